Background: an optimization exercise with open tools, aiming at small area, a short achievable clock period and few clock cycles per item. Do not read the settings as production practice. In this exercise RTL edits were held to simulation tests only and were not proved equivalent to the original. Order is by start time. A run may have started before the one above it ended, and the first run may already hold edits. The series may have gaps, and a smaller design here may also do less where the tests do not look.

$ cat flow/config.mk
export PLATFORM = sky130hd
export DESIGN_NAME = conv_row_stationary_top
export DESIGN_NICKNAME = conv_row_stationary_top
export VERILOG_FILES = /design/flow/design.v
export SDC_FILE = /design/flow/constraint.sdc
export NUM_CORES = 4
export LEC_CHECK = 0
export CAP_MARGIN = 20
export CORE_MARGIN = 2
export CORE_UTILIZATION = 40
export SLEW_MARGIN = 20
$ cat flow/constraint.sdc
create_clock -name core_clock -period 10.0 [get_ports {clk}]
set_input_delay 2.0000 -clock core_clock [delete_from_list [all_inputs] [get_ports {clk}]]
set_output_delay 2.0000 -clock core_clock [all_outputs]
set_load 0.01 [all_outputs]
$ cat flow/design.v
package conv_geom_pkg;
  typedef logic [8-1:0] pixel_t;
  typedef logic [3*8-1:0] window_t;
  typedef logic [3*3*8-1:0] filter_t;
  typedef logic [18-1:0] psum_t;
  typedef logic [20-1:0] osum_t;
endpackage
package conv_ctrl_pkg;
  typedef enum logic {
    IDLE,
    RUN
  } seq_state_t;
  typedef logic [$clog2(8)-1:0] row_idx_t;
  typedef logic [$clog2(8)-1:0] col_idx_t;
  typedef logic [(((8 - 3 + 1) / 3) > 1 ? $clog2(((8 - 3 + 1) / 3)) : 1)-1:0] grp_idx_t;
endpackage
`timescale 1ns/100ps
module image_row_buffer (
  input  logic                     clk,
  input  logic                     rst_n,
  input  logic                     i_we,
  input  conv_ctrl_pkg::row_idx_t  i_wr_row,
  input  conv_ctrl_pkg::col_idx_t  i_wr_col,
  input  conv_geom_pkg::pixel_t    i_wr_data,
  input  logic                     i_busy,
  input  logic                     i_rd,
  input  conv_ctrl_pkg::row_idx_t  i_rd_row_base,
  input  conv_ctrl_pkg::col_idx_t  i_rd_col,
  output conv_geom_pkg::window_t   o_win0,
  output conv_geom_pkg::window_t   o_win1,
  output conv_geom_pkg::window_t   o_win2,
  output conv_geom_pkg::window_t   o_win3,
  output conv_geom_pkg::window_t   o_win4
);
  conv_geom_pkg::pixel_t img [8*8];
  conv_geom_pkg::window_t  rd_win [2*3-1];
  always_comb
  begin
    for (int k = 0; k < 2*3-1; k++)
    begin
      conv_ctrl_pkg::row_idx_t row;
      row = i_rd_row_base + k;
      for (int j = 0; j < 3; j++)
        rd_win[k][(3-1-j)*8 +: 8] =
          img[int'(row) * 8 + int'(i_rd_col) + j];
    end
  end
  always_ff @(posedge clk)
  begin
    if (i_we && !i_busy)
    begin
      img[int'(i_wr_row) * 8 + int'(i_wr_col)] <= i_wr_data;
    end
  end
  always_ff @(posedge clk or negedge rst_n)
  begin
    if (!rst_n)
    begin
      o_win0 <= '0;
      o_win1 <= '0;
      o_win2 <= '0;
      o_win3 <= '0;
      o_win4 <= '0;
    end
    else if (i_rd)
    begin
      o_win0 <= rd_win[0];
      o_win1 <= rd_win[1];
      o_win2 <= rd_win[2];
      o_win3 <= rd_win[3];
      o_win4 <= rd_win[4];
    end
  end
endmodule
`timescale 1ns/100ps
module window_sequencer (
  input  logic                     clk,
  input  logic                     rst_n,
  input  logic                     i_start,
  input  conv_geom_pkg::filter_t   i_filter,
  input  conv_geom_pkg::window_t   i_win3,
  input  conv_geom_pkg::window_t   i_win4,
  output logic                     o_busy,
  output logic                     o_rd,
  output conv_ctrl_pkg::row_idx_t  o_rd_row_base,
  output conv_ctrl_pkg::col_idx_t  o_rd_col,
  output conv_geom_pkg::window_t   o_win3_d,
  output conv_geom_pkg::window_t   o_win4_d,
  output conv_geom_pkg::window_t   o_frow0,
  output conv_geom_pkg::window_t   o_frow1,
  output conv_geom_pkg::window_t   o_frow2,
  output logic                     o_valid,
  output conv_ctrl_pkg::grp_idx_t  o_grp,
  output conv_ctrl_pkg::col_idx_t  o_col,
  output logic                     o_done
);
  localparam conv_ctrl_pkg::grp_idx_t LAST_GRP = ((8 - 3 + 1) / 3) - 1;
  localparam conv_ctrl_pkg::col_idx_t LAST_COL = (8 - 3 + 1) - 1;
  conv_ctrl_pkg::seq_state_t state;
  conv_ctrl_pkg::grp_idx_t   grp_cnt;
  conv_ctrl_pkg::col_idx_t   col_cnt;
  logic                      start_ok;
  logic                      last_cnt;
  logic                      iss_vld;
  conv_ctrl_pkg::grp_idx_t   iss_grp;
  conv_ctrl_pkg::col_idx_t   iss_col;
  conv_geom_pkg::window_t    win4_d1;
  logic [6-1:0]  vld_pipe;
  conv_ctrl_pkg::grp_idx_t   grp_pipe [6];
  conv_ctrl_pkg::col_idx_t   col_pipe [6];
  assign start_ok = i_start && !o_busy;
  assign last_cnt = (grp_cnt == LAST_GRP) && (col_cnt == LAST_COL);
  always_ff @(posedge clk or negedge rst_n)
  begin
    if (!rst_n)
    begin
      state   <= conv_ctrl_pkg::IDLE;
      grp_cnt <= '0;
      col_cnt <= '0;
      o_busy  <= 1'b0;
      iss_vld <= 1'b0;
      iss_grp <= '0;
      iss_col <= '0;
    end
    else
    begin
      iss_vld <= (state == conv_ctrl_pkg::RUN);
      iss_grp <= grp_cnt;
      iss_col <= col_cnt;
      if (start_ok)
        o_busy <= 1'b1;
      else if (o_done)
        o_busy <= 1'b0;
      case (state)
        conv_ctrl_pkg::IDLE:
        begin
          if (start_ok)
          begin
            state   <= conv_ctrl_pkg::RUN;
            grp_cnt <= '0;
            col_cnt <= '0;
          end
        end
        default:
        begin
          if (col_cnt == LAST_COL)
          begin
            col_cnt <= '0;
            grp_cnt <= grp_cnt + 1'b1;
          end
          else
          begin
            col_cnt <= col_cnt + 1'b1;
          end
          if (last_cnt)
            state <= conv_ctrl_pkg::IDLE;
        end
      endcase
    end
  end
  always_ff @(posedge clk or negedge rst_n)
  begin
    if (!rst_n)
    begin
      o_rd          <= 1'b0;
      o_rd_row_base <= '0;
      o_rd_col      <= '0;
      o_win3_d      <= '0;
      win4_d1       <= '0;
      o_win4_d      <= '0;
      o_frow0       <= '0;
      o_frow1       <= '0;
      o_frow2       <= '0;
    end
    else
    begin
      o_rd          <= iss_vld;
      o_rd_row_base <= iss_grp * 3;
      o_rd_col      <= iss_col;
      o_win3_d      <= i_win3;
      win4_d1       <= i_win4;
      o_win4_d      <= win4_d1;
      if (start_ok)
      begin
        o_frow0 <= i_filter[2*3*8 +: 3*8];
        o_frow1 <= i_filter[1*3*8 +: 3*8];
        o_frow2 <= i_filter[0*3*8 +: 3*8];
      end
    end
  end
  always_ff @(posedge clk or negedge rst_n)
  begin
    if (!rst_n)
    begin
      vld_pipe <= '0;
      for (int i = 0; i < 6; i++)
      begin
        grp_pipe[i] <= '0;
        col_pipe[i] <= '0;
      end
    end
    else
    begin
      vld_pipe    <= {vld_pipe[6-2:0], iss_vld};
      grp_pipe[0] <= iss_grp;
      col_pipe[0] <= iss_col;
      for (int i = 1; i < 6; i++)
      begin
        grp_pipe[i] <= grp_pipe[i-1];
        col_pipe[i] <= col_pipe[i-1];
      end
    end
  end
  assign o_valid = vld_pipe[6-1];
  assign o_grp   = grp_pipe[6-1];
  assign o_col   = col_pipe[6-1];
  assign o_done  = o_valid && (o_grp == LAST_GRP) && (o_col == LAST_COL);
endmodule
`timescale 1ns/100ps
module conv_pe (
  input  logic                    clk,
  input  logic                    rst_n,
  input  conv_geom_pkg::window_t  i_win,
  input  conv_geom_pkg::window_t  i_frow,
  output conv_geom_pkg::window_t  o_win_fwd,
  output conv_geom_pkg::psum_t    o_psum
);
  conv_geom_pkg::psum_t dot;
  always_comb
  begin
    dot = '0;
    for (int j = 0; j < 3; j++)
    begin
      dot += 18'(i_win[(3-1-j)*8 +: 8]) *
             18'(i_frow[(3-1-j)*8 +: 8]);
    end
  end
  always_ff @(posedge clk or negedge rst_n)
  begin
    if (!rst_n)
    begin
      o_psum    <= '0;
      o_win_fwd <= '0;
    end
    else
    begin
      o_psum    <= dot;
      o_win_fwd <= i_win;
    end
  end
endmodule
`timescale 1ns/100ps
module pe_array (
  input  logic                    clk,
  input  logic                    rst_n,
  input  conv_geom_pkg::window_t  i_win0,
  input  conv_geom_pkg::window_t  i_win1,
  input  conv_geom_pkg::window_t  i_win2,
  input  conv_geom_pkg::window_t  i_win3_d,
  input  conv_geom_pkg::window_t  i_win4_d,
  input  conv_geom_pkg::window_t  i_frow0,
  input  conv_geom_pkg::window_t  i_frow1,
  input  conv_geom_pkg::window_t  i_frow2,
  output conv_geom_pkg::osum_t    o_sum0,
  output conv_geom_pkg::osum_t    o_sum1,
  output conv_geom_pkg::osum_t    o_sum2
);
  conv_geom_pkg::window_t entry   [2*3-1];
  conv_geom_pkg::window_t frow    [3];
  conv_geom_pkg::window_t pe_win  [3][3];
  conv_geom_pkg::window_t pe_fwd  [3][3];
  conv_geom_pkg::psum_t   pe_psum [3][3];
  conv_geom_pkg::psum_t   pe_al   [3][3];
  conv_geom_pkg::osum_t   col_sum [3];
  assign entry[0] = i_win0;
  assign entry[1] = i_win1;
  assign entry[2] = i_win2;
  assign entry[3] = i_win3_d;
  assign entry[4] = i_win4_d;
  assign frow[0] = i_frow0;
  assign frow[1] = i_frow1;
  assign frow[2] = i_frow2;
  for (genvar r = 0; r < 3; r++)
  begin : g_row
    for (genvar c = 0; c < 3; c++)
    begin : g_col
      if (c == 0)
      begin : g_left
        assign pe_win[r][c] = entry[r];
      end
      else if (r == 3 - 1)
      begin : g_bottom
        assign pe_win[r][c] = entry[3 - 1 + c];
      end
      else
      begin : g_diag
        assign pe_win[r][c] = pe_fwd[r+1][c-1];
      end
      conv_pe u_pe (
        .clk       (clk),
        .rst_n     (rst_n),
        .i_win     (pe_win[r][c]),
        .i_frow    (frow[r]),
        .o_win_fwd (pe_fwd[r][c]),
        .o_psum    (pe_psum[r][c])
      );
      if (c == 3 - 1)
      begin : g_nodly
        assign pe_al[r][c] = pe_psum[r][c];
      end
      else
      begin : g_dly
        conv_geom_pkg::psum_t dly_q [3-1-c];
        always_ff @(posedge clk or negedge rst_n)
        begin
          if (!rst_n)
          begin
            for (int i = 0; i < 3-1-c; i++)
              dly_q[i] <= '0;
          end
          else
          begin
            dly_q[0] <= pe_psum[r][c];
            for (int i = 1; i < 3-1-c; i++)
              dly_q[i] <= dly_q[i-1];
          end
        end
        assign pe_al[r][c] = dly_q[3-2-c];
      end
    end
  end
  always_comb
  begin
    for (int c = 0; c < 3; c++)
    begin
      col_sum[c] = '0;
      for (int r = 0; r < 3; r++)
        col_sum[c] += 20'(pe_al[r][c]);
    end
  end
  always_ff @(posedge clk or negedge rst_n)
  begin
    if (!rst_n)
    begin
      o_sum0 <= '0;
      o_sum1 <= '0;
      o_sum2 <= '0;
    end
    else
    begin
      o_sum0 <= col_sum[0];
      o_sum1 <= col_sum[1];
      o_sum2 <= col_sum[2];
    end
  end
endmodule
`timescale 1ns/100ps
module conv_row_stationary_top (
  input  logic                     clk,
  input  logic                     rst_n,
  input  logic                     i_pix_we,
  input  conv_ctrl_pkg::row_idx_t  i_pix_row,
  input  conv_ctrl_pkg::col_idx_t  i_pix_col,
  input  conv_geom_pkg::pixel_t    i_pix_data,
  input  logic                     i_start,
  input  conv_geom_pkg::filter_t   i_filter,
  output logic                     o_busy,
  output logic                     o_valid,
  output conv_ctrl_pkg::grp_idx_t  o_grp,
  output conv_ctrl_pkg::col_idx_t  o_col,
  output conv_geom_pkg::osum_t     o_sum0,
  output conv_geom_pkg::osum_t     o_sum1,
  output conv_geom_pkg::osum_t     o_sum2,
  output logic                     o_done
);
  logic                     rd;
  conv_ctrl_pkg::row_idx_t  rd_row_base;
  conv_ctrl_pkg::col_idx_t  rd_col;
  conv_geom_pkg::window_t   win0;
  conv_geom_pkg::window_t   win1;
  conv_geom_pkg::window_t   win2;
  conv_geom_pkg::window_t   win3;
  conv_geom_pkg::window_t   win4;
  conv_geom_pkg::window_t   win3_d;
  conv_geom_pkg::window_t   win4_d;
  conv_geom_pkg::window_t   frow0;
  conv_geom_pkg::window_t   frow1;
  conv_geom_pkg::window_t   frow2;
  image_row_buffer u_buf (
    .clk           (clk),
    .rst_n         (rst_n),
    .i_we          (i_pix_we),
    .i_wr_row      (i_pix_row),
    .i_wr_col      (i_pix_col),
    .i_wr_data     (i_pix_data),
    .i_busy        (o_busy),
    .i_rd          (rd),
    .i_rd_row_base (rd_row_base),
    .i_rd_col      (rd_col),
    .o_win0        (win0),
    .o_win1        (win1),
    .o_win2        (win2),
    .o_win3        (win3),
    .o_win4        (win4)
  );
  window_sequencer u_seq (
    .clk           (clk),
    .rst_n         (rst_n),
    .i_start       (i_start),
    .i_filter      (i_filter),
    .i_win3        (win3),
    .i_win4        (win4),
    .o_busy        (o_busy),
    .o_rd          (rd),
    .o_rd_row_base (rd_row_base),
    .o_rd_col      (rd_col),
    .o_win3_d      (win3_d),
    .o_win4_d      (win4_d),
    .o_frow0       (frow0),
    .o_frow1       (frow1),
    .o_frow2       (frow2),
    .o_valid       (o_valid),
    .o_grp         (o_grp),
    .o_col         (o_col),
    .o_done        (o_done)
  );
  pe_array u_array (
    .clk      (clk),
    .rst_n    (rst_n),
    .i_win0   (win0),
    .i_win1   (win1),
    .i_win2   (win2),
    .i_win3_d (win3_d),
    .i_win4_d (win4_d),
    .i_frow0  (frow0),
    .i_frow1  (frow1),
    .i_frow2  (frow2),
    .o_sum0   (o_sum0),
    .o_sum1   (o_sum1),
    .o_sum2   (o_sum2)
  );
endmodule
$ cat flow/run.sh
#!/bin/bash
# synth_recipe.tcl (not shown) runs the flow's synth.tcl, then flattens the netlist and writes it again
# the make line also repeats each setting of config.mk as NAME=value (left out here)
make -C /OpenROAD-flow-scripts/flow DESIGN_CONFIG=/design/flow/config.mk WORK_HOME=/design/flow/orfs CLKGATE_MAP_FILE= SYNTH_SCRIPT=/design/flow/synth_recipe.tcl finish
==> out/summary.txt, run 1 <==
Syn_nets: 13260
Multi-input gate area in the final layout: 76080 µm²
M1 GR Usage: 0.3214
Final instance count without filler cells: 14890
Post-cts repair resize count: 0
R2r setup slk: 1.55 ns
Total die area: 303300 µm²
Grt ovf: 0
Final wirelength: 357700 µm
Max-Slew Margin vs Limit: 0.2264
Largest area contributor in the netlist: fa_1
Routing usage on met2: 0.3811
Fillers: 27470
Critical path's most frequent cell: fa_1
Number of global-route vias before repair: 84440
Area contributors post-synth: fa_1 (22%), dfrtp_1 (16%), edfxtp_1 (13%), ha_1 (11%), mux4_2 (7.6%)
Yosys reg bits: 1297
Met3 Use GR: 0.03325
Flip-flop and latch area: 35040 µm²
CP endpoint kind: register
Pre-Repair DR Iteration Count: 6
Clk buf depth: 4
EDFF count, synth: 512
Crit Path Max Fanout: 25
Worst clock skew: 0.1085 ns
Max-capacitance violation count: 0
WL/cell: 24.03 µm
Slew @ Worst Pin: 1.156 ns
CTS Root Cell: clkbuf_16
Number of top-level pins: 157
Crit path kind: reg -> reg
Delay-heaviest family, CP: adder cells
Buf/Inv on CP: 5
Remaining antenna violation count: 0
DRC errors left: 0
Gr usage total: 0.2382
IO buf count: 156
Die width: 550.7 µm
Post-synth top flop: dfrtp_1
Starting Density: 0.4025
RSZ-0062 raised after global routing: no
Post-synthesis sequential area ratio: 0.2929
GR peak layer: met2
Slowest CP cell: dfrtp_1
Top cell type's share of synthesized area: 0.2240
Worst r2r path cells: 28
GPL Wtd Cong: 0.9336
Hold Crit Class: reg -> reg
Worst-Skew Late Latency: 0.90 ns
Fmax: 118.4 MHz
Hold-fix buffers, CTS: 0
Largest net degree at the start of global routing: 175
Synth Instances: 10770
Vias: 80730
H-Tree Depth: 4
Antenna violations before repair: 38
CTS clock-pin slew for the worst setup and hold paths: 0.06 ns
Reg2reg start: u_seq.o_frow1[21]$_DFFE_PN0P_
Final worst path period need: 8.448 ns
First-pass GRT wire length: 538000 µm
Std cell rows: 200
CP startpoint: u_seq.o_frow1[21]$_DFFE_PN0P_
Final WS setup: 1.552 ns
Post-Place Setup Slack: 1.639 ns
Clk sink count: 1297
Fin. max-slew vios: 0
Synthesized area per cell: 11.11 µm²
Post-DP HPWL: 277800 µm
Library cells used by synthesis: 80
CORE AREA: 297000 µm²
Run status: finished clean
CP max stage delay: 0.93 ns
Vias per cell: 5.423
Die height: 550.7 µm
Placed cells: 14560
CTS tree: done
Asr flop ratio synth: 0.6052
WHS Endpoint: u_array.g_row[0].g_col[0].g_dly.dly_q[0][7]$_DFF_PN0_
Period utilization: 0.8448
Required time of the critical path: 10.71 ns
Final setup viols: 0
Syn-to-layout area delta: 9.226%
Post-route setup TNS: 0 ns
Initial DRC Count: 6796
Synth warn: 31
Final hold vios: 0
Mapped Area: 119600 µm²
CTS Buf Count: 158
R2r endpoint: u_array.g_row[1].g_col[0].u_pe.o_psum[17]$_DFF_PN0_
Crit start category: register
Worst hold start: u_array.g_row[0].g_col[0].u_pe.o_psum[7]$_DFF_PN0_
Hold path depth: 0
Fin nets: 13280
Data arrival, critical path: 9.16 ns
Postcts setup bufs: 0
Share of layout cells above drive strength 1: 0.08697
==> through the flow <==
| stage | cell area (µm²) | hold WS, ns | utilization |
|---|---|---|---|
| after floorplan | 119600 | 0.3312 | - |
| after global placement | 125300 | 0.3313 | 0.4217 |
| after detailed placement | 125300 | 0.3347 | 0.4218 |
| after CTS | 130500 | 0.3382 | 0.4394 |
| after global routing | 130600 | 0.3437 | 0.4396 |
| final | 130600 | 0.3404 | 0.4397 |
==> metal layers <==
metal  routed length [µm]  vias up
li1                     -    35430
met1               150300    41860
met2               164600     2875
met3                24000      551
met4                18720       10
met5                   70        -
==> logic make-up (layout without fill, tap and decap cells) <==
kind of cell    count (synthesis)  count (layout)  share of synthesized area
simple gates                 2716            2716                     0.1155
fa+ha+maj                    2406            2406                     0.3358
buf+inv                      2228            2374                    0.07139
flops                        1297            1297                     0.2929
compound gates               1105            1105                    0.05901
mux                           728             728                     0.1046
xor+xnor                      286             286                    0.02095
other cells                     0              35                          0
==> layout by cell type (no fill, tap or decap), drive strengths merged, types with 194 or more instances in the layout <==
master     n
inv     1854
fa      1338
and2    1131
ha      1068
nand2    854
dfrtp    785
edfxtp   512
mux4     402
nor2     367
a21oi    353
xnor2    223
clkbuf   201
o21ai    194
==> state kept, by name (all words and copies together) (netlist names), 96 cells and up <==
| register | cells |
|---|---|
| u_array.g_row.g_col.u_pe.o_psum | 162 |
| u_buf.img | 512 |
| u_array.g_row.g_col.u_pe.o_win_fwd | 96 |
| u_array.g_row.g_col.g_dly.dly_q | 162 |
==> synthesized netlist by cell type, drive strengths merged, types with 24 or more instances <==
master and n:
o21ai 194, nand2b 53, a21oi 353, buf 133
o21a 63, o211ai 45, a21o 109, o21bai 24
o22ai 33, nand2 854, fa 1338, mux2i 178
a211oi 94, mux2 148, nor2b 66, xnor2 223
dfrtp 785, xor2 63, clkbuf 256, nor2 367
mux4 402, nor3 67, edfxtp 512, inv 1834
ha 1068, nand3 75, and2 1131
==> worst max-delay path by stage <==
| stage | end | slack (ns) | cells after the start |
|---|---|---|---|
| 6_report | u_array.g_row[1].g_col[0].u_pe.o_psum[17]$_DFF_PN0_ | 1.55 | 28 |
| 5_1_grt | u_array.g_row[0].g_col[0].u_pe.o_psum[17]$_DFF_PN0_ | 1.15 | 26 |
| 4_1_cts | u_array.g_row[1].g_col[0].u_pe.o_psum[17]$_DFF_PN0_ | 1.60 | 28 |
| 3_5_place_dp | u_array.g_row[1].g_col[0].u_pe.o_psum[17]$_DFF_PN0_ | 1.64 | 28 |
| 3_3_place_gp | u_array.g_row[1].g_col[0].u_pe.o_psum[17]$_DFF_PN0_ | 1.56 | 28 |
| 2_1_floorplan | u_array.g_row[1].g_col[0].u_pe.o_psum[17]$_DFF_PN0_ | 2.52 | 29 |
==> area by class of cell <==
type                            instances  area share
Timing Repair Buffer                  247     0.01792
Clock inverter                         87    0.006505
Antenna cell                           35   0.0006706
Multi-Input combinational cell       7241      0.5826
Tap cell                             3939     0.03774
Sequential cell                      1297      0.2683
Inverter                             1839     0.05285
Clock buffer                          201     0.03346
Testbench counts, summed over its fixed seeds: cycles 8,152, runs 256.
Power of run 1 is left out: the tool's default activity adds up to more than one toggle a clock period on the data nets, which glitch-free logic cannot reach.
==> run 2: too many edits to list; what changed since run 1 <==
flow/design.v: 442 -> 4809 lines; modules unchanged: 0
  image_row_buffer: edited, 57 -> 37 lines
  window_sequencer: edited, 143 -> 202 lines
  window_digits: new, 34 lines
  pe_array: edited, 104 -> 4447 lines, shown in part
  conv_row_stationary_top: edited, 85 -> 68 lines
  removed: conv_pe
==> module image_row_buffer as of run 2 <==
module image_row_buffer (
  input  logic          clk,
  input  logic          rst_n,
  input  logic          i_we,         
  input  logic [2:0]    i_wr_row,
  input  logic [2:0]    i_wr_col,
  input  logic [7:0]    i_wr_data,
  output logic [2:0]    o_phase,
  output logic [319:0]  o_taps        
);
  logic [2:0]   ph;
  logic [2:0]   wslot;
  logic [511:0] img;                  
  assign o_phase = ph;
  assign wslot   = i_wr_col - ph - 3'd1;
  always_ff @(posedge clk or negedge rst_n)
  begin
    if (!rst_n)
      ph <= '0;
    else
      ph <= ph + 3'd1;
  end
  always_ff @(posedge clk)
  begin
    for (int r = 0; r < 8; r++)
      for (int s = 0; s < 8; s++)
        img[(r*8+s)*8 +: 8] <= ~((i_we && i_wr_row == 3'(r) && wslot == 3'(s)) ?
                                 ((s % 2 == 1) ? i_wr_data : ~i_wr_data) :
                                 img[(r*8+((s+1)%8))*8 +: 8]);
  end
  always_comb
  begin
    for (int r = 0; r < 8; r++)
      for (int s = 0; s < 5; s++)
        o_taps[(r*5+s)*8 +: 8] = img[(r*8+s)*8 +: 8];
  end
endmodule
==> module window_sequencer as of run 2 <==
module window_sequencer (
  input  logic                     clk,
  input  logic                     rst_n,
  input  logic                     i_start,
  input  conv_geom_pkg::filter_t   i_filter,
  input  logic [2:0]               i_phase,
  output logic                     o_busy,
  output logic                     o_grp_sel,
  output logic                     o_ofs_sel,
  output logic [71:0]              o_f,
  output logic [89:0]              o_f3,
  output logic                     o_valid,
  output conv_ctrl_pkg::grp_idx_t  o_grp,
  output conv_ctrl_pkg::col_idx_t  o_col,
  output logic                     o_done
);
  logic        start_ok;
  logic        running;               
  logic [2:0]  phi;                   
  logic [3:0]  cnt;                   
  logic [1:0]  pick;                  
  logic [1:0]  pick_start;            
  logic [1:0]  pick_other;            
  logic [2:0]  idx_phase;
  logic [3:0]  idx_step;
  logic        t0_v, t0_g, t0_last, t1_v, t1_g, t1_last;
  logic [2:0]  t0_c, t1_c;
  assign start_ok  = i_start && !o_busy;
  assign running   = o_busy && cnt != 4'd12;
  assign o_grp_sel = pick[1];
  assign o_ofs_sel = pick[0];
  assign idx_phase = running ? phi : i_phase + 3'd1;
  assign idx_step  = running ? cnt + 4'd1 : 4'd0;
  always_comb
  begin
    case ({i_phase, 4'd1})
      7'd1  : pick_start = 2'b00;
      7'd17 : pick_start = 2'b00;
      7'd33 : pick_start = 2'b00;
      7'd49 : pick_start = 2'b00;
      7'd65 : pick_start = 2'b00;
      7'd81 : pick_start = 2'b01;
      7'd97 : pick_start = 2'b01;
      7'd113: pick_start = 2'b00;
      default: pick_start = 2'b00;
    endcase
    case ({idx_phase, idx_step})
      7'd0  : pick_other = 2'b00;
      7'd1  : pick_other = 2'b00;
      7'd2  : pick_other = 2'b00;
      7'd3  : pick_other = 2'b00;
      7'd4  : pick_other = 2'b00;
      7'd5  : pick_other = 2'b00;
      7'd6  : pick_other = 2'b11;
      7'd7  : pick_other = 2'b11;
      7'd8  : pick_other = 2'b11;
      7'd9  : pick_other = 2'b11;
      7'd10 : pick_other = 2'b11;
      7'd11 : pick_other = 2'b11;
      7'd16 : pick_other = 2'b00;
      7'd17 : pick_other = 2'b00;
      7'd18 : pick_other = 2'b00;
      7'd19 : pick_other = 2'b00;
      7'd20 : pick_other = 2'b00;
      7'd21 : pick_other = 2'b01;
      7'd22 : pick_other = 2'b11;
      7'd23 : pick_other = 2'b10;
      7'd24 : pick_other = 2'b11;
      7'd25 : pick_other = 2'b10;
      7'd26 : pick_other = 2'b11;
      7'd27 : pick_other = 2'b10;
      7'd32 : pick_other = 2'b00;
      7'd33 : pick_other = 2'b00;
      7'd34 : pick_other = 2'b00;
      7'd35 : pick_other = 2'b00;
      7'd36 : pick_other = 2'b01;
      7'd37 : pick_other = 2'b01;
      7'd38 : pick_other = 2'b10;
      7'd39 : pick_other = 2'b10;
      7'd40 : pick_other = 2'b10;
      7'd41 : pick_other = 2'b10;
      7'd42 : pick_other = 2'b10;
      7'd43 : pick_other = 2'b10;
      7'd48 : pick_other = 2'b00;
      7'd49 : pick_other = 2'b00;
      7'd50 : pick_other = 2'b00;
      7'd51 : pick_other = 2'b01;
      7'd52 : pick_other = 2'b01;
      7'd53 : pick_other = 2'b01;
      7'd54 : pick_other = 2'b10;
      7'd55 : pick_other = 2'b10;
      7'd56 : pick_other = 2'b10;
      7'd57 : pick_other = 2'b10;
      7'd58 : pick_other = 2'b10;
      7'd59 : pick_other = 2'b11;
      7'd64 : pick_other = 2'b00;
      7'd65 : pick_other = 2'b00;
      7'd66 : pick_other = 2'b01;
      7'd67 : pick_other = 2'b01;
      7'd68 : pick_other = 2'b01;
      7'd69 : pick_other = 2'b01;
      7'd70 : pick_other = 2'b10;
      7'd71 : pick_other = 2'b10;
      7'd72 : pick_other = 2'b10;
      7'd73 : pick_other = 2'b10;
      7'd74 : pick_other = 2'b11;
      7'd75 : pick_other = 2'b11;
      7'd80 : pick_other = 2'b00;
      7'd81 : pick_other = 2'b01;
      7'd82 : pick_other = 2'b01;
      7'd83 : pick_other = 2'b01;
      7'd84 : pick_other = 2'b01;
      7'd85 : pick_other = 2'b01;
      7'd86 : pick_other = 2'b10;
      7'd87 : pick_other = 2'b10;
      7'd88 : pick_other = 2'b10;
      7'd89 : pick_other = 2'b11;
      7'd90 : pick_other = 2'b11;
      7'd91 : pick_other = 2'b11;
      7'd96 : pick_other = 2'b01;
      7'd97 : pick_other = 2'b01;
      7'd98 : pick_other = 2'b01;
      7'd99 : pick_other = 2'b01;
      7'd100: pick_other = 2'b01;
      7'd101: pick_other = 2'b01;
      7'd102: pick_other = 2'b10;
      7'd103: pick_other = 2'b10;
      7'd104: pick_other = 2'b11;
      7'd105: pick_other = 2'b11;
      7'd106: pick_other = 2'b11;
      7'd107: pick_other = 2'b11;
      7'd112: pick_other = 2'b01;
      7'd113: pick_other = 2'b00;
      7'd114: pick_other = 2'b01;
      7'd115: pick_other = 2'b00;
      7'd116: pick_other = 2'b01;
      7'd117: pick_other = 2'b00;
      7'd118: pick_other = 2'b10;
      7'd119: pick_other = 2'b11;
      7'd120: pick_other = 2'b11;
      7'd121: pick_other = 2'b11;
      7'd122: pick_other = 2'b11;
      7'd123: pick_other = 2'b11;
      default: pick_other = 2'b00;
    endcase
  end
  always_ff @(posedge clk or negedge rst_n)
  begin
    if (!rst_n)
    begin
      o_busy  <= 1'b0;
      phi     <= '0;
      cnt     <= '0;
      pick    <= '0;
      t0_v    <= 1'b0;
      t0_last <= 1'b0;
      t1_v    <= 1'b0;
      t1_last <= 1'b0;
      o_valid <= 1'b0;
      o_done  <= 1'b0;
    end
    else
    begin
      if (start_ok)
        o_busy <= 1'b1;
      else if (o_done)
        o_busy <= 1'b0;
      if (start_ok)
      begin
        phi <= i_phase;
        cnt <= 4'd1;
      end
      else if (running)
        cnt <= cnt + 4'd1;
      pick    <= start_ok ? pick_start : pick_other;
      t0_v    <= start_ok || running;
      t0_last <= running && cnt == 4'd11;
      t1_v    <= t0_v;
      t1_last <= t0_last;
      o_valid <= t1_v;
      o_done  <= t1_v && t1_last;
    end
  end
  always_ff @(posedge clk)
  begin
    t0_g  <= pick[1];
    t0_c  <= i_phase + {pick[0], 1'b0};
    t1_g  <= t0_g;
    t1_c  <= t0_c;
    o_grp <= t1_g;
    o_col <= t1_c;
  end
  always_ff @(posedge clk)
  begin
    if (!o_busy)
    begin
      o_f <= i_filter;
      for (int t = 0; t < 9; t++)
        o_f3[t*10 +: 10] <= 10'(i_filter[t*8 +: 8]) + {1'b0, i_filter[t*8 +: 8], 1'b0};
    end
  end
endmodule
==> module window_digits as of run 2 <==
module window_digits (
  input  logic          clk,
  input  logic [319:0]  i_taps,       
  input  logic          i_grp,        
  input  logic          i_ofs,        
  output logic [179:0]  o_sel         
);
  logic [7:0]   px [15];
  logic [179:0] sel;
  always_comb
  begin
    for (int x = 0; x < 5; x++)
      for (int j = 0; j < 3; j++)
        case ({i_grp, i_ofs})
          2'b00:   px[3*x+j] = i_taps[((x  )*5+j  )*8 +: 8];
          2'b01:   px[3*x+j] = i_taps[((x  )*5+j+2)*8 +: 8];
          2'b10:   px[3*x+j] = i_taps[((x+3)*5+j  )*8 +: 8];
          default: px[3*x+j] = i_taps[((x+3)*5+j+2)*8 +: 8];
        endcase
    for (int p = 0; p < 15; p++)
    begin
      if (p % 3 == 1)
        px[p] = ~px[p];
      for (int d = 0; d < 4; d++)
      begin
        sel[(p*4+d)*3 + 0] =  px[p][2*d] & ~px[p][2*d+1];
        sel[(p*4+d)*3 + 1] = ~px[p][2*d] &  px[p][2*d+1];
        sel[(p*4+d)*3 + 2] =  px[p][2*d] &  px[p][2*d+1];
      end
    end
  end
  always_ff @(posedge clk)
    o_sel <= sel;
endmodule
==> module pe_array, changes in run 2, first 55 of 4549 lines <==
@@ -1,104 +1,4447 @@
 module pe_array (
-  input  logic                    clk,
-  input  logic                    rst_n,
-  input  conv_geom_pkg::window_t  i_win0,
-  input  conv_geom_pkg::window_t  i_win1,
-  input  conv_geom_pkg::window_t  i_win2,
-  input  conv_geom_pkg::window_t  i_win3_d,
-  input  conv_geom_pkg::window_t  i_win4_d,
-  input  conv_geom_pkg::window_t  i_frow0,
-  input  conv_geom_pkg::window_t  i_frow1,
-  input  conv_geom_pkg::window_t  i_frow2,
-  output conv_geom_pkg::osum_t    o_sum0,
-  output conv_geom_pkg::osum_t    o_sum1,
-  output conv_geom_pkg::osum_t    o_sum2
+  input  logic         clk,
+  input  logic [179:0] i_sel,    
+  input  logic [71:0]  i_f,      
+  input  logic [89:0]  i_f3,     
+  output logic [19:0]  o_sum0,
+  output logic [19:0]  o_sum1,
+  output logic [19:0]  o_sum2
 );
-  conv_geom_pkg::window_t entry   [2*3-1];
-  conv_geom_pkg::window_t frow    [3];
-  conv_geom_pkg::window_t pe_win  [3][3];
-  conv_geom_pkg::window_t pe_fwd  [3][3];
-  conv_geom_pkg::psum_t   pe_psum [3][3];
-  conv_geom_pkg::psum_t   pe_al   [3][3];
-  conv_geom_pkg::osum_t   col_sum [3];
-  assign entry[0] = i_win0;
-  assign entry[1] = i_win1;
-  assign entry[2] = i_win2;
-  assign entry[3] = i_win3_d;
-  assign entry[4] = i_win4_d;
-  assign frow[0] = i_frow0;
-  assign frow[1] = i_frow1;
-  assign frow[2] = i_frow2;
-  for (genvar r = 0; r < 3; r++)
-  begin : g_row
-    for (genvar c = 0; c < 3; c++)
-    begin : g_col
-      if (c == 0)
-      begin : g_left
-        assign pe_win[r][c] = entry[r];
-      end
-      else if (r == 3 - 1)
-      begin : g_bottom
-        assign pe_win[r][c] = entry[3 - 1 + c];
-      end
-      else
-      begin : g_diag
-        assign pe_win[r][c] = pe_fwd[r+1][c-1];
-      end
-      conv_pe u_pe (
==> module conv_row_stationary_top as of run 2 <==
module conv_row_stationary_top (
  input  logic                     clk,
  input  logic                     rst_n,
  input  logic                     i_pix_we,
  input  conv_ctrl_pkg::row_idx_t  i_pix_row,
  input  conv_ctrl_pkg::col_idx_t  i_pix_col,
  input  conv_geom_pkg::pixel_t    i_pix_data,
  input  logic                     i_start,
  input  conv_geom_pkg::filter_t   i_filter,
  output logic                     o_busy,
  output logic                     o_valid,
  output conv_ctrl_pkg::grp_idx_t  o_grp,
  output conv_ctrl_pkg::col_idx_t  o_col,
  output conv_geom_pkg::osum_t     o_sum0,
  output conv_geom_pkg::osum_t     o_sum1,
  output conv_geom_pkg::osum_t     o_sum2,
  output logic                     o_done
);
  logic [2:0]    phase;
  logic [319:0]  taps;
  logic          grp_sel;
  logic          ofs_sel;
  logic [179:0]  sel;
  logic [71:0]   f;
  logic [89:0]   f3;
  image_row_buffer u_buf (
    .clk       (clk),
    .rst_n     (rst_n),
    .i_we      (i_pix_we && !o_busy),
    .i_wr_row  (i_pix_row),
    .i_wr_col  (i_pix_col),
    .i_wr_data (i_pix_data),
    .o_phase   (phase),
    .o_taps    (taps)
  );
  window_sequencer u_seq (
    .clk       (clk),
    .rst_n     (rst_n),
    .i_start   (i_start),
    .i_filter  (i_filter),
    .i_phase   (phase),
    .o_busy    (o_busy),
    .o_grp_sel (grp_sel),
    .o_ofs_sel (ofs_sel),
    .o_f       (f),
    .o_f3      (f3),
    .o_valid   (o_valid),
    .o_grp     (o_grp),
    .o_col     (o_col),
    .o_done    (o_done)
  );
  window_digits u_win (
    .clk    (clk),
    .i_taps (taps),
    .i_grp  (grp_sel),
    .i_ofs  (ofs_sel),
    .o_sel  (sel)
  );
  pe_array u_array (
    .clk    (clk),
    .i_sel  (sel),
    .i_f    (f),
    .i_f3   (f3),
    .o_sum0 (o_sum0),
    .o_sum1 (o_sum1),
    .o_sum2 (o_sum2)
  );
endmodule
removed: flow/run.sh
==> flow/flow/run.sh (new file) <==
#!/bin/bash
set -e
here=$(pwd)
{
  echo "include $here/config.mk"
  echo "export DONT_USE_CELLS += sky130_fd_sc_hd__a222oi_1 sky130_fd_sc_hd__a22oi_1"
  echo "export SETUP_SLACK_MARGIN = 6.5"
} > flow_config.mk
bash standard.sh DESIGN_CONFIG=$here/flow_config.mk finish > standard.log 2>&1
==> flow/standard.sh (new file) <==
#!/bin/bash
# synth_recipe.tcl (not shown) runs the flow's synth.tcl, then flattens the netlist and writes it again
# the make line also repeats each setting of config.mk as NAME=value (left out here)
make -C /OpenROAD-flow-scripts/flow DESIGN_CONFIG=/design/flow/config.mk WORK_HOME=/design/flow/orfs CLKGATE_MAP_FILE= SYNTH_SCRIPT=/design/flow/synth_recipe.tcl "${@:-finish}"
==> run 2 against run 1 <==
  * Die area decreased by 32%
  * Clock skew fell by 0.035 ns
  * Maximum frequency increased by 120%
  * Worst hold slack worse by 0.013 ns
  * Final cell count fell by 25%
  * Highest routed layer unchanged
==> out/summary.txt, run 2 <==
Run status: finished clean
Most flops, register: u_buf.img
Final wirelength: 374000 µm
GPL Wtd Cong: 1.035
Asr flop ratio synth: 0.01530
R2r setup slk: 6.08 ns
Library cells used by synthesis: 75
CP startpoint: u_seq.o_f[55]$_DFFE_PN_
Area contributors post-synth: dfxtp_1 (27%), fa_1 (24%), a22o_1 (6.8%), a21oi_1 (6.7%), edfxtp_1 (5.7%)
Data arrival, critical path: 4.63 ns
Placed cells: 10520
Pre-Repair DR Iteration Count: 13
Share of layout cells above drive strength 1: 0.1893
Commonest cells in the netlist: a21oi_1 (1085), dfxtp_1 (1070), fa_1 (982)
R2r endpoint: u_array.q2_5[47]$_DFF_P_
Vias: 68670
Reg2reg start: u_seq.o_f[55]$_DFFE_PN_
Top flop regs: u_buf.img (512), u_win.o_sel (180)
Commonest cells after routing, fill and taps aside: dfxtp_1 (1026), inv_1 (891), a21oi_1 (859), fa_1 (807), a22o_1 (625)
Worst-Skew Late Latency: 0.87 ns
DRC errors left: 0
CTS clock-pin slew for the worst setup and hold paths: 0.06 ns
CTS Buf Count: 141
Gr usage total: 0.3563
Design area: 96740 µm²
WL/cell: 33.65 µm
IO buf count: 156
Grt ovf: 0
Max reg flops: 512
Delay-heaviest family, CP: adder cells
Clk buf depth: 3
Antenna violations before repair: 33
Die width: 452.6 µm
Number of global-route vias before repair: 67300
Max-Slew Margin vs Limit: 0.3377
Vias per cell: 6.178
Fin nets: 9565
RSZ-0062 raised after global routing: yes
Starting Density: 0.4028
Post-synth top flop: dfxtp_1
Post-synthesis sequential area ratio: 0.3290
Max-capacitance violation count: 0
Max Used Layer: met5
Mapped Area: 80510 µm²
CORE AREA: 199900 µm²
Final setup viols: 0
Post-route setup TNS: 0 ns
Worst path cell trace: buf_12 > buf_12 > a22o_1 > a21oi_2 > fa_2 > fa_2 > fa_2 > fa_2 > fa_2 > inv_1
Top cell type's share of synthesized area: 0.2661
Final worst path period need: 3.917 ns
Hold Crit Class: reg -> reg
Slew @ Worst Pin: 0.9831 ns
Period utilization: 0.3917
Initial DRC Count: 10390
Remaining antenna violation count: 0
Buf/Inv on CP: 3
Synth Instances: 8125
CTS tree: done
H-Tree Depth: 4
Number of top-level pins: 157
Largest area contributor in the netlist: dfxtp_1
WHS Endpoint: u_seq.o_col[1]$_DFF_P_
WL met1: 134700 µm
Worst clock skew: 0.07341 ns
Synth warn: 5
Crit Path Max Fanout: 8
Largest net degree at the start of global routing: 99
CP max stage delay: 0.60 ns
Final hold vios: 0
CP endpoint kind: register
Syn_nets: 9387
First-pass GRT wire length: 512100 µm
Worst hold start: u_seq.t1_c[1]$_DFF_P_
Std cell rows: 164
Clk sink count: 1242
Final instance count without filler cells: 11110
Die height: 452.6 µm
Count leader, synth: a21oi_1
Syn-to-layout area delta: 20.16%
Critical path's most frequent cell: fa_2
Required time of the critical path: 10.71 ns
Fin. max-slew vios: 0
EDFF count, synth: 153
Post-DP HPWL: 243400 µm
Hold path depth: 0
Commonest non-fill, non-tap cell in the layout: dfxtp_1
Worst r2r path cells: 10
Slowest CP cell: fa_2
Crit path kind: reg -> reg
Metal3 WL: 55970 µm
Met2 WL post-DR: 147900 µm
Post-Route Hold Slack: 0.3272 ns
Synthesized area per cell: 9.909 µm²
Yosys reg bits: 1242
Crit start category: register
Placed standard-cell area: 85370 µm²
CTS Root Cell: clkbuf_16
Total die area: 204900 µm²
Fmax: 255.3 MHz
==> run 2: cell count changes after synthesis, sizes merged, moves of 359 or more <==
cell / change
dfxtp: +1070
and2: -964
ha: -878
inv: -877
dfrtp: -766
a21oi: +732
a22o: +617
edfxtp: -359
==> run 2: worst register-to-register path, cell delays in order (launching register included) <==
cell and delay, ns:
edfxtp_1 0.43, buf_12 0.20, buf_12 0.15, a22o_1 0.23
a21oi_2 0.17, fa_2 0.48, fa_2 0.45, fa_2 0.60
fa_2 0.48, fa_2 0.57, inv_1 0.03
==> run 2: cell type report <==
cell class,count,area [µm²]
Multi-Input combinational cell,5264,50700
Fill cell,18230,103100
Tap cell,2656,3323
Sequential cell,1242,26580
Inverter,958,3603
Clock buffer,198,4163
Antenna cell,38,95.09
Clock inverter,62,676.9
Timing Repair Buffer,696,7596
==> run 2: timing repair <==
action	4_1_cts	5_1_grt
gates cloned	18	2
endpoints found under the setup margin	818	420
hold buffers	0	0
gates resized for setup	677	300
pin swaps	246	214
setup buffers	211	66
==> run 2: through the flow <==
stage | utilization | setup slack [ns]
2_1_floorplan | - | 6.121
3_3_place_gp | 0.4271 | 4.721
3_5_place_dp | 0.4271 | 4.709
4_1_cts | 0.4757 | 6.155
5_1_grt | 0.4837 | 6.054
6_report | 0.4840 | 6.083
==> run 2: cell families (layout without fill, tap and decap cells) <==
family	Yosys count	count (layout)	synth area share
compound gates	2031	2031	0.1613
buf+inv	1619	1914	0.07589
simple gates	1550	1550	0.08868
flops	1242	1242	0.3290
fa+ha+maj	1172	1172	0.2737
mux	413	413	0.06056
xor+xnor	98	98	0.01085
other cells	0	38	0
==> run 2: worst max path at each step <==
| stage | endpoint | slack, ns | depth (start not counted) |
|---|---|---|---|
| 3_3_place_gp | u_buf.img[500]$_DFF_P_ | 4.72 | 9 |
| 3_5_place_dp | u_buf.img[497]$_DFF_P_ | 4.71 | 9 |
| 5_1_grt | u_array.q1_5[59]$_DFF_P_ | 6.05 | 10 |
| 2_1_floorplan | u_buf.img[264]$_DFF_P_ | 6.12 | 7 |
| 6_report | u_array.q2_5[47]$_DFF_P_ | 6.08 | 10 |
| 4_1_cts | u_array.q1_5[47]$_DFF_P_ | 6.16 | 12 |
==> run 2: layer usage <==
| layer | global-route usage | vias to the layer above |
|---|---|---|
| met4 | 0.2549 | 29 |
| met2 | 0.4895 | 5937 |
| met1 | 0.4273 | 33610 |
| li1 | - | 27280 |
| met5 | 0.01493 | - |
| met3 | 0.1780 | 1806 |
Testbench counts for the RTL of run 2, summed over its fixed seeds: cycles 7,152, runs 256.
Power of run 2 is left out for the same reason.
==> run 3: changes to the inputs <==
==> flow/flow/run.sh (replaced) <==
#!/bin/bash
set -e
here=$(pwd)
{
  echo "include $here/config.mk"
  echo "export DONT_USE_CELLS += sky130_fd_sc_hd__a222oi_1 sky130_fd_sc_hd__a22oi_1"
  echo "export SETUP_SLACK_MARGIN = 6.1"
} > flow_config.mk
bash standard.sh DESIGN_CONFIG=$here/flow_config.mk finish > standard.log 2>&1
--- a/flow/config.mk
+++ b/flow/config.mk
@@ -8,4 +8,6 @@
 export CAP_MARGIN = 20
 export CORE_MARGIN = 2
-export CORE_UTILIZATION = 40
+export CORE_UTILIZATION = 45
+export CTS_BUF_LIST = sky130_fd_sc_hd__clkbuf_8
 export SLEW_MARGIN = 20
+export TNS_END_PERCENT = 20
==> run 3 against run 2 <==
  * First-iteration DRC count is 9.8% lower
  * Register-to-register slack worse by 0.16 ns
  * Area after synthesis stayed put
  * Via count is 3.8% lower
  * Maximum frequency is 6.3% lower
  * Count of clock-buffer cells in the layout is 58 higher
  * Die area is 11% lower
  * Final cell count is 3.9% lower
  * Core utilization is 2.1 points higher
  * Critical path depth is 2 lower
  * Clock skew is 0.041 ns higher
  * Sequential share of layout area is 2.1 points higher
==> out/summary.txt, run 3 <==
Run status: finished clean
Post-synth top flop: dfxtp_1
Mapped Area: 80510 µm²
RSZ-0062 raised after global routing: yes
CP max stage delay: 0.71 ns
Asr flop ratio synth: 0.01530
Commonest cells in the netlist: a21oi_1 (1085), dfxtp_1 (1070), fa_1 (982)
Vias: 66050
Synthesized area per cell: 9.909 µm²
Starting Density: 0.4522
Number of global-route vias before repair: 65110
Library cells used by synthesis: 75
GPL Wtd Cong: 1.060
Commonest non-fill, non-tap cell in the layout: a21oi_1
Top cell type's share of synthesized area: 0.2661
Std cell rows: 155
WHS Endpoint: u_seq.o_col[1]$_DFF_P_
CTS tree: done
Die height: 427.0 µm
Max-capacitance violation count: 0
Data arrival, critical path: 5.00 ns
CTS Root Cell: clkbuf_8
Worst path cell trace: clkdlybuf4s50_1 > ha_1 > inv_1 > fa_2 > nand2b_1 > nor2_1 > nand2_1 > mux2i_1
Area contributors post-synth: dfxtp_1 (27%), fa_1 (24%), a22o_1 (6.8%), a21oi_1 (6.7%), edfxtp_1 (5.7%)
Synth warn: 5
Number of top-level pins: 157
Antenna violations before repair: 19
Die width: 427.0 µm
Final instance count without filler cells: 10680
Hold Crit Class: reg -> reg
Initial DRC Count: 9374
Slew @ Worst Pin: 1.324 ns
Slowest CP cell: nor2_1
Fmax: 239.3 MHz
DRC errors left: 0
Worst-Skew Late Latency: 1.08 ns
IO buf count: 156
EDFF count, synth: 153
Fin. max-slew vios: 0
Top flop regs: u_buf.img (512), u_win.o_sel (180)
Final setup viols: 0
R2r endpoint: u_array.q1_5[53]$_DFF_P_
CTS Buf Count: 206
Max-Slew Margin vs Limit: 0.1173
First-pass GRT wire length: 488900 µm
Post-Route Hold Slack: 0.3226 ns
Most flops, register: u_buf.img
Fin nets: 9393
Grt ovf: 0
Share of layout cells above drive strength 1: 0.09756
Fillers: 16390
Clk buf depth: 3
Post-synthesis sequential area ratio: 0.3290
Count leader, synth: a21oi_1
Crit Path Max Fanout: 8
Commonest cells after routing, fill and taps aside: a21oi_1 (1076), dfxtp_1 (1044), inv_1 (1008), fa_1 (977), a22o_1 (626)
WL/cell: 33.01 µm
Required time of the critical path: 10.82 ns
Remaining antenna violation count: 0
Pre-Repair DR Iteration Count: 9
CORE AREA: 178000 µm²
Vias per cell: 6.185
H-Tree Depth: 4
Synth Instances: 8125
Yosys reg bits: 1242
Util after Layout: 0.5050
CP endpoint kind: register
Placed cells: 10220
Total die area: 182300 µm²
Final hold vios: 0
Reg2reg start: u_win.o_sel[63]$_DFF_P_
Gr usage total: 0.3836
Clk sink count: 1242
Worst hold start: u_seq.t1_c[1]$_DFF_P_
CTS clock-pin slew for the worst setup and hold paths: 0.06 ns
Syn-to-layout area delta: 11.67%
R2r setup slk: 5.92 ns
Post-DP HPWL: 239500 µm
Largest net degree at the start of global routing: 124
Crit path kind: in -> reg
Syn_nets: 9387
Period utilization: 0.4179
Worst r2r path cells: 8
Final wirelength: 352500 µm
Final worst path period need: 4.179 ns
Largest area contributor in the netlist: dfxtp_1
Post-route setup TNS: 0 ns
Max reg flops: 512
Crit start category: input port
Hold path depth: 0
Worst clock skew: 0.1142 ns
==> run 3: per-layer routing <==
layer / vias up / part of all wire / wire length [µm] / GRT usage
met2: 5322 / 0.40 / 139800 / 0.5308
li1: 26930 / - / - / -
met5: - / 0.00013 / 45 / 0.001852
met1: 32390 / 0.37 / 131400 / 0.4827
met4: 8 / 0.086 / 30260 / 0.2631
met3: 1406 / 0.14 / 51030 / 0.1619
==> run 3: timing repair <==
item | 4_1_cts | 5_1_grt
endpoints found under the setup margin | 502 | 526
hold buffers | 0 | 0
setup buffers | 52 | 2
gates resized for setup | 82 | 16
pin swaps | 13 | 3
==> run 3: logic make-up after synthesis <==
group	after synthesis	share of synthesized area
compound gates	2031	0.1613
mux	413	0.06056
buf+inv	1619	0.07589
simple gates	1550	0.08868
xor+xnor	98	0.01085
flops	1242	0.3290
fa+ha+maj	1172	0.2737
==> run 3: cell type report <==
cell class,count,area (µm²),area share
inverters,958,3601,0.04005
clock inverters,124,991.0,0.01102
diodes,21,52.55,0.0005845
clock buffers,256,3523,0.03919
multi-input cells,5264,48070,0.5346
flip-flops and latches,1242,26550,0.2953
well taps,2355,2947,0.03277
repair buffers,459,4173,0.04641
==> run 3: stage by stage <==
stage                     worst slack, ns  area [µm²]
after CTS                           5.858       89750
final                               5.821       89910
after global placement              4.665       84400
after floorplan                     5.990       80520
after detailed placement            4.666       84400
after global routing                5.790       89860
==> run 3: worst max-delay path by stage <==
stage | start | end | slack, ns | depth (start not counted)
after global routing | i_pix_col[0] | u_buf.img[395]$_DFF_P_ | 5.79 | 8
after global placement | i_pix_col[0] | u_buf.img[448]$_DFF_P_ | 4.67 | 9
after detailed placement | i_pix_col[0] | u_buf.img[385]$_DFF_P_ | 4.67 | 9
after floorplan | i_pix_col[0] | u_buf.img[184]$_DFF_P_ | 5.99 | 9
after CTS | u_array.q0_5[87]$_DFF_P_ | u_array.o_sum0[17]$_DFF_P_ | 5.86 | 12
final | i_pix_col[0] | u_buf.img[62]$_DFF_P_ | 5.82 | 8
==> run 3: critical path: cells and delay by family <==
family / cells / cell delay, ns
multiplexers: 1 / 0.22
adder cells (fa/ha/maj): 2 / 0.75
AND/OR/NAND/NOR: 3 / 1.49
buffers and inverters: 2 / 0.53
Power of run 3 is left out for the same reason.
==> run 4: changes to the inputs <==
--- a/flow/design.v
+++ b/flow/design.v
@@ -79,6 +79,6 @@
   logic [2:0]  idx_phase;
   logic [3:0]  idx_step;
-  logic        t0_v, t0_g, t0_last, t1_v, t1_g, t1_last;
-  logic [2:0]  t0_c, t1_c;
+  logic        t0_v, t0_g, t0_last, t1_v, t1_g, t1_last, t2_v, t2_g, t2_last;
+  logic [2:0]  t0_c, t1_c, t2_c;
   assign start_ok  = i_start && !o_busy;
   assign running   = o_busy && cnt != 4'd12;
@@ -212,4 +212,6 @@
       t1_v    <= 1'b0;
       t1_last <= 1'b0;
+      t2_v    <= 1'b0;
+      t2_last <= 1'b0;
       o_valid <= 1'b0;
       o_done  <= 1'b0;
@@ -233,6 +235,8 @@
       t1_v    <= t0_v;
       t1_last <= t0_last;
-      o_valid <= t1_v;
-      o_done  <= t1_v && t1_last;
+      t2_v    <= t1_v;
+      t2_last <= t1_last;
+      o_valid <= t2_v;
+      o_done  <= t2_v && t2_last;
     end
   end
@@ -243,6 +247,8 @@
     t1_g  <= t0_g;
     t1_c  <= t0_c;
-    o_grp <= t1_g;
-    o_col <= t1_c;
+    t2_g  <= t1_g;
+    t2_c  <= t1_c;
+    o_grp <= t2_g;
+    o_col <= t2_c;
   end
   always_ff @(posedge clk)
@@ -3146,170 +3152,170 @@
   logic s0_4_15_212, c0_4_15_212;
   assign {c0_4_15_212, s0_4_15_212} = n0_20_3_9 + n0_21_3_9 + n0_22_3_9;
+  logic [146:0] q0_4;
+  always_ff @(posedge clk) q0_4 <= {n0_00_0_0, n0_01_0_0, n0_02_0_0, n0_10_0_0, n0_11_0_0, n0_12_0_0, n0_20_0_0, n0_21_0_0, n0_22_0_0, n0_00_0_1, n0_01_0_1, n0_02_0_1, n0_10_0_1, n0_11_0_1, n0_12_0_1, n0_20_0_1, n0_21_0_1, n0_22_0_1, n0_21_0_2, n0_21_1_0, n0_22_0_2, n0_22_1_0, s0_3_2_96, s0_3_2_97, s0_3_2_5h, s0_4_2_162, s0_4_2_163, s0_3_3_101, c0_3_2_96, c0_3_2_97, c0_3_2_5h, s0_4_3_164, s0_4_3_165, s0_4_3_166, c0_4_2_162, c0_4_2_163, c0_3_3_100, c0_3_3_101, s0_4_4_167, s0_4_4_168, s0_4_4_169, s0_4_4_7h, c0_4_3_164, c0_4_3_165, c0_4_3_166, c0_3_4_106, s0_4_5_170, s0_4_5_171, s0_4_5_172, s0_4_5_173, c0_4_4_167, c0_4_4_168, c0_4_4_169, c0_4_4_7h, c0_3_5_6h, s0_4_6_174, s0_4_6_175, s0_4_6_176, s0_4_6_177, c0_4_5_170, c0_4_5_171, c0_4_5_172, c0_4_5_173, c0_3_6_117, s0_4_7_178, s0_4_7_179, s0_4_7_180, s0_4_7_181, c0_4_6_174, c0_4_6_175, c0_4_6_176, c0_4_6_177, c0_3_7_123, s0_4_8_182, s0_4_8_183, s0_4_8_184, s0_4_8_185, c0_4_7_178, c0_4_7_179, c0_4_7_180, c0_4_7_181, c0_3_8_129, s0_4_9_186, s0_4_9_187, s0_4_9_188, s0_4_9_189, c0_4_8_182, c0_4_8_183, c0_4_8_184, c0_4_8_185, c0_3_9_135, s0_4_10_190, s0_4_10_191, s0_4_10_192, s0_4_10_193, c0_4_9_186, c0_4_9_187, c0_4_9_188, c0_4_9_189, c0_3_10_141, s0_4_11_194, s0_4_11_195, s0_4_11_196, s0_4_11_197, c0_4_10_190, c0_4_10_191, c0_4_10_192, c0_4_10_193, c0_3_11_147, s0_4_12_198, s0_4_12_199, s0_4_12_200, s0_4_12_201, c0_4_11_194, c0_4_11_195, c0_4_11_196, c0_4_11_197, c0_3_12_153, s0_4_13_202, s0_4_13_203, s0_4_13_204, s0_4_13_205, c0_4_12_198, c0_4_12_199, c0_4_12_200, c0_4_12_201, c0_3_13_159, s0_4_14_206, s0_4_14_207, s0_4_14_208, s0_4_14_209, c0_4_13_202, c0_4_13_203, c0_4_13_204, c0_4_13_205, c0_3_14_160, c0_3_14_161, s0_4_15_210, s0_4_15_211, s0_4_15_212, c0_4_14_206, c0_4_14_207, c0_4_14_208, c0_4_14_209, c0_4_15_210, c0_4_15_211, c0_4_15_212};
   logic s0_5_0_213, c0_5_0_213;
-  assign {c0_5_0_213, s0_5_0_213} = n0_00_0_0 + n0_01_0_0 + n0_02_0_0;
+  assign {c0_5_0_213, s0_5_0_213} = q0_4[146] + q0_4[145] + q0_4[144];
   logic s0_5_0_8h, c0_5_0_8h;
-  assign {c0_5_0_8h, s0_5_0_8h} = n0_10_0_0 + n0_11_0_0;
+  assign {c0_5_0_8h, s0_5_0_8h} = q0_4[143] + q0_4[142];
   logic s0_5_1_214, c0_5_1_214;
-  assign {c0_5_1_214, s0_5_1_214} = n0_00_0_1 + n0_01_0_1 + n0_02_0_1;
+  assign {c0_5_1_214, s0_5_1_214} = q0_4[137] + q0_4[136] + q0_4[135];
   logic s0_5_1_215, c0_5_1_215;
-  assign {c0_5_1_215, s0_5_1_215} = n0_10_0_1 + n0_11_0_1 + n0_12_0_1;
+  assign {c0_5_1_215, s0_5_1_215} = q0_4[134] + q0_4[133] + q0_4[132];
   logic s0_5_1_9h, c0_5_1_9h;
-  assign {c0_5_1_9h, s0_5_1_9h} = n0_20_0_1 + n0_21_0_1;
+  assign {c0_5_1_9h, s0_5_1_9h} = q0_4[131] + q0_4[130];
   logic s0_5_2_216, c0_5_2_216;
-  assign {c0_5_2_216, s0_5_2_216} = n0_21_0_2 + n0_21_1_0 + n0_22_0_2;
+  assign {c0_5_2_216, s0_5_2_216} = q0_4[128] + q0_4[127] + q0_4[126];
   logic s0_5_2_217, c0_5_2_217;
-  assign {c0_5_2_217, s0_5_2_217} = n0_22_1_0 + s0_3_2_96 + s0_3_2_97;
+  assign {c0_5_2_217, s0_5_2_217} = q0_4[125] + q0_4[124] + q0_4[123];
   logic s0_5_2_218, c0_5_2_218;
-  assign {c0_5_2_218, s0_5_2_218} = s0_3_2_5h + s0_4_2_162 + s0_4_2_163;
+  assign {c0_5_2_218, s0_5_2_218} = q0_4[122] + q0_4[121] + q0_4[120];
   logic s0_5_3_219, c0_5_3_219;
-  assign {c0_5_3_219, s0_5_3_219} = s0_3_3_101 + c0_3_2_96 + c0_3_2_97;
+  assign {c0_5_3_219, s0_5_3_219} = q0_4[119] + q0_4[118] + q0_4[117];
   logic s0_5_3_220, c0_5_3_220;
-  assign {c0_5_3_220, s0_5_3_220} = c0_3_2_5h + s0_4_3_164 + s0_4_3_165;
+  assign {c0_5_3_220, s0_5_3_220} = q0_4[116] + q0_4[115] + q0_4[114];
   logic s0_5_3_221, c0_5_3_221;
-  assign {c0_5_3_221, s0_5_3_221} = s0_4_3_166 + c0_4_2_162 + c0_4_2_163;
+  assign {c0_5_3_221, s0_5_3_221} = q0_4[113] + q0_4[112] + q0_4[111];
   logic s0_5_4_222, c0_5_4_222;
-  assign {c0_5_4_222, s0_5_4_222} = c0_3_3_100 + c0_3_3_101 + s0_4_4_167;
+  assign {c0_5_4_222, s0_5_4_222} = q0_4[110] + q0_4[109] + q0_4[108];
   logic s0_5_4_223, c0_5_4_223;
-  assign {c0_5_4_223, s0_5_4_223} = s0_4_4_168 + s0_4_4_169 + s0_4_4_7h;
+  assign {c0_5_4_223, s0_5_4_223} = q0_4[107] + q0_4[106] + q0_4[105];
   logic s0_5_4_224, c0_5_4_224;
-  assign {c0_5_4_224, s0_5_4_224} = c0_4_3_164 + c0_4_3_165 + c0_4_3_166;
+  assign {c0_5_4_224, s0_5_4_224} = q0_4[104] + q0_4[103] + q0_4[102];
   logic s0_5_5_225, c0_5_5_225;
-  assign {c0_5_5_225, s0_5_5_225} = c0_3_4_106 + s0_4_5_170 + s0_4_5_171;
+  assign {c0_5_5_225, s0_5_5_225} = q0_4[101] + q0_4[100] + q0_4[99];
   logic s0_5_5_226, c0_5_5_226;
-  assign {c0_5_5_226, s0_5_5_226} = s0_4_5_172 + s0_4_5_173 + c0_4_4_167;
+  assign {c0_5_5_226, s0_5_5_226} = q0_4[98] + q0_4[97] + q0_4[96];
   logic s0_5_5_227, c0_5_5_227;
-  assign {c0_5_5_227, s0_5_5_227} = c0_4_4_168 + c0_4_4_169 + c0_4_4_7h;
+  assign {c0_5_5_227, s0_5_5_227} = q0_4[95] + q0_4[94] + q0_4[93];
   logic s0_5_6_228, c0_5_6_228;
-  assign {c0_5_6_228, s0_5_6_228} = c0_3_5_6h + s0_4_6_174 + s0_4_6_175;
+  assign {c0_5_6_228, s0_5_6_228} = q0_4[92] + q0_4[91] + q0_4[90];
   logic s0_5_6_229, c0_5_6_229;
-  assign {c0_5_6_229, s0_5_6_229} = s0_4_6_176 + s0_4_6_177 + c0_4_5_170;
+  assign {c0_5_6_229, s0_5_6_229} = q0_4[89] + q0_4[88] + q0_4[87];
   logic s0_5_6_230, c0_5_6_230;
-  assign {c0_5_6_230, s0_5_6_230} = c0_4_5_171 + c0_4_5_172 + c0_4_5_173;
+  assign {c0_5_6_230, s0_5_6_230} = q0_4[86] + q0_4[85] + q0_4[84];
   logic s0_5_7_231, c0_5_7_231;
-  assign {c0_5_7_231, s0_5_7_231} = c0_3_6_117 + s0_4_7_178 + s0_4_7_179;
+  assign {c0_5_7_231, s0_5_7_231} = q0_4[83] + q0_4[82] + q0_4[81];
   logic s0_5_7_232, c0_5_7_232;
-  assign {c0_5_7_232, s0_5_7_232} = s0_4_7_180 + s0_4_7_181 + c0_4_6_174;
+  assign {c0_5_7_232, s0_5_7_232} = q0_4[80] + q0_4[79] + q0_4[78];
   logic s0_5_7_233, c0_5_7_233;
-  assign {c0_5_7_233, s0_5_7_233} = c0_4_6_175 + c0_4_6_176 + c0_4_6_177;
+  assign {c0_5_7_233, s0_5_7_233} = q0_4[77] + q0_4[76] + q0_4[75];
   logic s0_5_8_234, c0_5_8_234;
-  assign {c0_5_8_234, s0_5_8_234} = c0_3_7_123 + s0_4_8_182 + s0_4_8_183;
+  assign {c0_5_8_234, s0_5_8_234} = q0_4[74] + q0_4[73] + q0_4[72];
   logic s0_5_8_235, c0_5_8_235;
-  assign {c0_5_8_235, s0_5_8_235} = s0_4_8_184 + s0_4_8_185 + c0_4_7_178;
+  assign {c0_5_8_235, s0_5_8_235} = q0_4[71] + q0_4[70] + q0_4[69];
   logic s0_5_8_236, c0_5_8_236;
-  assign {c0_5_8_236, s0_5_8_236} = c0_4_7_179 + c0_4_7_180 + c0_4_7_181;
+  assign {c0_5_8_236, s0_5_8_236} = q0_4[68] + q0_4[67] + q0_4[66];
   logic s0_5_9_237, c0_5_9_237;
-  assign {c0_5_9_237, s0_5_9_237} = c0_3_8_129 + s0_4_9_186 + s0_4_9_187;
+  assign {c0_5_9_237, s0_5_9_237} = q0_4[65] + q0_4[64] + q0_4[63];
   logic s0_5_9_238, c0_5_9_238;
-  assign {c0_5_9_238, s0_5_9_238} = s0_4_9_188 + s0_4_9_189 + c0_4_8_182;
+  assign {c0_5_9_238, s0_5_9_238} = q0_4[62] + q0_4[61] + q0_4[60];
   logic s0_5_9_239, c0_5_9_239;
-  assign {c0_5_9_239, s0_5_9_239} = c0_4_8_183 + c0_4_8_184 + c0_4_8_185;
+  assign {c0_5_9_239, s0_5_9_239} = q0_4[59] + q0_4[58] + q0_4[57];
   logic s0_5_10_240, c0_5_10_240;
-  assign {c0_5_10_240, s0_5_10_240} = c0_3_9_135 + s0_4_10_190 + s0_4_10_191;
+  assign {c0_5_10_240, s0_5_10_240} = q0_4[56] + q0_4[55] + q0_4[54];
   logic s0_5_10_241, c0_5_10_241;
-  assign {c0_5_10_241, s0_5_10_241} = s0_4_10_192 + s0_4_10_193 + c0_4_9_186;
+  assign {c0_5_10_241, s0_5_10_241} = q0_4[53] + q0_4[52] + q0_4[51];
   logic s0_5_10_242, c0_5_10_242;
-  assign {c0_5_10_242, s0_5_10_242} = c0_4_9_187 + c0_4_9_188 + c0_4_9_189;
+  assign {c0_5_10_242, s0_5_10_242} = q0_4[50] + q0_4[49] + q0_4[48];
   logic s0_5_11_243, c0_5_11_243;
-  assign {c0_5_11_243, s0_5_11_243} = c0_3_10_141 + s0_4_11_194 + s0_4_11_195;
+  assign {c0_5_11_243, s0_5_11_243} = q0_4[47] + q0_4[46] + q0_4[45];
   logic s0_5_11_244, c0_5_11_244;
-  assign {c0_5_11_244, s0_5_11_244} = s0_4_11_196 + s0_4_11_197 + c0_4_10_190;
+  assign {c0_5_11_244, s0_5_11_244} = q0_4[44] + q0_4[43] + q0_4[42];
   logic s0_5_11_245, c0_5_11_245;
-  assign {c0_5_11_245, s0_5_11_245} = c0_4_10_191 + c0_4_10_192 + c0_4_10_193;
+  assign {c0_5_11_245, s0_5_11_245} = q0_4[41] + q0_4[40] + q0_4[39];
   logic s0_5_12_246, c0_5_12_246;
-  assign {c0_5_12_246, s0_5_12_246} = c0_3_11_147 + s0_4_12_198 + s0_4_12_199;
+  assign {c0_5_12_246, s0_5_12_246} = q0_4[38] + q0_4[37] + q0_4[36];
   logic s0_5_12_247, c0_5_12_247;
-  assign {c0_5_12_247, s0_5_12_247} = s0_4_12_200 + s0_4_12_201 + c0_4_11_194;
+  assign {c0_5_12_247, s0_5_12_247} = q0_4[35] + q0_4[34] + q0_4[33];
   logic s0_5_12_248, c0_5_12_248;
-  assign {c0_5_12_248, s0_5_12_248} = c0_4_11_195 + c0_4_11_196 + c0_4_11_197;
+  assign {c0_5_12_248, s0_5_12_248} = q0_4[32] + q0_4[31] + q0_4[30];
   logic s0_5_13_249, c0_5_13_249;
-  assign {c0_5_13_249, s0_5_13_249} = c0_3_12_153 + s0_4_13_202 + s0_4_13_203;
+  assign {c0_5_13_249, s0_5_13_249} = q0_4[29] + q0_4[28] + q0_4[27];
   logic s0_5_13_250, c0_5_13_250;
-  assign {c0_5_13_250, s0_5_13_250} = s0_4_13_204 + s0_4_13_205 + c0_4_12_198;
+  assign {c0_5_13_250, s0_5_13_250} = q0_4[26] + q0_4[25] + q0_4[24];
   logic s0_5_13_251, c0_5_13_251;
-  assign {c0_5_13_251, s0_5_13_251} = c0_4_12_199 + c0_4_12_200 + c0_4_12_201;
+  assign {c0_5_13_251, s0_5_13_251} = q0_4[23] + q0_4[22] + q0_4[21];
   logic s0_5_14_252, c0_5_14_252;
-  assign {c0_5_14_252, s0_5_14_252} = c0_3_13_159 + s0_4_14_206 + s0_4_14_207;
+  assign {c0_5_14_252, s0_5_14_252} = q0_4[20] + q0_4[19] + q0_4[18];
   logic s0_5_14_253, c0_5_14_253;
-  assign {c0_5_14_253, s0_5_14_253} = s0_4_14_208 + s0_4_14_209 + c0_4_13_202;
+  assign {c0_5_14_253, s0_5_14_253} = q0_4[17] + q0_4[16] + q0_4[15];
   logic s0_5_14_254, c0_5_14_254;
-  assign {c0_5_14_254, s0_5_14_254} = c0_4_13_203 + c0_4_13_204 + c0_4_13_205;
+  assign {c0_5_14_254, s0_5_14_254} = q0_4[14] + q0_4[13] + q0_4[12];
   logic s0_5_15_255, c0_5_15_255;
-  assign {c0_5_15_255, s0_5_15_255} = c0_3_14_160 + c0_3_14_161 + s0_4_15_210;
+  assign {c0_5_15_255, s0_5_15_255} = q0_4[11] + q0_4[10] + q0_4[9];
   logic s0_5_15_256, c0_5_15_256;
-  assign {c0_5_15_256, s0_5_15_256} = s0_4_15_211 + s0_4_15_212 + c0_4_14_206;
+  assign {c0_5_15_256, s0_5_15_256} = q0_4[8] + q0_4[7] + q0_4[6];
   logic s0_5_15_257, c0_5_15_257;
-  assign {c0_5_15_257, s0_5_15_257} = c0_4_14_207 + c0_4_14_208 + c0_4_14_209;
-  logic [101:0] q0_5;
-  always_ff @(posedge clk) q0_5 <= {n0_12_0_0, n0_20_0_0, n0_21_0_0, n0_22_0_0, s0_5_0_213, s0_5_0_8h, n0_22_0_1, s0_5_1_214, s0_5_1_215, s0_5_1_9h, c0_5_0_213, c0_5_0_8h, s0_5_2_216, s0_5_2_217, s0_5_2_218, c0_5_1_214, c0_5_1_215, c0_5_1_9h, s0_5_3_219, s0_5_3_220, s0_5_3_221, c0_5_2_216, c0_5_2_217, c0_5_2_218, s0_5_4_222, s0_5_4_223, s0_5_4_224, c0_5_3_219, c0_5_3_220, c0_5_3_221, s0_5_5_225, s0_5_5_226, s0_5_5_227, c0_5_4_222, c0_5_4_223, c0_5_4_224, s0_5_6_228, s0_5_6_229, s0_5_6_230, c0_5_5_225, c0_5_5_226, c0_5_5_227, s0_5_7_231, s0_5_7_232, s0_5_7_233, c0_5_6_228, c0_5_6_229, c0_5_6_230, s0_5_8_234, s0_5_8_235, s0_5_8_236, c0_5_7_231, c0_5_7_232, c0_5_7_233, s0_5_9_237, s0_5_9_238, s0_5_9_239, c0_5_8_234, c0_5_8_235, c0_5_8_236, s0_5_10_240, s0_5_10_241, s0_5_10_242, c0_5_9_237, c0_5_9_238, c0_5_9_239, s0_5_11_243, s0_5_11_244, s0_5_11_245, c0_5_10_240, c0_5_10_241, c0_5_10_242, s0_5_12_246, s0_5_12_247, s0_5_12_248, c0_5_11_243, c0_5_11_244, c0_5_11_245, s0_5_13_249, s0_5_13_250, s0_5_13_251, c0_5_12_246, c0_5_12_247, c0_5_12_248, s0_5_14_252, s0_5_14_253, s0_5_14_254, c0_5_13_249, c0_5_13_250, c0_5_13_251, s0_5_15_255, s0_5_15_256, s0_5_15_257, c0_5_14_252, c0_5_14_253, c0_5_14_254, c0_4_15_210, c0_4_15_211, c0_4_15_212, c0_5_15_255, c0_5_15_256, c0_5_15_257};
+  assign {c0_5_15_257, s0_5_15_257} = q0_4[5] + q0_4[4] + q0_4[3];
   logic s0_6_0_258, c0_6_0_258;
-  assign {c0_6_0_258, s0_6_0_258} = q0_5[101] + q0_5[100] + q0_5[99];
+  assign {c0_6_0_258, s0_6_0_258} = q0_4[141] + q0_4[140] + q0_4[139];
   logic s0_6_1_259, c0_6_1_259;
-  assign {c0_6_1_259, s0_6_1_259} = q0_5[95] + q0_5[94] + q0_5[93];
+  assign {c0_6_1_259, s0_6_1_259} = q0_4[129] + s0_5_1_214 + s0_5_1_215;
   logic s0_6_1_10h, c0_6_1_10h;
-  assign {c0_6_1_10h, s0_6_1_10h} = q0_5[92] + q0_5[91];
+  assign {c0_6_1_10h, s0_6_1_10h} = s0_5_1_9h + c0_5_0_213;
   logic s0_6_2_260, c0_6_2_260;
-  assign {c0_6_2_260, s0_6_2_260} = q0_5[89] + q0_5[88] + q0_5[87];
+  assign {c0_6_2_260, s0_6_2_260} = s0_5_2_216 + s0_5_2_217 + s0_5_2_218;
   logic s0_6_2_261, c0_6_2_261;
-  assign {c0_6_2_261, s0_6_2_261} = q0_5[86] + q0_5[85] + q0_5[84];
+  assign {c0_6_2_261, s0_6_2_261} = c0_5_1_214 + c0_5_1_215 + c0_5_1_9h;
   logic s0_6_3_262, c0_6_3_262;
-  assign {c0_6_3_262, s0_6_3_262} = q0_5[83] + q0_5[82] + q0_5[81];
+  assign {c0_6_3_262, s0_6_3_262} = s0_5_3_219 + s0_5_3_220 + s0_5_3_221;
   logic s0_6_3_263, c0_6_3_263;
-  assign {c0_6_3_263, s0_6_3_263} = q0_5[80] + q0_5[79] + q0_5[78];
+  assign {c0_6_3_263, s0_6_3_263} = c0_5_2_216 + c0_5_2_217 + c0_5_2_218;
   logic s0_6_4_264, c0_6_4_264;
-  assign {c0_6_4_264, s0_6_4_264} = q0_5[77] + q0_5[76] + q0_5[75];
+  assign {c0_6_4_264, s0_6_4_264} = s0_5_4_222 + s0_5_4_223 + s0_5_4_224;
   logic s0_6_4_265, c0_6_4_265;
-  assign {c0_6_4_265, s0_6_4_265} = q0_5[74] + q0_5[73] + q0_5[72];
+  assign {c0_6_4_265, s0_6_4_265} = c0_5_3_219 + c0_5_3_220 + c0_5_3_221;
   logic s0_6_5_266, c0_6_5_266;
-  assign {c0_6_5_266, s0_6_5_266} = q0_5[71] + q0_5[70] + q0_5[69];
+  assign {c0_6_5_266, s0_6_5_266} = s0_5_5_225 + s0_5_5_226 + s0_5_5_227;
   logic s0_6_5_267, c0_6_5_267;
-  assign {c0_6_5_267, s0_6_5_267} = q0_5[68] + q0_5[67] + q0_5[66];
+  assign {c0_6_5_267, s0_6_5_267} = c0_5_4_222 + c0_5_4_223 + c0_5_4_224;
   logic s0_6_6_268, c0_6_6_268;
-  assign {c0_6_6_268, s0_6_6_268} = q0_5[65] + q0_5[64] + q0_5[63];
+  assign {c0_6_6_268, s0_6_6_268} = s0_5_6_228 + s0_5_6_229 + s0_5_6_230;
   logic s0_6_6_269, c0_6_6_269;
-  assign {c0_6_6_269, s0_6_6_269} = q0_5[62] + q0_5[61] + q0_5[60];
+  assign {c0_6_6_269, s0_6_6_269} = c0_5_5_225 + c0_5_5_226 + c0_5_5_227;
   logic s0_6_7_270, c0_6_7_270;
-  assign {c0_6_7_270, s0_6_7_270} = q0_5[59] + q0_5[58] + q0_5[57];
+  assign {c0_6_7_270, s0_6_7_270} = s0_5_7_231 + s0_5_7_232 + s0_5_7_233;
   logic s0_6_7_271, c0_6_7_271;
-  assign {c0_6_7_271, s0_6_7_271} = q0_5[56] + q0_5[55] + q0_5[54];
+  assign {c0_6_7_271, s0_6_7_271} = c0_5_6_228 + c0_5_6_229 + c0_5_6_230;
   logic s0_6_8_272, c0_6_8_272;
-  assign {c0_6_8_272, s0_6_8_272} = q0_5[53] + q0_5[52] + q0_5[51];
+  assign {c0_6_8_272, s0_6_8_272} = s0_5_8_234 + s0_5_8_235 + s0_5_8_236;
   logic s0_6_8_273, c0_6_8_273;
-  assign {c0_6_8_273, s0_6_8_273} = q0_5[50] + q0_5[49] + q0_5[48];
+  assign {c0_6_8_273, s0_6_8_273} = c0_5_7_231 + c0_5_7_232 + c0_5_7_233;
   logic s0_6_9_274, c0_6_9_274;
-  assign {c0_6_9_274, s0_6_9_274} = q0_5[47] + q0_5[46] + q0_5[45];
+  assign {c0_6_9_274, s0_6_9_274} = s0_5_9_237 + s0_5_9_238 + s0_5_9_239;
   logic s0_6_9_275, c0_6_9_275;
-  assign {c0_6_9_275, s0_6_9_275} = q0_5[44] + q0_5[43] + q0_5[42];
+  assign {c0_6_9_275, s0_6_9_275} = c0_5_8_234 + c0_5_8_235 + c0_5_8_236;
   logic s0_6_10_276, c0_6_10_276;
-  assign {c0_6_10_276, s0_6_10_276} = q0_5[41] + q0_5[40] + q0_5[39];
+  assign {c0_6_10_276, s0_6_10_276} = s0_5_10_240 + s0_5_10_241 + s0_5_10_242;
   logic s0_6_10_277, c0_6_10_277;
-  assign {c0_6_10_277, s0_6_10_277} = q0_5[38] + q0_5[37] + q0_5[36];
+  assign {c0_6_10_277, s0_6_10_277} = c0_5_9_237 + c0_5_9_238 + c0_5_9_239;
   logic s0_6_11_278, c0_6_11_278;
-  assign {c0_6_11_278, s0_6_11_278} = q0_5[35] + q0_5[34] + q0_5[33];
+  assign {c0_6_11_278, s0_6_11_278} = s0_5_11_243 + s0_5_11_244 + s0_5_11_245;
   logic s0_6_11_279, c0_6_11_279;
-  assign {c0_6_11_279, s0_6_11_279} = q0_5[32] + q0_5[31] + q0_5[30];
+  assign {c0_6_11_279, s0_6_11_279} = c0_5_10_240 + c0_5_10_241 + c0_5_10_242;
   logic s0_6_12_280, c0_6_12_280;
-  assign {c0_6_12_280, s0_6_12_280} = q0_5[29] + q0_5[28] + q0_5[27];
+  assign {c0_6_12_280, s0_6_12_280} = s0_5_12_246 + s0_5_12_247 + s0_5_12_248;
   logic s0_6_12_281, c0_6_12_281;
-  assign {c0_6_12_281, s0_6_12_281} = q0_5[26] + q0_5[25] + q0_5[24];
+  assign {c0_6_12_281, s0_6_12_281} = c0_5_11_243 + c0_5_11_244 + c0_5_11_245;
   logic s0_6_13_282, c0_6_13_282;
-  assign {c0_6_13_282, s0_6_13_282} = q0_5[23] + q0_5[22] + q0_5[21];
+  assign {c0_6_13_282, s0_6_13_282} = s0_5_13_249 + s0_5_13_250 + s0_5_13_251;
   logic s0_6_13_283, c0_6_13_283;
-  assign {c0_6_13_283, s0_6_13_283} = q0_5[20] + q0_5[19] + q0_5[18];
+  assign {c0_6_13_283, s0_6_13_283} = c0_5_12_246 + c0_5_12_247 + c0_5_12_248;
   logic s0_6_14_284, c0_6_14_284;
-  assign {c0_6_14_284, s0_6_14_284} = q0_5[17] + q0_5[16] + q0_5[15];
+  assign {c0_6_14_284, s0_6_14_284} = s0_5_14_252 + s0_5_14_253 + s0_5_14_254;
   logic s0_6_14_285, c0_6_14_285;
-  assign {c0_6_14_285, s0_6_14_285} = q0_5[14] + q0_5[13] + q0_5[12];
+  assign {c0_6_14_285, s0_6_14_285} = c0_5_13_249 + c0_5_13_250 + c0_5_13_251;
   logic s0_6_15_286, c0_6_15_286;
-  assign {c0_6_15_286, s0_6_15_286} = q0_5[11] + q0_5[10] + q0_5[9];
+  assign {c0_6_15_286, s0_6_15_286} = s0_5_15_255 + s0_5_15_256 + s0_5_15_257;
   logic s0_6_15_287, c0_6_15_287;
-  assign {c0_6_15_287, s0_6_15_287} = q0_5[8] + q0_5[7] + q0_5[6];
+  assign {c0_6_15_287, s0_6_15_287} = c0_5_14_252 + c0_5_14_253 + c0_5_14_254;
   logic s0_6_16_288, c0_6_16_288;
-  assign {c0_6_16_288, s0_6_16_288} = q0_5[5] + q0_5[4] + q0_5[3];
+  assign {c0_6_16_288, s0_6_16_288} = q0_4[2] + q0_4[1] + q0_4[0];
   logic s0_6_16_289, c0_6_16_289;
-  assign {c0_6_16_289, s0_6_16_289} = q0_5[2] + q0_5[1] + q0_5[0];
+  assign {c0_6_16_289, s0_6_16_289} = c0_5_15_255 + c0_5_15_256 + c0_5_15_257;
   logic s0_7_0_11h, c0_7_0_11h;
-  assign {c0_7_0_11h, s0_7_0_11h} = q0_5[98] + q0_5[97];
+  assign {c0_7_0_11h, s0_7_0_11h} = q0_4[138] + s0_5_0_213;
   logic s0_7_1_290, c0_7_1_290;
-  assign {c0_7_1_290, s0_7_1_290} = q0_5[90] + s0_6_1_259 + s0_6_1_10h;
+  assign {c0_7_1_290, s0_7_1_290} = c0_5_0_8h + s0_6_1_259 + s0_6_1_10h;
   logic s0_7_2_291, c0_7_2_291;
   assign {c0_7_2_291, s0_7_2_291} = s0_6_2_260 + s0_6_2_261 + c0_6_1_259;
@@ -3343,5 +3349,5 @@
   assign {c0_7_16_305, s0_7_16_305} = s0_6_16_288 + s0_6_16_289 + c0_6_15_286;
   logic s0_8_0_12h, c0_8_0_12h;
-  assign {c0_8_0_12h, s0_8_0_12h} = q0_5[96] + s0_6_0_258;
+  assign {c0_8_0_12h, s0_8_0_12h} = s0_5_0_8h + s0_6_0_258;
   logic s0_8_1_306, c0_8_1_306;
   assign {c0_8_1_306, s0_8_1_306} = c0_6_0_258 + s0_7_1_290 + c0_7_0_11h;
@@ -3378,7 +3384,9 @@
   logic s0_8_17_322, c0_8_17_322;
   assign {c0_8_17_322, s0_8_17_322} = c0_6_16_288 + c0_6_16_289 + c0_7_16_305;
+  logic [36:0] q0_8;
+  always_ff @(posedge clk) q0_8 <= {s0_7_0_11h, s0_8_0_12h, s0_8_1_306, c0_8_0_12h, s0_8_2_307, c0_8_1_306, s0_8_3_308, c0_8_2_307, s0_8_4_309, c0_8_3_308, s0_8_5_310, c0_8_4_309, s0_8_6_311, c0_8_5_310, s0_8_7_312, c0_8_6_311, s0_8_8_313, c0_8_7_312, s0_8_9_314, c0_8_8_313, s0_8_10_315, c0_8_9_314, s0_8_11_316, c0_8_10_315, s0_8_12_317, c0_8_11_316, s0_8_13_318, c0_8_12_317, s0_8_14_319, c0_8_13_318, s0_8_15_320, c0_8_14_319, s0_8_16_321, c0_8_15_320, s0_8_17_322, c0_8_16_321, c0_8_17_322};
   logic [19:0] ra0, rb0;
-  assign ra0 = {1'b0, c0_8_17_322, s0_8_17_322, s0_8_16_321, s0_8_15_320, s0_8_14_319, s0_8_13_318, s0_8_12_317, s0_8_11_316, s0_8_10_315, s0_8_9_314, s0_8_8_313, s0_8_7_312, s0_8_6_311, s0_8_5_310, s0_8_4_309, s0_8_3_308, s0_8_2_307, s0_8_1_306, s0_7_0_11h};
-  assign rb0 = {1'b0, 1'b0, c0_8_16_321, c0_8_15_320, c0_8_14_319, c0_8_13_318, c0_8_12_317, c0_8_11_316, c0_8_10_315, c0_8_9_314, c0_8_8_313, c0_8_7_312, c0_8_6_311, c0_8_5_310, c0_8_4_309, c0_8_3_308, c0_8_2_307, c0_8_1_306, c0_8_0_12h, s0_8_0_12h};
+  assign ra0 = {1'b0, q0_8[0], q0_8[2], q0_8[4], q0_8[6], q0_8[8], q0_8[10], q0_8[12], q0_8[14], q0_8[16], q0_8[18], q0_8[20], q0_8[22], q0_8[24], q0_8[26], q0_8[28], q0_8[30], q0_8[32], q0_8[34], q0_8[36]};
+  assign rb0 = {1'b0, 1'b0, q0_8[1], q0_8[3], q0_8[5], q0_8[7], q0_8[9], q0_8[11], q0_8[13], q0_8[15], q0_8[17], q0_8[19], q0_8[21], q0_8[23], q0_8[25], q0_8[27], q0_8[29], q0_8[31], q0_8[33], q0_8[35]};
   always_ff @(posedge clk) o_sum0 <= ra0 + rb0;
   logic s1_1_6_0, c1_1_6_0;
@@ -3824,170 +3832,170 @@
   logic s1_4_15_212, c1_4_15_212;
   assign {c1_4_15_212, s1_4_15_212} = n1_20_3_9 + n1_21_3_9 + n1_22_3_9;
+  logic [146:0] q1_4;
+  always_ff @(posedge clk) q1_4 <= {n1_00_0_0, n1_01_0_0, n1_02_0_0, n1_10_0_0, n1_11_0_0, n1_12_0_0, n1_20_0_0, n1_21_0_0, n1_22_0_0, n1_00_0_1, n1_01_0_1, n1_02_0_1, n1_10_0_1, n1_11_0_1, n1_12_0_1, n1_20_0_1, n1_21_0_1, n1_22_0_1, n1_21_0_2, n1_21_1_0, n1_22_0_2, n1_22_1_0, s1_3_2_96, s1_3_2_97, s1_3_2_5h, s1_4_2_162, s1_4_2_163, s1_3_3_101, c1_3_2_96, c1_3_2_97, c1_3_2_5h, s1_4_3_164, s1_4_3_165, s1_4_3_166, c1_4_2_162, c1_4_2_163, c1_3_3_100, c1_3_3_101, s1_4_4_167, s1_4_4_168, s1_4_4_169, s1_4_4_7h, c1_4_3_164, c1_4_3_165, c1_4_3_166, c1_3_4_106, s1_4_5_170, s1_4_5_171, s1_4_5_172, s1_4_5_173, c1_4_4_167, c1_4_4_168, c1_4_4_169, c1_4_4_7h, c1_3_5_6h, s1_4_6_174, s1_4_6_175, s1_4_6_176, s1_4_6_177, c1_4_5_170, c1_4_5_171, c1_4_5_172, c1_4_5_173, c1_3_6_117, s1_4_7_178, s1_4_7_179, s1_4_7_180, s1_4_7_181, c1_4_6_174, c1_4_6_175, c1_4_6_176, c1_4_6_177, c1_3_7_123, s1_4_8_182, s1_4_8_183, s1_4_8_184, s1_4_8_185, c1_4_7_178, c1_4_7_179, c1_4_7_180, c1_4_7_181, c1_3_8_129, s1_4_9_186, s1_4_9_187, s1_4_9_188, s1_4_9_189, c1_4_8_182, c1_4_8_183, c1_4_8_184, c1_4_8_185, c1_3_9_135, s1_4_10_190, s1_4_10_191, s1_4_10_192, s1_4_10_193, c1_4_9_186, c1_4_9_187, c1_4_9_188, c1_4_9_189, c1_3_10_141, s1_4_11_194, s1_4_11_195, s1_4_11_196, s1_4_11_197, c1_4_10_190, c1_4_10_191, c1_4_10_192, c1_4_10_193, c1_3_11_147, s1_4_12_198, s1_4_12_199, s1_4_12_200, s1_4_12_201, c1_4_11_194, c1_4_11_195, c1_4_11_196, c1_4_11_197, c1_3_12_153, s1_4_13_202, s1_4_13_203, s1_4_13_204, s1_4_13_205, c1_4_12_198, c1_4_12_199, c1_4_12_200, c1_4_12_201, c1_3_13_159, s1_4_14_206, s1_4_14_207, s1_4_14_208, s1_4_14_209, c1_4_13_202, c1_4_13_203, c1_4_13_204, c1_4_13_205, c1_3_14_160, c1_3_14_161, s1_4_15_210, s1_4_15_211, s1_4_15_212, c1_4_14_206, c1_4_14_207, c1_4_14_208, c1_4_14_209, c1_4_15_210, c1_4_15_211, c1_4_15_212};
   logic s1_5_0_213, c1_5_0_213;
-  assign {c1_5_0_213, s1_5_0_213} = n1_00_0_0 + n1_01_0_0 + n1_02_0_0;
+  assign {c1_5_0_213, s1_5_0_213} = q1_4[146] + q1_4[145] + q1_4[144];
   logic s1_5_0_8h, c1_5_0_8h;
-  assign {c1_5_0_8h, s1_5_0_8h} = n1_10_0_0 + n1_11_0_0;
+  assign {c1_5_0_8h, s1_5_0_8h} = q1_4[143] + q1_4[142];
   logic s1_5_1_214, c1_5_1_214;
-  assign {c1_5_1_214, s1_5_1_214} = n1_00_0_1 + n1_01_0_1 + n1_02_0_1;
+  assign {c1_5_1_214, s1_5_1_214} = q1_4[137] + q1_4[136] + q1_4[135];
   logic s1_5_1_215, c1_5_1_215;
-  assign {c1_5_1_215, s1_5_1_215} = n1_10_0_1 + n1_11_0_1 + n1_12_0_1;
+  assign {c1_5_1_215, s1_5_1_215} = q1_4[134] + q1_4[133] + q1_4[132];
   logic s1_5_1_9h, c1_5_1_9h;
-  assign {c1_5_1_9h, s1_5_1_9h} = n1_20_0_1 + n1_21_0_1;
+  assign {c1_5_1_9h, s1_5_1_9h} = q1_4[131] + q1_4[130];
   logic s1_5_2_216, c1_5_2_216;
-  assign {c1_5_2_216, s1_5_2_216} = n1_21_0_2 + n1_21_1_0 + n1_22_0_2;
+  assign {c1_5_2_216, s1_5_2_216} = q1_4[128] + q1_4[127] + q1_4[126];
   logic s1_5_2_217, c1_5_2_217;
-  assign {c1_5_2_217, s1_5_2_217} = n1_22_1_0 + s1_3_2_96 + s1_3_2_97;
+  assign {c1_5_2_217, s1_5_2_217} = q1_4[125] + q1_4[124] + q1_4[123];
   logic s1_5_2_218, c1_5_2_218;
-  assign {c1_5_2_218, s1_5_2_218} = s1_3_2_5h + s1_4_2_162 + s1_4_2_163;
+  assign {c1_5_2_218, s1_5_2_218} = q1_4[122] + q1_4[121] + q1_4[120];
   logic s1_5_3_219, c1_5_3_219;
-  assign {c1_5_3_219, s1_5_3_219} = s1_3_3_101 + c1_3_2_96 + c1_3_2_97;
+  assign {c1_5_3_219, s1_5_3_219} = q1_4[119] + q1_4[118] + q1_4[117];
   logic s1_5_3_220, c1_5_3_220;
-  assign {c1_5_3_220, s1_5_3_220} = c1_3_2_5h + s1_4_3_164 + s1_4_3_165;
+  assign {c1_5_3_220, s1_5_3_220} = q1_4[116] + q1_4[115] + q1_4[114];
   logic s1_5_3_221, c1_5_3_221;
-  assign {c1_5_3_221, s1_5_3_221} = s1_4_3_166 + c1_4_2_162 + c1_4_2_163;
+  assign {c1_5_3_221, s1_5_3_221} = q1_4[113] + q1_4[112] + q1_4[111];
   logic s1_5_4_222, c1_5_4_222;
-  assign {c1_5_4_222, s1_5_4_222} = c1_3_3_100 + c1_3_3_101 + s1_4_4_167;
+  assign {c1_5_4_222, s1_5_4_222} = q1_4[110] + q1_4[109] + q1_4[108];
   logic s1_5_4_223, c1_5_4_223;
-  assign {c1_5_4_223, s1_5_4_223} = s1_4_4_168 + s1_4_4_169 + s1_4_4_7h;
+  assign {c1_5_4_223, s1_5_4_223} = q1_4[107] + q1_4[106] + q1_4[105];
   logic s1_5_4_224, c1_5_4_224;
-  assign {c1_5_4_224, s1_5_4_224} = c1_4_3_164 + c1_4_3_165 + c1_4_3_166;
+  assign {c1_5_4_224, s1_5_4_224} = q1_4[104] + q1_4[103] + q1_4[102];
   logic s1_5_5_225, c1_5_5_225;
-  assign {c1_5_5_225, s1_5_5_225} = c1_3_4_106 + s1_4_5_170 + s1_4_5_171;
+  assign {c1_5_5_225, s1_5_5_225} = q1_4[101] + q1_4[100] + q1_4[99];
   logic s1_5_5_226, c1_5_5_226;
-  assign {c1_5_5_226, s1_5_5_226} = s1_4_5_172 + s1_4_5_173 + c1_4_4_167;
+  assign {c1_5_5_226, s1_5_5_226} = q1_4[98] + q1_4[97] + q1_4[96];
   logic s1_5_5_227, c1_5_5_227;
-  assign {c1_5_5_227, s1_5_5_227} = c1_4_4_168 + c1_4_4_169 + c1_4_4_7h;
+  assign {c1_5_5_227, s1_5_5_227} = q1_4[95] + q1_4[94] + q1_4[93];
   logic s1_5_6_228, c1_5_6_228;
-  assign {c1_5_6_228, s1_5_6_228} = c1_3_5_6h + s1_4_6_174 + s1_4_6_175;
+  assign {c1_5_6_228, s1_5_6_228} = q1_4[92] + q1_4[91] + q1_4[90];
   logic s1_5_6_229, c1_5_6_229;
-  assign {c1_5_6_229, s1_5_6_229} = s1_4_6_176 + s1_4_6_177 + c1_4_5_170;
+  assign {c1_5_6_229, s1_5_6_229} = q1_4[89] + q1_4[88] + q1_4[87];
   logic s1_5_6_230, c1_5_6_230;
-  assign {c1_5_6_230, s1_5_6_230} = c1_4_5_171 + c1_4_5_172 + c1_4_5_173;
+  assign {c1_5_6_230, s1_5_6_230} = q1_4[86] + q1_4[85] + q1_4[84];
   logic s1_5_7_231, c1_5_7_231;
-  assign {c1_5_7_231, s1_5_7_231} = c1_3_6_117 + s1_4_7_178 + s1_4_7_179;
+  assign {c1_5_7_231, s1_5_7_231} = q1_4[83] + q1_4[82] + q1_4[81];
   logic s1_5_7_232, c1_5_7_232;
-  assign {c1_5_7_232, s1_5_7_232} = s1_4_7_180 + s1_4_7_181 + c1_4_6_174;
+  assign {c1_5_7_232, s1_5_7_232} = q1_4[80] + q1_4[79] + q1_4[78];
   logic s1_5_7_233, c1_5_7_233;
-  assign {c1_5_7_233, s1_5_7_233} = c1_4_6_175 + c1_4_6_176 + c1_4_6_177;
+  assign {c1_5_7_233, s1_5_7_233} = q1_4[77] + q1_4[76] + q1_4[75];
   logic s1_5_8_234, c1_5_8_234;
-  assign {c1_5_8_234, s1_5_8_234} = c1_3_7_123 + s1_4_8_182 + s1_4_8_183;
+  assign {c1_5_8_234, s1_5_8_234} = q1_4[74] + q1_4[73] + q1_4[72];
   logic s1_5_8_235, c1_5_8_235;
-  assign {c1_5_8_235, s1_5_8_235} = s1_4_8_184 + s1_4_8_185 + c1_4_7_178;
+  assign {c1_5_8_235, s1_5_8_235} = q1_4[71] + q1_4[70] + q1_4[69];
   logic s1_5_8_236, c1_5_8_236;
-  assign {c1_5_8_236, s1_5_8_236} = c1_4_7_179 + c1_4_7_180 + c1_4_7_181;
+  assign {c1_5_8_236, s1_5_8_236} = q1_4[68] + q1_4[67] + q1_4[66];
   logic s1_5_9_237, c1_5_9_237;
-  assign {c1_5_9_237, s1_5_9_237} = c1_3_8_129 + s1_4_9_186 + s1_4_9_187;
+  assign {c1_5_9_237, s1_5_9_237} = q1_4[65] + q1_4[64] + q1_4[63];
   logic s1_5_9_238, c1_5_9_238;
-  assign {c1_5_9_238, s1_5_9_238} = s1_4_9_188 + s1_4_9_189 + c1_4_8_182;
+  assign {c1_5_9_238, s1_5_9_238} = q1_4[62] + q1_4[61] + q1_4[60];
   logic s1_5_9_239, c1_5_9_239;
-  assign {c1_5_9_239, s1_5_9_239} = c1_4_8_183 + c1_4_8_184 + c1_4_8_185;
+  assign {c1_5_9_239, s1_5_9_239} = q1_4[59] + q1_4[58] + q1_4[57];
   logic s1_5_10_240, c1_5_10_240;
-  assign {c1_5_10_240, s1_5_10_240} = c1_3_9_135 + s1_4_10_190 + s1_4_10_191;
+  assign {c1_5_10_240, s1_5_10_240} = q1_4[56] + q1_4[55] + q1_4[54];
   logic s1_5_10_241, c1_5_10_241;
-  assign {c1_5_10_241, s1_5_10_241} = s1_4_10_192 + s1_4_10_193 + c1_4_9_186;
+  assign {c1_5_10_241, s1_5_10_241} = q1_4[53] + q1_4[52] + q1_4[51];
   logic s1_5_10_242, c1_5_10_242;
-  assign {c1_5_10_242, s1_5_10_242} = c1_4_9_187 + c1_4_9_188 + c1_4_9_189;
+  assign {c1_5_10_242, s1_5_10_242} = q1_4[50] + q1_4[49] + q1_4[48];
   logic s1_5_11_243, c1_5_11_243;
-  assign {c1_5_11_243, s1_5_11_243} = c1_3_10_141 + s1_4_11_194 + s1_4_11_195;
+  assign {c1_5_11_243, s1_5_11_243} = q1_4[47] + q1_4[46] + q1_4[45];
   logic s1_5_11_244, c1_5_11_244;
-  assign {c1_5_11_244, s1_5_11_244} = s1_4_11_196 + s1_4_11_197 + c1_4_10_190;
+  assign {c1_5_11_244, s1_5_11_244} = q1_4[44] + q1_4[43] + q1_4[42];
   logic s1_5_11_245, c1_5_11_245;
-  assign {c1_5_11_245, s1_5_11_245} = c1_4_10_191 + c1_4_10_192 + c1_4_10_193;
+  assign {c1_5_11_245, s1_5_11_245} = q1_4[41] + q1_4[40] + q1_4[39];
   logic s1_5_12_246, c1_5_12_246;
-  assign {c1_5_12_246, s1_5_12_246} = c1_3_11_147 + s1_4_12_198 + s1_4_12_199;
+  assign {c1_5_12_246, s1_5_12_246} = q1_4[38] + q1_4[37] + q1_4[36];
   logic s1_5_12_247, c1_5_12_247;
-  assign {c1_5_12_247, s1_5_12_247} = s1_4_12_200 + s1_4_12_201 + c1_4_11_194;
+  assign {c1_5_12_247, s1_5_12_247} = q1_4[35] + q1_4[34] + q1_4[33];
   logic s1_5_12_248, c1_5_12_248;
-  assign {c1_5_12_248, s1_5_12_248} = c1_4_11_195 + c1_4_11_196 + c1_4_11_197;
+  assign {c1_5_12_248, s1_5_12_248} = q1_4[32] + q1_4[31] + q1_4[30];
   logic s1_5_13_249, c1_5_13_249;
-  assign {c1_5_13_249, s1_5_13_249} = c1_3_12_153 + s1_4_13_202 + s1_4_13_203;
+  assign {c1_5_13_249, s1_5_13_249} = q1_4[29] + q1_4[28] + q1_4[27];
   logic s1_5_13_250, c1_5_13_250;
-  assign {c1_5_13_250, s1_5_13_250} = s1_4_13_204 + s1_4_13_205 + c1_4_12_198;
+  assign {c1_5_13_250, s1_5_13_250} = q1_4[26] + q1_4[25] + q1_4[24];
   logic s1_5_13_251, c1_5_13_251;
-  assign {c1_5_13_251, s1_5_13_251} = c1_4_12_199 + c1_4_12_200 + c1_4_12_201;
+  assign {c1_5_13_251, s1_5_13_251} = q1_4[23] + q1_4[22] + q1_4[21];
   logic s1_5_14_252, c1_5_14_252;
-  assign {c1_5_14_252, s1_5_14_252} = c1_3_13_159 + s1_4_14_206 + s1_4_14_207;
+  assign {c1_5_14_252, s1_5_14_252} = q1_4[20] + q1_4[19] + q1_4[18];
   logic s1_5_14_253, c1_5_14_253;
-  assign {c1_5_14_253, s1_5_14_253} = s1_4_14_208 + s1_4_14_209 + c1_4_13_202;
+  assign {c1_5_14_253, s1_5_14_253} = q1_4[17] + q1_4[16] + q1_4[15];
   logic s1_5_14_254, c1_5_14_254;
-  assign {c1_5_14_254, s1_5_14_254} = c1_4_13_203 + c1_4_13_204 + c1_4_13_205;
+  assign {c1_5_14_254, s1_5_14_254} = q1_4[14] + q1_4[13] + q1_4[12];
   logic s1_5_15_255, c1_5_15_255;
-  assign {c1_5_15_255, s1_5_15_255} = c1_3_14_160 + c1_3_14_161 + s1_4_15_210;
+  assign {c1_5_15_255, s1_5_15_255} = q1_4[11] + q1_4[10] + q1_4[9];
   logic s1_5_15_256, c1_5_15_256;
-  assign {c1_5_15_256, s1_5_15_256} = s1_4_15_211 + s1_4_15_212 + c1_4_14_206;
+  assign {c1_5_15_256, s1_5_15_256} = q1_4[8] + q1_4[7] + q1_4[6];
   logic s1_5_15_257, c1_5_15_257;
-  assign {c1_5_15_257, s1_5_15_257} = c1_4_14_207 + c1_4_14_208 + c1_4_14_209;
-  logic [101:0] q1_5;
-  always_ff @(posedge clk) q1_5 <= {n1_12_0_0, n1_20_0_0, n1_21_0_0, n1_22_0_0, s1_5_0_213, s1_5_0_8h, n1_22_0_1, s1_5_1_214, s1_5_1_215, s1_5_1_9h, c1_5_0_213, c1_5_0_8h, s1_5_2_216, s1_5_2_217, s1_5_2_218, c1_5_1_214, c1_5_1_215, c1_5_1_9h, s1_5_3_219, s1_5_3_220, s1_5_3_221, c1_5_2_216, c1_5_2_217, c1_5_2_218, s1_5_4_222, s1_5_4_223, s1_5_4_224, c1_5_3_219, c1_5_3_220, c1_5_3_221, s1_5_5_225, s1_5_5_226, s1_5_5_227, c1_5_4_222, c1_5_4_223, c1_5_4_224, s1_5_6_228, s1_5_6_229, s1_5_6_230, c1_5_5_225, c1_5_5_226, c1_5_5_227, s1_5_7_231, s1_5_7_232, s1_5_7_233, c1_5_6_228, c1_5_6_229, c1_5_6_230, s1_5_8_234, s1_5_8_235, s1_5_8_236, c1_5_7_231, c1_5_7_232, c1_5_7_233, s1_5_9_237, s1_5_9_238, s1_5_9_239, c1_5_8_234, c1_5_8_235, c1_5_8_236, s1_5_10_240, s1_5_10_241, s1_5_10_242, c1_5_9_237, c1_5_9_238, c1_5_9_239, s1_5_11_243, s1_5_11_244, s1_5_11_245, c1_5_10_240, c1_5_10_241, c1_5_10_242, s1_5_12_246, s1_5_12_247, s1_5_12_248, c1_5_11_243, c1_5_11_244, c1_5_11_245, s1_5_13_249, s1_5_13_250, s1_5_13_251, c1_5_12_246, c1_5_12_247, c1_5_12_248, s1_5_14_252, s1_5_14_253, s1_5_14_254, c1_5_13_249, c1_5_13_250, c1_5_13_251, s1_5_15_255, s1_5_15_256, s1_5_15_257, c1_5_14_252, c1_5_14_253, c1_5_14_254, c1_4_15_210, c1_4_15_211, c1_4_15_212, c1_5_15_255, c1_5_15_256, c1_5_15_257};
+  assign {c1_5_15_257, s1_5_15_257} = q1_4[5] + q1_4[4] + q1_4[3];
   logic s1_6_0_258, c1_6_0_258;
-  assign {c1_6_0_258, s1_6_0_258} = q1_5[101] + q1_5[100] + q1_5[99];
+  assign {c1_6_0_258, s1_6_0_258} = q1_4[141] + q1_4[140] + q1_4[139];
   logic s1_6_1_259, c1_6_1_259;
-  assign {c1_6_1_259, s1_6_1_259} = q1_5[95] + q1_5[94] + q1_5[93];
+  assign {c1_6_1_259, s1_6_1_259} = q1_4[129] + s1_5_1_214 + s1_5_1_215;
   logic s1_6_1_10h, c1_6_1_10h;
-  assign {c1_6_1_10h, s1_6_1_10h} = q1_5[92] + q1_5[91];
+  assign {c1_6_1_10h, s1_6_1_10h} = s1_5_1_9h + c1_5_0_213;
   logic s1_6_2_260, c1_6_2_260;
-  assign {c1_6_2_260, s1_6_2_260} = q1_5[89] + q1_5[88] + q1_5[87];
+  assign {c1_6_2_260, s1_6_2_260} = s1_5_2_216 + s1_5_2_217 + s1_5_2_218;
   logic s1_6_2_261, c1_6_2_261;
-  assign {c1_6_2_261, s1_6_2_261} = q1_5[86] + q1_5[85] + q1_5[84];
+  assign {c1_6_2_261, s1_6_2_261} = c1_5_1_214 + c1_5_1_215 + c1_5_1_9h;
   logic s1_6_3_262, c1_6_3_262;
-  assign {c1_6_3_262, s1_6_3_262} = q1_5[83] + q1_5[82] + q1_5[81];
+  assign {c1_6_3_262, s1_6_3_262} = s1_5_3_219 + s1_5_3_220 + s1_5_3_221;
   logic s1_6_3_263, c1_6_3_263;
-  assign {c1_6_3_263, s1_6_3_263} = q1_5[80] + q1_5[79] + q1_5[78];
+  assign {c1_6_3_263, s1_6_3_263} = c1_5_2_216 + c1_5_2_217 + c1_5_2_218;
   logic s1_6_4_264, c1_6_4_264;
-  assign {c1_6_4_264, s1_6_4_264} = q1_5[77] + q1_5[76] + q1_5[75];
+  assign {c1_6_4_264, s1_6_4_264} = s1_5_4_222 + s1_5_4_223 + s1_5_4_224;
   logic s1_6_4_265, c1_6_4_265;
-  assign {c1_6_4_265, s1_6_4_265} = q1_5[74] + q1_5[73] + q1_5[72];
+  assign {c1_6_4_265, s1_6_4_265} = c1_5_3_219 + c1_5_3_220 + c1_5_3_221;
   logic s1_6_5_266, c1_6_5_266;
-  assign {c1_6_5_266, s1_6_5_266} = q1_5[71] + q1_5[70] + q1_5[69];
+  assign {c1_6_5_266, s1_6_5_266} = s1_5_5_225 + s1_5_5_226 + s1_5_5_227;
   logic s1_6_5_267, c1_6_5_267;
-  assign {c1_6_5_267, s1_6_5_267} = q1_5[68] + q1_5[67] + q1_5[66];
+  assign {c1_6_5_267, s1_6_5_267} = c1_5_4_222 + c1_5_4_223 + c1_5_4_224;
   logic s1_6_6_268, c1_6_6_268;
-  assign {c1_6_6_268, s1_6_6_268} = q1_5[65] + q1_5[64] + q1_5[63];
+  assign {c1_6_6_268, s1_6_6_268} = s1_5_6_228 + s1_5_6_229 + s1_5_6_230;
   logic s1_6_6_269, c1_6_6_269;
-  assign {c1_6_6_269, s1_6_6_269} = q1_5[62] + q1_5[61] + q1_5[60];
+  assign {c1_6_6_269, s1_6_6_269} = c1_5_5_225 + c1_5_5_226 + c1_5_5_227;
   logic s1_6_7_270, c1_6_7_270;
-  assign {c1_6_7_270, s1_6_7_270} = q1_5[59] + q1_5[58] + q1_5[57];
+  assign {c1_6_7_270, s1_6_7_270} = s1_5_7_231 + s1_5_7_232 + s1_5_7_233;
   logic s1_6_7_271, c1_6_7_271;
-  assign {c1_6_7_271, s1_6_7_271} = q1_5[56] + q1_5[55] + q1_5[54];
+  assign {c1_6_7_271, s1_6_7_271} = c1_5_6_228 + c1_5_6_229 + c1_5_6_230;
   logic s1_6_8_272, c1_6_8_272;
-  assign {c1_6_8_272, s1_6_8_272} = q1_5[53] + q1_5[52] + q1_5[51];
+  assign {c1_6_8_272, s1_6_8_272} = s1_5_8_234 + s1_5_8_235 + s1_5_8_236;
   logic s1_6_8_273, c1_6_8_273;
-  assign {c1_6_8_273, s1_6_8_273} = q1_5[50] + q1_5[49] + q1_5[48];
+  assign {c1_6_8_273, s1_6_8_273} = c1_5_7_231 + c1_5_7_232 + c1_5_7_233;
   logic s1_6_9_274, c1_6_9_274;
-  assign {c1_6_9_274, s1_6_9_274} = q1_5[47] + q1_5[46] + q1_5[45];
+  assign {c1_6_9_274, s1_6_9_274} = s1_5_9_237 + s1_5_9_238 + s1_5_9_239;
   logic s1_6_9_275, c1_6_9_275;
-  assign {c1_6_9_275, s1_6_9_275} = q1_5[44] + q1_5[43] + q1_5[42];
+  assign {c1_6_9_275, s1_6_9_275} = c1_5_8_234 + c1_5_8_235 + c1_5_8_236;
   logic s1_6_10_276, c1_6_10_276;
-  assign {c1_6_10_276, s1_6_10_276} = q1_5[41] + q1_5[40] + q1_5[39];
+  assign {c1_6_10_276, s1_6_10_276} = s1_5_10_240 + s1_5_10_241 + s1_5_10_242;
   logic s1_6_10_277, c1_6_10_277;
-  assign {c1_6_10_277, s1_6_10_277} = q1_5[38] + q1_5[37] + q1_5[36];
+  assign {c1_6_10_277, s1_6_10_277} = c1_5_9_237 + c1_5_9_238 + c1_5_9_239;
   logic s1_6_11_278, c1_6_11_278;
-  assign {c1_6_11_278, s1_6_11_278} = q1_5[35] + q1_5[34] + q1_5[33];
+  assign {c1_6_11_278, s1_6_11_278} = s1_5_11_243 + s1_5_11_244 + s1_5_11_245;
   logic s1_6_11_279, c1_6_11_279;
-  assign {c1_6_11_279, s1_6_11_279} = q1_5[32] + q1_5[31] + q1_5[30];
+  assign {c1_6_11_279, s1_6_11_279} = c1_5_10_240 + c1_5_10_241 + c1_5_10_242;
   logic s1_6_12_280, c1_6_12_280;
-  assign {c1_6_12_280, s1_6_12_280} = q1_5[29] + q1_5[28] + q1_5[27];
+  assign {c1_6_12_280, s1_6_12_280} = s1_5_12_246 + s1_5_12_247 + s1_5_12_248;
   logic s1_6_12_281, c1_6_12_281;
-  assign {c1_6_12_281, s1_6_12_281} = q1_5[26] + q1_5[25] + q1_5[24];
+  assign {c1_6_12_281, s1_6_12_281} = c1_5_11_243 + c1_5_11_244 + c1_5_11_245;
   logic s1_6_13_282, c1_6_13_282;
-  assign {c1_6_13_282, s1_6_13_282} = q1_5[23] + q1_5[22] + q1_5[21];
+  assign {c1_6_13_282, s1_6_13_282} = s1_5_13_249 + s1_5_13_250 + s1_5_13_251;
   logic s1_6_13_283, c1_6_13_283;
-  assign {c1_6_13_283, s1_6_13_283} = q1_5[20] + q1_5[19] + q1_5[18];
+  assign {c1_6_13_283, s1_6_13_283} = c1_5_12_246 + c1_5_12_247 + c1_5_12_248;
   logic s1_6_14_284, c1_6_14_284;
-  assign {c1_6_14_284, s1_6_14_284} = q1_5[17] + q1_5[16] + q1_5[15];
+  assign {c1_6_14_284, s1_6_14_284} = s1_5_14_252 + s1_5_14_253 + s1_5_14_254;
   logic s1_6_14_285, c1_6_14_285;
-  assign {c1_6_14_285, s1_6_14_285} = q1_5[14] + q1_5[13] + q1_5[12];
+  assign {c1_6_14_285, s1_6_14_285} = c1_5_13_249 + c1_5_13_250 + c1_5_13_251;
   logic s1_6_15_286, c1_6_15_286;
-  assign {c1_6_15_286, s1_6_15_286} = q1_5[11] + q1_5[10] + q1_5[9];
+  assign {c1_6_15_286, s1_6_15_286} = s1_5_15_255 + s1_5_15_256 + s1_5_15_257;
   logic s1_6_15_287, c1_6_15_287;
-  assign {c1_6_15_287, s1_6_15_287} = q1_5[8] + q1_5[7] + q1_5[6];
+  assign {c1_6_15_287, s1_6_15_287} = c1_5_14_252 + c1_5_14_253 + c1_5_14_254;
   logic s1_6_16_288, c1_6_16_288;
-  assign {c1_6_16_288, s1_6_16_288} = q1_5[5] + q1_5[4] + q1_5[3];
+  assign {c1_6_16_288, s1_6_16_288} = q1_4[2] + q1_4[1] + q1_4[0];
   logic s1_6_16_289, c1_6_16_289;
-  assign {c1_6_16_289, s1_6_16_289} = q1_5[2] + q1_5[1] + q1_5[0];
+  assign {c1_6_16_289, s1_6_16_289} = c1_5_15_255 + c1_5_15_256 + c1_5_15_257;
   logic s1_7_0_11h, c1_7_0_11h;
-  assign {c1_7_0_11h, s1_7_0_11h} = q1_5[98] + q1_5[97];
+  assign {c1_7_0_11h, s1_7_0_11h} = q1_4[138] + s1_5_0_213;
   logic s1_7_1_290, c1_7_1_290;
-  assign {c1_7_1_290, s1_7_1_290} = q1_5[90] + s1_6_1_259 + s1_6_1_10h;
+  assign {c1_7_1_290, s1_7_1_290} = c1_5_0_8h + s1_6_1_259 + s1_6_1_10h;
   logic s1_7_2_291, c1_7_2_291;
   assign {c1_7_2_291, s1_7_2_291} = s1_6_2_260 + s1_6_2_261 + c1_6_1_259;
@@ -4021,5 +4029,5 @@
   assign {c1_7_16_305, s1_7_16_305} = s1_6_16_288 + s1_6_16_289 + c1_6_15_286;
   logic s1_8_0_12h, c1_8_0_12h;
-  assign {c1_8_0_12h, s1_8_0_12h} = q1_5[96] + s1_6_0_258;
+  assign {c1_8_0_12h, s1_8_0_12h} = s1_5_0_8h + s1_6_0_258;
   logic s1_8_1_306, c1_8_1_306;
   assign {c1_8_1_306, s1_8_1_306} = c1_6_0_258 + s1_7_1_290 + c1_7_0_11h;
@@ -4056,7 +4064,9 @@
   logic s1_8_17_322, c1_8_17_322;
   assign {c1_8_17_322, s1_8_17_322} = c1_6_16_288 + c1_6_16_289 + c1_7_16_305;
+  logic [36:0] q1_8;
+  always_ff @(posedge clk) q1_8 <= {s1_7_0_11h, s1_8_0_12h, s1_8_1_306, c1_8_0_12h, s1_8_2_307, c1_8_1_306, s1_8_3_308, c1_8_2_307, s1_8_4_309, c1_8_3_308, s1_8_5_310, c1_8_4_309, s1_8_6_311, c1_8_5_310, s1_8_7_312, c1_8_6_311, s1_8_8_313, c1_8_7_312, s1_8_9_314, c1_8_8_313, s1_8_10_315, c1_8_9_314, s1_8_11_316, c1_8_10_315, s1_8_12_317, c1_8_11_316, s1_8_13_318, c1_8_12_317, s1_8_14_319, c1_8_13_318, s1_8_15_320, c1_8_14_319, s1_8_16_321, c1_8_15_320, s1_8_17_322, c1_8_16_321, c1_8_17_322};
   logic [19:0] ra1, rb1;
-  assign ra1 = {1'b0, c1_8_17_322, s1_8_17_322, s1_8_16_321, s1_8_15_320, s1_8_14_319, s1_8_13_318, s1_8_12_317, s1_8_11_316, s1_8_10_315, s1_8_9_314, s1_8_8_313, s1_8_7_312, s1_8_6_311, s1_8_5_310, s1_8_4_309, s1_8_3_308, s1_8_2_307, s1_8_1_306, s1_7_0_11h};
-  assign rb1 = {1'b0, 1'b0, c1_8_16_321, c1_8_15_320, c1_8_14_319, c1_8_13_318, c1_8_12_317, c1_8_11_316, c1_8_10_315, c1_8_9_314, c1_8_8_313, c1_8_7_312, c1_8_6_311, c1_8_5_310, c1_8_4_309, c1_8_3_308, c1_8_2_307, c1_8_1_306, c1_8_0_12h, s1_8_0_12h};
+  assign ra1 = {1'b0, q1_8[0], q1_8[2], q1_8[4], q1_8[6], q1_8[8], q1_8[10], q1_8[12], q1_8[14], q1_8[16], q1_8[18], q1_8[20], q1_8[22], q1_8[24], q1_8[26], q1_8[28], q1_8[30], q1_8[32], q1_8[34], q1_8[36]};
+  assign rb1 = {1'b0, 1'b0, q1_8[1], q1_8[3], q1_8[5], q1_8[7], q1_8[9], q1_8[11], q1_8[13], q1_8[15], q1_8[17], q1_8[19], q1_8[21], q1_8[23], q1_8[25], q1_8[27], q1_8[29], q1_8[31], q1_8[33], q1_8[35]};
   always_ff @(posedge clk) o_sum1 <= ra1 + rb1;
   logic s2_1_6_0, c2_1_6_0;
@@ -4502,170 +4512,170 @@
   logic s2_4_15_212, c2_4_15_212;
   assign {c2_4_15_212, s2_4_15_212} = n2_20_3_9 + n2_21_3_9 + n2_22_3_9;
+  logic [146:0] q2_4;
+  always_ff @(posedge clk) q2_4 <= {n2_00_0_0, n2_01_0_0, n2_02_0_0, n2_10_0_0, n2_11_0_0, n2_12_0_0, n2_20_0_0, n2_21_0_0, n2_22_0_0, n2_00_0_1, n2_01_0_1, n2_02_0_1, n2_10_0_1, n2_11_0_1, n2_12_0_1, n2_20_0_1, n2_21_0_1, n2_22_0_1, n2_21_0_2, n2_21_1_0, n2_22_0_2, n2_22_1_0, s2_3_2_96, s2_3_2_97, s2_3_2_5h, s2_4_2_162, s2_4_2_163, s2_3_3_101, c2_3_2_96, c2_3_2_97, c2_3_2_5h, s2_4_3_164, s2_4_3_165, s2_4_3_166, c2_4_2_162, c2_4_2_163, c2_3_3_100, c2_3_3_101, s2_4_4_167, s2_4_4_168, s2_4_4_169, s2_4_4_7h, c2_4_3_164, c2_4_3_165, c2_4_3_166, c2_3_4_106, s2_4_5_170, s2_4_5_171, s2_4_5_172, s2_4_5_173, c2_4_4_167, c2_4_4_168, c2_4_4_169, c2_4_4_7h, c2_3_5_6h, s2_4_6_174, s2_4_6_175, s2_4_6_176, s2_4_6_177, c2_4_5_170, c2_4_5_171, c2_4_5_172, c2_4_5_173, c2_3_6_117, s2_4_7_178, s2_4_7_179, s2_4_7_180, s2_4_7_181, c2_4_6_174, c2_4_6_175, c2_4_6_176, c2_4_6_177, c2_3_7_123, s2_4_8_182, s2_4_8_183, s2_4_8_184, s2_4_8_185, c2_4_7_178, c2_4_7_179, c2_4_7_180, c2_4_7_181, c2_3_8_129, s2_4_9_186, s2_4_9_187, s2_4_9_188, s2_4_9_189, c2_4_8_182, c2_4_8_183, c2_4_8_184, c2_4_8_185, c2_3_9_135, s2_4_10_190, s2_4_10_191, s2_4_10_192, s2_4_10_193, c2_4_9_186, c2_4_9_187, c2_4_9_188, c2_4_9_189, c2_3_10_141, s2_4_11_194, s2_4_11_195, s2_4_11_196, s2_4_11_197, c2_4_10_190, c2_4_10_191, c2_4_10_192, c2_4_10_193, c2_3_11_147, s2_4_12_198, s2_4_12_199, s2_4_12_200, s2_4_12_201, c2_4_11_194, c2_4_11_195, c2_4_11_196, c2_4_11_197, c2_3_12_153, s2_4_13_202, s2_4_13_203, s2_4_13_204, s2_4_13_205, c2_4_12_198, c2_4_12_199, c2_4_12_200, c2_4_12_201, c2_3_13_159, s2_4_14_206, s2_4_14_207, s2_4_14_208, s2_4_14_209, c2_4_13_202, c2_4_13_203, c2_4_13_204, c2_4_13_205, c2_3_14_160, c2_3_14_161, s2_4_15_210, s2_4_15_211, s2_4_15_212, c2_4_14_206, c2_4_14_207, c2_4_14_208, c2_4_14_209, c2_4_15_210, c2_4_15_211, c2_4_15_212};
   logic s2_5_0_213, c2_5_0_213;
-  assign {c2_5_0_213, s2_5_0_213} = n2_00_0_0 + n2_01_0_0 + n2_02_0_0;
+  assign {c2_5_0_213, s2_5_0_213} = q2_4[146] + q2_4[145] + q2_4[144];
   logic s2_5_0_8h, c2_5_0_8h;
-  assign {c2_5_0_8h, s2_5_0_8h} = n2_10_0_0 + n2_11_0_0;
+  assign {c2_5_0_8h, s2_5_0_8h} = q2_4[143] + q2_4[142];
   logic s2_5_1_214, c2_5_1_214;
-  assign {c2_5_1_214, s2_5_1_214} = n2_00_0_1 + n2_01_0_1 + n2_02_0_1;
+  assign {c2_5_1_214, s2_5_1_214} = q2_4[137] + q2_4[136] + q2_4[135];
   logic s2_5_1_215, c2_5_1_215;
-  assign {c2_5_1_215, s2_5_1_215} = n2_10_0_1 + n2_11_0_1 + n2_12_0_1;
+  assign {c2_5_1_215, s2_5_1_215} = q2_4[134] + q2_4[133] + q2_4[132];
   logic s2_5_1_9h, c2_5_1_9h;
-  assign {c2_5_1_9h, s2_5_1_9h} = n2_20_0_1 + n2_21_0_1;
+  assign {c2_5_1_9h, s2_5_1_9h} = q2_4[131] + q2_4[130];
   logic s2_5_2_216, c2_5_2_216;
-  assign {c2_5_2_216, s2_5_2_216} = n2_21_0_2 + n2_21_1_0 + n2_22_0_2;
+  assign {c2_5_2_216, s2_5_2_216} = q2_4[128] + q2_4[127] + q2_4[126];
   logic s2_5_2_217, c2_5_2_217;
-  assign {c2_5_2_217, s2_5_2_217} = n2_22_1_0 + s2_3_2_96 + s2_3_2_97;
+  assign {c2_5_2_217, s2_5_2_217} = q2_4[125] + q2_4[124] + q2_4[123];
   logic s2_5_2_218, c2_5_2_218;
-  assign {c2_5_2_218, s2_5_2_218} = s2_3_2_5h + s2_4_2_162 + s2_4_2_163;
+  assign {c2_5_2_218, s2_5_2_218} = q2_4[122] + q2_4[121] + q2_4[120];
   logic s2_5_3_219, c2_5_3_219;
-  assign {c2_5_3_219, s2_5_3_219} = s2_3_3_101 + c2_3_2_96 + c2_3_2_97;
+  assign {c2_5_3_219, s2_5_3_219} = q2_4[119] + q2_4[118] + q2_4[117];
   logic s2_5_3_220, c2_5_3_220;
-  assign {c2_5_3_220, s2_5_3_220} = c2_3_2_5h + s2_4_3_164 + s2_4_3_165;
+  assign {c2_5_3_220, s2_5_3_220} = q2_4[116] + q2_4[115] + q2_4[114];
   logic s2_5_3_221, c2_5_3_221;
-  assign {c2_5_3_221, s2_5_3_221} = s2_4_3_166 + c2_4_2_162 + c2_4_2_163;
+  assign {c2_5_3_221, s2_5_3_221} = q2_4[113] + q2_4[112] + q2_4[111];
   logic s2_5_4_222, c2_5_4_222;
-  assign {c2_5_4_222, s2_5_4_222} = c2_3_3_100 + c2_3_3_101 + s2_4_4_167;
+  assign {c2_5_4_222, s2_5_4_222} = q2_4[110] + q2_4[109] + q2_4[108];
   logic s2_5_4_223, c2_5_4_223;
-  assign {c2_5_4_223, s2_5_4_223} = s2_4_4_168 + s2_4_4_169 + s2_4_4_7h;
+  assign {c2_5_4_223, s2_5_4_223} = q2_4[107] + q2_4[106] + q2_4[105];
   logic s2_5_4_224, c2_5_4_224;
-  assign {c2_5_4_224, s2_5_4_224} = c2_4_3_164 + c2_4_3_165 + c2_4_3_166;
+  assign {c2_5_4_224, s2_5_4_224} = q2_4[104] + q2_4[103] + q2_4[102];
   logic s2_5_5_225, c2_5_5_225;
-  assign {c2_5_5_225, s2_5_5_225} = c2_3_4_106 + s2_4_5_170 + s2_4_5_171;
+  assign {c2_5_5_225, s2_5_5_225} = q2_4[101] + q2_4[100] + q2_4[99];
   logic s2_5_5_226, c2_5_5_226;
-  assign {c2_5_5_226, s2_5_5_226} = s2_4_5_172 + s2_4_5_173 + c2_4_4_167;
+  assign {c2_5_5_226, s2_5_5_226} = q2_4[98] + q2_4[97] + q2_4[96];
   logic s2_5_5_227, c2_5_5_227;
-  assign {c2_5_5_227, s2_5_5_227} = c2_4_4_168 + c2_4_4_169 + c2_4_4_7h;
+  assign {c2_5_5_227, s2_5_5_227} = q2_4[95] + q2_4[94] + q2_4[93];
   logic s2_5_6_228, c2_5_6_228;
-  assign {c2_5_6_228, s2_5_6_228} = c2_3_5_6h + s2_4_6_174 + s2_4_6_175;
+  assign {c2_5_6_228, s2_5_6_228} = q2_4[92] + q2_4[91] + q2_4[90];
   logic s2_5_6_229, c2_5_6_229;
-  assign {c2_5_6_229, s2_5_6_229} = s2_4_6_176 + s2_4_6_177 + c2_4_5_170;
+  assign {c2_5_6_229, s2_5_6_229} = q2_4[89] + q2_4[88] + q2_4[87];
   logic s2_5_6_230, c2_5_6_230;
-  assign {c2_5_6_230, s2_5_6_230} = c2_4_5_171 + c2_4_5_172 + c2_4_5_173;
+  assign {c2_5_6_230, s2_5_6_230} = q2_4[86] + q2_4[85] + q2_4[84];
   logic s2_5_7_231, c2_5_7_231;
-  assign {c2_5_7_231, s2_5_7_231} = c2_3_6_117 + s2_4_7_178 + s2_4_7_179;
+  assign {c2_5_7_231, s2_5_7_231} = q2_4[83] + q2_4[82] + q2_4[81];
   logic s2_5_7_232, c2_5_7_232;
-  assign {c2_5_7_232, s2_5_7_232} = s2_4_7_180 + s2_4_7_181 + c2_4_6_174;
+  assign {c2_5_7_232, s2_5_7_232} = q2_4[80] + q2_4[79] + q2_4[78];
   logic s2_5_7_233, c2_5_7_233;
-  assign {c2_5_7_233, s2_5_7_233} = c2_4_6_175 + c2_4_6_176 + c2_4_6_177;
+  assign {c2_5_7_233, s2_5_7_233} = q2_4[77] + q2_4[76] + q2_4[75];
   logic s2_5_8_234, c2_5_8_234;
-  assign {c2_5_8_234, s2_5_8_234} = c2_3_7_123 + s2_4_8_182 + s2_4_8_183;
+  assign {c2_5_8_234, s2_5_8_234} = q2_4[74] + q2_4[73] + q2_4[72];
   logic s2_5_8_235, c2_5_8_235;
-  assign {c2_5_8_235, s2_5_8_235} = s2_4_8_184 + s2_4_8_185 + c2_4_7_178;
+  assign {c2_5_8_235, s2_5_8_235} = q2_4[71] + q2_4[70] + q2_4[69];
   logic s2_5_8_236, c2_5_8_236;
-  assign {c2_5_8_236, s2_5_8_236} = c2_4_7_179 + c2_4_7_180 + c2_4_7_181;
+  assign {c2_5_8_236, s2_5_8_236} = q2_4[68] + q2_4[67] + q2_4[66];
   logic s2_5_9_237, c2_5_9_237;
-  assign {c2_5_9_237, s2_5_9_237} = c2_3_8_129 + s2_4_9_186 + s2_4_9_187;
+  assign {c2_5_9_237, s2_5_9_237} = q2_4[65] + q2_4[64] + q2_4[63];
   logic s2_5_9_238, c2_5_9_238;
-  assign {c2_5_9_238, s2_5_9_238} = s2_4_9_188 + s2_4_9_189 + c2_4_8_182;
+  assign {c2_5_9_238, s2_5_9_238} = q2_4[62] + q2_4[61] + q2_4[60];
   logic s2_5_9_239, c2_5_9_239;
-  assign {c2_5_9_239, s2_5_9_239} = c2_4_8_183 + c2_4_8_184 + c2_4_8_185;
+  assign {c2_5_9_239, s2_5_9_239} = q2_4[59] + q2_4[58] + q2_4[57];
   logic s2_5_10_240, c2_5_10_240;
-  assign {c2_5_10_240, s2_5_10_240} = c2_3_9_135 + s2_4_10_190 + s2_4_10_191;
+  assign {c2_5_10_240, s2_5_10_240} = q2_4[56] + q2_4[55] + q2_4[54];
   logic s2_5_10_241, c2_5_10_241;
-  assign {c2_5_10_241, s2_5_10_241} = s2_4_10_192 + s2_4_10_193 + c2_4_9_186;
+  assign {c2_5_10_241, s2_5_10_241} = q2_4[53] + q2_4[52] + q2_4[51];
   logic s2_5_10_242, c2_5_10_242;
-  assign {c2_5_10_242, s2_5_10_242} = c2_4_9_187 + c2_4_9_188 + c2_4_9_189;
+  assign {c2_5_10_242, s2_5_10_242} = q2_4[50] + q2_4[49] + q2_4[48];
   logic s2_5_11_243, c2_5_11_243;
-  assign {c2_5_11_243, s2_5_11_243} = c2_3_10_141 + s2_4_11_194 + s2_4_11_195;
+  assign {c2_5_11_243, s2_5_11_243} = q2_4[47] + q2_4[46] + q2_4[45];
   logic s2_5_11_244, c2_5_11_244;
-  assign {c2_5_11_244, s2_5_11_244} = s2_4_11_196 + s2_4_11_197 + c2_4_10_190;
+  assign {c2_5_11_244, s2_5_11_244} = q2_4[44] + q2_4[43] + q2_4[42];
   logic s2_5_11_245, c2_5_11_245;
-  assign {c2_5_11_245, s2_5_11_245} = c2_4_10_191 + c2_4_10_192 + c2_4_10_193;
+  assign {c2_5_11_245, s2_5_11_245} = q2_4[41] + q2_4[40] + q2_4[39];
   logic s2_5_12_246, c2_5_12_246;
-  assign {c2_5_12_246, s2_5_12_246} = c2_3_11_147 + s2_4_12_198 + s2_4_12_199;
+  assign {c2_5_12_246, s2_5_12_246} = q2_4[38] + q2_4[37] + q2_4[36];
   logic s2_5_12_247, c2_5_12_247;
-  assign {c2_5_12_247, s2_5_12_247} = s2_4_12_200 + s2_4_12_201 + c2_4_11_194;
+  assign {c2_5_12_247, s2_5_12_247} = q2_4[35] + q2_4[34] + q2_4[33];
   logic s2_5_12_248, c2_5_12_248;
-  assign {c2_5_12_248, s2_5_12_248} = c2_4_11_195 + c2_4_11_196 + c2_4_11_197;
+  assign {c2_5_12_248, s2_5_12_248} = q2_4[32] + q2_4[31] + q2_4[30];
   logic s2_5_13_249, c2_5_13_249;
-  assign {c2_5_13_249, s2_5_13_249} = c2_3_12_153 + s2_4_13_202 + s2_4_13_203;
+  assign {c2_5_13_249, s2_5_13_249} = q2_4[29] + q2_4[28] + q2_4[27];
   logic s2_5_13_250, c2_5_13_250;
-  assign {c2_5_13_250, s2_5_13_250} = s2_4_13_204 + s2_4_13_205 + c2_4_12_198;
+  assign {c2_5_13_250, s2_5_13_250} = q2_4[26] + q2_4[25] + q2_4[24];
   logic s2_5_13_251, c2_5_13_251;
-  assign {c2_5_13_251, s2_5_13_251} = c2_4_12_199 + c2_4_12_200 + c2_4_12_201;
+  assign {c2_5_13_251, s2_5_13_251} = q2_4[23] + q2_4[22] + q2_4[21];
   logic s2_5_14_252, c2_5_14_252;
-  assign {c2_5_14_252, s2_5_14_252} = c2_3_13_159 + s2_4_14_206 + s2_4_14_207;
+  assign {c2_5_14_252, s2_5_14_252} = q2_4[20] + q2_4[19] + q2_4[18];
   logic s2_5_14_253, c2_5_14_253;
-  assign {c2_5_14_253, s2_5_14_253} = s2_4_14_208 + s2_4_14_209 + c2_4_13_202;
+  assign {c2_5_14_253, s2_5_14_253} = q2_4[17] + q2_4[16] + q2_4[15];
   logic s2_5_14_254, c2_5_14_254;
-  assign {c2_5_14_254, s2_5_14_254} = c2_4_13_203 + c2_4_13_204 + c2_4_13_205;
+  assign {c2_5_14_254, s2_5_14_254} = q2_4[14] + q2_4[13] + q2_4[12];
   logic s2_5_15_255, c2_5_15_255;
-  assign {c2_5_15_255, s2_5_15_255} = c2_3_14_160 + c2_3_14_161 + s2_4_15_210;
+  assign {c2_5_15_255, s2_5_15_255} = q2_4[11] + q2_4[10] + q2_4[9];
   logic s2_5_15_256, c2_5_15_256;
-  assign {c2_5_15_256, s2_5_15_256} = s2_4_15_211 + s2_4_15_212 + c2_4_14_206;
+  assign {c2_5_15_256, s2_5_15_256} = q2_4[8] + q2_4[7] + q2_4[6];
   logic s2_5_15_257, c2_5_15_257;
-  assign {c2_5_15_257, s2_5_15_257} = c2_4_14_207 + c2_4_14_208 + c2_4_14_209;
-  logic [101:0] q2_5;
-  always_ff @(posedge clk) q2_5 <= {n2_12_0_0, n2_20_0_0, n2_21_0_0, n2_22_0_0, s2_5_0_213, s2_5_0_8h, n2_22_0_1, s2_5_1_214, s2_5_1_215, s2_5_1_9h, c2_5_0_213, c2_5_0_8h, s2_5_2_216, s2_5_2_217, s2_5_2_218, c2_5_1_214, c2_5_1_215, c2_5_1_9h, s2_5_3_219, s2_5_3_220, s2_5_3_221, c2_5_2_216, c2_5_2_217, c2_5_2_218, s2_5_4_222, s2_5_4_223, s2_5_4_224, c2_5_3_219, c2_5_3_220, c2_5_3_221, s2_5_5_225, s2_5_5_226, s2_5_5_227, c2_5_4_222, c2_5_4_223, c2_5_4_224, s2_5_6_228, s2_5_6_229, s2_5_6_230, c2_5_5_225, c2_5_5_226, c2_5_5_227, s2_5_7_231, s2_5_7_232, s2_5_7_233, c2_5_6_228, c2_5_6_229, c2_5_6_230, s2_5_8_234, s2_5_8_235, s2_5_8_236, c2_5_7_231, c2_5_7_232, c2_5_7_233, s2_5_9_237, s2_5_9_238, s2_5_9_239, c2_5_8_234, c2_5_8_235, c2_5_8_236, s2_5_10_240, s2_5_10_241, s2_5_10_242, c2_5_9_237, c2_5_9_238, c2_5_9_239, s2_5_11_243, s2_5_11_244, s2_5_11_245, c2_5_10_240, c2_5_10_241, c2_5_10_242, s2_5_12_246, s2_5_12_247, s2_5_12_248, c2_5_11_243, c2_5_11_244, c2_5_11_245, s2_5_13_249, s2_5_13_250, s2_5_13_251, c2_5_12_246, c2_5_12_247, c2_5_12_248, s2_5_14_252, s2_5_14_253, s2_5_14_254, c2_5_13_249, c2_5_13_250, c2_5_13_251, s2_5_15_255, s2_5_15_256, s2_5_15_257, c2_5_14_252, c2_5_14_253, c2_5_14_254, c2_4_15_210, c2_4_15_211, c2_4_15_212, c2_5_15_255, c2_5_15_256, c2_5_15_257};
+  assign {c2_5_15_257, s2_5_15_257} = q2_4[5] + q2_4[4] + q2_4[3];
   logic s2_6_0_258, c2_6_0_258;
-  assign {c2_6_0_258, s2_6_0_258} = q2_5[101] + q2_5[100] + q2_5[99];
+  assign {c2_6_0_258, s2_6_0_258} = q2_4[141] + q2_4[140] + q2_4[139];
   logic s2_6_1_259, c2_6_1_259;
-  assign {c2_6_1_259, s2_6_1_259} = q2_5[95] + q2_5[94] + q2_5[93];
+  assign {c2_6_1_259, s2_6_1_259} = q2_4[129] + s2_5_1_214 + s2_5_1_215;
   logic s2_6_1_10h, c2_6_1_10h;
-  assign {c2_6_1_10h, s2_6_1_10h} = q2_5[92] + q2_5[91];
+  assign {c2_6_1_10h, s2_6_1_10h} = s2_5_1_9h + c2_5_0_213;
   logic s2_6_2_260, c2_6_2_260;
-  assign {c2_6_2_260, s2_6_2_260} = q2_5[89] + q2_5[88] + q2_5[87];
+  assign {c2_6_2_260, s2_6_2_260} = s2_5_2_216 + s2_5_2_217 + s2_5_2_218;
   logic s2_6_2_261, c2_6_2_261;
-  assign {c2_6_2_261, s2_6_2_261} = q2_5[86] + q2_5[85] + q2_5[84];
+  assign {c2_6_2_261, s2_6_2_261} = c2_5_1_214 + c2_5_1_215 + c2_5_1_9h;
   logic s2_6_3_262, c2_6_3_262;
-  assign {c2_6_3_262, s2_6_3_262} = q2_5[83] + q2_5[82] + q2_5[81];
+  assign {c2_6_3_262, s2_6_3_262} = s2_5_3_219 + s2_5_3_220 + s2_5_3_221;
   logic s2_6_3_263, c2_6_3_263;
-  assign {c2_6_3_263, s2_6_3_263} = q2_5[80] + q2_5[79] + q2_5[78];
+  assign {c2_6_3_263, s2_6_3_263} = c2_5_2_216 + c2_5_2_217 + c2_5_2_218;
   logic s2_6_4_264, c2_6_4_264;
-  assign {c2_6_4_264, s2_6_4_264} = q2_5[77] + q2_5[76] + q2_5[75];
+  assign {c2_6_4_264, s2_6_4_264} = s2_5_4_222 + s2_5_4_223 + s2_5_4_224;
   logic s2_6_4_265, c2_6_4_265;
-  assign {c2_6_4_265, s2_6_4_265} = q2_5[74] + q2_5[73] + q2_5[72];
+  assign {c2_6_4_265, s2_6_4_265} = c2_5_3_219 + c2_5_3_220 + c2_5_3_221;
   logic s2_6_5_266, c2_6_5_266;
-  assign {c2_6_5_266, s2_6_5_266} = q2_5[71] + q2_5[70] + q2_5[69];
+  assign {c2_6_5_266, s2_6_5_266} = s2_5_5_225 + s2_5_5_226 + s2_5_5_227;
   logic s2_6_5_267, c2_6_5_267;
-  assign {c2_6_5_267, s2_6_5_267} = q2_5[68] + q2_5[67] + q2_5[66];
+  assign {c2_6_5_267, s2_6_5_267} = c2_5_4_222 + c2_5_4_223 + c2_5_4_224;
   logic s2_6_6_268, c2_6_6_268;
-  assign {c2_6_6_268, s2_6_6_268} = q2_5[65] + q2_5[64] + q2_5[63];
+  assign {c2_6_6_268, s2_6_6_268} = s2_5_6_228 + s2_5_6_229 + s2_5_6_230;
   logic s2_6_6_269, c2_6_6_269;
-  assign {c2_6_6_269, s2_6_6_269} = q2_5[62] + q2_5[61] + q2_5[60];
+  assign {c2_6_6_269, s2_6_6_269} = c2_5_5_225 + c2_5_5_226 + c2_5_5_227;
   logic s2_6_7_270, c2_6_7_270;
-  assign {c2_6_7_270, s2_6_7_270} = q2_5[59] + q2_5[58] + q2_5[57];
+  assign {c2_6_7_270, s2_6_7_270} = s2_5_7_231 + s2_5_7_232 + s2_5_7_233;
   logic s2_6_7_271, c2_6_7_271;
-  assign {c2_6_7_271, s2_6_7_271} = q2_5[56] + q2_5[55] + q2_5[54];
+  assign {c2_6_7_271, s2_6_7_271} = c2_5_6_228 + c2_5_6_229 + c2_5_6_230;
   logic s2_6_8_272, c2_6_8_272;
-  assign {c2_6_8_272, s2_6_8_272} = q2_5[53] + q2_5[52] + q2_5[51];
+  assign {c2_6_8_272, s2_6_8_272} = s2_5_8_234 + s2_5_8_235 + s2_5_8_236;
   logic s2_6_8_273, c2_6_8_273;
-  assign {c2_6_8_273, s2_6_8_273} = q2_5[50] + q2_5[49] + q2_5[48];
+  assign {c2_6_8_273, s2_6_8_273} = c2_5_7_231 + c2_5_7_232 + c2_5_7_233;
   logic s2_6_9_274, c2_6_9_274;
-  assign {c2_6_9_274, s2_6_9_274} = q2_5[47] + q2_5[46] + q2_5[45];
+  assign {c2_6_9_274, s2_6_9_274} = s2_5_9_237 + s2_5_9_238 + s2_5_9_239;
   logic s2_6_9_275, c2_6_9_275;
-  assign {c2_6_9_275, s2_6_9_275} = q2_5[44] + q2_5[43] + q2_5[42];
+  assign {c2_6_9_275, s2_6_9_275} = c2_5_8_234 + c2_5_8_235 + c2_5_8_236;
   logic s2_6_10_276, c2_6_10_276;
-  assign {c2_6_10_276, s2_6_10_276} = q2_5[41] + q2_5[40] + q2_5[39];
+  assign {c2_6_10_276, s2_6_10_276} = s2_5_10_240 + s2_5_10_241 + s2_5_10_242;
   logic s2_6_10_277, c2_6_10_277;
-  assign {c2_6_10_277, s2_6_10_277} = q2_5[38] + q2_5[37] + q2_5[36];
+  assign {c2_6_10_277, s2_6_10_277} = c2_5_9_237 + c2_5_9_238 + c2_5_9_239;
   logic s2_6_11_278, c2_6_11_278;
-  assign {c2_6_11_278, s2_6_11_278} = q2_5[35] + q2_5[34] + q2_5[33];
+  assign {c2_6_11_278, s2_6_11_278} = s2_5_11_243 + s2_5_11_244 + s2_5_11_245;
   logic s2_6_11_279, c2_6_11_279;
-  assign {c2_6_11_279, s2_6_11_279} = q2_5[32] + q2_5[31] + q2_5[30];
+  assign {c2_6_11_279, s2_6_11_279} = c2_5_10_240 + c2_5_10_241 + c2_5_10_242;
   logic s2_6_12_280, c2_6_12_280;
-  assign {c2_6_12_280, s2_6_12_280} = q2_5[29] + q2_5[28] + q2_5[27];
+  assign {c2_6_12_280, s2_6_12_280} = s2_5_12_246 + s2_5_12_247 + s2_5_12_248;
   logic s2_6_12_281, c2_6_12_281;
-  assign {c2_6_12_281, s2_6_12_281} = q2_5[26] + q2_5[25] + q2_5[24];
+  assign {c2_6_12_281, s2_6_12_281} = c2_5_11_243 + c2_5_11_244 + c2_5_11_245;
   logic s2_6_13_282, c2_6_13_282;
-  assign {c2_6_13_282, s2_6_13_282} = q2_5[23] + q2_5[22] + q2_5[21];
+  assign {c2_6_13_282, s2_6_13_282} = s2_5_13_249 + s2_5_13_250 + s2_5_13_251;
   logic s2_6_13_283, c2_6_13_283;
-  assign {c2_6_13_283, s2_6_13_283} = q2_5[20] + q2_5[19] + q2_5[18];
+  assign {c2_6_13_283, s2_6_13_283} = c2_5_12_246 + c2_5_12_247 + c2_5_12_248;
   logic s2_6_14_284, c2_6_14_284;
-  assign {c2_6_14_284, s2_6_14_284} = q2_5[17] + q2_5[16] + q2_5[15];
+  assign {c2_6_14_284, s2_6_14_284} = s2_5_14_252 + s2_5_14_253 + s2_5_14_254;
   logic s2_6_14_285, c2_6_14_285;
-  assign {c2_6_14_285, s2_6_14_285} = q2_5[14] + q2_5[13] + q2_5[12];
+  assign {c2_6_14_285, s2_6_14_285} = c2_5_13_249 + c2_5_13_250 + c2_5_13_251;
   logic s2_6_15_286, c2_6_15_286;
-  assign {c2_6_15_286, s2_6_15_286} = q2_5[11] + q2_5[10] + q2_5[9];
+  assign {c2_6_15_286, s2_6_15_286} = s2_5_15_255 + s2_5_15_256 + s2_5_15_257;
   logic s2_6_15_287, c2_6_15_287;
-  assign {c2_6_15_287, s2_6_15_287} = q2_5[8] + q2_5[7] + q2_5[6];
+  assign {c2_6_15_287, s2_6_15_287} = c2_5_14_252 + c2_5_14_253 + c2_5_14_254;
   logic s2_6_16_288, c2_6_16_288;
-  assign {c2_6_16_288, s2_6_16_288} = q2_5[5] + q2_5[4] + q2_5[3];
+  assign {c2_6_16_288, s2_6_16_288} = q2_4[2] + q2_4[1] + q2_4[0];
   logic s2_6_16_289, c2_6_16_289;
-  assign {c2_6_16_289, s2_6_16_289} = q2_5[2] + q2_5[1] + q2_5[0];
+  assign {c2_6_16_289, s2_6_16_289} = c2_5_15_255 + c2_5_15_256 + c2_5_15_257;
   logic s2_7_0_11h, c2_7_0_11h;
-  assign {c2_7_0_11h, s2_7_0_11h} = q2_5[98] + q2_5[97];
+  assign {c2_7_0_11h, s2_7_0_11h} = q2_4[138] + s2_5_0_213;
   logic s2_7_1_290, c2_7_1_290;
-  assign {c2_7_1_290, s2_7_1_290} = q2_5[90] + s2_6_1_259 + s2_6_1_10h;
+  assign {c2_7_1_290, s2_7_1_290} = c2_5_0_8h + s2_6_1_259 + s2_6_1_10h;
   logic s2_7_2_291, c2_7_2_291;
   assign {c2_7_2_291, s2_7_2_291} = s2_6_2_260 + s2_6_2_261 + c2_6_1_259;
@@ -4699,5 +4709,5 @@
   assign {c2_7_16_305, s2_7_16_305} = s2_6_16_288 + s2_6_16_289 + c2_6_15_286;
   logic s2_8_0_12h, c2_8_0_12h;
-  assign {c2_8_0_12h, s2_8_0_12h} = q2_5[96] + s2_6_0_258;
+  assign {c2_8_0_12h, s2_8_0_12h} = s2_5_0_8h + s2_6_0_258;
   logic s2_8_1_306, c2_8_1_306;
   assign {c2_8_1_306, s2_8_1_306} = c2_6_0_258 + s2_7_1_290 + c2_7_0_11h;
@@ -4734,7 +4744,9 @@
   logic s2_8_17_322, c2_8_17_322;
   assign {c2_8_17_322, s2_8_17_322} = c2_6_16_288 + c2_6_16_289 + c2_7_16_305;
+  logic [36:0] q2_8;
+  always_ff @(posedge clk) q2_8 <= {s2_7_0_11h, s2_8_0_12h, s2_8_1_306, c2_8_0_12h, s2_8_2_307, c2_8_1_306, s2_8_3_308, c2_8_2_307, s2_8_4_309, c2_8_3_308, s2_8_5_310, c2_8_4_309, s2_8_6_311, c2_8_5_310, s2_8_7_312, c2_8_6_311, s2_8_8_313, c2_8_7_312, s2_8_9_314, c2_8_8_313, s2_8_10_315, c2_8_9_314, s2_8_11_316, c2_8_10_315, s2_8_12_317, c2_8_11_316, s2_8_13_318, c2_8_12_317, s2_8_14_319, c2_8_13_318, s2_8_15_320, c2_8_14_319, s2_8_16_321, c2_8_15_320, s2_8_17_322, c2_8_16_321, c2_8_17_322};
   logic [19:0] ra2, rb2;
-  assign ra2 = {1'b0, c2_8_17_322, s2_8_17_322, s2_8_16_321, s2_8_15_320, s2_8_14_319, s2_8_13_318, s2_8_12_317, s2_8_11_316, s2_8_10_315, s2_8_9_314, s2_8_8_313, s2_8_7_312, s2_8_6_311, s2_8_5_310, s2_8_4_309, s2_8_3_308, s2_8_2_307, s2_8_1_306, s2_7_0_11h};
-  assign rb2 = {1'b0, 1'b0, c2_8_16_321, c2_8_15_320, c2_8_14_319, c2_8_13_318, c2_8_12_317, c2_8_11_316, c2_8_10_315, c2_8_9_314, c2_8_8_313, c2_8_7_312, c2_8_6_311, c2_8_5_310, c2_8_4_309, c2_8_3_308, c2_8_2_307, c2_8_1_306, c2_8_0_12h, s2_8_0_12h};
+  assign ra2 = {1'b0, q2_8[0], q2_8[2], q2_8[4], q2_8[6], q2_8[8], q2_8[10], q2_8[12], q2_8[14], q2_8[16], q2_8[18], q2_8[20], q2_8[22], q2_8[24], q2_8[26], q2_8[28], q2_8[30], q2_8[32], q2_8[34], q2_8[36]};
+  assign rb2 = {1'b0, 1'b0, q2_8[1], q2_8[3], q2_8[5], q2_8[7], q2_8[9], q2_8[11], q2_8[13], q2_8[15], q2_8[17], q2_8[19], q2_8[21], q2_8[23], q2_8[25], q2_8[27], q2_8[29], q2_8[31], q2_8[33], q2_8[35]};
   always_ff @(posedge clk) o_sum2 <= ra2 + rb2;
 endmodule
==> flow/flow/run.sh (replaced) <==
#!/bin/bash
set -e
here=$(pwd)
{
  echo "include $here/config.mk"
  echo "export DONT_USE_CELLS += sky130_fd_sc_hd__a222oi_1 sky130_fd_sc_hd__a22oi_1"
  echo "export SETUP_SLACK_MARGIN = 6.55"
  echo "export BUFFER_PORTS_ARGS = -buffer_cell sky130_fd_sc_hd__buf_4"
} > flow_config.mk
bash standard.sh DESIGN_CONFIG=$here/flow_config.mk finish > standard.log 2>&1
==> run 4 against run 3 <==
  * Count of clock-buffer cells in the layout is 86 higher
  * Maximum frequency is 15% higher
  * First-iteration DRC count is 6.0% higher
  * Non-clock buffer count is 5 lower
  * Register-to-register slack better by 0.51 ns
  * Core utilization is 0.079 points higher
  * Final cell count is 7.2% higher
  * Worst setup slack better by 0.55 ns
  * Clock skew is 0.026 ns higher
  * Worst hold slack worse by 0.022 ns
==> out/summary.txt, run 4 <==
Run status: finished clean
Fmax: 275.4 MHz
Mapped Area: 86100 µm²
Data arrival, critical path: 1.63 ns
Vias per cell: 6.036
CTS Buf Count: 280
Max-Slew Margin vs Limit: 0.1261
Fin. max-slew vios: 0
Final instance count without filler cells: 11450
EDFF count, synth: 153
Initial DRC Count: 9933
Synth warn: 5
Commonest non-fill, non-tap cell in the layout: dfxtp_1
Worst hold start: u_seq.t0_g$_DFF_P_
Worst r2r path cells: 8
Remaining antenna violation count: 0
Grt ovf: 0
Syn-to-layout area delta: 11.72%
Hold-fix buffers, CTS: 0
CTS Root Cell: clkbuf_8
Worst-Skew Late Latency: 1.12 ns
CP startpoint: u_seq.o_busy$_DFFE_PN0P_
Post-synthesis sequential area ratio: 0.3664
CP Depth: 1
Starting Density: 0.4527
Final wirelength: 367300 µm
Synthesized area per cell: 9.970 µm²
WL/cell: 32.07 µm
Crit path kind: reg -> out
Worst path cell trace: buf_6
Most flops, register: u_buf.img
Post-Place Setup Slack: 5.012 ns
Slowest CP cell: dfrtp_2
Commonest cells in the netlist: dfxtp_1 (1320), inv_1 (1149), fa_1 (982)
CP endpoint kind: output pin
Commonest cells after routing, fill and taps aside: dfxtp_1 (1288), inv_1 (1236), fa_1 (980), a21oi_1 (974), nand2_1 (825)
CORE AREA: 190200 µm²
GPL Wtd Cong: 1.058
H-Tree Depth: 5
Fin nets: 9978
Post-route setup TNS: 0 ns
Slew @ Worst Pin: 1.309 ns
Reg2reg start: u_win.o_sel[104]$_DFF_P_
Yosys reg bits: 1494
Worst clock skew: 0.1398 ns
Number of top-level pins: 157
R2r setup slk: 6.43 ns
Count leader, synth: dfxtp_1
Delay-heaviest family, CP: flip-flops
Die width: 441.4 µm
RSZ-0062 raised after global routing: yes
Synth Instances: 8636
DRC errors left: 0
Gr usage total: 0.3742
Clk sink count: 1494
Post-synth top flop: dfxtp_1
Die height: 441.4 µm
Top cell type's share of synthesized area: 0.3069
Final hold vios: 0
First-pass GRT wire length: 508500 µm
Final worst path period need: 3.632 ns
Antenna violations before repair: 35
Std cell rows: 160
Vias: 69130
Largest net degree at the start of global routing: 86
Largest area contributor in the netlist: dfxtp_1
Final setup viols: 0
Required time of the critical path: 8.00 ns
Library cells used by synthesis: 65
Hold path depth: 0
Number of global-route vias before repair: 68140
Clk buf depth: 4
Area contributors post-synth: dfxtp_1 (31%), fa_1 (23%), a22o_1 (5.7%), a21oi_1 (5.7%), edfxtp_1 (5.3%)
Syn_nets: 9898
Placed cells: 10880
Max-capacitance violation count: 0
Share of layout cells above drive strength 1: 0.1140
Util after Layout: 0.5058
Top flop regs: u_buf.img (512), u_win.o_sel (180)
Post-DP HPWL: 257700 µm
Max reg flops: 512
Pre-Repair DR Iteration Count: 10
Asr flop ratio synth: 0.01406
CTS tree: done
Crit start category: register
Final WS setup: 6.368 ns
Period utilization: 0.3632
CP max stage delay: 0.42 ns
Buf/Inv on CP: 1
Total die area: 194900 µm²
CTS clock-pin slew for the worst setup and hold paths: 0.06 ns
IO buf count: 156
Hold Crit Class: reg -> reg
Crit Path Max Fanout: 3
==> run 4: final timing paths <==
path	end
setup / recovery	o_busy
hold / removal	u_seq.t1_g$_DFF_P_
setup reg to reg	u_array.q2_4[63]$_DFF_P_
hold reg to reg	u_seq.t1_g$_DFF_P_
max in group asynchronous	u_seq.pick[1]$_DFF_PN0_
min in group asynchronous	u_seq.cnt[0]$_DFFE_PN0P_
==> run 4: cell families (layout without fill, tap and decap cells) <==
| kind of cell | after synthesis | in the layout | synth area share |
|---|---|---|---|
| AND/OR/NAND/NOR | 1805 | 1805 | 0.09358 |
| XOR/XNOR | 103 | 103 | 0.01074 |
| adder cells (fa/ha/maj) | 1172 | 1172 | 0.2559 |
| buffers and inverters | 1806 | 2074 | 0.07921 |
| multiplexers | 416 | 416 | 0.05718 |
| AO/OA/AOI/OAI | 1840 | 1840 | 0.1370 |
| other | 0 | 38 | 0 |
| flip-flops | 1494 | 1494 | 0.3664 |
==> run 4: final cells by class <==
cell class | instances | area [µm²]
fillers | 17440 | 93990
multi-input cells | 5336 | 47860
flip-flops and latches | 1494 | 31620
clock buffers | 342 | 4707
inverters | 1150 | 4322
repair buffers | 454 | 3746
well taps | 2511 | 3142
clock inverters | 128 | 701.9
diodes | 38 | 95.09
==> run 4: routing by layer <==
metal  track usage  wire length [µm]
met1        0.4587            136000
met5       0.01686               611
met2        0.5217            147400
met3        0.1678             51580
met4        0.2610             31770
==> run 4: what timing repair did <==
| action | 4_1_cts | 5_1_grt |
|---|---|---|
| gates cloned | 0 | 0 |
| setup endpoints to repair | 380 | 455 |
| setup buffers | 62 | 6 |
| resized for setup | 43 | 11 |
| pin swaps | 0 | 1 |
==> run 4: per-stage QoR <==
stage,cell area (µm²),hold WS [ns]
4_1_cts,95970,0.3067
3_3_place_gp,89740,0.3101
5_1_grt,96120,0.3301
2_1_floorplan,86190,0.3096
6_report,96190,0.3007
3_5_place_dp,89740,0.3121
Testbench counts for the RTL of run 4, summed over its fixed seeds: cycles 7,352, runs 256.
Power of run 4 is not shown: the default activity estimate is doubtful for this run.
==> run 5: changes to the inputs <==
--- a/flow/config.mk
+++ b/flow/config.mk
@@ -9,5 +9,3 @@
 export CORE_MARGIN = 2
 export CORE_UTILIZATION = 45
-export CTS_BUF_LIST = sky130_fd_sc_hd__clkbuf_8
 export SLEW_MARGIN = 20
-export TNS_END_PERCENT = 20
==> run 5 against run 4 <==
  * Synthesized cell count stayed put
  * Critical path depth is 8 higher
  * Count of clock-buffer cells in the layout down 128
  * Still clean
  * Register-to-register slack gained 0.10 ns
  * Sequential share of layout area down 0.26 points
  * First-iteration DRC count is 3.2% higher
  * Core utilization increased by 0.38 points
  * Highest routed layer unchanged
  * Global-route usage shrank 0.63 points
  * Final cell count down 1.6%
==> out/summary.txt, run 5 <==
Run status: finished clean
RSZ-0062 raised after global routing: yes
Clk buf depth: 3
Die height: 441.4 µm
Hold Crit Class: reg -> reg
Syn_nets: 9898
Syn-to-layout area delta: 12.56%
Data arrival, critical path: 4.24 ns
Post-synthesis adder-cell area fraction: 0.2559
Gr usage total: 0.3679
Final worst path period need: 3.512 ns
Yosys reg bits: 1494
Post-synthesis sequential area ratio: 0.3664
Total die area: 194900 µm²
H-Tree Depth: 4
Post-synth top flop: dfxtp_1
Clk sink count: 1494
Crit path kind: in -> reg
Initial DRC Count: 10250
Area contributors post-synth: dfxtp_1 (31%), fa_1 (23%), a22o_1 (5.7%), a21oi_1 (5.7%), edfxtp_1 (5.3%)
Remaining antenna violation count: 0
Slew @ Worst Pin: 1.370 ns
Mapped Area: 86100 µm²
Placed cells: 10890
Synth Instances: 8636
Slowest CP cell: fa_2
Library cells used by synthesis: 65
Worst-Skew Late Latency: 0.90 ns
Period utilization: 0.3512
Asr flop ratio synth: 0.01406
Final setup viols: 0
Crit Path Max Fanout: 16
Fillers: 17160
Share of layout cells above drive strength 1: 0.1098
Fin. max-slew vios: 0
Vias per cell: 6.045
Die width: 441.4 µm
Commonest cells after routing, fill and taps aside: dfxtp_1 (1296), inv_1 (1148), fa_1 (964), a21oi_1 (957), nand2_1 (805)
Final instance count without filler cells: 11270
Starting Density: 0.4527
Pre-Repair DR Iteration Count: 20
Buf/Inv on CP: 2
Simple-gate portion of the synthesized area: 0.09358
Antenna violations before repair: 33
Largest area contributor in the netlist: dfxtp_1
GPL Wtd Cong: 1.067
Vias: 68130
Fmax: 284.7 MHz
CTS Buf Count: 160
Final wirelength: 360700 µm
CP endpoint kind: register
DRC errors left: 0
Synthesized area per cell: 9.970 µm²
Final hold vios: 0
CTS tree: done
Worst clock skew: 0.1027 ns
First-pass GRT wire length: 501100 µm
Largest net degree at the start of global routing: 91
CORE AREA: 190200 µm²
CTS clock-pin slew for the worst setup and hold paths: 0.06 ns
Max reg flops: 512
Number of top-level pins: 157
Commonest non-fill, non-tap cell in the layout: dfxtp_1
Largest family of logic cells by synthesized area: adder cells
Post-synthesis compound-gate area fraction: 0.1370
CP max stage delay: 0.66 ns
Std cell rows: 160
Fin nets: 9856
Delay-heaviest family, CP: simple AND/OR/NAND/NOR gates
Hold-fix buffers, CTS: 0
Most flops, register: u_buf.img
Number of global-route vias before repair: 67390
Post-DP HPWL: 250000 µm
IO buf count: 156
WL/cell: 32.00 µm
Multiplexer area fraction after synthesis: 0.05718
Max-Slew Margin vs Limit: 0.08687
Required time of the critical path: 10.73 ns
Crit start category: input port
Xor and xnor area share after synthesis: 0.01074
Max-capacitance violation count: 0
Synth warn: 5
Worst path cell trace: buf_4 > ha_4 > inv_2 > fa_2 > nand2b_1 > nor2_4 > nand2_1 > nor2_1 > a21oi_1
Grt ovf: 0
Commonest cells in the netlist: dfxtp_1 (1320), inv_1 (1149), fa_1 (982)
CTS Root Cell: clkbuf_16
Top cell type's share of synthesized area: 0.3069
Top flop regs: u_buf.img (512), u_win.o_sel (180)
EDFF count, synth: 153
Count leader, synth: dfxtp_1
Post-route setup TNS: 0 ns
run 5: cell types whose count changed in the layout (fill, tap and decap cells not counted), moves of 17 or more:
cell / delta
nand2_2: +20
clkbuf_8: -312
nand2_1: -20
buf_6: +36
clkbuf_16: +166
a21oi_2: +17
buf_4: -50
a21oi_1: -17
inv_1: -88
clkbuf_1: +22
run 5: per-layer routing:
layer  up-vias  track usage  wire (µm)
met1     33180       0.4455     131500
met5         -      0.01662        713
met3      1614       0.1829      54320
met4        26       0.2512      31420
met2      5399       0.5083     142800
li1      27910            -          -
run 5: timing repair:
| item | 4_1_cts | 5_1_grt |
|---|---|---|
| cloned | 0 | 1 |
| setup buffers | 32 | 21 |
| setup endpoints to repair | 512 | 382 |
| gates resized for setup | 53 | 112 |
| pin swaps | 1 | 12 |
run 5: area by class of cell:
class                           instances  area [µm²]  area share
Antenna cell                           29       72.57   0.0007488
Clock buffer                          214        4572     0.04718
Clock inverter                         85        1116     0.01152
Inverter                             1150        4324     0.04462
Multi-Input combinational cell       5336       48100      0.4964
Sequential cell                      1494       31610      0.3262
Tap cell                             2511        3142     0.03242
Timing Repair Buffer                  452        3971     0.04098
run 5: logic make-up after synthesis:
logic type / after synthesis
compound gates: 1840
xor+xnor: 103
fa+ha+maj: 1172
buf+inv: 1806
flops: 1494
mux: 416
simple gates: 1805
run 5: per-stage QoR:
step | area (µm²) | setup slack, ns | hold slack (ns) | utilization
detailed placement | 89910 | 5.091 | 0.3121 | 0.4727
finish | 96910 | 6.488 | 0.3268 | 0.5096
global route | 96870 | 6.344 | 0.3362 | 0.5093
CTS | 96160 | 6.261 | 0.3267 | 0.5056
floorplan | 86270 | 6.100 | 0.3096 | -
global placement | 89890 | 5.073 | 0.3106 | 0.4727
run 5: worst paths after layout:
path	start	to	slack (ns)	cells after the start
min in group asynchronous	rst_n	u_seq.cnt[2]$_DFFE_PN0P_	1.03	1
max in group asynchronous	rst_n	u_seq.pick[0]$_DFF_PN0_	8.72	1
worst min-delay path	u_seq.t2_g$_DFF_P_	u_seq.o_grp$_DFF_P_	0.33	0
worst max register to register	u_seq.o_f[47]$_DFFE_PN_	u_array.q2_4[72]$_DFF_P_	6.53	8
worst min register to register	u_seq.t2_g$_DFF_P_	u_seq.o_grp$_DFF_P_	0.33	0
worst max-delay path	i_pix_col[0]	u_buf.img[420]$_DFF_P_	6.49	9
Power of run 5 is not shown: the default activity estimate is doubtful for this run.
==> run 6: changes to the inputs <==
--- a/flow/design.v
+++ b/flow/design.v
@@ -27,14 +27,31 @@
 );
   logic [2:0]   ph;
-  logic [2:0]   wslot;
+  logic [2:0]   slot_col [8];         
+  logic [7:0]   wrow;
+  logic [7:0]   wcol;
   logic [511:0] img;                  
   assign o_phase = ph;
-  assign wslot   = i_wr_col - ph - 3'd1;
   always_ff @(posedge clk or negedge rst_n)
   begin
     if (!rst_n)
+    begin
       ph <= '0;
+      for (int s = 0; s < 8; s++)
+        slot_col[s] <= 3'(s + 1);
+    end
     else
+    begin
       ph <= ph + 3'd1;
+      for (int s = 0; s < 8; s++)
+        slot_col[s] <= slot_col[s] + 3'd1;
+    end
+  end
+  always_comb
+  begin
+    for (int i = 0; i < 8; i++)
+    begin
+      wrow[i] = i_we && i_wr_row == 3'(i);
+      wcol[i] = i_wr_col == slot_col[i];
+    end
   end
   always_ff @(posedge clk)
@@ -42,5 +59,5 @@
     for (int r = 0; r < 8; r++)
       for (int s = 0; s < 8; s++)
-        img[(r*8+s)*8 +: 8] <= ~((i_we && i_wr_row == 3'(r) && wslot == 3'(s)) ?
+        img[(r*8+s)*8 +: 8] <= ~((wrow[r] && wcol[s]) ?
                                  ((s % 2 == 1) ? i_wr_data : ~i_wr_data) :
                                  img[(r*8+((s+1)%8))*8 +: 8]);
==> run 6 against run 5 <==
  * Still clean
  * Sequential cell count increased by 24
  * Final area is 0.52% higher
  * Area after synthesis is 1.0% higher
  * Non-clock buffer count fell by 6
  * Worst hold slack worse by 0.0060 ns
  * Via count increased by 1.1%
  * Sequential share of layout area up 0.47 points
  * Clock skew is 0.0097 ns lower
  * Worst setup slack got worse by 0.020 ns
  * Synthesized cell count rose by 0.66%
  * Final cell count is 0.59% higher
  * Largest cell class unchanged
  * Highest routed layer unchanged
==> out/summary.txt, run 6 <==
Top flop regs: u_buf.img (512), u_win.o_sel (180)
Vias: 68860
Required time of the critical path: 10.71 ns
Synth warn: 6
Worst clock skew: 0.09305 ns
Asr flop ratio synth: 0.02964
Crit Path Max Fanout: 16
Post-synth top flop: dfxtp_1
Syn_nets: 9961
GPL Wtd Cong: 1.064
Remaining antenna violation count: 0
Most flops, register: u_buf.img
Worst-Skew Late Latency: 0.88 ns
H-Tree Depth: 4
Final setup viols: 0
Share of layout cells above drive strength 1: 0.1053
Die height: 443.7 µm
Flip-flop and latch area: 32230 µm²
CTS Buf Count: 164
Top cell type's share of synthesized area: 0.3037
Post-synthesis sequential area ratio: 0.3697
Multi-input gate area in the final layout: 48180 µm²
Multiplexer area fraction after synthesis: 0.05622
WL/cell: 31.19 µm
Crit path kind: reg -> reg
Fillers: 17210
Number of global-route vias before repair: 67820
Post-synthesis adder-cell area fraction: 0.2541
Starting Density: 0.4522
CP endpoint kind: register
Gr usage total: 0.3551
Buf/Inv on CP: 1
Fin. max-slew vios: 0
Vias per cell: 6.074
Largest area contributor in the netlist: dfxtp_1
CTS clock-pin slew for the worst setup and hold paths: 0.06 ns
Commonest non-fill, non-tap cell in the layout: dfxtp_1
Period utilization: 0.3532
Grt ovf: 0
Synth Instances: 8693
DRC errors left: 0
Mapped Area: 87000 µm²
Slew @ Worst Pin: 1.228 ns
Largest net degree at the start of global routing: 120
Fmax: 283.1 MHz
Max-Slew Margin vs Limit: 0.1814
IO buf count: 156
Pre-Repair DR Iteration Count: 13
Worst path cell trace: a22o_1 > a21oi_1 > fa_1 > fa_2 > fa_2 > inv_1 > fa_1
Delay-heaviest family, CP: adder cells
Hold Crit Class: reg -> reg
Crit start category: register
Max reg flops: 512
Number of top-level pins: 157
Largest family of logic cells by synthesized area: adder cells
Final wirelength: 353600 µm
Total die area: 196900 µm²
Simple-gate portion of the synthesized area: 0.09213
Antenna violations before repair: 21
CTS tree: done
RSZ-0062 raised after global routing: yes
Initial DRC Count: 10060
Final hold vios: 0
Commonest cells in the netlist: dfxtp_1 (1320), inv_1 (1151), fa_1 (981)
Clk buf depth: 3
Post-route setup TNS: 0 ns
Std cell rows: 161
Post-synthesis compound-gate area fraction: 0.1363
Max-capacitance violation count: 0
First-pass GRT wire length: 497600 µm
Yosys reg bits: 1518
Area contributors post-synth: dfxtp_1 (30%), fa_1 (23%), a22o_1 (5.7%), a21oi_1 (5.6%), edfxtp_1 (5.3%)
Commonest cells after routing, fill and taps aside: dfxtp_1 (1294), inv_1 (1150), fa_1 (965), a21oi_1 (952), nand2_1 (833)
Post-DP HPWL: 239800 µm
CTS Root Cell: clkbuf_16
Clk sink count: 1518
EDFF count, synth: 153
Xor and xnor area share after synthesis: 0.01329
Fin nets: 9920
Run status: finished clean
Die width: 443.7 µm
Hold-fix buffers, CTS: 0
Data arrival, critical path: 4.24 ns
Syn-to-layout area delta: 11.98%
Final worst path period need: 3.532 ns
Slowest CP cell: dfxtp_2
Library cells used by synthesis: 65
CP max stage delay: 0.79 ns
CORE AREA: 192400 µm²
Count leader, synth: dfxtp_1
Synthesized area per cell: 10.01 µm²
[run 6: cell count changes after synthesis, sizes merged, moves of 8 or more]
cell    previous run  this run
xnor2             64        79
xor2              39        53
dfstp              0        12
buf               83        91
clkbuf           573       562
dfrtp             21        33
nand2b            13         5
[run 6: path summary, 6_finish.rpt]
check                                              from                              to  slack (ns)  cells past startpoint
worst min register to register    u_seq.t1_c[1]$_DFF_P_           u_seq.t2_c[1]$_DFF_P_        0.32                      0
min in group asynchronous                         rst_n  u_buf.slot_col[7][0]$_DFF_PN0_        1.15                      1
worst max register to register  u_win.o_sel[42]$_DFF_P_        u_array.q1_4[72]$_DFF_P_        6.47                      7
max in group asynchronous                         rst_n         u_seq.pick[1]$_DFF_PN0_        8.41                      1
worst min-delay path              u_seq.t1_c[1]$_DFF_P_           u_seq.t2_c[1]$_DFF_P_        0.32                      0
worst max-delay path            u_win.o_sel[42]$_DFF_P_        u_array.q1_4[72]$_DFF_P_        6.47                      7
[run 6: routing by layer]
metal / GRT usage / up-vias / wire (µm)
li1: - / 28120 / -
met1: 0.4345 / 33480 / 130500
met2: 0.4959 / 5559 / 141200
met3: 0.1694 / 1662 / 52160
met4: 0.2253 / 38 / 28880
met5: 0.03785 / - / 926
[run 6: area by class of cell]
cell class / instances / share of cell area
Clock buffer: 236 / 0.04949
Timing Repair Buffer: 446 / 0.03902
Tap cell: 2526 / 0.03244
Inverter: 1155 / 0.04455
Sequential cell: 1518 / 0.3308
Clock inverter: 66 / 0.008477
Antenna cell: 23 / 0.0005908
Multi-Input combinational cell: 5367 / 0.4946
[run 6: logic make-up after synthesis]
logic type / Yosys count
mux: 414
buf+inv: 1808
simple gates: 1796
xor+xnor: 132
fa+ha+maj: 1178
flops: 1518
compound gates: 1847
[run 6: what timing repair did]
action / 4_1_cts / 5_1_grt
setup endpoints to repair: 103 / 54
pin swaps: 0 / 11
setup buffers: 48 / 2
gates resized for setup: 36 / 81
[run 6: metrics by stage]
step / util / hold WS [ns] / setup WS (ns) / instance area, µm² / cells
floorplan: - / 0.3096 / 6.550 / 87060 / 8693
global placement: 0.4715 / 0.3115 / 5.490 / 90720 / 10960
detailed placement: 0.4716 / 0.3121 / 5.503 / 90730 / 10960
CTS: 0.5043 / 0.3204 / 6.559 / 97010 / 11310
global route: 0.5061 / 0.3292 / 6.526 / 97370 / 11320
finish: 0.5064 / 0.3208 / 6.468 / 97420 / 11340
Testbench counts for the RTL of run 6, summed over its fixed seeds: cycles 7,352, runs 256.
Power of run 6 is not shown: the default activity estimate is doubtful for this run.
==> run 7: changes to the inputs <==
--- a/flow/flow/run.sh
+++ b/flow/flow/run.sh
@@ -5,5 +5,5 @@
   echo "include $here/config.mk"
   echo "export DONT_USE_CELLS += sky130_fd_sc_hd__a222oi_1 sky130_fd_sc_hd__a22oi_1"
-  echo "export SETUP_SLACK_MARGIN = 6.55"
+  echo "export SETUP_SLACK_MARGIN = 6.7"
   echo "export BUFFER_PORTS_ARGS = -buffer_cell sky130_fd_sc_hd__buf_4"
 } > flow_config.mk
--- a/flow/config.mk
+++ b/flow/config.mk
@@ -8,4 +8,4 @@
 export CAP_MARGIN = 20
 export CORE_MARGIN = 2
-export CORE_UTILIZATION = 45
+export CORE_UTILIZATION = 50
 export SLEW_MARGIN = 20
==> run 7 against run 6 <==
  * Still clean on timing, DRC and antenna
  * Register-to-register slack improved by 0.07 ns
  * Final cell count fell by 0.75%
  * Critical path depth rose by 1
  * Clock skew fell by 0.014 ns
  * Non-clock buffer count rose by 106
  * Critical endpoint unchanged
==> out/summary.txt, run 7 <==
Run status: finished clean
Required time of the critical path: 10.71 ns
CP endpoint kind: register
Yosys reg bits: 1518
Hold-fix buffers, CTS: 0
CTS clock-pin slew for the worst setup and hold paths: 0.06 ns
Fin. max-slew vios: 0
Top flop regs: u_buf.img (512), u_win.o_sel (180)
Post-Place Setup Slack: 5.982 ns
Commonest non-fill, non-tap cell in the layout: dfxtp_1
Final wirelength: 381800 µm
Fillers: 14840
CORE AREA: 173400 µm²
R2r setup slk: 6.54 ns
GPL Wtd Cong: 1.010
Multiplexer area fraction after synthesis: 0.05622
Max reg flops: 512
Std cell rows: 153
Post-synthesis sequential area ratio: 0.3697
Pre-Repair DR Iteration Count: 9
Simple-gate portion of the synthesized area: 0.09213
Synth Instances: 8693
CTS tree: done
Largest family of logic cells by synthesized area: adder cells
Initial DRC Count: 10100
First-pass GRT wire length: 514700 µm
H-Tree Depth: 4
Fin nets: 10020
Final instance count without filler cells: 11250
Asr flop ratio synth: 0.02964
RSZ-0062 raised after global routing: yes
Commonest cells after routing, fill and taps aside: dfxtp_1 (1244), inv_1 (1121), fa_1 (940), a21oi_1 (860), nand2_1 (799)
CTS Root Cell: clkbuf_16
Die width: 421.1 µm
Hold Crit Class: reg -> reg
Grt ovf: 0
Clk buf depth: 3
Crit path kind: reg -> reg
Vias: 70790
Antenna violations before repair: 35
CTS Buf Count: 162
Mapped Area: 87000 µm²
Crit Path Max Fanout: 12
Number of top-level pins: 157
Max-capacitance violation count: 0
Max-Slew Margin vs Limit: 0.2200
Post-route setup TNS: 0 ns
Synthesized area per cell: 10.01 µm²
Util after Layout: 0.5773
Starting Density: 0.5016
Top cell type's share of synthesized area: 0.3037
Count leader, synth: dfxtp_1
Largest area contributor in the netlist: dfxtp_1
Syn_nets: 9961
Most flops, register: u_buf.img
Multi-input gate area in the final layout: 48960 µm²
Period utilization: 0.3464
Synth warn: 6
Critical path's most frequent cell: fa_2
Final hold vios: 0
Number of global-route vias before repair: 67800
Post-DP HPWL: 244900 µm
Vias per cell: 6.292
Syn-to-layout area delta: 15.09%
Remaining antenna violation count: 0
Worst path cell trace: buf_12 > a22o_1 > a21oi_2 > fa_2 > fa_2 > fa_1 > inv_2 > fa_2
Library cells used by synthesis: 65
Post-synthesis compound-gate area fraction: 0.1363
Flip-flop and latch area: 32280 µm²
Commonest cells in the netlist: dfxtp_1 (1320), inv_1 (1151), fa_1 (981)
Area contributors post-synth: dfxtp_1 (30%), fa_1 (23%), a22o_1 (5.7%), a21oi_1 (5.6%), edfxtp_1 (5.3%)
Post-synthesis adder-cell area fraction: 0.2541
Placed cells: 10770
CP max stage delay: 0.71 ns
Gr usage total: 0.4124
Final worst path period need: 3.464 ns
Final setup viols: 0
WL/cell: 33.93 µm
Final WS setup: 6.536 ns
Post-synth top flop: dfxtp_1
Die height: 421.1 µm
Worst clock skew: 0.07906 ns
EDFF count, synth: 153
Worst-Skew Late Latency: 0.88 ns
Xor and xnor area share after synthesis: 0.01329
Clk sink count: 1518
Slew @ Worst Pin: 1.168 ns
Data arrival, critical path: 4.17 ns
Crit start category: register
Total die area: 177400 µm²
Slowest CP cell: fa_2
IO buf count: 156
Share of layout cells above drive strength 1: 0.1427
Fmax: 288.7 MHz
DRC errors left: 0
Largest net degree at the start of global routing: 110
-- run 7: metrics by stage --
stage	hold WS, ns	area [µm²]
after floorplan	0.3096	87560
final	0.3256	100100
after detailed placement	0.3121	90930
after global placement	0.3101	90930
after global routing	0.3280	100000
after CTS	0.3261	98290
-- run 7: kinds of logic after synthesis --
group	Yosys count
flip-flops	1518
AND/OR/NAND/NOR	1796
adder cells (fa/ha/maj)	1178
XOR/XNOR	132
multiplexers	414
buffers and inverters	1808
AO/OA/AOI/OAI	1847
-- run 7: worst max-delay path: cells and delay by family, from the launching register on --
kind | cells | cell delay, ns
DFF | 1 | 0.45
adders and majority gates | 4 | 2.13
buffers and inverters | 2 | 0.30
AOI/OAI and AO/OA | 2 | 0.40
-- run 7: final timing paths --
path                       depth (start not counted)               startpoint                        endpoint
hold reg to reg                                    0    u_seq.t2_c[0]$_DFF_P_          u_seq.o_col[0]$_DFF_P_
max in group asynchronous                          1                    rst_n         u_seq.pick[1]$_DFF_PN0_
hold / removal                                     0    u_seq.t2_c[0]$_DFF_P_          u_seq.o_col[0]$_DFF_P_
setup reg to reg                                   8  u_seq.o_f[62]$_DFFE_PN_        u_array.q1_4[72]$_DFF_P_
min in group asynchronous                          1                    rst_n  u_buf.slot_col[1][0]$_DFF_PN0_
setup / recovery                                   8  u_seq.o_f[62]$_DFFE_PN_        u_array.q1_4[72]$_DFF_P_
-- run 7: routing by layer --
metal  GRT usage  routed length, µm  up-vias  share of wire
met3      0.1978              57670     1910           0.15
li1            -                  -    28360              -
met5    0.007258                862        -         0.0023
met1      0.5038             135900    34500           0.36
met4      0.2841              37300       40          0.098
met2      0.5707             150000     5993           0.39
-- run 7: layout make-up --
| class | instances | share of cell area |
|---|---|---|
| sequential | 1518 | 0.3224 |
| clock buffer | 244 | 0.04741 |
| multi-input combinational | 5367 | 0.4889 |
| tap | 2325 | 0.02905 |
| inverter | 1155 | 0.04335 |
| clock inverter | 56 | 0.007760 |
| timing repair buffer | 552 | 0.06024 |
| antenna | 35 | 0.0008747 |
-- run 7: what timing repair did --
item | CTS | global route
setup endpoints to repair | 137 | 138
pin swaps | 51 | 104
resized for setup | 279 | 245
gates cloned | 11 | 17
setup buffers | 53 | 62
Power of run 7 is not shown: the default activity estimate is doubtful for this run.

[afterwards: timing with drivers on the ports]
Ports are ideal in the flow. The routed layouts listed here were re-timed in OpenROAD.
Step 1 assumes that a clkbuf_16 drives the clock port and a buf_2 every other input.
Step 2 adds t to the input delays and takes it off the output delays; t is the mean of the earliest and latest rising clock arrival at the registers after step 1. Input paths then give back, and output paths get back, about the clock's delay inside the block.
Slacks: ideal / step 1 / step 2; pairs: ideal / step 1.
run | t (ns) | setup slack, ns | cell pins on the clock port's net
run 1 | 0.942 | 1.552 / 1.552 / 1.552 | 1
run 2 | 0.922 | 6.083 / 6.083 / 5.553 | 1
run 3 | 1.106 | 5.821 / 5.881 / 4.775 | 1
run 4 | 1.143 | 6.368 / 6.278 / 5.335 | 1
run 5 | 0.937 | 6.488 / 6.450 / 5.614 | 1
run 6 | 0.922 | 6.468 / 6.468 / 5.918 | 1
run 7 | 0.933 | 6.536 / 6.515 / 6.023 | 1
After both steps every run listed still meets setup and hold. For run 3, which loses most, drivers alone change the setup slack by +0.060 ns; drivers and shift together by -1.046 ns.
